Source: an optimization exercise on an open RTL-to-GDS flow (aim: small area). Production flows keep margins and buffers that such runs may drop. RTL that was checked went through simulation tests only; none was proved equivalent to the original. Runs are listed by start time; runs that overlapped did not see each other's results, and the first one shown may already differ from the original design. Not every run is shown, and edits may drop behaviour that the tests do not exercise. For runs 1 and 15, only the layout was checked, not whether the RTL still works. Power figures rest on the tool's default switching activity, not on a simulated workload.

**design/flow/run.sh**
```bash
#!/bin/bash
# synth_recipe.tcl (not shown) runs the flow's synth.tcl, then flattens the netlist and writes it again
# the make line also repeats each setting of config.mk as NAME=value (left out here)
make -C /OpenROAD-flow-scripts/flow DESIGN_CONFIG=/design/flow/config.mk WORK_HOME=/design/flow/orfs CLKGATE_MAP_FILE= SYNTH_SCRIPT=/design/flow/synth_recipe.tcl finish
```
**design/flow/config.mk**
```make
export PLATFORM = sky130hd
export DESIGN_NAME = dcache
export DESIGN_NICKNAME = dcache
export VERILOG_FILES = /design/flow/design.v
export SDC_FILE = /design/flow/constraint.sdc
export NUM_CORES = 4
export LEC_CHECK = 0
export CAP_MARGIN = 20
export CORE_MARGIN = 2
export CORE_UTILIZATION = 40
export SLEW_MARGIN = 20
```
**design/flow/design.v**
```verilog
`default_nettype none
package dcache_pkg;
    localparam int XLEN           = 32;                      
    localparam int WORDS_PER_LINE = 4;
    localparam int LINE_BITS      = XLEN * WORDS_PER_LINE;   
    localparam int N_WAYS         = 2;                       
    typedef logic [XLEN-1:0]                   word_t;      
    typedef logic [LINE_BITS-1:0]              line_t;      
    typedef logic [XLEN/8-1:0]                 byte_en_t;   
    typedef logic [$clog2(WORDS_PER_LINE)-1:0] offset_t;    
    typedef enum logic [2:0] {
        IDLE,          
        LOOKUP,        
        WRITE_BACK,    
        REFILL,        
        REFILL_DONE    
    } cache_state_t;
    typedef struct packed {
        logic     rw;        
        byte_en_t byte_en;
        word_t    addr;
        word_t    wdata;
    } cpu_req_t;
    typedef struct packed {
        logic  rw;           
        word_t addr;         
        line_t line;         
    } mem_req_t;
endpackage
`default_nettype wire
`timescale 1ns/1ps
`default_nettype none
module dcache (
    input  logic         clk_i,
    input  logic         rst_i,
    input  logic         p_strobe_i,
    input  logic         p_rw_i,
    input  logic [3:0]   p_byte_en_i,
    input  logic [31:0]  p_addr_i,
    input  logic [31:0]  p_wdata_i,
    output logic         p_ready_o,
    output logic [31:0]  p_rdata_o,
    output logic         m_strobe_o,
    output logic         m_rw_o,
    output logic [31:0]  m_addr_o,
    output logic [127:0] m_data_o,
    input  logic         m_ready_i,
    input  logic [127:0] m_data_i
);
    localparam int TAG_BITS = 25;
    localparam int ENT_BITS = TAG_BITS + 128;    
    localparam logic [2:0] IDLE   = 3'd0,    
                           LOOKUP = 3'd1,    
                           WB     = 3'd2,    
                           WB2    = 3'd3,    
                           RF     = 3'd4,    
                           RF2    = 3'd5,    
                           RDONE  = 3'd6;    
    logic [2:0]  state_q;
    logic        ph_q;                       
    logic        pend_q;                     
    logic        rw_q;
    logic [3:0]  be_q;
    logic [31:2] addr_q;
    logic [31:0] wd_q;
    logic [7:0][1:0] valid_q;
    logic [7:0][1:0] dirty_q;
    logic [7:0]      lru_q;                  
    logic [127:0] fill_q;                    
    logic [2:0]          idx;
    logic [TAG_BITS-1:0] tag;
    logic [1:0]          off;
    assign idx = addr_q[6:4];
    assign tag = addr_q[31:7];
    assign off = addr_q[3:2];
    always_ff @(posedge clk_i)
    begin
        if (state_q == IDLE)
        begin
            rw_q   <= p_rw_i;
            be_q   <= p_byte_en_i;
            addr_q <= p_addr_i[31:2];
            wd_q   <= p_wdata_i;
        end
        fill_q <= m_data_i;
    end
    logic [ENT_BITS-1:0] ent_a [2][4];
    logic [ENT_BITS-1:0] ent_b [2][4];
    logic [ENT_BITS-1:0] wbus;
    logic [ENT_BITS-1:0] wmask [2][4];
    for (genvar w = 0; w < 2; w++)
    begin : g_way
        for (genvar p = 0; p < 4; p++)
        begin : g_pair
            always_ff @(posedge clk_i)
            begin
                ent_b[w][p] <= ent_a[w][p];
                ent_a[w][p] <= (wbus & wmask[w][p]) | (ent_b[w][p] & ~wmask[w][p]);
            end
        end
    end
    logic [ENT_BITS-1:0] ent_r [2];
    logic                in_a;
    assign in_a = (idx[0] == ph_q);
    always_comb
    begin
        for (int w = 0; w < 2; w++)
            ent_r[w] = in_a ? ent_a[w][idx[2:1]] : ent_b[w][idx[2:1]];
    end
    logic [1:0] way_hit;
    logic       hit;
    logic       hit_way;
    logic       victim;
    logic       victim_dirty;
    always_comb
    begin
        for (int w = 0; w < 2; w++)
            way_hit[w] = valid_q[idx][w] && (ent_r[w][ENT_BITS-1 -: TAG_BITS] == tag);
    end
    assign hit          = |way_hit;
    assign hit_way      = way_hit[1];
    assign victim       = lru_q[idx];
    assign victim_dirty = valid_q[idx][victim] && dirty_q[idx][victim];
    logic [2:0] state_d;
    always_comb
    begin
        state_d = state_q;
        case (state_q)
            IDLE:   if (p_strobe_i) state_d = LOOKUP;
            LOOKUP: if (hit)               state_d = IDLE;
                    else if (victim_dirty) state_d = WB;
                    else                   state_d = RF;
            WB:     if (m_ready_i) state_d = WB2;
            WB2:    state_d = RF;
            RF:     if (m_ready_i) state_d = RF2;
            RF2:    state_d = RDONE;
            RDONE:  state_d = IDLE;
            default: state_d = IDLE;
        endcase
    end
    always_ff @(posedge clk_i)
    begin
        if (rst_i)
        begin
            state_q <= IDLE;
            ph_q    <= 1'b0;
            pend_q  <= 1'b0;
        end
        else
        begin
            state_q <= state_d;
            ph_q    <= ~ph_q;
            pend_q  <= (state_q == LOOKUP) && hit && rw_q && in_a;
        end
    end
    always_ff @(posedge clk_i)
    begin
        if (rst_i)
        begin
            valid_q <= '0;
            dirty_q <= '0;
            lru_q   <= '0;
        end
        else
        begin
            if (state_q == LOOKUP && hit)
            begin
                lru_q[idx] <= ~hit_way;
                if (rw_q)
                    dirty_q[idx][hit_way] <= 1'b1;
            end
            if (state_q == RDONE)
            begin
                valid_q[idx][victim] <= 1'b1;
                dirty_q[idx][victim] <= rw_q;
                lru_q[idx]           <= ~victim;
            end
        end
    end
    logic       fill_now;
    logic       hit_now;
    logic [1:0] we_way;
    assign fill_now = !in_a && ((state_q == RF && m_ready_i) || state_q == RF2);
    assign hit_now  = !in_a && (((state_q == LOOKUP) && hit && rw_q) || pend_q);
    always_comb
    begin
        for (int w = 0; w < 2; w++)
            we_way[w] = fill_now ? (victim == 1'(w)) : (hit_now && way_hit[w]);
    end
    always_comb
    begin
        wbus[ENT_BITS-1 -: TAG_BITS] = tag;
        for (int k = 0; k < 4; k++)
            for (int b = 0; b < 4; b++)
                wbus[k*32 + b*8 +: 8] =
                    (!fill_now || (rw_q && off == 2'(k) && be_q[b])) ? wd_q[b*8 +: 8] :
                    (state_q == RF) ? m_data_i[k*32 + b*8 +: 8] : fill_q[k*32 + b*8 +: 8];
    end
    always_comb
    begin
        for (int w = 0; w < 2; w++)
            for (int p = 0; p < 4; p++)
            begin
                wmask[w][p] = '0;
                if (we_way[w] && idx[2:1] == 2'(p))
                begin
                    if (fill_now)
                        wmask[w][p] = '1;
                    else
                        for (int b = 0; b < 4; b++)
                            wmask[w][p][off*32 + b*8 +: 8] = {8{be_q[b]}};
                end
            end
    end
    logic [ENT_BITS-1:0] ent_sel;
    assign ent_sel = ent_r[(state_q == LOOKUP) ? hit_way : victim];
    assign p_ready_o  = ((state_q == LOOKUP) && hit) || (state_q == RDONE);
    assign p_rdata_o  = ent_sel[off*32 +: 32];
    assign m_strobe_o = (state_q == WB) || (state_q == RF);
    assign m_rw_o     = (state_q == WB);
    assign m_addr_o   = {m_rw_o ? ent_sel[ENT_BITS-1 -: TAG_BITS] : tag, idx, 4'b0000};
    assign m_data_o   = ent_sel[127:0];
endmodule
`default_nettype wire
```
**design/flow/constraint.sdc**
```tcl
create_clock -name core_clock -period 10.0 [get_ports {clk_i}]
set_input_delay 2.0000 -clock core_clock [delete_from_list [all_inputs] [get_ports {clk_i}]]
set_output_delay 2.0000 -clock core_clock [all_outputs]
set_load 0.01 [all_outputs]
```
==> results of run 1 <==
## sequential cells by signal, summed over array words and instances, names as in the netlist, 3 cells and up
| signal | cells |
|---|---|
| dirty_q | 16 |
| valid_q | 16 |
| state_q | 3 |
| ent_a | 1224 |
| lru_q | 8 |
| ent_b | 1224 |
| fill_q | 128 |
| be_q | 4 |
| addr_q | 30 |
| wd_q | 32 |
## logic make-up (layout without fill, tap and decap cells)
kind of cell	count (synthesis)	count (layout)	share of synthesized area, %
adders and majority gates	20	20	0.256
other	1	18	0.00384
DFF	2688	2688	55.8
xor gates and xnor gates	58	58	0.520
buffers and inverters	661	1087	2.69
and+or+nand+nor	1225	1225	5.60
AOI/OAI and AO/OA	1893	1893	15.4
muxes	1746	1746	19.8
## stage by stage
step	hold slack, ns	instances
floorplan	0.323	8295
global placement	0.328	11400
detailed placement	0.335	11400
CTS	0.299	11900
global route	0.314	11900
finish	0.304	11900
## worst max-delay path: cells and delay by family (launching register included)
family	cells	cell delay, ns
xor+xnor	1	0.25
fa+ha+maj	1	0.74
simple gates	2	0.80
flops	1	0.39
compound gates	5	1.57
buf+inv	5	1.93
mux	1	0.43
## cells in the mapped netlist (43+ instances only)
master	count
a31oi_1	129
mux2_1	161
a21oi_1	62
clkbuf_1	434
buf_1	79
dfxtp_1	2621
a2111oi_0	147
buf_2	59
a22o_1	413
mux2i_1	345
nand3_1	177
a221oi_1	127
o21ai_0	311
mux2_2	1228
a22oi_1	94
o22ai_1	75
a211oi_1	43
nor2_1	140
nand2_1	714
inv_1	72
edfxtp_1	67
nor2_2	48
a222oi_1	293
a21oi_2	48
## per-layer routing
metal | vias to the layer above | wire [um]
met5 | - | 64
met1 | 35000 | 139000
li1 | 31700 | -
met3 | 654 | 24400
met4 | 8 | 16300
met2 | 2884 | 145000
## power by group
group	switching, mW	leakage [nW]	internal, mW
clock	4.37	4.70	6.34
sequential	0.609	21.9	11.4
combinational	4.14	17.9	1.88
## cell type report
| type | count | share of cell area (%) |
|---|---|---|
| Sequential cell | 2688 | 47.7 |
| Antenna cell | 14 | 0.0307 |
| Clock inverter | 72 | 0.605 |
| Inverter | 73 | 0.247 |
| Tap cell | 3202 | 3.51 |
| Multi-Input combinational cell | 4946 | 35.7 |
| Clock buffer | 436 | 7.71 |
| Timing Repair Buffer | 506 | 4.42 |
## path summary, 6_finish.rpt
check	slack, ns	cells past startpoint	startpoint	endpoint
setup reg to reg	3.36	18	addr_q[4]	dirty_q[3]
hold / removal	0.30	0	ent_a[4][24]	ent_b[4][24]
setup / recovery	0.84	15	addr_q[6]	p_rdata_o[5]
hold reg to reg	0.30	0	ent_a[4][24]	ent_b[4][24]
==> results.txt, run 1 <==
Crit Path Max Fanout 79; Slew Viols, Final 0; clock-pin slew on the worst setup and hold paths 0.06 ns; CTS root buffer clkbuf_16; Fillers 21600; Final setup viols 0; CTS sink cnt around 2700; CP Cell Sequence inv_1, ha_4, buf_12, a22o_1, a2111oi_0, a31oi_1, xnor2_1, nand4_1, nor4_4, a21oi_4, buf_12, buf_12, mux2_2, a211oi_1, clkdlybuf4s50_1; total routed wirelength approximately 320 mm; post-route cell area 0.114 sq mm; Die Ht 498 um; nets@finish ~8700; status no timing/DRC/antenna violations; wire length per cell around 27 um; Worst setup SP type flop; Most used DFF post-synth dfxtp_1; Final Hold Fails 0; Max stage delay on crit path 0.75 ns; Worst setup EP type output pin; leakage power 44.5 nW; FP Rows between 150 and 200; initial core utilization 40.2%; initial antenna violation count 28; Placed Area 0.105 sq mm; skew final approximately 0.080 ns; met3 Usage GRT 4.89%; synthesized instance count 8292; sequential fraction of the synthesis area 55.8%; H-tree level count 5; Final min period ~9.2 ns; Fmax 109 MHz; area taken by multi-input logic gates slightly above 0.04 sq mm; clock latency on the worst-skew pair ~0.94 ns; GR Layer Usage met1 33.3%; setup bufs post-CTS 0; cts hold-fix bufs 0; synth top area cells dfxtp_1 54%, mux2_2 14%, a22o_1 3.7%, mux2i_1 3.5%, a222oi_1 3.0%; Reg area 0.0545 sq mm; Congestion Overflow GR 0; Most common cell on crit path buf_12; Core Util, Final 47.0%; max cap viols 0; Max VDD drop between 0.15 and 0.2 mV; Ys Warns 5; worst slew pin tran 1.16 ns; Die Span X 498 um; Antenna Violating Nets Remaining 0; EDFF count, synth 67; Worst path slowest cell a211oi_1; Port Buf Inserts 389; commonest cells after routing, fill and taps aside 2621 x dfxtp_1, 1228 x mux2_2, 711 x nand2_1; GR peak layer met2; CP Class flop to output pin; asr flop ratio synth 0%; io pins 396; worst setup margin between 0.8 and 0.9 ns; DP HPWL 211 mm; largest net degree at the start of global routing 184; RSZ-0062 raised after global routing no; Crit path arrival time 7.16 ns; required time worst endpoint 8.00 ns; Tcrit/Tclk final about nine tenths; PwrDens 252 mW/mm^2; M2 GR Usage 39.1%; Power, Total 28.7 mW; DP Worst Slack 1.83 ns; DR iter-0 viols 7175; core footprint 0.243 sq mm; die area ~0.25 sq mm; Area Growth Syn to Fin 16.8%; Synth cell types 83; first-pass GRT wire length 472 mm; post-CTS resize count 0; synthesis-stage register bit count 2688; total number of vias 70200; CTS buffer count 298; worst hold path class flop to flop; residual DRC count 0; CTS tree built; commonest non-fill, non-tap cell in the layout dfxtp_1; share of cells above drive strength 1 23.0%; Synth Cell Area approximately 0.1 sq mm; Syn Area/Cell 11.8 sq um; Max clock buf depth 4; drt pass-1 iters 8; via density per instance 5.88; GPL Wtd Cong 0.901; setup TNS 0 ns; Overall Global Routing Usage 25.1%; area leader, netlist dfxtp_1; vias in the first global route 69800; Slew HR 21.9%; Synth top area share 53.7%
==> run 2, diff against run 1 <==
--- a/design/flow/design.v
+++ b/design/flow/design.v
@@ -49,5 +49,4 @@
 );
     localparam int TAG_BITS = 25;
-    localparam int ENT_BITS = TAG_BITS + 128;    
     localparam logic [2:0] IDLE   = 3'd0,    
                            LOOKUP = 3'd1,    
@@ -58,5 +57,6 @@
                            RDONE  = 3'd6;    
     logic [2:0]  state_q;
-    logic        ph_q;                       
+    logic [1:0]  cnt_q;                      
+    logic [1:0]  cnt_d;
     logic        pend_q;                     
     logic        rw_q;
@@ -64,4 +64,7 @@
     logic [31:2] addr_q;
     logic [31:0] wd_q;
+    logic [3:0]  offh_q;                     
+    logic [7:0]  dsel_q;                     
+    logic [7:0]  tsel_q;                     
     logic [7:0][1:0] valid_q;
     logic [7:0][1:0] dirty_q;
@@ -70,8 +73,11 @@
     logic [2:0]          idx;
     logic [TAG_BITS-1:0] tag;
-    logic [1:0]          off;
     assign idx = addr_q[6:4];
     assign tag = addr_q[31:7];
-    assign off = addr_q[3:2];
+    assign cnt_d = rst_i ? 2'd0 : cnt_q + 2'd1;
+    logic [2:0] p_idx;
+    logic [1:0] p_j;
+    assign p_idx = p_addr_i[6:4];
+    assign p_j   = p_idx[1:0] + cnt_d;
     always_ff @(posedge clk_i)
     begin
@@ -82,11 +88,34 @@
             addr_q <= p_addr_i[31:2];
             wd_q   <= p_wdata_i;
+            for (int k = 0; k < 4; k++)
+                offh_q[k] <= (p_addr_i[3:2] == 2'(k));
+            for (int p = 0; p < 4; p++)
+            begin
+                dsel_q[2*p]   <= (p_idx[2:1] == 2'(p)) && (p_idx[0] == cnt_d[0]);
+                dsel_q[2*p+1] <= (p_idx[2:1] == 2'(p)) && (p_idx[0] != cnt_d[0]);
+            end
+            for (int r = 0; r < 2; r++)
+                for (int q = 0; q < 4; q++)
+                    tsel_q[4*r+q] <= (p_idx[2] == 1'(r)) && (p_j == 2'(q));
+        end
+        else
+        begin
+            for (int p = 0; p < 4; p++)
+            begin
+                dsel_q[2*p]   <= dsel_q[2*p+1];
+                dsel_q[2*p+1] <= dsel_q[2*p];
+            end
+            for (int r = 0; r < 2; r++)
+                for (int q = 0; q < 4; q++)
+                    tsel_q[4*r+q] <= tsel_q[4*r+((q+3)%4)];
         end
         fill_q <= m_data_i;
     end
-    logic [ENT_BITS-1:0] ent_a [2][4];
-    logic [ENT_BITS-1:0] ent_b [2][4];
-    logic [ENT_BITS-1:0] wbus;
-    logic [ENT_BITS-1:0] wmask [2][4];
+    logic [127:0]        dat_a [2][4];
+    logic [127:0]        dat_b [2][4];
+    logic [TAG_BITS-1:0] tag_r [2][2][4];    
+    logic [127:0]        wbus;
+    logic [127:0]        wmask [2][4];
+    logic                tag_we [2][2];
     for (genvar w = 0; w < 2; w++)
     begin : g_way
@@ -95,16 +124,29 @@
             always_ff @(posedge clk_i)
             begin
-                ent_b[w][p] <= ent_a[w][p];
-                ent_a[w][p] <= (wbus & wmask[w][p]) | (ent_b[w][p] & ~wmask[w][p]);
-            end
-        end
-    end
-    logic [ENT_BITS-1:0] ent_r [2];
-    logic                in_a;
-    assign in_a = (idx[0] == ph_q);
-    always_comb
-    begin
-        for (int w = 0; w < 2; w++)
-            ent_r[w] = in_a ? ent_a[w][idx[2:1]] : ent_b[w][idx[2:1]];
+                dat_b[w][p] <= dat_a[w][p];
+                dat_a[w][p] <= (wbus & wmask[w][p]) | (dat_b[w][p] & ~wmask[w][p]);
+            end
+        end
+        for (genvar r = 0; r < 2; r++)
+        begin : g_tring
+            always_ff @(posedge clk_i)
+            begin
+                tag_r[w][r][1] <= tag_r[w][r][0];
+                tag_r[w][r][2] <= tag_r[w][r][1];
+                tag_r[w][r][3] <= tag_r[w][r][2];
+                tag_r[w][r][0] <= tag_we[w][r] ? tag : tag_r[w][r][3];
+            end
+        end
+    end
+    logic [TAG_BITS-1:0] way_tag [2];
+    always_comb
+    begin
+        for (int w = 0; w < 2; w++)
+        begin
+            way_tag[w] = '0;
+            for (int r = 0; r < 2; r++)
+                for (int q = 0; q < 4; q++)
+                    way_tag[w] = way_tag[w] | ({TAG_BITS{tsel_q[4*r+q]}} & tag_r[w][r][q]);
+        end
     end
     logic [1:0] way_hit;
@@ -116,5 +158,5 @@
     begin
         for (int w = 0; w < 2; w++)
-            way_hit[w] = valid_q[idx][w] && (ent_r[w][ENT_BITS-1 -: TAG_BITS] == tag);
+            way_hit[w] = valid_q[idx][w] && (way_tag[w] == tag);
     end
     assign hit          = |way_hit;
@@ -139,10 +181,12 @@
         endcase
     end
+    logic in_a;                              
+    assign in_a = (idx[0] == cnt_q[0]);
     always_ff @(posedge clk_i)
     begin
+        cnt_q <= cnt_d;
         if (rst_i)
         begin
             state_q <= IDLE;
-            ph_q    <= 1'b0;
             pend_q  <= 1'b0;
         end
@@ -150,5 +194,4 @@
         begin
             state_q <= state_d;
-            ph_q    <= ~ph_q;
             pend_q  <= (state_q == LOOKUP) && hit && rw_q && in_a;
         end
@@ -180,19 +223,28 @@
     logic       fill_now;
     logic       hit_now;
+    logic       tag_win;
     logic [1:0] we_way;
     assign fill_now = !in_a && ((state_q == RF && m_ready_i) || state_q == RF2);
     assign hit_now  = !in_a && (((state_q == LOOKUP) && hit && rw_q) || pend_q);
-    always_comb
-    begin
-        for (int w = 0; w < 2; w++)
+    assign tag_win  = ((state_q == LOOKUP) && !hit && !victim_dirty) ||
+                      ((state_q == WB) && m_ready_i) ||
+                      state_q == WB2 || state_q == RF || state_q == RF2 ||
+                      state_q == RDONE;
+    always_comb
+    begin
+        for (int w = 0; w < 2; w++)
+        begin
             we_way[w] = fill_now ? (victim == 1'(w)) : (hit_now && way_hit[w]);
-    end
-    always_comb
-    begin
-        wbus[ENT_BITS-1 -: TAG_BITS] = tag;
+            for (int r = 0; r < 2; r++)
+                tag_we[w][r] = tag_win && (victim == 1'(w)) && (idx[2] == 1'(r)) &&
+                               (cnt_q == ~idx[1:0]);
+        end
+    end
+    always_comb
+    begin
         for (int k = 0; k < 4; k++)
             for (int b = 0; b < 4; b++)
                 wbus[k*32 + b*8 +: 8] =
-                    (!fill_now || (rw_q && off == 2'(k) && be_q[b])) ? wd_q[b*8 +: 8] :
+                    (!fill_now || (rw_q && offh_q[k] && be_q[b])) ? wd_q[b*8 +: 8] :
                     (state_q == RF) ? m_data_i[k*32 + b*8 +: 8] : fill_q[k*32 + b*8 +: 8];
     end
@@ -201,24 +253,35 @@
         for (int w = 0; w < 2; w++)
             for (int p = 0; p < 4; p++)
-            begin
-                wmask[w][p] = '0;
-                if (we_way[w] && idx[2:1] == 2'(p))
-                begin
-                    if (fill_now)
-                        wmask[w][p] = '1;
-                    else
-                        for (int b = 0; b < 4; b++)
-                            wmask[w][p][off*32 + b*8 +: 8] = {8{be_q[b]}};
-                end
-            end
-    end
-    logic [ENT_BITS-1:0] ent_sel;
-    assign ent_sel = ent_r[(state_q == LOOKUP) ? hit_way : victim];
+                for (int k = 0; k < 4; k++)
+                    for (int b = 0; b < 4; b++)
+                        wmask[w][p][k*32 + b*8 +: 8] =
+                            {8{we_way[w] && idx[2:1] == 2'(p) &&
+                               (fill_now || (offh_q[k] && be_q[b]))}};
+    end
+    logic         sel_way;
+    logic [1:0]   wsel;
+    logic [127:0] line_sel;
+    assign sel_way = (state_q == LOOKUP) ? hit_way : victim;
+    assign wsel    = {sel_way, !sel_way};
+    always_comb
+    begin
+        line_sel = '0;
+        for (int w = 0; w < 2; w++)
+            for (int p = 0; p < 4; p++)
+                line_sel = line_sel
+                         | ({128{dsel_q[2*p]   && wsel[w]}} & dat_a[w][p])
+                         | ({128{dsel_q[2*p+1] && wsel[w]}} & dat_b[w][p]);
+    end
+    always_comb
+    begin
+        p_rdata_o = '0;
+        for (int k = 0; k < 4; k++)
+            p_rdata_o = p_rdata_o | ({32{offh_q[k]}} & line_sel[k*32 +: 32]);
+    end
     assign p_ready_o  = ((state_q == LOOKUP) && hit) || (state_q == RDONE);
-    assign p_rdata_o  = ent_sel[off*32 +: 32];
     assign m_strobe_o = (state_q == WB) || (state_q == RF);
     assign m_rw_o     = (state_q == WB);
-    assign m_addr_o   = {m_rw_o ? ent_sel[ENT_BITS-1 -: TAG_BITS] : tag, idx, 4'b0000};
-    assign m_data_o   = ent_sel[127:0];
+    assign m_addr_o   = {m_rw_o ? way_tag[sel_way] : tag, idx, 4'b0000};
+    assign m_data_o   = line_sel;
 endmodule
 `default_nettype wire
==> results.txt, run 2 <==
Largest regs dat_a x1024, dat_b x1024, tag_r x400; vias in the first global route 62400 (-11%); residual DRC count 0 (unchanged); Synth cell types 75 (-9.6%); most numerous cell in the Yosys netlist dfxtp_1; Core Util, Final 47.9% (+0.91 points); CTS root buffer clkbuf_16; Max clock buf depth 4 (unchanged); Final setup viols 0 (unchanged); area leader, netlist dfxtp_1; initial core utilization 40.3% (about the same); Max VDD drop 0.175 mV (+15%); required time worst endpoint 8.00 ns (about the same); Overall Global Routing Usage 25.2% (+0.059 points); Die Span X 477 um (-4.3%); FP Rows 173 (-4.4%); io pins 396 (unchanged); clock-pin slew on the worst setup and hold paths 0.06 ns (about the same); worst slew pin tran 1.16 ns (-0.00156 ns); CP Class flop to output pin; Worst setup SP type flop; H-tree level count 5 (unchanged); CP Cell Sequence buf_12, a22oi_1, nand4_1, xor2_1, nor4_1, nand4_1, nor4_4, o21a_4, buf_4, mux2i_1, o22ai_1, o41ai_1, nand4_1, clkdlybuf4s50_1; Simple-Gate Fraction of Synth Area 4.44% (-1.2 points); mux contribution to synthesized area 18.3% (-1.5 points); clock latency on the worst-skew pair 0.94 ns (about the same); commonest non-fill, non-tap cell in the layout dfxtp_1; Syn Area/Cell 12.6 sq um (+6.6%); Port Buf Inserts 389 (unchanged); asr flop ratio synth 0% (unchanged); CTS sink cnt 2707 (+0.71%); Area Growth Syn to Fin 18.9%; total routed wirelength 298 mm (-8.1%); commonest cells after routing, fill and taps aside 2622 x dfxtp_1, 1105 x mux2_2, 719 x a22oi_1; worst path bufs/invs 3 (-2); Max stage delay on crit path 0.88 ns (+0.13 ns); Die Ht 477 um (-4.3%); number of cells on the worst reg-to-reg path 13 (-5); largest net degree at the start of global routing 104 (-43%); CTS tree built; largest family of logic cells by synthesized area multiplexers; CTS buffer count 298 (unchanged); Most used DFF post-synth dfxtp_1; first-pass GRT wire length 431 mm (-8.8%); Tcrit/Tclk final 92.2% (+0.60 points); max cap viols 0 (unchanged); top post-synthesis cells by count 2638 x dfxtp_1, 1105 x mux2_2, 719 x a22oi_1; Synth Cell Area 0.0895 sq mm (-8.4%); cts hold-fix bufs 0 (unchanged); wire length per cell 27.9 um (+2.5%); DR iter-0 viols 5896 (-18%); post-CTS resize count 0 (unchanged); reg2reg setup slack 3.85 ns (+0.49 ns); crit-path leading delay family simple AND/OR/NAND/NOR gates; Crit path arrival time 7.22 ns (+0.06 ns); Most common cell on crit path nand4_1; setup bufs post-CTS 0 (unchanged); Final min period 9.22 ns (+0.0596 ns); Worst path slowest cell o21a_4; Antenna Violating Nets Remaining 0 (unchanged); core footprint 0.222 sq mm (-8.5%); PwrDens 247 mW/mm^2 (-1.9%); Final Hold Fails 0 (unchanged); synthesized instance count 7124 (-14%); total number of vias 61700 (-12%); drt pass-1 iters 8 (unchanged); Slew Viols, Final 0 (unchanged); post-synthesis adder-cell area fraction 0.266% (+0.0096 points); synthesis-stage register bit count 2707 (+0.71%); worst r2r src tsel_q[0]; Fmax 108 MHz (-0.65%); DP HPWL 183 mm (-13%); EDFF count, synth 69 (+3.0%); sequential fraction of the synthesis area 61.3% (+5.6 points); Ys Warns 7 (+2); hold endpoint dat_b[1][113]; Fillers 19800 (-8.4%); Synth top area share 59.0% (+5.3 points); Compound-Gate Fraction of Synth Area 12.8% (-2.5 points); worst hold path class flop to flop; Congestion Overflow GR 0 (unchanged); Crit Path Max Fanout 34 (-57%); skew final 0.0961 ns (+0.0157 ns); leakage power 41.7 nW (-6.4%); Hold Crit Start dat_a[1][113]; Worst setup EP type output pin; setup TNS 0 ns (unchanged); GPL Wtd Cong 0.843 (-6.4%); Slew HR 22.4% (+0.56 points); die area 0.228 sq mm (-8.4%); status no timing/DRC/antenna violations; nets@finish 7716 (-12%); reg2reg end dat_a[3][8]; hold path depth 0 (unchanged); synth top area cells dfxtp_1 59%, mux2_2 14%, a22oi_1 6.0%, mux2i_1 3.5%, edfxtp_1 2.3%; Critical Path Start tsel_q[5]; via density per instance 5.77 (-1.9%); RSZ-0062 raised after global routing no; area share of xor/xnor cells in the synthesized design 0.529% (+0.0087 points); share of cells above drive strength 1 22.5% (-0.46 points); Power, Total 26.3 mW (-8.5%); initial antenna violation count 27 (-3.6%)
[run 2: cells by family (layout without fill, tap and decap cells)]
group                      Yosys count  after routing
adders and majority gates           19             19
buffers and inverters              474           1065
muxes                             1485           1485
DFF                               2707           2707
xor gates and xnor gates            54             54
other                                1             11
and+or+nand+nor                    844            844
AOI/OAI and AO/OA                 1540           1540
[run 2: metal layers]
metal | up-vias | share of wire (%) | track usage [%]
met5 | - | 0.034 | 0
met4 | 14 | 4.4 | 10.9
met3 | 573 | 7.1 | 4.27
met2 | 2567 | 45 | 40.1
met1 | 31000 | 43 | 33.5
li1 | 27600 | - | -
[run 2: cell type report]
| type | instances | area (sq um) | area share (%) |
|---|---|---|---|
| clock inverter | 93 | 1110 | 1.04 |
| sequential | 2707 | 54900 | 51.6 |
| antenna | 7 | 17.5 | 0.0165 |
| timing repair buffer | 503 | 5010 | 4.70 |
| inverter | 40 | 155 | 0.146 |
| tap | 2975 | 3720 | 3.50 |
| multi-input combinational | 3946 | 32800 | 30.8 |
| clock buffer | 429 | 8740 | 8.21 |
[run 2: worst max path at each step]
| stage | depth (start not counted) | to | slack (ns) |
|---|---|---|---|
| global placement | 14 | p_rdata_o[2] | 1.78 |
| detailed placement | 14 | p_rdata_o[2] | 1.82 |
| floorplan | 14 | p_rdata_o[22] | 4.42 |
| finish | 14 | p_rdata_o[2] | 0.78 |
| CTS | 14 | p_rdata_o[2] | 0.87 |
| global route | 14 | p_rdata_o[2] | 0.64 |
[run 2: worst reg2reg max path, stage by stage, from the launching register on]
cell and delay [ns]:
dfxtp_2 0.82, buf_4 0.44, a22oi_1 0.16, nand4_1 0.16, xor2_1 0.11, nor4_1 0.90
nand3_1 0.30, nor3_1 0.85, a22o_1 0.25, nand2_1 0.26, nor2_4 0.16, buf_4 0.56
nand2_1 0.65, mux2_2 0.45
[run 2: stage by stage]
stage	setup WS (ns)	cell area, sq um	hold WS (ns)	cells
2_1_floorplan	4.42	89500	0.324	7127
3_3_place_gp	1.78	96500	0.330	10200
3_5_place_dp	1.82	96600	0.332	10200
4_1_cts	0.865	106000	0.286	10700
5_1_grt	0.641	106000	0.294	10700
6_report	0.778	106000	0.292	10700
[run 2: power by group]
part | internal (mW) | switching [mW]
clock network | 6.66 | 4.39
logic | 0.993 | 2.07
registers | 11.6 | 0.600
==> run 3, diff against run 2 <==
--- a/design/flow/config.mk
+++ b/design/flow/config.mk
@@ -8,4 +8,4 @@
 export CAP_MARGIN = 20
 export CORE_MARGIN = 2
-export CORE_UTILIZATION = 40
+export CORE_UTILIZATION = 60
 export SLEW_MARGIN = 20
==> results.txt, run 3 <==
Crit Path Max Fanout 26 (-24%); post-CTS resize count 0 (unchanged); Critical Path Start tsel_q[1]; CP Class flop to output pin; Die Ht 390 um (-18%); die area 0.152 sq mm (-33%); residual DRC count 0 (unchanged); commonest cells after routing, fill and taps aside 2622 x dfxtp_1, 1105 x mux2_2, 719 x a22oi_1; Max clock buf depth 4 (unchanged); synthesized instance count 7124 (unchanged); Max stage delay on crit path 0.81 ns (-0.07 ns); most numerous cell in the Yosys netlist dfxtp_1; CTS root buffer clkbuf_16; Fillers 10700 (-46%); Fmax 110 MHz (+1.2%); CTS tree built; Synth cell types 75 (unchanged); clock-pin slew on the worst setup and hold paths 0.06 ns (about the same); vias in the first global route 62100 (-0.50%); nets@finish 7693 (-0.30%); Most used DFF post-synth dfxtp_1; Antenna Violating Nets Remaining 0 (unchanged); area taken by multi-input logic gates 0.0328 sq mm (about the same); status no timing/DRC/antenna violations; RSZ-0062 raised after global routing no; Die Span X 390 um (-18%); Worst path slowest cell nor4_4; setup bufs post-CTS 0 (unchanged); initial core utilization 60.5% (+20 points); Worst setup EP type output pin; Synth top area share 59.0% (unchanged); number of instances in the placed design 9119 (-10%); drt pass-1 iters 6 (-2); required time worst endpoint 8.00 ns (about the same); synth top area cells dfxtp_1 59%, mux2_2 14%, a22oi_1 6.0%, mux2i_1 3.5%, edfxtp_1 2.3%; Overall Global Routing Usage 35.2% (+10 points); PwrDens 242 mW/mm^2 (-2.0%); max cap viols 0 (unchanged); leakage power 41.1 nW (-1.4%); Final min period 9.11 ns (-0.108 ns); Most common cell on crit path buf_4; initial antenna violation count 13 (-52%); H-tree level count 5 (unchanged); asr flop ratio synth 0% (unchanged); Slew HR 17.7% (-4.7 points); EDFF count, synth 69 (unchanged); io pins 396 (unchanged); clock latency on the worst-skew pair 0.89 ns (-0.05 ns); worst slew pin tran 1.23 ns (+0.0704 ns); Final Hold Fails 0 (unchanged); core footprint 0.148 sq mm (-33%); cts hold-fix bufs 0 (unchanged); Hold Crit Start tag_r[1][1]; Congestion Overflow GR 0 (unchanged); CTS buffer count 282 (-5.4%); Tcrit/Tclk final 91.1% (-1.1 points); DP HPWL 168 mm (-8.3%); largest net degree at the start of global routing 122 (+17%); Power, Total 25.1 mW (-4.3%); Final setup viols 0 (unchanged); Worst setup SP type flop; total number of vias 61700 (-0.12%); post-route cell area 0.104 sq mm (-2.3%); share of cells above drive strength 1 22.0% (-0.50 points); Crit path arrival time 7.11 ns (-0.11 ns); CTS sink cnt 2707 (unchanged); synthesis-stage register bit count 2707 (unchanged); Max VDD drop 0.189 mV (+8.0%); commonest non-fill, non-tap cell in the layout dfxtp_1; setup TNS 0 ns (unchanged); worst hold path class flop to flop; total routed wirelength 276 mm (-7.6%); Area Growth Syn to Fin 16.2%; Min Hold Slack 0.334 ns (+0.0423 ns); DR iter-0 viols 6162 (+4.5%); sequential fraction of the synthesis area 61.3% (unchanged); GPL Wtd Cong 0.851 (+0.93%); DP Worst Slack 1.93 ns (+0.115 ns); FP Rows 141 (-18%); worst r2r src tsel_q[1]; fin cells 9595 (-10%); Largest regs dat_a x1024, dat_b x1024, tag_r x400; Synth Cell Area 0.0895 sq mm (unchanged); Ys Warns 7 (unchanged); wire length per cell 28.7 um (+3.1%); first-pass GRT wire length 404 mm (-6.2%); area leader, netlist dfxtp_1; via density per instance 6.43 (+11%); Port Buf Inserts 389 (unchanged); top post-synthesis cells by count 2638 x dfxtp_1, 1105 x mux2_2, 719 x a22oi_1; Syn Area/Cell 12.6 sq um (unchanged); Slew Viols, Final 0 (unchanged); CP Cell Sequence buf_4, a22oi_1, nand4_1, xor2_1, nor4_1, nand4_1, nor4_4, o21a_4, buf_4, buf_4, mux2i_1, o2bb2ai_1, a222oi_1, nand2_1, clkdlybuf4s50_1; skew final 0.0359 ns (-0.0601 ns); Core Util, Final 70.3% (+22 points); Reg area 0.0549 sq mm (unchanged); Placed Area 0.0951 sq mm (-1.5%); worst setup margin 0.886 ns (+0.108 ns)
run 3: path summary, 6_finish.rpt:
kind                                       to  slack, ns  depth (start not counted)
worst max-delay path            p_rdata_o[19]       0.89                         15
worst min-delay path              tag_r[2][1]       0.33                          0
worst max register to register     dirty_q[1]       4.42                         17
worst min register to register    tag_r[2][1]       0.33                          0
run 3: kinds of logic after synthesis:
kind of cell	Yosys count	share of synthesized area [%]
AND/OR/NAND/NOR	844	4.44
AO/OA/AOI/OAI	1540	12.8
buffers and inverters	474	2.25
multiplexers	1485	18.3
adder cells (fa/ha/maj)	19	0.266
flip-flops	2707	61.3
other	1	0.00419
XOR/XNOR	54	0.529
run 3: worst max-delay path, delay by kind of cell (launching register included):
family                    cells  cell delay, ns
and+or+nand+nor               5            1.90
AOI/OAI and AO/OA             4            1.59
muxes                         1            0.23
buffers and inverters         4            1.70
DFF                           1            0.65
xor gates and xnor gates      1            0.10
run 3: area by class of cell:
class | count | share of cell area (%)
sequential | 2707 | 52.8
multi-input combinational | 3946 | 31.5
clock buffer | 413 | 7.98
timing repair buffer | 496 | 4.70
tap | 1930 | 2.32
clock inverter | 60 | 0.479
inverter | 40 | 0.147
antenna | 3 | 0.00722
run 3: metal layers:
metal  share of wire (%)  routed length [um]  GRT usage (%)
met1                  41              114000           47.2
met2                  45              124000           55.2
met3                 8.8               24400           6.90
met4                 4.7               12900           15.8
met5              0.0025                   7              0
run 3: where the power goes:
group	switching [mW]	internal (mW)	total, mW	leakage [nW]
Sequential	0.589	11.6	12.1	22.1
Combinational	1.98	0.979	2.96	14.7
Clock	4.13	5.91	10.0	4.36
==> run 4, diff against run 3 <==
--- a/design/flow/config.mk
+++ b/design/flow/config.mk
@@ -8,4 +8,5 @@
 export CAP_MARGIN = 20
 export CORE_MARGIN = 2
-export CORE_UTILIZATION = 60
+export CORE_UTILIZATION = 40
+export CTS_BUF_LIST = sky130_fd_sc_hd__clkbuf_4
 export SLEW_MARGIN = 20
==> results.txt, run 4 <==
Antenna Violating Nets Remaining 0 (unchanged); asr flop ratio synth 0% (unchanged); Max VDD drop 0.127 mV (-33%); drt pass-1 iters 6 (unchanged); Crit Path Max Fanout 34 (+31%); EDFF count, synth 69 (unchanged); Power, Total 24.4 mW (-2.8%); DP HPWL 183 mm (+9.1%); worst hold path class flop to flop; PwrDens 233 mW/mm^2 (-3.7%); Congestion Overflow GR 0 (unchanged); GPL Wtd Cong 0.843 (-0.92%); CTS buffer count 691 (+150%); Final min period 9.76 ns (+0.645 ns); area leader, netlist dfxtp_1; switching power 7.12 mW (+6.2%); Combinational Power Share 12.5% (+0.7 points); sw frac 29.1% (+2.5 points); Fmax 102 MHz (-6.6%); Final Hold Fails 0 (unchanged); H-tree level count 6 (+1); top post-synthesis cells by count 2638 x dfxtp_1, 1105 x mux2_2, 719 x a22oi_1; synthesized instance count 7124 (unchanged); Seq pwr share 49.7% (+1.4 points); Final setup viols 0 (unchanged); clock-pin slew on the worst setup and hold paths 0.07 ns (about the same); Worst setup EP type output pin; total number of vias 64200 (+4.2%); commonest non-fill, non-tap cell in the layout dfxtp_1; largest net degree at the start of global routing 104 (-15%); Most used DFF post-synth dfxtp_1; post-CTS resize count 0 (unchanged); Die Span X 477 um (+22%); clock latency on the worst-skew pair 1.45 ns (+0.56 ns); first-pass GRT wire length 437 mm (+8.3%); Tcrit/Tclk final 97.6% (+6.5 points); wire length per cell 26.7 um (-7.2%); CTS root buffer clkbuf_4; initial core utilization 40.3% (-20 points); Crit path arrival time 7.76 ns (+0.65 ns); Worst setup SP type flop; nets@finish 8109 (+5.4%); number of instances in the placed design 10200 (+12%); required time worst endpoint 8.00 ns (about the same); Synth top area share 59.0% (unchanged); Largest regs dat_a x1024, dat_b x1024, tag_r x400; synthesis-stage register bit count 2707 (unchanged); Synth cell types 75 (unchanged); commonest cells after routing, fill and taps aside 2622 x dfxtp_1, 1105 x mux2_2, 999 x clkbuf_4; synth top area cells dfxtp_1 59%, mux2_2 14%, a22oi_1 6.0%, mux2i_1 3.5%, edfxtp_1 2.3%; Slew Viols, Final 0 (unchanged); RSZ-0062 raised after global routing no; max cap viols 0 (unchanged); Overall Global Routing Usage 25.5% (-9.7 points); CTS tree built; Max clock buf depth 4 (unchanged); sequential fraction of the synthesis area 61.3% (unchanged); core footprint 0.222 sq mm (+50%); Slew HR 21.8% (+4.1 points); Area Growth Syn to Fin 17.3%; clock share of power 37.8% (-2.1 points); Die Ht 477 um (+22%); CTS sink cnt 2707 (unchanged); Syn Area/Cell 12.6 sq um (unchanged); skew final 0.143 ns (+0.107 ns); Fillers 20300 (+90%); Port Buf Inserts 389 (unchanged); initial antenna violation count 28 (+15); residual DRC count 0 (unchanged); share of cells above drive strength 1 27.9% (+5.9 points); fin cells 11300 (+18%); Int Power 17.3 mW (-6.0%); setup TNS 0 ns (unchanged); worst setup margin 0.241 ns (-0.645 ns); worst slew pin tran 1.17 ns (-0.0554 ns); via density per instance 5.67 (-12%); cts hold-fix bufs 0 (unchanged); leakage power 41.8 nW (+1.7%); setup bufs post-CTS 0 (unchanged); die area 0.228 sq mm (+49%); Synth Cell Area 0.0895 sq mm (unchanged); vias in the first global route 66100 (+6.4%); io pins 396 (unchanged); most numerous cell in the Yosys netlist dfxtp_1; status no timing/DRC/antenna violations; DP Worst Slack 1.82 ns (-0.115 ns); CP Class flop to output pin; total routed wirelength 302 mm (+9.6%); DR iter-0 viols 6087 (-1.2%); Ys Warns 7 (unchanged); FP Rows 173 (+23%)
run 4: changes by cell type in the layout (fill, tap and decap cells not counted), moves of 4 or more:
cell / previous run / this run
clkinv_1: 2 / 97
clkbuf_16: 290 / 0
inv_2: 7 / 16
clkbuf_4: 0 / 999
clkinvlp_4: 3 / 7
clkbuf_8: 58 / 0
clkinv_2: 46 / 18
clkbuf_1: 65 / 0
diode_2: 3 / 21
buf_12: 15 / 21
run 4: final cells by class:
class / instances / area [sq um] / share of cell area (%)
Clock buffer: 999 / 7500 / 7.15
Clock inverter: 141 / 837 / 0.798
Inverter: 40 / 155 / 0.148
Timing Repair Buffer: 503 / 5010 / 4.77
Sequential cell: 2707 / 54900 / 52.3
Antenna cell: 21 / 52.6 / 0.0501
Multi-Input combinational cell: 3946 / 32800 / 31.2
Tap cell: 2975 / 3720 / 3.55
run 4: worst paths after layout:
kind,start,endpoint,slack [ns],cells after the start
min reg2reg,dat_a[0][17],dat_b[0][17],0.27,0
max,tsel_q[5],p_rdata_o[2],0.24,14
min,dat_a[0][17],dat_b[0][17],0.27,0
max reg2reg,tsel_q[0],dat_a[2][112],3.86,13
run 4: kinds of logic (layout without fill, tap and decap cells):
kind of cell               Yosys count  after routing  synth area share [%]
and+or+nand+nor                    844            844                  4.44
muxes                             1485           1485                  18.3
other                                1             25               0.00419
buffers and inverters              474           1683                  2.25
AOI/OAI and AO/OA                 1540           1540                  12.8
adders and majority gates           19             19                 0.266
xor gates and xnor gates            54             54                 0.529
DFF                               2707           2707                  61.3
run 4: per-layer routing:
layer | up-vias | track usage [%] | part of all wire [%]
met3 | 588 | 5.75 | 7.9
li1 | 28800 | - | -
met1 | 32000 | 32.9 | 42
met2 | 2918 | 40.6 | 46
met4 | 8 | 11.8 | 4.2
met5 | - | 0 | 0.020
run 4: power by group through the flow:
stage	clock (mW)	combinational [mW]	sequential, mW
5_1_grt	10.0	3.20	12.2
4_1_cts	9.42	3.04	12.1
3_3_place_gp	0	3.01	12.3
2_1_floorplan	0	1.67	12.0
3_5_place_dp	0	3.03	12.4
6_report	9.23	3.06	12.1
run 4: critical path, cell delays in order (launching register included):
cell	delay, ns
dfxtp_2	0.84
buf_12	0.29
a22oi_1	0.10
nand4_1	0.17
xor2_1	0.09
nor4_1	0.45
nand4_1	0.30
nor4_4	0.86
o21a_4	0.89
buf_4	0.31
mux2i_1	0.19
o22ai_1	0.11
o41ai_1	0.86
nand4_1	0.31
clkdlybuf4s50_1	0.56
run 4: through the flow:
step           utilization [%]  cell area, sq um  hold WS, ns
6_report                  47.2            105000        0.272
5_1_grt                   47.2            105000        0.256
4_1_cts                   47.2            105000        0.269
3_5_place_dp              43.4             96600        0.332
3_3_place_gp              43.4             96500        0.330
2_1_floorplan                -             89500        0.324
==> run 5, diff against run 4 <==
--- a/design/flow/config.mk
+++ b/design/flow/config.mk
@@ -8,5 +8,5 @@
 export CAP_MARGIN = 20
 export CORE_MARGIN = 2
-export CORE_UTILIZATION = 40
-export CTS_BUF_LIST = sky130_fd_sc_hd__clkbuf_4
+export CORE_UTILIZATION = 75
+export PLACE_DENSITY = 0.85
 export SLEW_MARGIN = 20
==> results.txt, run 5 <==
status no timing/DRC/antenna violations; DR iter-0 viols 8403 (+38%); Final Hold Fails 0 (unchanged); Overall Global Routing Usage 44.2% (+19 points); Synth top area share 59.0% (unchanged); Port Buf Inserts 389 (unchanged); most numerous cell in the Yosys netlist dfxtp_1; Fmax 108 MHz (+4.9%); synth top area cells dfxtp_1 59%, mux2_2 14%, a22oi_1 6.0%, mux2i_1 3.5%, edfxtp_1 2.3%; setup TNS 0 ns (unchanged); Syn Area/Cell 12.6 sq um (unchanged); Largest regs dat_a x1024, dat_b x1024, tag_r x400; wire length per cell 30.1 um (+13%); Die Ht 349 um (-27%); Critical Path Start tsel_q[2]; switching power 6.63 mW (-6.8%); worst hold path class flop to flop; PwrDens 240 mW/mm^2 (+3.1%); Crit path arrival time 7.30 ns (-0.46 ns); synthesis-stage register bit count 2707 (unchanged); worst r2r src tsel_q[2]; RSZ-0062 raised after global routing no; io pins 396 (unchanged); via density per instance 7.01 (+24%); Max VDD drop 0.217 mV (+71%); share of cells above drive strength 1 21.5% (-6.4 points); CTS tree built; hold path depth 0 (unchanged); Area Growth Syn to Fin 14.7%; post-route cell area 0.103 sq mm (-2.2%); GPL Wtd Cong 0.877 (+4.1%); worst setup path end p_rdata_o[11]; clock share of power 38.7% (+0.9 points); clock-pin slew on the worst setup and hold paths 0.07 ns (about the same); Worst setup SP type flop; post-synthesis adder-cell area fraction 0.266% (unchanged); Crit Path Max Fanout 45 (+32%); Final min period 9.30 ns (-0.457 ns); largest net degree at the start of global routing 115 (+11%); setup bufs post-CTS 0 (unchanged); Worst setup EP type output pin; Worst path slowest cell dfxtp_2; Ys Warns 7 (unchanged); total routed wirelength 276 mm (-8.7%); CP Cell Sequence buf_4, a22oi_2, nand4_1, xor2_1, nor4_1, nand4_1, nor4_4, o21a_4, buf_12, buf_4, mux2i_1, o2bb2ai_1, a22o_1, a221o_1, clkdlybuf4s50_1; Antenna Violating Nets Remaining 0 (unchanged); synthesized instance count 7124 (unchanged); Tcrit/Tclk final 93.0% (-4.6 points); Slew Viols, Final 0 (unchanged); CTS root buffer clkbuf_16; commonest cells after routing, fill and taps aside 2622 x dfxtp_1, 1105 x mux2_2, 719 x a22oi_1; initial antenna violation count 12 (-57%); clock latency on the worst-skew pair 0.86 ns (-0.59 ns); Max clock buf depth 3 (-1); initial core utilization 75.7% (+35 points); commonest non-fill, non-tap cell in the layout dfxtp_1; crit-path leading delay family compound AO/OA/AOI/OAI gates; Power, Total 24.6 mW (+0.85%); DP HPWL 161 mm (-12%); top post-synthesis cells by count 2638 x dfxtp_1, 1105 x mux2_2, 719 x a22oi_1; area leader, netlist dfxtp_1; Congestion Overflow GR 0 (unchanged); total number of vias 64200 (-0.051%); drt pass-1 iters 11 (+5); reg2reg end dat_a[2][78]; sw frac 26.9% (-2.2 points); Combinational Power Share 12.0% (-0.5 points); first-pass GRT wire length 410 mm (-6.3%); residual DRC count 0 (unchanged); Synth Cell Area 0.0895 sq mm (unchanged); mux contribution to synthesized area 18.3% (unchanged); EDFF count, synth 69 (unchanged); Final setup viols 0 (unchanged); number of cells on the worst reg-to-reg path 12 (-1); H-tree level count 4 (-2); DP Worst Slack 1.91 ns (+0.0893 ns); required time worst endpoint 8.00 ns (about the same); largest family of logic cells by synthesized area multiplexers; Compound-Gate Fraction of Synth Area 12.8% (unchanged); Min Hold Slack 0.341 ns (+0.0696 ns); Synth cell types 75 (unchanged); asr flop ratio synth 0% (unchanged); worst path bufs/invs 4 (+1); Slew HR 12.1% (-9.7 points); sequential fraction of the synthesis area 61.3% (unchanged); CTS sink cnt 2707 (unchanged); worst setup margin 0.698 ns (+0.457 ns); nets@finish 7632 (-5.9%); leakage power 40.7 nW (-2.7%); skew final 0.0292 ns (-0.114 ns); reg2reg setup slack 3.71 ns (-0.15 ns); Int Power 18.0 mW (+4.0%); core footprint 0.118 sq mm (-47%); Seq pwr share 49.4% (-0.3 points); cts hold-fix bufs 0 (unchanged); Die Span X 349 um (-27%); worst slew pin tran 1.32 ns (+0.143 ns); area share of xor/xnor cells in the synthesized design 0.529% (unchanged); Placed Area 0.0944 sq mm (-2.2%); max cap viols 0 (unchanged); CTS buffer count 239 (-65%); post-CTS resize count 0 (unchanged); FP Rows 126 (-27%); Hold Crit Start dat_a[5][1]; Simple-Gate Fraction of Synth Area 4.44% (unchanged); CP Class flop to output pin; Max stage delay on crit path 1.05 ns (+0.16 ns); CP Depth 15 (+1); vias in the first global route 66200 (+0.20%); die area 0.122 sq mm (-46%); Most used DFF post-synth dfxtp_1
-- run 5: cell types whose count changed in the layout (fill, tap and decap cells not counted), moves of 10 or more --
cell,delta
buf_12,-10
clkbuf_16,+249
inv_2,-10
clkbuf_1,+57
clkinv_1,-95
clkbuf_4,-999
diode_2,-16
clkinv_2,+23
bufinv_16,+10
buf_4,-15
clkbuf_8,+64
-- run 5: kinds of logic (layout without fill, tap and decap cells) --
group / Yosys count / count (layout)
AO/OA/AOI/OAI: 1540 / 1540
XOR/XNOR: 54 / 54
adder cells (fa/ha/maj): 19 / 19
buffers and inverters: 474 / 960
flip-flops: 2707 / 2707
multiplexers: 1485 / 1485
other: 1 / 9
AND/OR/NAND/NOR: 844 / 844
-- run 5: final cells by class --
type	instances	area [sq um]
Antenna cell	5	12.5
Inverter	40	153
Fill cell	5651	15600
Multi-Input combinational cell	3946	32700
Clock inverter	72	878
Tap cell	1536	1920
Clock buffer	370	7330
Sequential cell	2707	54900
Timing Repair Buffer	478	4700
-- run 5: per-stage QoR --
stage | cells | util [%]
after global placement | 8706 | 79.8
after global routing | 9151 | 86.8
after CTS | 9148 | 86.8
final | 9154 | 86.8
after floorplan | 7127 | -
after detailed placement | 8706 | 79.8
-- run 5: worst min-delay path by stage --
stage / end
4_1_cts: dat_b[5][49]
6_report: dat_b[5][1]
5_1_grt: dat_b[1][88]
2_1_floorplan: dat_b[4][36]
3_3_place_gp: dat_b[6][63]
3_5_place_dp: dat_b[4][59]
-- run 5: power by group through the flow --
stage               clock network [mW]  logic, mW  registers [mW]
finish                            9.53       2.95            12.2
floorplan                            0       1.67            12.0
global placement                     0       2.76            12.3
CTS                               9.50       2.85            12.1
global route                      9.95       3.02            12.2
detailed placement                   0       2.80            12.3
-- run 5: routing by layer --
metal / up-vias / GRT usage (%) / share of wire, %
met5: - / 0 / 0.025
met4: 10 / 28.2 / 7.0
met3: 1145 / 11.7 / 12
li1: 27400 / - / -
met2: 4340 / 68.8 / 45
met1: 31400 / 54.8 / 36
==> run 6, diff against run 5 <==
--- a/design/flow/config.mk
+++ b/design/flow/config.mk
@@ -8,5 +8,7 @@
 export CAP_MARGIN = 20
 export CORE_MARGIN = 2
-export CORE_UTILIZATION = 75
-export PLACE_DENSITY = 0.85
+export CORE_UTILIZATION = 70
+export CTS_BUF_LIST = sky130_fd_sc_hd__clkbuf_16
+export CTS_CLUSTER_DIAMETER = 60
+export CTS_CLUSTER_SIZE = 24
 export SLEW_MARGIN = 20
==> results.txt, run 6 <==
status no timing/DRC/antenna violations; RSZ-0062 raised after global routing no; GR Layer Usage met1 51.9% (-2.9 points); asr flop ratio synth 0% (unchanged); Fmax 111 MHz (+2.8%); Critical Path Start tsel_q[6]; Most used DFF post-synth dfxtp_1; reg2reg end dat_a[6][10]; Antenna Violating Nets Remaining 0 (unchanged); clock-pin slew on the worst setup and hold paths 0.09 ns (+0.02 ns); commonest cells after routing, fill and taps aside 2622 x dfxtp_1, 1105 x mux2_2, 719 x a22oi_1; clock latency on the worst-skew pair 0.81 ns (-0.05 ns); most numerous cell in the Yosys netlist dfxtp_1; Max VDD drop 0.182 mV (-16%); synthesized instance count 7124 (unchanged); EDFF count, synth 69 (unchanged); leakage power 39.1 nW (-3.9%); via density per instance 6.78 (-3.4%); max cap viols 0 (unchanged); commonest non-fill, non-tap cell in the layout dfxtp_1; largest net degree at the start of global routing 127 (+10%); worst slew pin tran 1.28 ns (-0.0322 ns); Worst setup SP type flop; vias in the first global route 61500 (-7.2%); Final min period 9.05 ns (-0.252 ns); wire length per cell 29.1 um (-3.6%); CTS sink cnt 2707 (unchanged); first-pass GRT wire length 389 mm (-5.1%); Crit Path Max Fanout 33 (-27%); hold path depth 0 (unchanged); share of cells above drive strength 1 19.8% (-1.7 points); Worst setup EP type output pin; CP Class flop to output pin; post-CTS resize count 0 (unchanged); met3 Usage GRT 8.15% (-3.5 points); Syn Area/Cell 12.6 sq um (unchanged); Largest regs dat_a x1024, dat_b x1024, tag_r x400; Fillers 8041 (+42%); Congestion Overflow GR 0 (unchanged); synth top area cells dfxtp_1 59%, mux2_2 14%, a22oi_1 6.0%, mux2i_1 3.5%, edfxtp_1 2.3%; CTS root buffer clkbuf_16; worst r2r src tsel_q[6]; CTS buffer count 145 (-39%); worst hold path class flop to flop; die area 0.131 sq mm (+7.1%); initial antenna violation count 5 (-7); PwrDens 219 mW/mm^2 (-8.6%); Synth top area share 59.0% (unchanged); FP Rows 131 (+4.0%); io pins 396 (unchanged); total routed wirelength 264 mm (-4.4%); hold endpoint dat_b[5][121]; number of cells on the worst reg-to-reg path 11 (-1); Final Hold Fails 0 (unchanged); Die Ht 362 um (+3.5%); Overall Global Routing Usage 39.2% (-4.9 points); Core Util, Final 78.3% (-8.5 points); CTS tree built; synthesis-stage register bit count 2707 (unchanged); required time worst endpoint 8.00 ns (about the same); DR iter-0 viols 7356 (-12%); GR peak layer met2; initial core utilization 70.4% (-5.3 points); M2 GR Usage 61.6% (-7.2 points); sequential fraction of the synthesis area 61.3% (unchanged); skew final 0.0266 ns (-0.00256 ns); nets@finish 7539 (-1.2%); setup TNS 0 ns (unchanged); Area Growth Syn to Fin 11.3%; GPL Wtd Cong 0.870 (-0.83%); area leader, netlist dfxtp_1; Die Span X 362 um (+3.5%); Crit path arrival time 7.05 ns (-0.25 ns); total number of vias 61500 (-4.2%); core footprint 0.127 sq mm (+7.6%); setup bufs post-CTS 0 (unchanged); H-tree level count 4 (unchanged); DP HPWL 161 mm (-0.38%); Synth Cell Area 0.0895 sq mm (unchanged); reg2reg setup slack 4.14 ns (+0.43 ns); Synth cell types 75 (unchanged); Hold Crit Start dat_a[5][121]; Ys Warns 7 (unchanged); Slew HR 14.4% (+2.4 points); Slew Viols, Final 0 (unchanged); cts hold-fix bufs 0 (unchanged); Tcrit/Tclk final 90.5% (-2.5 points); Final setup viols 0 (unchanged); drt pass-1 iters 9 (-2); Max clock buf depth 3 (unchanged); residual DRC count 0 (unchanged); top post-synthesis cells by count 2638 x dfxtp_1, 1105 x mux2_2, 719 x a22oi_1; Port Buf Inserts 389 (unchanged)
-- run 6: worst max-delay path, cell delays in order (launching register included) --
cell and delay, ns:
dfxtp_2 0.91, a22oi_1 0.21, nand4_1 0.19, xor2_1 0.09, nor4_1 0.44, nand4_1 0.32
nor4_4 0.85, o21a_4 0.76, buf_4 0.40, mux2_2 0.37, a222oi_1 0.40, a21bo_1 0.28
nand4_1 0.35, clkdlybuf4s50_1 0.60
-- run 6: kinds of logic after synthesis --
group | count (synthesis) | synth area share (%)
XOR/XNOR | 54 | 0.529
other | 1 | 0.00419
adder cells (fa/ha/maj) | 19 | 0.266
AND/OR/NAND/NOR | 844 | 4.44
flip-flops | 2707 | 61.3
multiplexers | 1485 | 18.3
buffers and inverters | 474 | 2.25
AO/OA/AOI/OAI | 1540 | 12.8
-- run 6: per-stage QoR --
| step | setup slack, ns | hold WS, ns | std cells | instance area, sq um | total power, mW |
|---|---|---|---|---|---|
| 3_3_place_gp | 1.97 | 0.329 | 8827 | 94600 | 15.1 |
| 2_1_floorplan | 4.42 | 0.324 | 7127 | 89500 | 13.7 |
| 5_1_grt | 0.685 | 0.336 | 9076 | 99600 | 22.4 |
| 6_report | 0.950 | 0.334 | 9077 | 99600 | 21.9 |
| 4_1_cts | 1.06 | 0.337 | 9071 | 99500 | 21.8 |
| 3_5_place_dp | 1.94 | 0.332 | 8829 | 94700 | 15.2 |
-- run 6: cell type report --
| cell class | instances | area, sq um | share of cell area [%] |
|---|---|---|---|
| sequential | 2707 | 54900 | 55.1 |
| multi-input combinational | 3946 | 32700 | 32.8 |
| timing repair buffer | 479 | 4900 | 4.92 |
| clock buffer | 159 | 3980 | 3.99 |
| tap | 1662 | 2080 | 2.09 |
| clock inverter | 83 | 845 | 0.848 |
| inverter | 40 | 153 | 0.153 |
| antenna | 1 | 2.50 | 0.00251 |
-- run 6: metal layers --
metal  vias to the layer above  wire length (um)
met5                         -                26
met4                         4             12900
met3                       622             26000
met2                      3253            120000
met1                     30600            105000
li1                      27000                 -
-- run 6: how the worst max path moves through the flow --
stage | end | slack (ns) | cells past startpoint
after floorplan | p_rdata_o[22] | 4.42 | 14
after global placement | p_rdata_o[2] | 1.97 | 13
after detailed placement | p_rdata_o[2] | 1.94 | 13
after CTS | p_rdata_o[2] | 1.06 | 13
after global routing | p_rdata_o[2] | 0.69 | 13
final | p_rdata_o[2] | 0.95 | 13
-- run 6: power by group --
| group | total (mW) | switching, mW | internal, mW |
|---|---|---|---|
| Combinational | 2.92 | 1.95 | 0.971 |
| Sequential | 12.1 | 0.586 | 11.5 |
| Clock | 6.82 | 3.59 | 3.22 |
==> run 7, diff against run 6 <==
--- a/design/flow/config.mk
+++ b/design/flow/config.mk
@@ -9,6 +9,6 @@
 export CORE_MARGIN = 2
 export CORE_UTILIZATION = 70
-export CTS_BUF_LIST = sky130_fd_sc_hd__clkbuf_16
-export CTS_CLUSTER_DIAMETER = 60
-export CTS_CLUSTER_SIZE = 24
+export CTS_BUF_LIST = sky130_fd_sc_hd__clkbuf_8
+export CTS_CLUSTER_DIAMETER = 50
+export CTS_CLUSTER_SIZE = 16
 export SLEW_MARGIN = 20
==> results.txt, run 7 <==
status no timing/DRC/antenna violations; CP Class flop to output pin; Fmax 107 MHz (-3.3%); RSZ-0062 raised after global routing no; Tcrit/Tclk final 93.6% (+3.1 points); clock-pin slew on the worst setup and hold paths 0.10 ns (about the same); top post-synthesis cells by count 2638 x dfxtp_1, 1105 x mux2_2, 719 x a22oi_1; synth top area cells dfxtp_1 59%, mux2_2 14%, a22oi_1 6.0%, mux2i_1 3.5%, edfxtp_1 2.3%; worst slew pin tran 1.33 ns (+0.0438 ns); required time worst endpoint 8.00 ns (about the same); CTS tree built; H-tree level count 4 (unchanged); wire length per cell 28.8 um (-1.0%); largest net degree at the start of global routing 127 (unchanged); cts hold-fix bufs 0 (unchanged); GPL Wtd Cong 0.870 (unchanged); Overall Global Routing Usage 39.0% (-0.21 points); die area 0.131 sq mm (unchanged); Ys Warns 7 (unchanged); commonest cells after routing, fill and taps aside 2622 x dfxtp_1, 1105 x mux2_2, 719 x a22oi_1; synthesis-stage register bit count 2707 (unchanged); setup TNS 0 ns (unchanged); sequential fraction of the synthesis area 61.3% (unchanged); Crit Path Max Fanout 33 (unchanged); DR iter-0 viols 7475 (+1.6%); worst r2r src tsel_q[6]; Int Power 14.8 mW (-5.7%); clock share of power 27.7% (-3.5 points); number of instances in the placed design 8829 (unchanged); fin cells 9128 (+0.56%); skew final 0.0383 ns (+0.0117 ns); Max VDD drop 0.169 mV (-7.2%); Simple-Gate Fraction of Synth Area 4.44% (unchanged); drt pass-1 iters 9 (unchanged); Final min period 9.36 ns (+0.311 ns); via density per instance 6.76 (-0.32%); Slew HR 11.3% (-3.1 points); FP Rows 131 (unchanged); share of cells above drive strength 1 20.2% (+0.45 points); mux contribution to synthesized area 18.3% (unchanged); synthesized instance count 7124 (unchanged); Max clock buf depth 3 (unchanged); asr flop ratio synth 0% (unchanged); Slew Viols, Final 0 (unchanged); Compound-Gate Fraction of Synth Area 12.8% (unchanged); core footprint 0.127 sq mm (unchanged); Worst setup SP type flop; Power, Total 20.8 mW (-4.9%); Min Hold Slack 0.330 ns (-0.00438 ns); total routed wirelength 262 mm (-0.49%); total number of vias 61700 (+0.24%); Largest regs dat_a x1024, dat_b x1024, tag_r x400; Final Hold Fails 0 (unchanged); EDFF count, synth 69 (unchanged); CTS root buffer clkbuf_8; io pins 396 (unchanged); Synth cell types 75 (unchanged); nets@finish 7592 (+0.70%); Port Buf Inserts 389 (unchanged); leakage power 38.7 nW (-1.1%); Worst setup EP type output pin; Antenna Violating Nets Remaining 0 (unchanged); initial core utilization 70.4% (unchanged); hold path depth 0 (unchanged); PwrDens 211 mW/mm^2 (-3.8%); DP HPWL 161 mm (unchanged); Crit path arrival time 7.36 ns (+0.31 ns); commonest non-fill, non-tap cell in the layout dfxtp_1; most numerous cell in the Yosys netlist dfxtp_1; Die Span X 362 um (unchanged); Seq pwr share 58.3% (+2.8 points); Final setup viols 0 (unchanged); Die Ht 362 um (unchanged); largest family of logic cells by synthesized area multiplexers; Synth top area share 59.0% (unchanged); vias in the first global route 61400 (-0.026%); CTS sink cnt 2707 (unchanged); Syn Area/Cell 12.6 sq um (unchanged); Most used DFF post-synth dfxtp_1; reg2reg end dat_a[2][39]; Hold Crit Start tag_r[8][24]; Congestion Overflow GR 0 (unchanged); number of cells on the worst reg-to-reg path 12 (+1); Synth Cell Area 0.0895 sq mm (unchanged); area leader, netlist dfxtp_1; first-pass GRT wire length 387 mm (-0.48%); area share of xor/xnor cells in the synthesized design 0.529% (unchanged); Combinational Power Share 14.0% (+0.6 points); residual DRC count 0 (unchanged); reg2reg setup slack 4.08 ns (-0.06 ns); post-CTS resize count 0 (unchanged); max cap viols 0 (unchanged); switching power 5.96 mW (-2.8%); setup bufs post-CTS 0 (unchanged); hold endpoint tag_r[9][24]; initial antenna violation count 6 (+1); CTS buffer count 199 (+37%); Area Growth Syn to Fin 10.0%; clock latency on the worst-skew pair 0.96 ns (+0.15 ns); post-synthesis adder-cell area fraction 0.266% (unchanged); worst hold path class flop to flop; sw frac 28.6% (+0.61 points)
## run 7: cell counts after synthesis
Identical to the previous run, type by type.
## run 7: cells by family after synthesis
logic type / after synthesis
AO/OA/AOI/OAI: 1540
XOR/XNOR: 54
adder cells (fa/ha/maj): 19
buffers and inverters: 474
flip-flops: 2707
multiplexers: 1485
other: 1
AND/OR/NAND/NOR: 844
## run 7: how the worst max path moves through the flow
stage,startpoint,end,slack [ns],cells past startpoint
after floorplan,tsel_q[3],p_rdata_o[22],4.42,14
after global placement,tsel_q[6],p_rdata_o[2],1.97,13
after detailed placement,tsel_q[6],p_rdata_o[2],1.94,13
after CTS,tsel_q[6],p_rdata_o[2],0.82,13
after global routing,tsel_q[6],p_rdata_o[2],0.49,13
final,tsel_q[6],p_rdata_o[2],0.64,13
## run 7: area by class of cell
cell class	instances	area [sq um]
Fill cell	8194	28700
Sequential cell	2707	54900
Antenna cell	3	7.51
Multi-Input combinational cell	3946	32700
Timing Repair Buffer	478	4880
Inverter	40	153
Tap cell	1662	2080
Clock buffer	224	3080
Clock inverter	68	619
## run 7: critical path, cell delays in order, from the launching register on
cell and delay [ns]:
dfxtp_2 0.92, a22oi_1 0.23, nand4_1 0.20, xor2_1 0.09, nor4_1 0.51, nand4_1 0.34
nor4_4 0.85, o21a_4 0.76, buf_4 0.40, mux2_2 0.38, a222oi_1 0.41, a21bo_1 0.29
nand4_1 0.36, clkdlybuf4s50_1 0.60
## run 7: routing by layer
metal / GRT usage [%] / wire, um / vias up / part of all wire (%)
li1: - / - / 27100 / -
met1: 52.0 / 106000 / 30700 / 40
met2: 61.5 / 119000 / 3232 / 45
met3: 7.97 / 25700 / 635 / 9.8
met4: 17.7 / 12100 / 10 / 4.6
met5: 0 / 62 / - / 0.024
## run 7: power groups by stage
| stage | logic, mW | clock network, mW | registers, mW |
|---|---|---|---|
| after floorplan | 1.67 | 0 | 12.0 |
| after global placement | 2.81 | 0 | 12.3 |
| after detailed placement | 2.83 | 0 | 12.3 |
| after CTS | 2.85 | 5.77 | 12.1 |
| after global routing | 3.02 | 6.16 | 12.2 |
| final | 2.92 | 5.75 | 12.1 |
## run 7: through the flow
stage / utilization, % / area, sq um / setup WS [ns]
after CTS: 77.3 / 98400 / 0.816
final: 77.4 / 98500 / 0.639
after global placement: 74.4 / 94600 / 1.97
after detailed placement: 74.4 / 94700 / 1.94
after global routing: 77.4 / 98500 / 0.494
after floorplan: - / 89500 / 4.42
==> run 8, diff against run 7 <==
==> design/flow/flow/run.sh (new file) <==
#!/bin/bash
# Standard ORFS layout (standard.sh), with two changes passed to
# ORFS through its own variables:
#  * port buffers use the smallest buffer instead of clkdlybuf4s50_1;
#  * clock tree: no dummy loads, clustered sinks on clkbuf_8 leaves.
set -euo pipefail
export BUFFER_PORTS_ARGS="-buffer_cell sky130_fd_sc_hd__buf_1"
export CTS_ARGS="-sink_clustering_enable -repair_clock_nets -dont_use_dummy_load -sink_clustering_size 20 -sink_clustering_max_diameter 45 -buf_list sky130_fd_sc_hd__clkbuf_8"
bash standard.sh > flow_standard.log 2>&1
==> design/flow/standard.sh (new file) <==
#!/bin/bash
# synth_recipe.tcl (not shown) runs the flow's synth.tcl, then flattens the netlist and writes it again
# the make line also repeats each setting of config.mk as NAME=value (left out here)
make -C /OpenROAD-flow-scripts/flow DESIGN_CONFIG=/design/flow/config.mk WORK_HOME=/design/flow/orfs CLKGATE_MAP_FILE= SYNTH_SCRIPT=/design/flow/synth_recipe.tcl "${@:-finish}"
--- a/design/flow/config.mk
+++ b/design/flow/config.mk
@@ -9,6 +9,3 @@
 export CORE_MARGIN = 2
 export CORE_UTILIZATION = 70
-export CTS_BUF_LIST = sky130_fd_sc_hd__clkbuf_8
-export CTS_CLUSTER_DIAMETER = 50
-export CTS_CLUSTER_SIZE = 16
 export SLEW_MARGIN = 20
removed: design/flow/run.sh
==> results.txt, run 8 <==
status no timing/DRC/antenna violations; Synth cell types 75 (unchanged); io pins 396 (unchanged); FP Rows 131 (unchanged); mux contribution to synthesized area 18.3% (unchanged); core footprint 0.127 sq mm (unchanged); CP Class flop to output pin; die area 0.131 sq mm (unchanged); area leader, netlist dfxtp_1; Simple-Gate Fraction of Synth Area 4.44% (unchanged); required time worst endpoint 8.00 ns (about the same); synth top area cells dfxtp_1 59%, mux2_2 14%, a22oi_1 6.0%, mux2i_1 3.5%, edfxtp_1 2.3%; Overall Global Routing Usage 38.7% (-0.34 points); Ys Warns 7 (unchanged); initial antenna violation count 8 (+2); Most used DFF post-synth dfxtp_1; H-tree level count 4 (unchanged); Congestion Overflow GR 0 (unchanged); CTS buffer count 200 (+0.50%); DR iter-0 viols 7308 (-2.2%); setup TNS 0 ns (unchanged); Crit Path Max Fanout 48 (+45%); RSZ-0062 raised after global routing no; via density per instance 6.77 (+0.23%); skew final 0.0909 ns (+0.0525 ns); Tcrit/Tclk final 92.6% (-1.0 points); Largest regs dat_a x1024, dat_b x1024, tag_r x400; Port Buf Inserts 389 (unchanged); share of cells above drive strength 1 19.7% (-0.55 points); hold endpoint tag_r[11][17]; initial core utilization 70.4% (unchanged); largest family of logic cells by synthesized area multiplexers; clock-pin slew on the worst setup and hold paths 0.09 ns (about the same); Crit path arrival time 7.26 ns (-0.10 ns); most numerous cell in the Yosys netlist dfxtp_1; total routed wirelength 260 mm (-0.79%); Compound-Gate Fraction of Synth Area 12.8% (unchanged); asr flop ratio synth 0% (unchanged); number of cells on the worst reg-to-reg path 12 (unchanged); total number of vias 61200 (-0.74%); largest net degree at the start of global routing 124 (-2.4%); Worst setup EP type output pin; PwrDens 209 mW/mm^2 (-0.83%); residual DRC count 0 (unchanged); worst slew pin tran 1.29 ns (-0.0366 ns); max cap viols 0 (unchanged); Hold Crit Start tag_r[10][17]; commonest cells after routing, fill and taps aside 2622 x dfxtp_1, 1105 x mux2_2, 719 x a22oi_1; area taken by multi-input logic gates 0.0327 sq mm (about the same); Area Growth Syn to Fin 6.14%; DP HPWL 159 mm (-0.89%); CTS sink cnt 2707 (unchanged); Critical Path Start tsel_q[0]; Syn Area/Cell 12.6 sq um (unchanged); setup bufs post-CTS 0 (unchanged); top post-synthesis cells by count 2638 x dfxtp_1, 1105 x mux2_2, 719 x a22oi_1; area share of xor/xnor cells in the synthesized design 0.529% (unchanged); GPL Wtd Cong 0.880 (+1.1%); Worst setup SP type flop; Synth Cell Area 0.0895 sq mm (unchanged); Fillers 8747 (+6.7%); reg2reg setup slack 3.89 ns (-0.19 ns); commonest non-fill, non-tap cell in the layout dfxtp_1; leakage power 37.1 nW (-4.2%); Slew HR 13.7% (+2.4 points); Antenna Violating Nets Remaining 0 (unchanged); cts hold-fix bufs 0 (unchanged); Final setup viols 0 (unchanged); Max VDD drop 0.174 mV (+2.9%); wire length per cell 28.8 um (+0.18%); hold path depth 0 (unchanged); synthesized instance count 7124 (unchanged); sequential fraction of the synthesis area 61.3% (unchanged); worst hold path class flop to flop; Min Hold Slack 0.300 ns (-0.0295 ns); Die Span X 362 um (unchanged); clock latency on the worst-skew pair 0.98 ns (+0.02 ns); drt pass-1 iters 6 (-3); vias in the first global route 61200 (-0.39%); Die Ht 362 um (unchanged); CTS root buffer clkbuf_8; nets@finish 7592 (unchanged); worst r2r src tsel_q[0]; Final Hold Fails 0 (unchanged); Reg area 0.0549 sq mm (unchanged); Final min period 9.26 ns (-0.103 ns); reg2reg end dat_a[7][114]; EDFF count, synth 69 (unchanged); first-pass GRT wire length 384 mm (-0.73%); Fmax 108 MHz (+1.1%); Max clock buf depth 3 (unchanged); synthesis-stage register bit count 2707 (unchanged); CTS tree built; Slew Viols, Final 0 (unchanged); post-synthesis adder-cell area fraction 0.266% (unchanged); post-CTS resize count 0 (unchanged); Synth top area share 59.0% (unchanged)
==> run 8: cell type report <==
| class | instances | share of cell area (%) |
|---|---|---|
| Inverter | 40 | 0.161 |
| Multi-Input combinational cell | 3946 | 34.5 |
| Antenna cell | 7 | 0.0184 |
| Timing Repair Buffer | 477 | 2.45 |
| Sequential cell | 2707 | 57.8 |
| Tap cell | 1662 | 2.19 |
| Clock buffer | 200 | 2.90 |
==> run 8: where the power goes <==
group          leakage (nW)  switching [mW]  total (mW)  internal, mW
sequential             22.1           0.591        12.1          11.5
combinational          13.6            1.93        2.70         0.769
clock                  1.44            3.27        5.06          1.78
==> run 8: critical path: stages, from the launching register on <==
cell and delay [ns]:
dfxtp_2 0.92, buf_4 0.46, a22oi_1 0.14, nand4_1 0.17
xor2_1 0.09, nor4_1 0.34, nand4_1 0.26, nor4_4 0.84
o21a_4 0.92, buf_4 0.52, mux2_2 0.39, a222oi_1 0.41
a21bo_1 0.28, nand4_1 0.31, buf_1 0.23
==> run 8: worst max path at each step <==
| stage | to | slack, ns | cells after the start |
|---|---|---|---|
| 4_1_cts | p_rdata_o[2] | 0.89 | 14 |
| 3_3_place_gp | p_rdata_o[2] | 1.87 | 14 |
| 6_report | p_rdata_o[2] | 0.74 | 14 |
| 2_1_floorplan | p_rdata_o[22] | 4.42 | 14 |
| 5_1_grt | p_rdata_o[2] | 0.64 | 14 |
| 3_5_place_dp | p_rdata_o[2] | 1.93 | 14 |
==> run 8: kinds of logic (layout without fill, tap and decap cells) <==
| kind of cell | count (synthesis) | count (layout) |
|---|---|---|
| other cells | 1 | 11 |
| buf+inv | 474 | 717 |
| flops | 2707 | 2707 |
| xor+xnor | 54 | 54 |
| simple gates | 844 | 844 |
| compound gates | 1540 | 1540 |
| fa+ha+maj | 19 | 19 |
| mux | 1485 | 1485 |
==> run 8: per-stage QoR <==
step	utilization [%]	total power, mW	std cells	cell area, sq um	worst slack [ns]
after global routing	74.7	20.4	9035	95000	0.636
after floorplan	-	13.7	7127	89500	4.42
after detailed placement	72.5	15.0	8831	92200	1.93
final	74.7	19.9	9039	95000	0.742
after CTS	74.6	19.8	9031	94900	0.889
after global placement	72.5	14.9	8831	92200	1.87
==> run 8: metal layers <==
layer,part of all wire (%),global-route usage [%],vias to the layer above
li1,-,-,27000
met2,45,60.6,3099
met5,0.017,0.370,-
met4,5.0,18.1,6
met3,9.6,8.27,648
met1,41,51.4,30400
==> run 9, diff against run 8 <==
==> design/flow/flow/run.sh (replaced) <==
#!/bin/bash
# Standard ORFS layout (standard.sh), with two changes passed to
# ORFS through its own variables:
#  * port buffers use the smallest buffer instead of clkdlybuf4s50_1;
#  * clock tree: no dummy loads, clustered sinks on clkbuf_8 leaves.
set -euo pipefail
export BUFFER_PORTS_ARGS="-buffer_cell sky130_fd_sc_hd__buf_1"
export CTS_ARGS="-sink_clustering_enable -repair_clock_nets -dont_use_dummy_load -sink_clustering_size 16 -sink_clustering_max_diameter 50 -buf_list sky130_fd_sc_hd__clkbuf_8"
bash standard.sh > flow_standard.log 2>&1
==> results.txt, run 9 <==
status no timing/DRC/antenna violations; asr flop ratio synth 0% (unchanged); Hold Crit Start tag_r[6][23]; clock-pin slew on the worst setup and hold paths 0.10 ns (about the same); switching power 5.80 mW (about the same); Area Growth Syn to Fin 6.10% (about the same); drt pass-1 iters 10 (+4); Reg area 0.0549 sq mm (unchanged); reg2reg end dat_a[7][14]; Final min period 9.33 ns (+0.0677 ns); Synth Cell Area 0.0895 sq mm (unchanged); number of instances in the placed design 8831 (unchanged); PwrDens 209 mW/mm^2 (about the same); wire length per cell 28.8 um (about the same); top post-synthesis cells by count 2638 x dfxtp_1, 1105 x mux2_2, 719 x a22oi_1; area leader, netlist dfxtp_1; commonest non-fill, non-tap cell in the layout dfxtp_1; Final setup viols 0 (unchanged); Ys Warns 7 (unchanged); Final Hold Fails 0 (unchanged); max cap viols 0 (unchanged); CP Class flop to output pin; Slew HR 10.6% (-3.2 points); Die Span X 362 um (unchanged); Crit path arrival time 7.33 ns (+0.07 ns); Worst setup EP type output pin; Largest regs dat_a x1024, dat_b x1024, tag_r x400; Fmax 107 MHz (-0.73%); GPL Wtd Cong 0.880 (unchanged); initial antenna violation count 10 (+2); largest net degree at the start of global routing 124 (unchanged); Int Power 14.1 mW (about the same); Core Util, Final 74.6% (about the same); clock latency on the worst-skew pair 0.98 ns (about the same); worst hold path class flop to flop; H-tree level count 4 (unchanged); DP HPWL 159 mm (unchanged); Die Ht 362 um (unchanged); Congestion Overflow GR 0 (unchanged); Seq pwr share 61.0% (about the same); CTS buffer count 199 (-0.50%); Most common cell on crit path nand4_1; Port Buf Inserts 389 (unchanged); CTS tree built; setup bufs post-CTS 0 (unchanged); most numerous cell in the Yosys netlist dfxtp_1; CP Cell Sequence buf_4, a22oi_1, nand4_1, xor2_1, nor4_1, nand4_1, nor4_4, o21a_4, buf_4, mux2_2, a222oi_1, a21bo_1, nand4_1, buf_1; Synth cell types 75 (unchanged); Max clock buf depth 3 (unchanged); Worst path slowest cell dfxtp_2; synth top area cells dfxtp_1 59%, mux2_2 14%, a22oi_1 6.0%, mux2i_1 3.5%, edfxtp_1 2.3%; total routed wirelength 260 mm (about the same); first-pass GRT wire length 384 mm (about the same); Most used DFF post-synth dfxtp_1; EDFF count, synth 69 (unchanged); die area 0.131 sq mm (unchanged); Syn Area/Cell 12.6 sq um (unchanged); vias in the first global route 61100 (-0.12%); core footprint 0.127 sq mm (unchanged); cts hold-fix bufs 0 (unchanged); leakage power 37.1 nW (about the same); total number of vias 61300 (+0.091%); Crit Path Max Fanout 48 (unchanged); required time worst endpoint 8.00 ns (about the same); residual DRC count 0 (unchanged); Fillers 8795 (+0.55%); CTS sink cnt 2707 (unchanged); Combinational Power Share 13.6% (about the same); post-CTS resize count 0 (unchanged); Max VDD drop 0.173 mV (-0.26%); Synth top area share 59.0% (unchanged); Antenna Violating Nets Remaining 0 (unchanged); DR iter-0 viols 7297 (-0.15%); synthesis-stage register bit count 2707 (unchanged); via density per instance 6.78 (+0.14%); hold endpoint tag_r[7][23]; setup TNS 0 ns (unchanged); reg2reg setup slack 3.81 ns (-0.08 ns); Max stage delay on crit path 0.93 ns (about the same); io pins 396 (unchanged); FP Rows 131 (unchanged); initial core utilization 70.4% (unchanged); commonest cells after routing, fill and taps aside 2622 x dfxtp_1, 1105 x mux2_2, 719 x a22oi_1; Tcrit/Tclk final 93.3% (+0.68 points); hold path depth 0 (unchanged); Worst setup SP type flop; Slew Viols, Final 0 (unchanged); Min Hold Slack 0.294 ns (-0.00568 ns); Power, Total 19.9 mW (about the same); area taken by multi-input logic gates 0.0327 sq mm (unchanged); clock share of power 25.4% (about the same); worst slew pin tran 1.34 ns (+0.0472 ns); sequential fraction of the synthesis area 61.3% (unchanged); sw frac 29.2% (about the same); Overall Global Routing Usage 38.6% (about the same); nets@finish 7590 (-0.026%); fin cells 9035 (-0.044%); skew final 0.0871 ns (-0.00377 ns); share of cells above drive strength 1 19.7% (-0.022 points); worst r2r src tsel_q[0]; CTS root buffer clkbuf_8; number of cells on the worst reg-to-reg path 12 (unchanged); RSZ-0062 raised after global routing no; synthesized instance count 7124 (unchanged)
run 9: worst max-delay path by stage:
stage	cells after the start	slack (ns)	endpoint	start
final	14	0.67	p_rdata_o[2]	tsel_q[0]
after global routing	14	0.61	p_rdata_o[2]	tsel_q[0]
after CTS	14	0.89	p_rdata_o[2]	tsel_q[0]
after detailed placement	14	1.93	p_rdata_o[2]	tsel_q[0]
after global placement	14	1.87	p_rdata_o[2]	tsel_q[0]
after floorplan	14	4.42	p_rdata_o[22]	tsel_q[3]
run 9: power by group through the flow:
| stage | Clock (mW) | Sequential [mW] | Combinational, mW |
|---|---|---|---|
| after global routing | 5.45 | 12.2 | 2.80 |
| after floorplan | 0 | 12.0 | 1.67 |
| after global placement | 0 | 12.3 | 2.59 |
| final | 5.05 | 12.1 | 2.70 |
| after detailed placement | 0 | 12.3 | 2.62 |
| after CTS | 5.06 | 12.1 | 2.63 |
run 9: cells by family (layout without fill, tap and decap cells):
kind of cell,after synthesis,count (layout),share of synthesized area [%]
fa+ha+maj,19,19,0.266
mux,1485,1485,18.3
simple gates,844,844,4.44
other cells,1,9,0.00419
buf+inv,474,715,2.25
xor+xnor,54,54,0.529
compound gates,1540,1540,12.8
flops,2707,2707,61.3
run 9: layout make-up:
cell class	instances	share of cell area, %
flip-flops and latches	2707	57.9
inverters	40	0.161
multi-input cells	3946	34.5
well taps	1662	2.19
clock buffers	199	2.88
repair buffers	476	2.42
diodes	5	0.0132
run 9: routing by layer:
| metal | routed length [um] | global-route usage [%] | share of wire (%) |
|---|---|---|---|
| met1 | 105000 | 51.1 | 40 |
| met5 | 121 | 0.370 | 0.046 |
| met3 | 25900 | 8.90 | 9.9 |
| met4 | 12900 | 17.5 | 5.0 |
| met2 | 117000 | 60.6 | 45 |
run 9: worst max-delay path: cells and delay by family (launching register included):
kind / cells / cell delay (ns)
mux: 1 / 0.39
xor+xnor: 1 / 0.09
simple gates: 5 / 1.93
buf+inv: 3 / 1.23
compound gates: 4 / 1.75
flops: 1 / 0.93
run 9: through the flow:
step | setup WS (ns) | instance area (sq um)
finish | 0.674 | 94900
detailed placement | 1.93 | 92200
global placement | 1.87 | 92200
CTS | 0.888 | 94900
floorplan | 4.42 | 89500
global route | 0.607 | 94900
==> run 10, diff against run 9 <==
==> design/flow/flow/run.sh (replaced) <==
#!/bin/bash
# Standard ORFS layout (standard.sh), with two changes passed to
# ORFS through its own variables:
#  * port buffers use the smallest buffer instead of clkdlybuf4s50_1;
#  * clock tree: no dummy loads, clustered sinks on clkbuf_8 leaves.
set -euo pipefail
export BUFFER_PORTS_ARGS="-buffer_cell sky130_fd_sc_hd__buf_1"
export CTS_ARGS="-sink_clustering_enable -repair_clock_nets -dont_use_dummy_load -sink_clustering_size 10 -sink_clustering_max_diameter 35 -buf_list sky130_fd_sc_hd__clkbuf_4"
bash standard.sh > flow_standard.log 2>&1
==> results.txt, run 10 <==
Syn Area/Cell 12.6 sq um (unchanged); CTS root buffer clkbuf_4; CTS tree built; sequential fraction of the synthesis area 61.3% (unchanged); H-tree level count 5 (+1); Antenna Violating Nets Remaining 0 (unchanged); post-route cell area 0.0951 sq mm (+0.13%); Reg area 0.0549 sq mm (unchanged); residual DRC count 0 (unchanged); fin cells 9224 (+2.1%); asr flop ratio synth 0% (unchanged); required time worst endpoint 8.00 ns (about the same); clock share of power 25.8% (+0.4 points); Ys Warns 7 (unchanged); PwrDens 210 mW/mm^2 (+0.38%); Fillers 8841 (+0.52%); worst hold path class flop to flop; Port Buf Inserts 389 (unchanged); Die Span X 362 um (unchanged); Synth cell types 75 (unchanged); reg2reg setup slack 3.88 ns (+0.07 ns); Crit Path Max Fanout 48 (unchanged); DP HPWL 159 mm (unchanged); area taken by multi-input logic gates 0.0327 sq mm (unchanged); GPL Wtd Cong 0.880 (unchanged); Int Power 14.0 mW (-0.36%); core footprint 0.127 sq mm (unchanged); Slew Viols, Final 0 (unchanged); worst r2r src tsel_q[0]; largest net degree at the start of global routing 124 (unchanged); Worst setup SP type flop; Crit path arrival time 7.72 ns (+0.39 ns); Power, Total 20.0 mW (+0.51%); top post-synthesis cells by count 2638 x dfxtp_1, 1105 x mux2_2, 719 x a22oi_1; number of instances in the placed design 8831 (unchanged); Placed Area 0.0922 sq mm (unchanged); Tcrit/Tclk final 97.2% (+3.9 points); most numerous cell in the Yosys netlist dfxtp_1; commonest non-fill, non-tap cell in the layout dfxtp_1; CTS buffer count 375 (+88%); die area 0.131 sq mm (unchanged); Overall Global Routing Usage 39.1% (+0.43 points); DR iter-0 viols 7436 (+1.9%); cts hold-fix bufs 0 (unchanged); Most used DFF post-synth dfxtp_1; first-pass GRT wire length 389 mm (+1.2%); total routed wirelength 263 mm (+1.0%); post-CTS resize count 0 (unchanged); Die Ht 362 um (unchanged); io pins 396 (unchanged); CP Class flop to output pin; total number of vias 62400 (+1.9%); drt pass-1 iters 8 (-2); switching power 5.95 mW (+2.6%); max cap viols 0 (unchanged); Combinational Power Share 13.5% (about the same); leakage power 37.4 nW (+0.82%); reg2reg end dat_a[2][87]; Area Growth Syn to Fin 6.24%; status no timing/DRC/antenna violations; skew final 0.110 ns (+0.0225 ns); initial core utilization 70.4% (unchanged); DP Worst Slack 1.93 ns (unchanged); clock latency on the worst-skew pair 1.41 ns (+0.43 ns); area leader, netlist dfxtp_1; FP Rows 131 (unchanged); Seq pwr share 60.7% (-0.3 points); Congestion Overflow GR 0 (unchanged); setup bufs post-CTS 0 (unchanged); share of cells above drive strength 1 21.6% (+1.9 points); Max clock buf depth 4 (+1); Final setup viols 0 (unchanged); Slew HR 13.5% (+2.9 points); clock-pin slew on the worst setup and hold paths 0.10 ns (about the same); CTS sink cnt 2707 (unchanged); via density per instance 6.77 (-0.20%); vias in the first global route 62400 (+2.0%); Fmax 103 MHz (-4.0%); Largest regs dat_a x1024, dat_b x1024, tag_r x400; Synth Cell Area 0.0895 sq mm (unchanged); RSZ-0062 raised after global routing no; initial antenna violation count 9 (-1); Worst setup EP type output pin; Hold Crit Start dat_a[5][123]; synthesized instance count 7124 (unchanged); nets@finish 7767 (+2.3%); commonest cells after routing, fill and taps aside 2622 x dfxtp_1, 1105 x mux2_2, 719 x a22oi_1; synth top area cells dfxtp_1 59%, mux2_2 14%, a22oi_1 6.0%, mux2i_1 3.5%, edfxtp_1 2.3%; synthesis-stage register bit count 2707 (unchanged); EDFF count, synth 69 (unchanged); number of cells on the worst reg-to-reg path 12 (unchanged); Synth top area share 59.0% (unchanged); hold endpoint dat_b[5][123]; hold path depth 0 (unchanged); Final min period 9.72 ns (+0.390 ns); Max VDD drop 0.251 mV (+45%); worst slew pin tran 1.30 ns (-0.0432 ns); Final Hold Fails 0 (unchanged); setup TNS 0 ns (unchanged); wire length per cell 28.5 um (-1.0%); sw frac 29.8% (+0.62 points); worst setup margin 0.284 ns (-0.390 ns)
run 10: cell counts after synthesis:
Identical to the previous run, type by type.
run 10: worst max-delay path, stage by stage, from the launching register on:
cell      delay, ns
dfxtp_2        0.93
buf_4          0.47
a22oi_1        0.15
nand4_1        0.17
xor2_1         0.09
nor4_1         0.33
nand4_1        0.25
nor4_4         0.85
o21a_4         0.92
buf_4          0.53
mux2_2         0.39
a222oi_1       0.40
a21bo_1        0.29
nand4_1        0.31
buf_1          0.23
run 10: cell families after synthesis:
family,synth area share (%)
buf+inv,2.25
mux,18.3
simple gates,4.44
fa+ha+maj,0.266
compound gates,12.8
xor+xnor,0.529
other cells,0.00419
flops,61.3
run 10: how the worst max path moves through the flow:
stage | start | slack, ns | endpoint
2_1_floorplan | tsel_q[3] | 4.42 | p_rdata_o[22]
3_3_place_gp | tsel_q[0] | 1.87 | p_rdata_o[2]
3_5_place_dp | tsel_q[0] | 1.93 | p_rdata_o[2]
4_1_cts | tsel_q[0] | 0.50 | p_rdata_o[2]
5_1_grt | tsel_q[0] | 0.12 | p_rdata_o[2]
6_report | tsel_q[0] | 0.28 | p_rdata_o[2]
run 10: power groups by stage:
stage | Combinational, mW | Clock (mW) | Sequential (mW)
detailed placement | 2.62 | 0 | 12.3
CTS | 2.63 | 5.17 | 12.1
global route | 2.80 | 5.61 | 12.2
finish | 2.70 | 5.15 | 12.1
global placement | 2.59 | 0 | 12.3
floorplan | 1.67 | 0 | 12.0
run 10: area by class of cell:
cell class / instances / share of cell area (%)
sequential: 2707 / 57.8
multi-input combinational: 3946 / 34.4
clock buffer: 375 / 2.96
timing repair buffer: 477 / 2.44
tap: 1662 / 2.19
inverter: 40 / 0.161
antenna: 17 / 0.0447
run 10: per-stage QoR:
stage                     hold WS, ns  utilization, %
after floorplan                 0.324               -
after global placement          0.327            72.5
after detailed placement        0.332            72.5
after CTS                       0.281            74.7
after global routing            0.298            74.7
final                           0.257            74.7
run 10: metal layers:
metal | wire length (um) | track usage, % | part of all wire (%) | vias up
li1 | - | - | - | 27500
met1 | 105000 | 51.9 | 40 | 30900
met2 | 119000 | 61.3 | 45 | 3325
met3 | 26300 | 8.45 | 10 | 702
met4 | 12300 | 18.2 | 4.7 | 6
met5 | 46 | 0 | 0.017 | -
==> run 11, diff against run 10 <==
==> design/flow/flow/run.sh (replaced) <==
#!/bin/bash
# Standard ORFS layout (standard.sh), with two changes passed to
# ORFS through its own variables:
#  * port buffers use the smallest buffer instead of clkdlybuf4s50_1;
#  * clock tree: no dummy loads, clustered sinks on clkbuf_8 leaves.
set -euo pipefail
export BUFFER_PORTS_ARGS="-buffer_cell sky130_fd_sc_hd__buf_1"
export CTS_ARGS="-sink_clustering_enable -repair_clock_nets -dont_use_dummy_load -sink_clustering_size 16 -sink_clustering_max_diameter 50 -buf_list sky130_fd_sc_hd__clkbuf_8"
bash standard.sh > flow_standard.log 2>&1
--- a/design/flow/config.mk
+++ b/design/flow/config.mk
@@ -8,4 +8,5 @@
 export CAP_MARGIN = 20
 export CORE_MARGIN = 2
-export CORE_UTILIZATION = 70
+export CORE_UTILIZATION = 80
+export GPL_TIMING_DRIVEN = 0
 export SLEW_MARGIN = 20
==> results.txt, run 11 <==
mux contribution to synthesized area 18.3% (unchanged); Max clock buf depth 3 (-1); cts hold-fix bufs 0 (unchanged); area leader, netlist dfxtp_1; EDFF count, synth 69 (unchanged); DP HPWL 301 mm (+89%); largest net degree at the start of global routing 29; CTS sink cnt 2707 (unchanged); Ys Warns 7 (unchanged); Overall Global Routing Usage 84.3%; asr flop ratio synth 0% (unchanged); sequential fraction of the synthesis area 61.3% (unchanged); status did not finish; Most used DFF post-synth dfxtp_1; H-tree level count 4 (-1); Die Ht 338 um (-6.4%); Syn Area/Cell 12.6 sq um (unchanged); synthesis-stage register bit count 2707 (unchanged); setup bufs post-CTS 0 (unchanged); Compound-Gate Fraction of Synth Area 12.8% (unchanged); Congestion Overflow GR 22; FP Rows 122 (-6.9%); synth top area cells dfxtp_1 59%, mux2_2 14%, a22oi_1 6.0%, mux2i_1 3.5%, edfxtp_1 2.3%; Simple-Gate Fraction of Synth Area 4.44% (unchanged); initial core utilization 80.7% (+10 points); most numerous cell in the Yosys netlist dfxtp_1; Fail Step global routing; Synth cell types 75 (unchanged); Run Error [ERROR GRT-0232] Routing congestion too high. Check the congestion heatmap in the GUI.; Die Span X 338 um (-6.4%); Placed Area 0.0949 sq mm (+3.0%); largest family of logic cells by synthesized area multiplexers; post-synthesis adder-cell area fraction 0.266% (unchanged); post-CTS resize count 0 (unchanged); area share of xor/xnor cells in the synthesized design 0.529% (unchanged); io pins 396 (unchanged); top post-synthesis cells by count 2638 x dfxtp_1, 1105 x mux2_2, 719 x a22oi_1; CTS root buffer clkbuf_8; CTS buffer count 194 (-48%); Synth Cell Area 0.0895 sq mm (unchanged); GPL Wtd Cong 1.17 (+33%); Port Buf Inserts 388 (-0.26%); Synth top area share 59.0% (unchanged); synthesized instance count 7124 (unchanged)
-- run 11: cell counts after synthesis --
No cell type changed its count.
-- run 11: routing by layer --
layer,GRT usage (%),overflow
met1,84.4,0
met5,55.4,0
met2,94.7,13
met3,75.7,0
met4,82.7,9
-- run 11: cell families after synthesis --
group | after synthesis
adder cells (fa/ha/maj) | 19
flip-flops | 2707
multiplexers | 1485
XOR/XNOR | 54
AND/OR/NAND/NOR | 844
buffers and inverters | 474
other | 1
AO/OA/AOI/OAI | 1540
-- run 11: power groups by stage --
stage          registers (mW)  clock network (mW)  logic, mW
2_1_floorplan            12.0                   0       1.67
3_3_place_gp             12.2                   0       3.62
3_5_place_dp             12.2                   0       3.97
4_1_cts                  12.0                4.99       4.06
-- run 11: metrics by stage --
step	power, mW	util [%]	setup WS, ns	cells
2_1_floorplan	13.7	-	4.42	7127
3_3_place_gp	15.8	83.7	0.887	9003
3_5_place_dp	16.2	85.7	1.50	9077
4_1_cts	21.1	88.1	0.241	9271
-- run 11: worst max path at each step --
stage              start             to  slack, ns  depth (start not counted)
3_3_place_gp   tsel_q[4]   p_rdata_o[2]       0.89                         18
2_1_floorplan  tsel_q[3]  p_rdata_o[22]       4.42                         14
4_1_cts        tsel_q[2]   p_rdata_o[2]       0.24                         18
3_5_place_dp   tsel_q[5]  p_rdata_o[15]       1.50                         16
==> run 12, diff against run 11 <==
==> design/flow/flow/run.sh (replaced) <==
#!/bin/bash
# The standard ORFS layout (standard.sh), with these changes:
#  * synthesis maps the logic with an area-oriented ABC script (delay
#    relaxed); everything else in ORFS's scripts folder is used unchanged,
#    from a copy made here;
#  * port buffers use the smallest buffer instead of clkdlybuf4s50_1;
#  * clock tree: no dummy loads, clustered sinks on clkbuf_8 leaves.
# Each make run writes its full output to a log file in this folder.
set -euo pipefail
W=$PWD
rm -rf "$W/scripts_abc"
cp -r "$FLOW_HOME/scripts" "$W/scripts_abc"
cat > "$W/scripts_abc/abc_speed.script" <<'EOS'
&get -n
&st
&dch -x
&nf -R 1000
&put
topo
stime -c
dnsize -c
EOS
export BUFFER_PORTS_ARGS="-buffer_cell sky130_fd_sc_hd__buf_1"
export CTS_ARGS="-sink_clustering_enable -repair_clock_nets -dont_use_dummy_load -sink_clustering_size 16 -sink_clustering_max_diameter 50 -buf_list sky130_fd_sc_hd__clkbuf_8"
bash standard.sh "SCRIPTS_DIR=$W/scripts_abc" finish > flow_standard.log 2>&1
--- a/design/flow/config.mk
+++ b/design/flow/config.mk
@@ -8,5 +8,4 @@
 export CAP_MARGIN = 20
 export CORE_MARGIN = 2
-export CORE_UTILIZATION = 80
-export GPL_TIMING_DRIVEN = 0
+export CORE_UTILIZATION = 70
 export SLEW_MARGIN = 20
==> results.txt, run 12 <==
status no timing/DRC/antenna violations; commonest non-fill, non-tap cell in the layout dfxtp_1; Syn Area/Cell 10.7 sq um (-14%); vias in the first global route approximately 65000; Crit path arrival time 7.60 ns; Max clock buf depth 3 (unchanged); RSZ-0062 raised after global routing no; skew final 0.0751 ns; Ys Warns 7 (unchanged); CTS tree built; crit-path leading delay family compound AO/OA/AOI/OAI gates; EDFF count, synth 69 (unchanged); Area Growth Syn to Fin 9.07%; Slew Viols, Final 0; Final min period 9.60 ns; Synth cell types 49 (-35%); clock latency on the worst-skew pair roughly 1 ns; CP Class flop to output pin; share of cells above drive strength 1 ~4.8%; number of cells on the worst reg-to-reg path 20; Congestion Overflow GR 0; Min Hold Slack 0.313 ns; total routed wirelength 262 mm; Worst setup EP type output pin; CP Depth 21; hold endpoint dat_b[6][80]; initial core utilization 70.6% (-10 points); FP Rows 126 (+3.3%); DP HPWL 160 mm (-47%); Crit Path Max Fanout 37; residual DRC count 0; total number of vias 67000; required time worst endpoint 8.00 ns; synthesized instance count 7745 (+8.7%); Fillers 8173; Most common cell on crit path a221o_1; setup TNS 0 ns; sequential fraction of the synthesis area 65.9% (+4.6 points); io pins 396 (unchanged); Overall Global Routing Usage 41.8%; Max VDD drop 0.237 mV; core footprint 0.118 sq mm; H-tree level count 4 (unchanged); worst hold path class flop to flop; asr flop ratio synth 0% (unchanged); max cap viols 0; die area 0.122 sq mm; Largest regs dat_a x1024, dat_b x1024, tag_r x400; Worst setup SP type flop; synthesis-stage register bit count 2707 (unchanged); Slew HR 22.3%; top post-synthesis cells by count 2638 x dfxtp_1, 1244 x nand2_1, 807 x a21oi_1; Hold Crit Start dat_a[6][80]; Fmax 104 MHz; GR Layer Usage met1 54.1%; Worst path slowest cell a222oi_1; CP Cell Sequence buf_4, a222oi_1, nand4_1, a221o_1, xor2_1, nor4_2, nand4_1, nor4_1, nand3_1, a21o_1, and2_4, a222oi_1, nand4_1, a221o_1, a221o_1, a221o_1, a221o_1, a221o_1, a222oi_1, nand2_1, buf_1; CTS root buffer clkbuf_8; Die Span X 349 um (+3.1%); Most used DFF post-synth dfxtp_1; GR peak layer met2; CTS buffer count 195 (+0.52%); CTS sink cnt 2707 (unchanged); Synth top area share 63.4% (+4.4 points); Port Buf Inserts 389 (+0.26%); worst path bufs/invs 2; first-pass GRT wire length around 390 mm; worst slew pin tran 1.17 ns; nets@finish 8678; Tcrit/Tclk final a little over nine tenths; Die Ht 349 um (+3.1%); Final setup viols 0; wire length per cell around 26 um; initial antenna violation count 8; drt pass-1 iters 10; Synth Cell Area 0.0832 sq mm (-7.0%); largest net degree at the start of global routing 97; clock-pin slew on the worst setup and hold paths ~0.1 ns; Max stage delay on crit path 0.59 ns; reg2reg setup slack 3.50 ns; hold path depth 0; GPL Wtd Cong 0.903 (-23%); PwrDens 315 mW/mm^2; Antenna Violating Nets Remaining 0; Reg area around 0.055 sq mm; DR iter-0 viols 9786; met3 Usage GRT 11.7%; Final Hold Fails 0; worst r2r src tsel_q[0]; synth top area cells dfxtp_1 63%, nand2_1 5.6%, a222oi_1 5.4%, a21oi_1 4.9%, o21ai_0 3.4%; commonest cells after routing, fill and taps aside 2630 x dfxtp_1, 1244 x nand2_1, 806 x a21oi_1; setup bufs post-CTS 0 (unchanged); leakage power 33.9 nW; area leader, netlist dfxtp_1; reg2reg end dat_a[6][96]; M2 GR Usage 63.9%; via density per instance 6.70; area taken by multi-input logic gates 0.0284 sq mm; most numerous cell in the Yosys netlist dfxtp_1
## run 12: cell types whose count changed after synthesis, sizes merged, moves of 307 or more
cell,delta
mux2,-1070
nand2,+967
a21oi,+605
o21ai,+486
nor2,+443
a22oi,-348
a222oi,+327
mux2i,-307
## run 12: report_power, final
part | leakage, nW | internal (mW) | total (mW) | switching, mW
clock network | 1.40 | 1.74 | 4.97 | 3.23
logic | 10.4 | 2.04 | 7.61 | 5.57
registers | 22.1 | 14.0 | 16.0 | 2.06
total | 33.9 | 17.7 | 28.6 | 10.9
## run 12: metal layers
layer | vias up | routed length, um
li1 | 30100 | -
met1 | 31700 | 97200
met2 | 4285 | 115000
met3 | 879 | 35300
met4 | 14 | 15100
met5 | - | 87
## run 12: cell families (layout without fill, tap and decap cells)
| kind of cell | Yosys count | after routing | share of synthesized area [%] |
|---|---|---|---|
| compound gates | 2406 | 2406 | 19.2 |
| flops | 2707 | 2707 | 65.9 |
| other cells | 1 | 8 | 0.00451 |
| xor+xnor | 59 | 59 | 0.621 |
| mux | 108 | 108 | 1.54 |
| buf+inv | 26 | 734 | 0.149 |
| simple gates | 2419 | 2419 | 12.3 |
| fa+ha+maj | 19 | 19 | 0.286 |
## run 12: worst reg2reg max path: cells and delay by family (launching register included)
| kind | cells | cell delay (ns) |
|---|---|---|
| simple gates | 9 | 3.67 |
| compound gates | 7 | 1.43 |
| buf+inv | 3 | 0.70 |
| flops | 1 | 0.38 |
| xor+xnor | 1 | 0.16 |
## run 12: timing repair
item | in CTS | in global routing
gates resized for setup | 0 | 1
setup endpoints to repair | 0 | 1
hold buffers | 0 | 0
## run 12: how the worst max path moves through the flow
stage | start | end | slack (ns)
2_1_floorplan | tsel_q[1] | p_rdata_o[18] | 0.002
4_1_cts | tsel_q[0] | p_rdata_o[31] | 0.34
3_5_place_dp | tsel_q[0] | p_rdata_o[31] | 1.38
5_1_grt | tsel_q[1] | p_rdata_o[31] | 0.10
3_3_place_gp | tsel_q[0] | p_rdata_o[31] | 1.57
6_report | tsel_q[0] | p_rdata_o[31] | 0.40
## run 12: through the flow
step / util, % / setup WS, ns / power [mW] / cell area, sq um / std cells
final: 77.0 / 0.401 / 28.6 / 90800 / 9996
after floorplan: - / 0.00164 / 19.6 / 83200 / 7748
after global routing: 77.0 / 0.104 / 29.6 / 90800 / 9994
after global placement: 74.6 / 1.57 / 23.1 / 87900 / 9793
after detailed placement: 74.6 / 1.38 / 23.4 / 88000 / 9795
after CTS: 76.9 / 0.335 / 28.2 / 90700 / 9990
## run 12: final cells by class
class / count / area share [%]
Inverter: 19 / 0.0813
Sequential cell: 2707 / 60.5
Timing Repair Buffer: 520 / 3.06
Multi-Input combinational cell: 5015 / 31.3
Clock buffer: 195 / 2.96
Antenna cell: 4 / 0.0110
Tap cell: 1536 / 2.12
==> run 13, diff against run 12 <==
--- a/design/flow/config.mk
+++ b/design/flow/config.mk
@@ -8,4 +8,4 @@
 export CAP_MARGIN = 20
 export CORE_MARGIN = 2
-export CORE_UTILIZATION = 70
+export CORE_UTILIZATION = 55
 export SLEW_MARGIN = 20
==> results.txt, run 13 <==
Most used DFF post-synth dfxtp_1; cts hold-fix bufs 0 (unchanged); Die Span X 393 um (+13%); CTS tree built; Combinational Power Share 27.0% (+0.4 points); via density per instance 6.19 (-7.6%); status no timing/DRC/antenna violations; Min Hold Slack 0.289 ns (-0.0234 ns); die area 0.154 sq mm (+27%); Core Util, Final 61.1% (-16 points); Largest regs dat_a x1024, dat_b x1024, tag_r x400; most numerous cell in the Yosys netlist dfxtp_1; clock latency on the worst-skew pair 0.97 ns (about the same); worst slew pin tran 1.32 ns (+0.151 ns); Max clock buf depth 3 (unchanged); first-pass GRT wire length 403 mm (+3.7%); drt pass-1 iters 10 (unchanged); total routed wirelength 275 mm (+4.7%); sw frac 38.1% (+0.13 points); setup TNS 0 ns (unchanged); clock share of power 17.8% (+0.4 points); Ys Warns 7 (unchanged); setup bufs post-CTS 0 (unchanged); Final Hold Fails 0 (unchanged); post-route cell area 0.0917 sq mm (+1.1%); Port Buf Inserts 389 (unchanged); DP HPWL 168 mm (+5.4%); Congestion Overflow GR 0 (unchanged); EDFF count, synth 69 (unchanged); H-tree level count 4 (unchanged); Crit Path Max Fanout 22 (-41%); Seq pwr share 55.2% (-0.8 points); CP Class flop to output pin; fin cells 10500 (+5.3%); max cap viols 0 (unchanged); Final min period 9.58 ns (-0.0237 ns); FP Rows 142 (+13%); Die Ht 393 um (+13%); GPL Wtd Cong 0.865 (-4.2%); DP Worst Slack 1.55 ns (+0.167 ns); Final setup viols 0 (unchanged); Slew HR 12.3% (-10 points); largest net degree at the start of global routing 85 (-12%); worst hold path class flop to flop; Placed Area 0.0889 sq mm (+1.0%); share of cells above drive strength 1 5.09% (+0.29 points); area leader, netlist dfxtp_1; total number of vias 65200 (-2.7%); CTS root buffer clkbuf_8; core footprint 0.150 sq mm (+27%); Power, Total 28.8 mW (+0.86%); Tcrit/Tclk final 95.8% (-0.24 points); RSZ-0062 raised after global routing no; clock-pin slew on the worst setup and hold paths 0.09 ns (about the same); post-CTS resize count 0 (unchanged); io pins 396 (unchanged); Antenna Violating Nets Remaining 0 (unchanged); initial antenna violation count 7 (-1); DR iter-0 viols 8050 (-18%); wire length per cell 26.1 um (-0.52%); Area Growth Syn to Fin 10.2%; Crit path arrival time 7.58 ns (-0.02 ns); residual DRC count 0 (unchanged); Overall Global Routing Usage 34.8% (-7.1 points); switching power 11.0 mW (+1.2%); nets@finish 8723 (+0.52%); initial core utilization 55.4% (-15 points); Synth cell types 49 (unchanged); synthesized instance count 7745 (unchanged); Int Power 17.9 mW (+0.64%); Worst setup EP type output pin; Synth Cell Area 0.0832 sq mm (unchanged); top post-synthesis cells by count 2638 x dfxtp_1, 1244 x nand2_1, 807 x a21oi_1; worst setup margin 0.425 ns (+0.0237 ns); Max VDD drop 0.429 mV (+81%); number of instances in the placed design 10300 (+5.3%); commonest non-fill, non-tap cell in the layout dfxtp_1; leakage power 34.2 nW (+0.83%); vias in the first global route 62500 (-3.9%); PwrDens 314 mW/mm^2 (-0.20%); synthesis-stage register bit count 2707 (unchanged); skew final 0.106 ns (+0.0309 ns); CTS sink cnt 2707 (unchanged); required time worst endpoint 8.00 ns (about the same); Worst setup SP type flop; commonest cells after routing, fill and taps aside 2630 x dfxtp_1, 1240 x nand2_1, 806 x a21oi_1; Slew Viols, Final 0 (unchanged); sequential fraction of the synthesis area 65.9% (unchanged); Fmax 104 MHz (+0.25%); CTS buffer count 206 (+5.6%); asr flop ratio synth 0% (unchanged); Synth top area share 63.4% (unchanged); Syn Area/Cell 10.7 sq um (unchanged); synth top area cells dfxtp_1 63%, nand2_1 5.6%, a222oi_1 5.4%, a21oi_1 4.9%, o21ai_0 3.4%
## run 13: kinds of logic (layout without fill, tap and decap cells)
kind of cell               count (synthesis)  count (layout)  synth area share (%)
and+or+nand+nor                         2419            2419                  12.3
DFF                                     2707            2707                  65.9
buffers and inverters                     26             779                 0.149
muxes                                    108             108                  1.54
AOI/OAI and AO/OA                       2406            2406                  19.2
other                                      1              12               0.00451
adders and majority gates                 19              19                 0.286
xor gates and xnor gates                  59              59                 0.621
## run 13: area by class of cell
type,count,area [sq um]
antenna,8,20.0
clock buffer,206,2840
fill,12900,58400
inverter,19,73.8
multi-input combinational,5015,28400
sequential,2707,54900
tap,2016,2520
timing repair buffer,554,3020
## run 13: final timing paths
kind / cells after the start / startpoint / slack [ns] / end
max: 20 / tsel_q[0] / 0.42 / p_rdata_o[31]
min: 0 / dat_a[4][2] / 0.29 / dat_b[4][2]
max reg2reg: 17 / tsel_q[1] / 3.40 / dat_a[5][100]
min reg2reg: 0 / dat_a[4][2] / 0.29 / dat_b[4][2]
## run 13: power by group through the flow
stage | clock network [mW] | registers (mW) | logic [mW]
after floorplan | 0 | 15.5 | 4.06
after global placement | 0 | 16.0 | 7.52
after detailed placement | 0 | 16.1 | 7.60
after CTS | 5.22 | 15.9 | 7.64
after global routing | 5.61 | 16.2 | 8.29
final | 5.14 | 15.9 | 7.78
## run 13: per-layer routing
| metal | global-route usage (%) | routed length [um] |
|---|---|---|
| met1 | 48.0 | 116000 |
| met2 | 53.8 | 122000 |
| met4 | 14.0 | 11400 |
| met3 | 6.45 | 25200 |
| met5 | 0 | 13 |
## run 13: worst max-delay path, stage by stage (launching register included)
cell and delay [ns]:
dfxtp_2 0.40, a222oi_1 0.37, nand4_1 0.14, a221oi_1 0.39, xnor2_1 0.15, nor4_1 0.52, nand4_1 0.30, nor4_1 0.33
nand3_1 0.46, a21o_1 0.41, and2_4 0.33, a222oi_1 0.45, nand4_1 0.16, a221o_1 0.31, a221o_1 0.28, a221o_1 0.27
a221o_1 0.26, a221o_1 0.28, a222oi_1 0.49, nand2_1 0.10, buf_1 0.15
==> run 14, diff against run 13 <==
--- a/design/flow/design.v
+++ b/design/flow/design.v
@@ -241,4 +241,11 @@
         end
     end
+    logic [3:0][3:0] src_wd;
+    always_comb
+    begin
+        for (int k = 0; k < 4; k++)
+            for (int b = 0; b < 4; b++)
+                src_wd[k][b] = !fill_now || (rw_q && offh_q[k] && be_q[b]);
+    end
     always_comb
     begin
@@ -246,6 +253,7 @@
             for (int b = 0; b < 4; b++)
                 wbus[k*32 + b*8 +: 8] =
-                    (!fill_now || (rw_q && offh_q[k] && be_q[b])) ? wd_q[b*8 +: 8] :
-                    (state_q == RF) ? m_data_i[k*32 + b*8 +: 8] : fill_q[k*32 + b*8 +: 8];
+                    ({8{src_wd[k][b]}} & wd_q[b*8 +: 8]) |
+                    ({8{!src_wd[k][b] && state_q == RF}} & m_data_i[k*32 + b*8 +: 8]) |
+                    ({8{!src_wd[k][b] && state_q != RF}} & fill_q[k*32 + b*8 +: 8]);
     end
     always_comb
@@ -282,5 +290,7 @@
     assign m_strobe_o = (state_q == WB) || (state_q == RF);
     assign m_rw_o     = (state_q == WB);
-    assign m_addr_o   = {m_rw_o ? way_tag[sel_way] : tag, idx, 4'b0000};
+    assign m_addr_o   = {({TAG_BITS{m_rw_o && !victim}} & way_tag[0]) |
+                         ({TAG_BITS{m_rw_o &&  victim}} & way_tag[1]) |
+                         ({TAG_BITS{!m_rw_o}}           & tag), idx, 4'b0000};
     assign m_data_o   = line_sel;
 endmodule
--- a/design/flow/config.mk
+++ b/design/flow/config.mk
@@ -8,4 +8,4 @@
 export CAP_MARGIN = 20
 export CORE_MARGIN = 2
-export CORE_UTILIZATION = 55
+export CORE_UTILIZATION = 70
 export SLEW_MARGIN = 20
==> results.txt, run 14 <==
Synth cell types 49 (unchanged); Slew HR 14.3% (+2.1 points); DP HPWL 157 mm (-6.6%); setup bufs post-CTS 0 (unchanged); largest net degree at the start of global routing 92 (+8.2%); synthesis-stage register bit count 2707 (unchanged); Tcrit/Tclk final 93.1% (-2.6 points); required time worst endpoint 8.00 ns (about the same); EDFF count, synth 69 (unchanged); sequential fraction of the synthesis area 66.6% (+0.67 points); Syn Area/Cell 11.1 sq um (+3.7%); Die Span X 347 um (-12%); DR iter-0 viols 9939 (+23%); Final Hold Fails 0 (unchanged); fin cells 9671 (-8.1%); Max clock buf depth 3 (unchanged); worst path bufs/invs 5 (+4); Ys Warns 7 (unchanged); drt pass-1 iters 11 (+1); Final min period 9.31 ns (-0.261 ns); commonest cells after routing, fill and taps aside 2630 x dfxtp_1, 1592 x nand2_1, 1039 x o21ai_0; Crit path arrival time 7.31 ns (-0.27 ns); Max stage delay on crit path 0.80 ns (+0.28 ns); CTS root buffer clkbuf_8; cts hold-fix bufs 0 (unchanged); Largest regs dat_a x1024, dat_b x1024, tag_r x400; Crit Path Max Fanout 49 (+120%); Worst setup EP type output pin; clock-pin slew on the worst setup and hold paths 0.10 ns (about the same); setup TNS 0 ns (unchanged); total number of vias 65300 (+0.16%); Worst setup SP type flop; Combinational Power Share 23.7% (-3.3 points); CTS tree built; initial core utilization 70.7% (+15 points); sw frac 35.8% (-2.3 points); crit-path leading delay family simple AND/OR/NAND/NOR gates; Die Ht 347 um (-12%); Antenna Violating Nets Remaining 0 (unchanged); CP Class flop to output pin; post-CTS resize count 0 (unchanged); worst slew pin tran 1.28 ns (-0.0337 ns); Overall Global Routing Usage 40.8% (+6.1 points); Port Buf Inserts 389 (unchanged); nets@finish 8361 (-4.1%); CTS buffer count 196 (-4.9%); Synth top area share 64.1% (+0.65 points); io pins 396 (unchanged); leakage power 32.8 nW (-4.0%); share of cells above drive strength 1 5.09% (-0.0075 points); CP Cell Sequence buf_4, a222oi_1, nand4_1, a221o_1, xor2_1, nor4_1, nand4_1, nor4_1, nand3_1, buf_4, nor2_1, a21oi_2, buf_4, and2_4, buf_4, a222oi_1, nand3_1, or2_0, a222oi_1, nand2_1, buf_1; asr flop ratio synth 0% (unchanged); synthesized instance count 7392 (-4.6%); skew final 0.0772 ns (-0.0288 ns); clock latency on the worst-skew pair 0.95 ns (-0.02 ns); core footprint 0.117 sq mm (-22%); FP Rows 125 (-12%); Congestion Overflow GR 0 (unchanged); number of instances in the placed design 9445 (-8.4%); max cap viols 0 (unchanged); Most used DFF post-synth dfxtp_1; via density per instance 6.75 (+9.0%); CTS sink cnt 2707 (unchanged); total routed wirelength 254 mm (-7.4%); wire length per cell 26.3 um (+0.78%); Area Growth Syn to Fin 9.18%; top post-synthesis cells by count 2638 x dfxtp_1, 1593 x nand2_1, 1041 x o21ai_0; Int Power 16.9 mW (-5.6%); area leader, netlist dfxtp_1; initial antenna violation count 9 (+2); RSZ-0062 raised after global routing no; Slew Viols, Final 0 (unchanged); H-tree level count 4 (unchanged); Max VDD drop 0.263 mV (-39%); Most common cell on crit path buf_4; status no timing/DRC/antenna violations; GPL Wtd Cong 0.899 (+3.9%); residual DRC count 0 (unchanged); Seq pwr share 57.4% (+2.2 points); Worst path slowest cell a222oi_1; worst hold path class flop to flop; Synth Cell Area 0.0824 sq mm (-1.0%); Power, Total 26.2 mW (-9.0%); synth top area cells dfxtp_1 64%, nand2_1 7.3%, a222oi_1 6.7%, o21ai_0 6.3%, a22oi_1 3.6%; vias in the first global route 63300 (+1.2%); Fmax 107 MHz (+2.8%); most numerous cell in the Yosys netlist dfxtp_1; first-pass GRT wire length 379 mm (-5.9%); PwrDens 292 mW/mm^2 (-7.2%); commonest non-fill, non-tap cell in the layout dfxtp_1; clock share of power 18.9% (+1.1 points); Final setup viols 0 (unchanged); switching power 9.39 mW (-15%); die area 0.120 sq mm (-22%); Min Hold Slack 0.312 ns (+0.0229 ns)
## run 14: cell count changes in the layout (fill, tap and decap cells not counted), moves of 25 or more
cell      change
a222oi_1    +105
a22o_1       +36
a21oi_1     -745
a22oi_1      +25
o21ai_0     +467
nor2_1      -540
nand2_1     +352
## run 14: through the flow
step,instance area (sq um),util (%),setup WS [ns]
floorplan,82400,-,0.413
detailed placement,87100,74.7,1.83
CTS,89800,77.1,0.682
global route,90000,77.2,0.442
finish,90000,77.2,0.686
global placement,87000,74.7,1.81
## run 14: worst register-to-register path, delay by kind of cell (launching register included)
family / cells / cell delay [ns]
AO/OA/AOI/OAI: 6 / 1.40
XOR/XNOR: 1 / 0.17
buffers and inverters: 1 / 0.27
flip-flops: 1 / 0.44
AND/OR/NAND/NOR: 10 / 4.32
## run 14: cells by family (layout without fill, tap and decap cells)
logic type / Yosys count / after routing / share of synthesized area [%]
adder cells (fa/ha/maj): 18 / 18 / 0.273
buffers and inverters: 24 / 769 / 0.141
XOR/XNOR: 58 / 58 / 0.617
AND/OR/NAND/NOR: 2200 / 2200 / 11.4
multiplexers: 109 / 109 / 1.60
flip-flops: 2707 / 2707 / 66.6
AO/OA/AOI/OAI: 2275 / 2275 / 19.4
other: 1 / 11 / 0.00455
## run 14: final cells by class
| type | instances | area (sq um) |
|---|---|---|
| antenna | 7 | 17.5 |
| clock buffer | 196 | 2700 |
| fill | 7970 | 26600 |
| inverter | 17 | 66.3 |
| multi-input combinational | 4664 | 27600 |
| sequential | 2707 | 54900 |
| tap | 1524 | 1910 |
| timing repair buffer | 556 | 2810 |
## run 14: power groups by stage
stage | combinational, mW | sequential, mW | clock (mW)
detailed placement | 5.91 | 15.2 | 0
CTS | 5.94 | 15.0 | 4.96
floorplan | 3.14 | 14.7 | 0
global route | 6.53 | 15.3 | 5.35
global placement | 5.76 | 15.1 | 0
finish | 6.21 | 15.1 | 4.95
## run 14: worst paths after layout
check	start	depth (start not counted)	slack, ns	to
max	tsel_q[1]	21	0.69	p_rdata_o[14]
min reg2reg	dat_a[0][49]	0	0.31	dat_b[0][49]
min	dat_a[0][49]	0	0.31	dat_b[0][49]
max reg2reg	tsel_q[0]	18	3.27	dat_a[6][114]
## run 14: routing by layer
layer | wire length, um | track usage, % | vias up
li1 | - | - | 29200
met1 | 96300 | 53.8 | 31000
met2 | 112000 | 62.8 | 4162
met3 | 32800 | 10.3 | 804
met4 | 12900 | 20.4 | 6
met5 | 40 | 0 | -
==> run 15, diff against run 14 <==
--- a/design/flow/design.v
+++ b/design/flow/design.v
@@ -70,5 +70,5 @@
     logic [7:0][1:0] dirty_q;
     logic [7:0]      lru_q;                  
-    logic [127:0] fill_q;                    
+    logic [63:0]  fill_q;                    
     logic [2:0]          idx;
     logic [TAG_BITS-1:0] tag;
@@ -110,5 +110,5 @@
                     tsel_q[4*r+q] <= tsel_q[4*r+((q+3)%4)];
         end
-        fill_q <= m_data_i;
+        fill_q <= in_a[1] ? m_data_i[127:64] : m_data_i[63:0];
     end
     logic [127:0]        dat_a [2][4];
@@ -181,6 +181,7 @@
         endcase
     end
-    logic in_a;                              
-    assign in_a = (idx[0] == cnt_q[0]);
+    logic [1:0] in_a;                        
+    assign in_a[0] = (idx[0] == cnt_q[0]);
+    assign in_a[1] = (idx[0] != cnt_q[0]);
     always_ff @(posedge clk_i)
     begin
@@ -194,5 +195,5 @@
         begin
             state_q <= state_d;
-            pend_q  <= (state_q == LOOKUP) && hit && rw_q && in_a;
+            pend_q  <= (state_q == LOOKUP) && hit && rw_q && in_a[addr_q[3]];
         end
     end
@@ -221,10 +222,10 @@
         end
     end
-    logic       fill_now;
-    logic       hit_now;
+    logic       fill_now;                    
+    logic       hit_now;                     
     logic       tag_win;
     logic [1:0] we_way;
-    assign fill_now = !in_a && ((state_q == RF && m_ready_i) || state_q == RF2);
-    assign hit_now  = !in_a && (((state_q == LOOKUP) && hit && rw_q) || pend_q);
+    assign fill_now = (state_q == RF && m_ready_i) || state_q == RF2;
+    assign hit_now  = ((state_q == LOOKUP) && hit && rw_q) || pend_q;
     assign tag_win  = ((state_q == LOOKUP) && !hit && !victim_dirty) ||
                       ((state_q == WB) && m_ready_i) ||
@@ -255,5 +256,5 @@
                     ({8{src_wd[k][b]}} & wd_q[b*8 +: 8]) |
                     ({8{!src_wd[k][b] && state_q == RF}} & m_data_i[k*32 + b*8 +: 8]) |
-                    ({8{!src_wd[k][b] && state_q != RF}} & fill_q[k*32 + b*8 +: 8]);
+                    ({8{!src_wd[k][b] && state_q != RF}} & fill_q[(k%2)*32 + b*8 +: 8]);
     end
     always_comb
@@ -264,5 +265,5 @@
                     for (int b = 0; b < 4; b++)
                         wmask[w][p][k*32 + b*8 +: 8] =
-                            {8{we_way[w] && idx[2:1] == 2'(p) &&
+                            {8{we_way[w] && idx[2:1] == 2'(p) && !in_a[k/2] &&
                                (fill_now || (offh_q[k] && be_q[b]))}};
     end
@@ -277,7 +278,8 @@
         for (int w = 0; w < 2; w++)
             for (int p = 0; p < 4; p++)
-                line_sel = line_sel
-                         | ({128{dsel_q[2*p]   && wsel[w]}} & dat_a[w][p])
-                         | ({128{dsel_q[2*p+1] && wsel[w]}} & dat_b[w][p]);
+                for (int g = 0; g < 2; g++)
+                    line_sel[g*64 +: 64] = line_sel[g*64 +: 64]
+                        | ({64{dsel_q[2*p+g]   && wsel[w]}} & dat_a[w][p][g*64 +: 64])
+                        | ({64{dsel_q[2*p+1-g] && wsel[w]}} & dat_b[w][p][g*64 +: 64]);
     end
     always_comb
==> results.txt, run 15 <==
status no timing/DRC/antenna violations; Hold Crit Start dat_a[4][104]; Min Hold Slack 0.302 ns (-0.0104 ns); reg2reg end dat_a[4][26]; Ys Warns 7 (unchanged); total number of vias 67200 (+2.9%); commonest non-fill, non-tap cell in the layout dfxtp_1; worst hold path class flop to flop; area leader, netlist dfxtp_1; CTS root buffer clkbuf_8; FP Rows 125 (unchanged); RSZ-0062 raised after global routing no; Final Hold Fails 0 (unchanged); clock share of power 17.7% (-1.2 points); CTS tree built; Worst setup EP type output pin; Antenna Violating Nets Remaining 0 (unchanged); share of cells above drive strength 1 5.93% (+0.85 points); Core Util, Final 77.6% (+0.38 points); leakage power 33.8 nW (+2.9%); worst path bufs/invs 5 (unchanged); DP HPWL 167 mm (+6.3%); clock-pin slew on the worst setup and hold paths 0.10 ns (about the same); Combinational Power Share 28.3% (+4.6 points); Congestion Overflow GR 0 (unchanged); worst setup margin 0.197 ns (-0.489 ns); Worst setup SP type flop; Synth top area share 62.8% (-1.3 points); GPL Wtd Cong 0.978 (+8.9%); Syn Area/Cell 10.8 sq um (-2.7%); Synth Cell Area 0.0820 sq mm (-0.46%); Slew HR 19.1% (+4.8 points); required time worst endpoint 8.00 ns (about the same); Die Ht 346 um (-0.23%); initial core utilization 70.6% (-0.14 points); Port Buf Inserts 389 (unchanged); post-CTS resize count 0 (unchanged); max cap viols 0 (unchanged); first-pass GRT wire length 393 mm (+3.5%); Final setup viols 0 (unchanged); synthesized instance count 7565 (+2.3%); number of cells on the worst reg-to-reg path 18 (unchanged); Crit Path Max Fanout 45 (-8.2%); hold endpoint dat_b[4][104]; synth top area cells dfxtp_1 63%, a222oi_1 6.6%, nand2_1 5.5%, a21oi_1 3.7%, a22oi_1 3.6%; nets@finish 8596 (+2.8%); sequential fraction of the synthesis area 65.4% (-1.2 points); die area 0.120 sq mm (-0.45%); crit-path leading delay family simple AND/OR/NAND/NOR gates; Max VDD drop 0.241 mV (-8.3%); most numerous cell in the Yosys netlist dfxtp_1; CP Depth 22 (+4.8%); setup TNS 0 ns (unchanged); io pins 396 (unchanged); skew final 0.0637 ns (-0.0135 ns); Largest regs dat_a x1024, dat_b x1024, tag_r x400; clock latency on the worst-skew pair 0.98 ns (+0.03 ns); Max clock buf depth 3 (unchanged); DP Worst Slack 1.48 ns (-0.349 ns); sw frac 37.9% (+2.1 points); drt pass-1 iters 12 (+1); vias in the first global route 65000 (+2.7%); setup bufs post-CTS 0 (unchanged); CTS sink cnt 2644 (-2.3%); Area Growth Syn to Fin 9.92%; reg2reg setup slack 2.94 ns (-0.33 ns); DR iter-0 viols 10500 (+6.1%); Most used DFF post-synth dfxtp_1; commonest cells after routing, fill and taps aside 2566 x dfxtp_1, 1203 x nand2_1, 663 x nor2_1; EDFF count, synth 70 (+1.4%); Most common cell on crit path buf_4; worst r2r src tsel_q[0]; initial antenna violation count 9 (unchanged); H-tree level count 4 (unchanged); asr flop ratio synth 0% (unchanged); via density per instance 6.78 (+0.46%); hold path depth 0 (unchanged); largest net degree at the start of global routing 82 (-11%); Fmax 102 MHz (-5.0%); Final min period 9.80 ns (+0.489 ns); Die Span X 346 um (-0.23%); Worst path slowest cell a222oi_1; worst slew pin tran 1.21 ns (-0.0715 ns); post-route cell area 0.0902 sq mm (+0.22%); Max stage delay on crit path 1.05 ns (+0.25 ns); Fillers 7998 (+0.35%); top post-synthesis cells by count 2574 x dfxtp_1, 1203 x nand2_1, 698 x nor2_1; Placed Area 0.0873 sq mm (+0.25%); Synth cell types 49 (unchanged); Slew Viols, Final 0 (unchanged); CP Class flop to output pin; Int Power 17.2 mW (+2.0%); residual DRC count 0 (unchanged); Overall Global Routing Usage 42.8% (+2.0 points); switching power 10.5 mW (+12%); total routed wirelength 265 mm (+4.2%); cts hold-fix bufs 0 (unchanged); CP Cell Sequence buf_4, a222oi_1, nand4_1, a221o_1, xor2_1, nor4_1, nand4_1, nor4_1, nand2_1, buf_4, nor2_1, a21oi_2, buf_4, and2_4, buf_4, a22o_1, a221oi_1, nand4_1, or2_0, a222oi_1, nand2_1, buf_1; CTS buffer count 194 (-1.0%); Tcrit/Tclk final 98.0% (+4.9 points); wire length per cell 26.8 um (+1.7%); synthesis-stage register bit count 2644 (-2.3%); Crit path arrival time 7.80 ns (+0.49 ns); Seq pwr share 53.9% (-3.5 points); PwrDens 307 mW/mm^2 (+5.3%); core footprint 0.116 sq mm (-0.27%)
## run 15: cell count changes after synthesis, sizes merged, moves of 8 or more
cell	before	now
o21ai	1041	524
a21o	0	16
dfxtp	2638	2574
nand3	97	113
a31o	16	0
nand2	1593	1203
a221o	19	28
a21oi	62	603
nor2	106	698
a222oi	554	538
a22o	80	88
## run 15: worst max path at each step
stage | from | to | slack (ns)
after floorplan | tsel_q[1] | p_rdata_o[23] | 0.18
after global placement | tsel_q[2] | p_rdata_o[23] | 1.43
after detailed placement | tsel_q[2] | p_rdata_o[23] | 1.48
after CTS | tsel_q[5] | p_rdata_o[23] | 0.42
after global routing | tsel_q[5] | p_rdata_o[23] | 0.19
final | tsel_q[2] | p_rdata_o[27] | 0.20
## run 15: final cells by class
| class | instances | area, sq um | area share [%] |
|---|---|---|---|
| clock buffer | 194 | 2670 | 2.96 |
| tap | 1524 | 1910 | 2.12 |
| inverter | 15 | 58.8 | 0.0652 |
| sequential | 2644 | 53600 | 59.5 |
| timing repair buffer | 620 | 3350 | 3.72 |
| antenna | 8 | 20.0 | 0.0222 |
| multi-input combinational | 4902 | 28500 | 31.6 |
## run 15: cells by family (layout without fill, tap and decap cells)
family | after synthesis | count (layout) | synth area share [%]
simple gates | 2414 | 2414 | 12.4
flops | 2644 | 2644 | 65.4
fa+ha+maj | 18 | 18 | 0.275
other cells | 1 | 12 | 0.00457
mux | 107 | 107 | 1.55
compound gates | 2299 | 2299 | 19.6
buf+inv | 22 | 829 | 0.133
xor+xnor | 60 | 60 | 0.641
## run 15: metal layers
metal	up-vias	part of all wire, %	track usage (%)
met1	31800	36	54.8
met2	4516	44	66.4
met5	-	0.017	0
li1	29900	-	-
met3	960	13	10.5
met4	6	6.5	24.6
## run 15: metrics by stage
step | instances | total power [mW]
4_1_cts | 9881 | 27.2
3_5_place_dp | 9687 | 22.5
3_3_place_gp | 9671 | 22.2
5_1_grt | 9905 | 28.6
6_report | 9907 | 27.7
2_1_floorplan | 7568 | 18.6
## run 15: power groups by stage
| stage | Clock (mW) | Sequential [mW] | Combinational [mW] |
|---|---|---|---|
| after floorplan | 0 | 14.6 | 4.02 |
| after global placement | 0 | 14.9 | 7.29 |
| after detailed placement | 0 | 15.1 | 7.45 |
| after CTS | 4.90 | 14.9 | 7.48 |
| after global routing | 5.30 | 15.2 | 8.16 |
| final | 4.91 | 14.9 | 7.85 |
==> run 16, diff against run 15 <==
==> design/flow/design.v: back to that of run 14 <==
--- a/design/flow/config.mk
+++ b/design/flow/config.mk
@@ -9,3 +9,4 @@
 export CORE_MARGIN = 2
 export CORE_UTILIZATION = 70
+export GPL_TIMING_DRIVEN = 0
 export SLEW_MARGIN = 20
==> results.txt, run 16 <==
status no timing/DRC/antenna violations; Max clock buf depth 3 (unchanged); Final min period 9.70 ns (-0.101 ns); worst slew pin tran 1.19 ns (-0.0257 ns); CTS sink cnt 2707 (+2.4%); asr flop ratio synth 0% (unchanged); Port Buf Inserts 389 (unchanged); total routed wirelength 257 mm (-3.0%); post-route cell area 0.0920 sq mm (+2.0%); Area Growth Syn to Fin 11.6%; first-pass GRT wire length 384 mm (-2.3%); synth top area cells dfxtp_1 64%, nand2_1 7.3%, a222oi_1 6.7%, o21ai_0 6.3%, a22oi_1 3.6%; Crit Path Max Fanout 51 (+13%); synthesis-stage register bit count 2707 (+2.4%); FP Rows 125 (unchanged); vias in the first global route 64000 (-1.5%); Antenna Violating Nets Remaining 0 (unchanged); reg2reg setup slack 3.40 ns (+0.46 ns); nets@finish 8373 (-2.6%); CP Cell Sequence a222oi_1, nand4_1, a221o_1, xnor2_1, nand4_1, nor4_1, nand3_2, nor2_1, a21oi_4, and2_4, buf_12, buf_12, a222oi_1, nand4_1, or2_0, a222oi_1, nand2_1, buf_1; Hold Crit Start dat_a[2][57]; largest net degree at the start of global routing 52 (-37%); leakage power 33.4 nW (-0.99%); Tcrit/Tclk final 97.0% (-1.0 points); worst setup margin 0.298 ns (+0.101 ns); Fmax 103 MHz (+1.0%); Fillers 7424 (-7.2%); GPL Wtd Cong 0.895 (-8.5%); synthesized instance count 7392 (-2.3%); Syn Area/Cell 11.1 sq um (+2.8%); Slew HR 21.0% (+1.9 points); area taken by multi-input logic gates 0.0276 sq mm (-3.2%); initial antenna violation count 10 (+1); sequential fraction of the synthesis area 66.6% (+1.2 points); io pins 396 (unchanged); worst r2r src tsel_q[0]; clock latency on the worst-skew pair 0.98 ns (about the same); area leader, netlist dfxtp_1; Slew Viols, Final 0 (unchanged); PwrDens 289 mW/mm^2 (-5.8%); H-tree level count 4 (unchanged); Crit path arrival time 7.70 ns (-0.10 ns); Worst setup SP type flop; RSZ-0062 raised after global routing no; Placed Area 0.0892 sq mm (+2.1%); CTS tree built; commonest non-fill, non-tap cell in the layout dfxtp_1; via density per instance 6.81 (+0.52%); Core Util, Final 78.9% (+1.3 points); crit-path leading delay family simple AND/OR/NAND/NOR gates; CTS root buffer clkbuf_8; skew final 0.0732 ns (+0.00948 ns); DP Worst Slack 1.38 ns (-0.0941 ns); Max VDD drop 0.271 mV (+12%); Power, Total 26.6 mW (-3.9%); Overall Global Routing Usage 41.3% (-1.4 points); hold path depth 0 (unchanged); top post-synthesis cells by count 2638 x dfxtp_1, 1593 x nand2_1, 1041 x o21ai_0; most numerous cell in the Yosys netlist dfxtp_1; Final setup viols 0 (unchanged); CP Class flop to output pin; Reg area 0.0549 sq mm (+2.4%); Die Ht 347 um (+0.23%); wire length per cell 26.5 um (-0.85%); max cap viols 0 (unchanged); Most used DFF post-synth dfxtp_1; DP HPWL 165 mm (-1.5%); Max stage delay on crit path 0.97 ns (-0.08 ns); residual DRC count 0 (unchanged); worst hold path class flop to flop; EDFF count, synth 69 (-1.4%); setup TNS 0 ns (unchanged); required time worst endpoint 8.00 ns (about the same); Largest regs dat_a x1024, dat_b x1024, tag_r x400; Ys Warns 7 (unchanged); number of instances in the placed design 9466 (-2.3%); die area 0.120 sq mm (+0.46%); Worst setup EP type output pin; share of cells above drive strength 1 5.26% (-0.67 points); CTS buffer count 194 (unchanged); initial core utilization 70.7% (+0.14 points); cts hold-fix bufs 0 (unchanged); fin cells 9689 (-2.2%); Final Hold Fails 0 (unchanged); number of cells on the worst reg-to-reg path 17 (-1); core footprint 0.117 sq mm (+0.27%); worst path bufs/invs 3 (-2); reg2reg end dat_a[4][64]; hold endpoint dat_b[2][57]; total number of vias 66000 (-1.7%); Die Span X 347 um (+0.23%); Synth Cell Area 0.0824 sq mm (+0.46%); commonest cells after routing, fill and taps aside 2630 x dfxtp_1, 1590 x nand2_1, 1039 x o21ai_0; Min Hold Slack 0.318 ns (+0.0160 ns); Synth cell types 49 (unchanged); drt pass-1 iters 12 (unchanged); Congestion Overflow GR 0 (unchanged); Worst path slowest cell a222oi_1; Synth top area share 64.1% (+1.3 points); clock-pin slew on the worst setup and hold paths 0.11 ns (about the same); DR iter-0 viols 10300 (-2.3%)
[run 16: cell count changes after synthesis, sizes merged, moves of 9 or more]
cell,previous run,this run
a21o,16,0
a21oi,603,62
a221o,28,19
a222oi,538,554
a31o,0,16
dfxtp,2574,2638
nand2,1203,1593
nand3,113,97
nor2,698,106
o21ai,524,1041
[run 16: repair_timing]
item,4_1_cts,5_1_grt
setup endpoints to repair,0,1
resized for setup,0,1
setup buffers,0,0
[run 16: cells by family after synthesis]
kind of cell / count (synthesis) / share of synthesized area (%)
other: 1 / 0.00455
buffers and inverters: 24 / 0.141
flip-flops: 2707 / 66.6
AND/OR/NAND/NOR: 2200 / 11.4
XOR/XNOR: 58 / 0.617
AO/OA/AOI/OAI: 2275 / 19.4
multiplexers: 109 / 1.60
adder cells (fa/ha/maj): 18 / 0.273
[run 16: how the worst max path moves through the flow]
stage / from / end / slack (ns) / cells after the start
after CTS: tsel_q[0] / p_rdata_o[21] / 0.33 / 18
final: tsel_q[0] / p_rdata_o[21] / 0.30 / 18
after global placement: tsel_q[0] / p_rdata_o[15] / -8.28 / 17
after global routing: tsel_q[0] / p_rdata_o[21] / 0.14 / 18
after detailed placement: tsel_q[0] / p_rdata_o[21] / 1.38 / 18
after floorplan: addr_q[4] / p_rdata_o[15] / 0.41 / 10
[run 16: cell type report]
cell class              count  share of cell area, %
multi-input cells        4664                   30.0
diodes                     13                 0.0354
inverters                  17                 0.0748
clock buffers             194                   2.90
plain buffers               7                 0.0571
flip-flops and latches   2707                   59.7
repair buffers            563                   5.13
well taps                1524                   2.07
[run 16: metal layers]
layer | up-vias | GRT usage (%) | part of all wire (%) | routed length [um]
met2 | 4268 | 63.5 | 44 | 113000
met1 | 31500 | 54.0 | 37 | 96300
met4 | 8 | 23.4 | 6.1 | 15600
li1 | 29300 | - | - | -
met3 | 920 | 9.76 | 13 | 32200
met5 | - | 0 | 0.022 | 57
[run 16: power by group]
group / switching [mW] / leakage, nW / internal (mW) / total, mW
Sequential: 1.88 / 22.1 / 13.4 / 15.3
Clock: 3.22 / 1.39 / 1.73 / 4.96
Combinational: 4.39 / 9.94 / 2.01 / 6.39
==> run 17, diff against run 16 <==
--- a/design/flow/config.mk
+++ b/design/flow/config.mk
@@ -8,5 +8,4 @@
 export CAP_MARGIN = 20
 export CORE_MARGIN = 2
-export CORE_UTILIZATION = 70
-export GPL_TIMING_DRIVEN = 0
+export CORE_UTILIZATION = 75
 export SLEW_MARGIN = 20
==> results.txt, run 17 <==
RSZ-0062 raised after global routing no; number of cells on the worst reg-to-reg path 17 (unchanged); Fmax 104 MHz (+1.0%); DP HPWL 153 mm (-7.3%); commonest cells after routing, fill and taps aside 2630 x dfxtp_1, 1592 x nand2_1, 1039 x o21ai_0; worst slew pin tran 1.34 ns (+0.153 ns); leakage power 32.6 nW (-2.5%); Crit Path Max Fanout 48 (-5.9%); core footprint 0.109 sq mm (-6.6%); Combinational Power Share 23.3% (-0.7 points); io pins 396 (unchanged); Overall Global Routing Usage 43.8% (+2.5 points); vias in the first global route 64600 (+0.88%); worst path bufs/invs 3 (unchanged); initial core utilization 75.7% (+5.0 points); Ys Warns 7 (unchanged); Synth cell types 49 (unchanged); Int Power 16.8 mW (-1.9%); area leader, netlist dfxtp_1; hold endpoint dat_b[6][81]; reg2reg setup slack 2.92 ns (-0.48 ns); switching power 9.39 mW (-0.97%); Die Ht 335 um (-3.4%); wire length per cell 26.6 um (+0.43%); residual DRC count 0 (unchanged); Power, Total 26.2 mW (-1.6%); Hold Crit Start dat_a[6][81]; Die Span X 335 um (-3.4%); Tcrit/Tclk final 96.0% (-0.97 points); Area Growth Syn to Fin 8.69%; DR iter-0 viols 11000 (+6.8%); crit-path leading delay family simple AND/OR/NAND/NOR gates; hold path depth 0 (unchanged); H-tree level count 4 (unchanged); Min Hold Slack 0.299 ns (-0.0186 ns); GPL Wtd Cong 0.918 (+2.6%); asr flop ratio synth 0% (unchanged); Worst setup SP type flop; Most used DFF post-synth dfxtp_1; CP Class flop to output pin; post-CTS resize count 0 (unchanged); most numerous cell in the Yosys netlist dfxtp_1; worst setup margin 0.395 ns (+0.0968 ns); total number of vias 66200 (+0.25%); Slew Viols, Final 0 (unchanged); setup bufs post-CTS 0 (unchanged); post-route cell area 0.0896 sq mm (-2.6%); Final setup viols 0 (unchanged); EDFF count, synth 69 (unchanged); top post-synthesis cells by count 2638 x dfxtp_1, 1593 x nand2_1, 1041 x o21ai_0; CP Cell Sequence buf_4, nand2_1, nand4_1, a221o_1, xor2_1, nor4_1, nand4_1, nor4_1, nand3_1, nor2_1, a21oi_2, and2_4, buf_4, a222oi_1, nand4_1, or2_0, a222oi_1, nand2_1, buf_1; Final Hold Fails 0 (unchanged); Placed Area 0.0867 sq mm (-2.8%); Crit path arrival time 7.60 ns (-0.10 ns); PwrDens 292 mW/mm^2 (+1.1%); skew final 0.0626 ns (-0.0106 ns); Slew HR 10.6% (-10 points); CP Depth 19 (+1); CTS tree built; Synth top area share 64.1% (unchanged); Congestion Overflow GR 0 (unchanged); CTS sink cnt 2707 (unchanged); Final min period 9.60 ns (-0.0968 ns); Critical Path Start tsel_q[5]; reg2reg end dat_a[7][6]; clock-pin slew on the worst setup and hold paths 0.10 ns (about the same); synth top area cells dfxtp_1 64%, nand2_1 7.3%, a222oi_1 6.7%, o21ai_0 6.3%, a22oi_1 3.6%; Max VDD drop 0.247 mV (-8.7%); synthesis-stage register bit count 2707 (unchanged); Largest regs dat_a x1024, dat_b x1024, tag_r x400; Seq pwr share 57.9% (+0.6 points); required time worst endpoint 8.00 ns (about the same); sw frac 35.9% (+0.21 points); drt pass-1 iters 14 (+2); initial antenna violation count 5 (-5); clock latency on the worst-skew pair 0.93 ns (-0.05 ns); total routed wirelength 254 mm (-1.3%); share of cells above drive strength 1 4.61% (-0.66 points); clock share of power 18.8% (+0.2 points); CTS buffer count 194 (unchanged); Max stage delay on crit path 0.93 ns (-0.04 ns); Port Buf Inserts 389 (unchanged); DP Worst Slack 1.62 ns (+0.237 ns); Worst path slowest cell and2_4; sequential fraction of the synthesis area 66.6% (unchanged); first-pass GRT wire length 379 mm (-1.2%); worst hold path class flop to flop; synthesized instance count 7392 (unchanged); Fillers 6694 (-9.8%); nets@finish 8320 (-0.63%); Max clock buf depth 3 (unchanged); Antenna Violating Nets Remaining 0 (unchanged); setup TNS 0 ns (unchanged); Synth Cell Area 0.0824 sq mm (unchanged); number of instances in the placed design 9296 (-1.8%); die area 0.113 sq mm (-6.6%); commonest non-fill, non-tap cell in the layout dfxtp_1; Worst setup EP type output pin; Core Util, Final 82.3% (+3.3 points); via density per instance 6.95 (+2.0%); fin cells 9519 (-1.8%); max cap viols 0 (unchanged); Most common cell on crit path nand4_1; status no timing/DRC/antenna violations; CTS root buffer clkbuf_8; FP Rows 121 (-3.2%); Syn Area/Cell 11.1 sq um (unchanged); cts hold-fix bufs 0 (unchanged); largest net degree at the start of global routing 94 (+81%); worst r2r src tsel_q[5]
run 17: final cells by class:
type / instances / area [sq um] / share of cell area [%]
Antenna cell: 6 / 15.0 / 0.0168
Clock buffer: 194 / 2670 / 2.98
Inverter: 17 / 66.3 / 0.0740
Multi-Input combinational cell: 4664 / 27600 / 30.8
Sequential cell: 2707 / 54900 / 61.3
Tap cell: 1414 / 1770 / 1.98
Timing Repair Buffer: 517 / 2570 / 2.87
run 17: cell families (layout without fill, tap and decap cells):
| kind of cell | after synthesis | after routing | share of synthesized area, % |
|---|---|---|---|
| flip-flops | 2707 | 2707 | 66.6 |
| multiplexers | 109 | 109 | 1.60 |
| XOR/XNOR | 58 | 58 | 0.617 |
| adder cells (fa/ha/maj) | 18 | 18 | 0.273 |
| AO/OA/AOI/OAI | 2275 | 2275 | 19.4 |
| AND/OR/NAND/NOR | 2200 | 2200 | 11.4 |
| buffers and inverters | 24 | 728 | 0.141 |
| other | 1 | 10 | 0.00455 |
run 17: routing by layer:
layer	share of wire [%]	track usage, %	vias up
met5	0.029	0.478	-
met2	44	66.3	4636
met1	36	57.1	31400
met4	5.9	24.6	2
met3	14	12.0	979
li1	-	-	29200
run 17: worst max path at each step:
stage                    end
5_1_grt        p_rdata_o[22]
2_1_floorplan  p_rdata_o[15]
3_3_place_gp   p_rdata_o[12]
6_report        p_rdata_o[5]
3_5_place_dp   p_rdata_o[12]
4_1_cts        p_rdata_o[12]
run 17: power groups by stage:
| stage | logic (mW) | clock network [mW] | registers (mW) |
|---|---|---|---|
| floorplan | 3.14 | 0 | 14.7 |
| global placement | 5.57 | 0 | 15.1 |
| detailed placement | 5.75 | 0 | 15.3 |
| CTS | 5.78 | 4.91 | 15.0 |
| global route | 6.40 | 5.30 | 15.3 |
| finish | 6.10 | 4.93 | 15.2 |
run 17: worst register-to-register path, stage by stage, from the launching register on:
cell and delay [ns]:
dfxtp_2 0.80, buf_4 0.49, a22o_1 0.22, a221oi_1 0.05, nand3_1 0.19, xnor2_1 0.13, nand4_1 0.12, nor3_1 0.44
nand3_1 0.57, and2_0 0.46, nor3_1 0.46, o21ai_0 0.19, o21ai_0 0.20, o21ai_1 0.29, nor2b_4 1.12, nand2_1 0.84
nand2_1 0.26, o21ai_0 0.11

==> separate check: timing with driven ports <==
No port has a modelled driver above. Below, the same layouts with a new extraction and two added sets of constraints. Step 1, drivers: a clkbuf_16 drives clk_i and a buf_2 each remaining input, both assumed. Step 2 times the ports against the registers' clock, not the clock port: input delays grow and output delays shrink by t, the midpoint of the rising clock arrivals with the driver on. a / b / c = ideal / step 1 / step 2; a / b = the first two.
run | t (ns) | setup WS [ns] | hold WS [ns] | worst setup path at the end | pins driven straight from the clock port
run 1 | 1.010 | 0.838 / 0.733 / 1.742 | 0.304 / 0.304 / 0.304 | register to output | 1
run 2 | 0.986 | 0.778 / 0.684 / 1.670 | 0.292 / 0.292 / 0.292 | register to output | 1
run 3 | 0.965 | 0.886 / 0.796 / 1.761 | 0.334 / 0.334 / 0.334 | register to output | 1
run 4 | 1.456 | 0.241 / 0.151 / 1.607 | 0.272 / 0.272 / 0.272 | register to output | 1
run 5 | 0.923 | 0.698 / 0.621 / 1.543 | 0.341 / 0.341 / 0.341 | register to output | 1
run 6 | 0.875 | 0.950 / 0.871 / 1.747 | 0.334 / 0.334 / 0.334 | register to output | 1
run 7 | 1.019 | 0.639 / 0.561 / 1.581 | 0.330 / 0.330 / 0.330 | register to output | 1
run 8 | 1.025 | 0.742 / 0.652 / 1.677 | 0.300 / 0.300 / 0.300 | register to output | 1
run 9 | 1.015 | 0.674 / 0.593 / 1.609 | 0.294 / 0.294 / 0.294 | register to output | 1
run 10 | 1.427 | 0.284 / 0.210 / 1.637 | 0.257 / 0.257 / 0.257 | register to output | 1
run 12 | 1.023 | 0.401 / 0.316 / 1.340 | 0.313 / 0.313 / 0.313 | register to output | 1
run 13 | 1.004 | 0.425 / 0.339 / 1.343 | 0.289 / 0.289 / 0.289 | register to output | 1
run 14 | 0.991 | 0.686 / 0.611 / 1.602 | 0.312 / 0.312 / 0.312 | register to output | 1
run 15 | 1.018 | 0.197 / 0.124 / 1.142 | 0.302 / 0.302 / 0.302 | register to output | 1
run 16 | 1.012 | 0.298 / 0.225 / 1.237 | 0.318 / 0.318 / 0.318 | register to output | 1
run 17 | 0.973 | 0.395 / 0.323 / 1.296 | 0.299 / 0.299 / 0.299 | register to output | 1
After both steps every run listed still meets setup and hold.
